From an optimization exercise on the open Yosys and OpenROAD flow, aimed at small area; shortcuts taken in it are not production practice. At most, simulation tests tie the RTL to the original design; equivalence was not proved. Order is by start time. A run may have started before the one above it ended, and the first run may already hold edits. Not every run is shown, and edits may drop behaviour that the tests do not exercise. For runs 3 to 6, only the layout was checked, not whether the RTL still works.

==> flow/design.v <==
`default_nettype none
module pdm_sampler (
    input  logic clk_i,
    input  logic rst_n_i,
    input  logic pdm_data_i,
    output logic pdm_clk_o,
    output logic pdm_bit_o,
    output logic pdm_valid_o
);
    localparam int CNT_W = ($clog2(4) > 0) ? $clog2(4) : 1;
    logic [CNT_W-1:0] div_cnt;
    logic             pdm_clk_q;
    logic             half_end;
    logic [1:0]       sync_q;
    logic             valid_q;
    assign half_end = (div_cnt == CNT_W'(4 - 1));   
    always_ff @(posedge clk_i) begin
        if (!rst_n_i) begin
            div_cnt   <= '0;
            pdm_clk_q <= 1'b0;
        end else if (half_end) begin
            div_cnt   <= '0;
            pdm_clk_q <= ~pdm_clk_q;
        end else begin
            div_cnt <= div_cnt + 1'b1;
        end
    end
    always_ff @(posedge clk_i) begin
        sync_q <= {sync_q[0], pdm_data_i};   
    end
    always_ff @(posedge clk_i) begin
        if (!rst_n_i) begin
            valid_q <= 1'b0;
        end else begin
            valid_q <= pdm_clk_q & half_end;   
        end
    end
    assign pdm_clk_o   = pdm_clk_q;
    assign pdm_bit_o   = sync_q[1];
    assign pdm_valid_o = valid_q;
endmodule
`default_nettype wire
`default_nettype none
module cic_filter (
    input  logic                    clk_i,
    input  logic                    rst_n_i,
    input  logic                    clear_i,
    input  logic [7-1:0] decim_i,
    input  logic                    pdm_bit_i,
    input  logic                    pdm_valid_i,
    output logic [32-1:0]               pcm_o,
    output logic                    pcm_valid_o
);
    localparam int N = 4;
    localparam int W = 32;
    logic [7-1:0] decim_cnt;
    logic                    fire;
    assign fire = pdm_valid_i && (decim_cnt == decim_i - 1'b1);
    always_ff @(posedge clk_i) begin
        if (!rst_n_i || clear_i) begin
            decim_cnt <= '0;
        end else if (fire) begin
            decim_cnt <= '0;                   
        end else if (pdm_valid_i) begin
            decim_cnt <= decim_cnt + 1'b1;
        end
    end
    logic [W-1:0] integ_in [N];
    logic [W-1:0] integ_ff [N];
    for (genvar i = 0; i < N; i++) begin : g_integ
        if (i == 0) begin : g_head
            assign integ_in[i] = W'(pdm_bit_i);   
        end else begin : g_tail
            assign integ_in[i] = integ_ff[i-1];   
        end
        always_ff @(posedge clk_i) begin
            if (!rst_n_i || clear_i) begin
                integ_ff[i] <= '0;
            end else if (pdm_valid_i) begin
                integ_ff[i] <= integ_ff[i] + integ_in[i];   
            end
        end
    end
    logic [W-1:0] comb_in  [N];
    logic [W-1:0] comb_dly [N];
    logic [W-1:0] comb_ff  [N];
    for (genvar i = 0; i < N; i++) begin : g_comb
        if (i == 0) begin : g_head
            assign comb_in[i] = integ_ff[N-1];
        end else begin : g_tail
            assign comb_in[i] = comb_ff[i-1];
        end
        always_ff @(posedge clk_i) begin
            if (!rst_n_i || clear_i) begin
                comb_dly[i] <= '0;
                comb_ff[i]  <= '0;
            end else if (fire) begin
                comb_dly[i] <= comb_in[i];                  
                comb_ff[i]  <= comb_in[i] - comb_dly[i];
            end
        end
    end
    logic [N-1:0] fill_q;
    always_ff @(posedge clk_i) begin
        if (!rst_n_i || clear_i) begin
            fill_q <= '0;
        end else if (fire) begin
            fill_q <= {fill_q[N-2:0], 1'b1};
        end
    end
    assign pcm_valid_o = fill_q[N-1] & fire & ~clear_i;
    assign pcm_o       = comb_ff[N-1];
endmodule
`default_nettype wire
`default_nettype none
module pcm_fifo (
    input  logic      clk_i,
    input  logic      rst_n_i,
    input  logic      clear_i,
    input  logic      wr_i,
    input  logic [32-1:0] wr_data_i,
    input  logic      rd_i,
    output logic [32-1:0] rd_data_o,
    output logic      empty_o,
    output logic      overflow_o
);
    localparam int AW = $clog2(8);
    logic [32-1:0]   mem [8];
    logic [32-1:0]   rd_data_q;
    logic [AW:0] wr_ptr;        
    logic [AW:0] rd_ptr;
    logic        full;
    logic        wr_ok;
    logic        overflow_q;
    assign empty_o = (wr_ptr == rd_ptr);
    assign full    = (wr_ptr[AW] != rd_ptr[AW]) && (wr_ptr[AW-1:0] == rd_ptr[AW-1:0]);
    assign wr_ok   = wr_i & ~full;   
    always_ff @(posedge clk_i) begin
        if (!rst_n_i || clear_i) begin
            wr_ptr <= '0;
            rd_ptr <= '0;
        end else begin
            if (wr_ok) begin
                wr_ptr <= wr_ptr + 1'b1;
            end
            if (rd_i) begin
                rd_ptr <= rd_ptr + 1'b1;
            end
        end
    end
    always_ff @(posedge clk_i) begin
        if (!rst_n_i || clear_i) begin
            overflow_q <= 1'b0;
        end else if (wr_i && full) begin
            overflow_q <= 1'b1;   
        end
    end
    always_ff @(posedge clk_i) begin
        if (wr_ok) begin
            mem[wr_ptr[AW-1:0]] <= wr_data_i;
        end
    end
    always_ff @(posedge clk_i) begin
        if (rd_i) begin
            rd_data_q <= mem[rd_ptr[AW-1:0]];   
        end
    end
    assign rd_data_o  = rd_data_q;
    assign overflow_o = overflow_q;
endmodule
`default_nettype wire
`default_nettype none
module pcm_reader (
    input  logic                    clk_i,
    input  logic                    rst_n_i,
    input  logic                    rd_en_i,
    input  logic                    empty_i,
    input  logic [32-1:0]               word_i,
    output logic                    pop_o,
    output logic [16-1:0] audio_o,
    output logic                    audio_valid_o,
    output logic                    clip_o
);
    logic                    pend_q;
    logic                    over;
    logic [16-1:0] audio_q;
    logic                    valid_q;
    logic                    clip_q;
    assign pop_o = rd_en_i & ~empty_i & ~pend_q;
    always_ff @(posedge clk_i) begin
        if (!rst_n_i) begin
            pend_q <= 1'b0;
        end else begin
            pend_q <= pop_o;   
        end
    end
    assign over = (word_i[32-1:16] != '0);   
    always_ff @(posedge clk_i) begin
        if (!rst_n_i) begin
            valid_q <= 1'b0;
            clip_q  <= 1'b0;
        end else begin
            valid_q <= pend_q;
            if (pend_q) begin
                clip_q <= over;
            end
        end
    end
    always_ff @(posedge clk_i) begin
        if (pend_q) begin
            audio_q <= over ? '1 : word_i[16-1:0];
        end
    end
    assign audio_o       = audio_q;
    assign audio_valid_o = valid_q;
    assign clip_o        = clip_q;
endmodule
`default_nettype wire
`default_nettype none
module pdm_mic_top (
    input  logic                    clk_i,
    input  logic                    rst_n_i,
    input  logic                    clear_i,
    input  logic [7-1:0] decim_i,
    input  logic                    pdm_data_i,
    input  logic                    rd_en_i,
    output logic                    pdm_clk_o,
    output logic [16-1:0] audio_o,
    output logic                    audio_valid_o,
    output logic                    clip_o,
    output logic                    overflow_o
);
    logic      pdm_bit;      
    logic      pdm_valid;
    logic [32-1:0] pcm_word;     
    logic      pcm_valid;
    logic [32-1:0] fifo_word;
    logic      fifo_empty;
    logic      fifo_pop;
    pdm_sampler pdm_sampler_i (
        .clk_i       (clk_i),
        .rst_n_i     (rst_n_i),
        .pdm_data_i  (pdm_data_i),
        .pdm_clk_o   (pdm_clk_o),
        .pdm_bit_o   (pdm_bit),
        .pdm_valid_o (pdm_valid)
    );
    cic_filter cic_filter_i (
        .clk_i       (clk_i),
        .rst_n_i     (rst_n_i),
        .clear_i     (clear_i),
        .decim_i     (decim_i),
        .pdm_bit_i   (pdm_bit),
        .pdm_valid_i (pdm_valid),
        .pcm_o       (pcm_word),
        .pcm_valid_o (pcm_valid)
    );
    pcm_fifo pcm_fifo_i (
        .clk_i      (clk_i),
        .rst_n_i    (rst_n_i),
        .clear_i    (clear_i),
        .wr_i       (pcm_valid),
        .wr_data_i  (pcm_word),
        .rd_i       (fifo_pop),
        .rd_data_o  (fifo_word),
        .empty_o    (fifo_empty),
        .overflow_o (overflow_o)
    );
    pcm_reader pcm_reader_i (
        .clk_i         (clk_i),
        .rst_n_i       (rst_n_i),
        .rd_en_i       (rd_en_i),
        .empty_i       (fifo_empty),
        .word_i        (fifo_word),
        .pop_o         (fifo_pop),
        .audio_o       (audio_o),
        .audio_valid_o (audio_valid_o),
        .clip_o        (clip_o)
    );
endmodule
`default_nettype wire
==> flow/run.sh <==
#!/bin/bash
# synth_recipe.tcl (not shown) runs the flow's synth.tcl, then flattens the netlist and writes it again
# the make line also repeats each setting of config.mk as NAME=value (left out here)
make -C /OpenROAD-flow-scripts/flow DESIGN_CONFIG=/design/flow/config.mk WORK_HOME=/design/flow/orfs CLKGATE_MAP_FILE= SYNTH_SCRIPT=/design/flow/synth_recipe.tcl finish
==> flow/config.mk <==
export PLATFORM = sky130hd
export DESIGN_NAME = pdm_mic_top
export DESIGN_NICKNAME = pdm_mic_top
export VERILOG_FILES = /design/flow/design.v
export SDC_FILE = /design/flow/constraint.sdc
export NUM_CORES = 4
export LEC_CHECK = 0
export CAP_MARGIN = 20
export CORE_MARGIN = 2
export CORE_UTILIZATION = 40
export SLEW_MARGIN = 20
==> flow/constraint.sdc <==
create_clock -name core_clock -period 10.0 [get_ports {clk_i}]
set_input_delay 2.0000 -clock core_clock [delete_from_list [all_inputs] [get_ports {clk_i}]]
set_output_delay 2.0000 -clock core_clock [all_outputs]
set_load 0.01 [all_outputs]
==> run summary, run 1 <==
Final Slew Violations = 0
RSZ-0062 raised after global routing = false
Compound-gate portion of the synthesized area = 14.8%
Crit-path cells = clkdlybuf4s50_1, inv_1, ha_1, nand2b_1, nor4_1, xnor2_1, nand4_1, a211o_4, nor4b_4, nand2b_1, nor2_4, buf_16
Adder-Cell Fraction of Synth Area = 8.04%
Placed Cells = 4780
Die area = 93900 sq um
Worst Hold Depth = 0
Reg2reg path depth = 11
Syn avg cell area = 9.88 sq um
Crit-path max cell delay = 0.56 ns
Synth Warn # = 9
EDFF count, synth = 304
Top-area cell type share of the netlist area = 25.0%
Rel. slew slack = 27.2%
Post_cts resized = 0
Final cell count without fillers = 4921
Synth top cells by count = nand2_1, dfxtp_1, a21oi_1, edfxtp_1
Hold Path Origin = pdm_sampler_i.sync_q[0]
Worst clock skew = 0.0203 ns
Core Area = 90300 sq um
CTS Sinks = 717
Largest delay contributor family on the critical path = simple AND/OR/NAND/NOR gates
Min-Delay Path Class = reg -> reg
Initial drt markers = 1282
Fillers = 8579
Fin. Hold Viols = 0
Crit share post-route = 52.8%
WS Path Type = in -> reg
DP HPWL = 48800 microns
Post-synth net total = 3945
Peak Freq = 189 MHz
Initial antenna violation count = 0
Antenna fix cells = 0
Xor/xnor cell area share of the yosys netlist = 4.88%
Area occupied by multi-input gates = 18100 sq um
Hold WS = 0.385 ns
Fin nets = 3930
Detailed Route WL = 74800 microns
Worst skew pair latency = 0.63 ns
Syn Inst Count = 3702
Main synth FF type = dfxtp_1
Gr usage total = 16.0%
R2r setup slk = 6.21 ns
Critical Path Start Type = primary input
Gr ovfl total = 0
Ys async rst share = 0%
CP bufs+invs = 3
Yosys top cell by area = edfxtp_1
Clock slew seen by the registers of the worst setup and hold paths = 0.06 ns
CTS tree = done
CP required = 10.33 ns
FF-to-FF End = cic_filter_i.comb_ff[1][29]
Hold Path End = pdm_sampler_i.sync_q[1]
# setup viols final = 0
Largest family of logic cells by synthesized area = simple AND/OR/NAND/NOR gates
Flops & latches, synth = 717
Post-synth cell types = 76
Largest cells by area after synthesis = edfxtp_1, dfxtp_1, ha_1
Crit path DAT = 5.61 ns
Drc violations = 0
Register Area = 17400 sq um
Die W = 306 microns
Slowest CP cell = nor2_4
Post-CTS setup buffers = 0
Min Tclk post-route = 5.28 ns
Worst-margin pin slew = 1.06 ns
CP Max Fanout = 28
Most common cell in the netlist = nand2_1
DIE HEIGHT = 306 microns
Vias in the first global route = 25056
Multiplexer share of the synthesized area = 6.62%
Reg2reg start = cic_filter_i.comb_ff[0][0]
Row count = 110
Drt wl/cell = 15.2 microns
Cts bufs inserted = 77
Max-Cap Viols = 0
IO Pins = 32
Area Growth Syn to Fin = 11.3%
Most used cell, CP = nand2b_1
IO buf count = 31
Initial core utilization = 40.5%
Clock root buffer = clkbuf_16
Layout cell share with drive strength beyond 1 = 7.82%
Pin count of the biggest net entering global routing = 208
Status = finished clean
H-tree levels = 3
Stages on the worst setup path = 12
# hold bufs at CTS = 0
Worst Setup End Kind = flop
Vias = 25682
Synth Cell Area = 36600 sq um
Register area share after synthesis = 47.5%
ANT nets after route = 0
GPL Wtd Cong = 0.824
1st-pass router iterations = 5
Clock tree buffer depth = 3
DR vias/cell = 5.22
Fin Setup TNS = 0 ns
Simple-gate portion of the synthesized area = 14.9%
First-pass GRT wire length = 125000 microns
layout by cell type (no fill, tap or decap), types with 19 or more instances in the layout:
| cell | instances |
|---|---|
| or2_2 | 22 |
| a21o_1 | 113 |
| nor2b_1 | 23 |
| o21ai_0 | 168 |
| a211oi_1 | 38 |
| nand2_1 | 557 |
| mux2i_1 | 61 |
| a31oi_1 | 34 |
| ha_1 | 224 |
| or3_1 | 25 |
| nand3_1 | 85 |
| nor3_1 | 42 |
| o21bai_1 | 22 |
| nor2_1 | 217 |
| nand2b_1 | 45 |
| xnor2_1 | 93 |
| mux2_2 | 33 |
| and3_1 | 36 |
| dfxtp_1 | 410 |
| inv_1 | 159 |
| clkbuf_16 | 77 |
| mux4_2 | 64 |
| clkdlybuf4s50_1 | 31 |
| a21oi_1 | 372 |
| buf_4 | 19 |
| o21a_1 | 40 |
| edfxtp_1 | 304 |
| nand4_1 | 42 |
| xor2_1 | 111 |
how the worst max path moves through the flow:
| stage | startpoint | end | slack [ns] |
|---|---|---|---|
| floorplan | decim_i[1] | pcm_fifo_i.mem[0][0] | 3.54 |
| global placement | decim_i[0] | pcm_fifo_i.mem[2][4] | 3.81 |
| detailed placement | decim_i[0] | pcm_fifo_i.mem[4][3] | 3.78 |
| CTS | decim_i[0] | pcm_fifo_i.mem[4][10] | 4.45 |
| global route | decim_i[0] | pcm_fifo_i.mem[2][4] | 4.41 |
| finish | decim_i[0] | pcm_fifo_i.mem[2][1] | 4.72 |
per-stage QoR:
step                      setup WS [ns]  util (%)  instance area (sq um)
after floorplan                    3.54         -                  36600
after global placement             3.81      42.2                  38100
after detailed placement           3.78      42.2                  38100
after CTS                          4.45      45.0                  40600
after global routing               4.41      45.1                  40700
final                              4.72      45.1                  40700
worst register-to-register path, cell delays in order, from the launching register on:
cell	delay, ns
dfxtp_1	0.34
inv_1	0.05
ha_1	0.22
nand2b_1	0.17
a21oi_1	0.28
o21ai_0	0.25
a2111oi_0	0.99
nor4_1	0.23
o31ai_1	0.66
a311o_1	0.27
nand3_1	0.08
a21oi_1	0.16
sequential cells by signal (all words and copies together), names as in the netlist, 2 cells and up:
register	count
pcm_reader_i.audio_q	16
cic_filter_i.comb_dly	128
pcm_fifo_i.rd_data_q	32
pdm_sampler_i.div_cnt	2
pcm_fifo_i.wr_ptr	4
cic_filter_i.comb_ff	128
cic_filter_i.integ_ff	128
cic_filter_i.fill_q	4
pdm_sampler_i.sync_q	2
pcm_fifo_i.rd_ptr	4
cic_filter_i.decim_cnt	7
pcm_fifo_i.mem	256
cell families (layout without fill, tap and decap cells):
| kind of cell | count (synthesis) | count (layout) |
|---|---|---|
| xor+xnor | 204 | 204 |
| flops | 717 | 717 |
| buf+inv | 311 | 354 |
| compound gates | 891 | 891 |
| simple gates | 1190 | 1190 |
| mux | 158 | 158 |
| fa+ha+maj | 231 | 231 |
layout make-up:
type / count / area share [%]
multi-input combinational: 2674 / 44.5
sequential: 717 / 42.7
clock buffer: 98 / 5.10
tap: 1176 / 3.61
timing repair buffer: 58 / 1.58
inverter: 159 / 1.47
clock inverter: 39 / 1.03
per-layer routing:
layer	share of wire, %	GRT usage (%)
met5	0	0
met4	3.0	5.24
met3	2.5	2.03
met2	50	29.3
met1	44	19.4
Power of run 1 is not shown: the default activity estimate is doubtful for this run.
==> inputs of run 2 (changes only) <==
==> flow/design.v (replaced) <==
`default_nettype none
module pdm_sampler (
    input  logic       clk_i,
    input  logic       rst_n_i,
    input  logic       pdm_data_i,
    output logic       pdm_clk_o,
    output logic       pdm_bit_o,
    output logic       pdm_valid_o,
    output logic [2:0] phase_o
);
    logic [2:0] ph_q;
    logic [1:0] sync_q;
    logic       valid_q;
    always_ff @(posedge clk_i) begin
        if (!rst_n_i) begin
            ph_q    <= '0;
            valid_q <= 1'b0;
        end else begin
            ph_q    <= ph_q + 1'b1;
            valid_q <= (ph_q == 3'd7);   
        end
    end
    always_ff @(posedge clk_i) begin
        sync_q <= {sync_q[0], pdm_data_i};   
    end
    assign pdm_clk_o   = ph_q[2];
    assign pdm_bit_o   = sync_q[1];
    assign pdm_valid_o = valid_q;
    assign phase_o     = ph_q;
endmodule
`default_nettype wire
`default_nettype none
module cic_filter (
    input  logic                    clk_i,
    input  logic                    rst_n_i,
    input  logic                    clear_i,
    input  logic [7-1:0] decim_i,
    input  logic                    pdm_bit_i,
    input  logic                    pdm_valid_i,
    input  logic [2:0]              phase_i,
    output logic [16:0]             pcm_o,         
    output logic                    pcm_valid_o
);
    localparam int N = 4;
    logic clr;
    logic ph0;
    assign clr = !rst_n_i || clear_i;
    assign ph0 = (phase_i == 3'd0);
    logic [7-1:0] decim_cnt;
    logic                    fire;
    assign fire = pdm_valid_i && (decim_cnt == 7'(1));
    always_ff @(posedge clk_i) begin
        if (clr) begin
            decim_cnt <= decim_i;
        end else if (pdm_valid_i) begin
            decim_cnt <= fire ? decim_i : decim_cnt - 1'b1;
        end
    end
    logic [2:0] fill_q;   
    always_ff @(posedge clk_i) begin
        if (clr) begin
            fill_q <= '0;
        end else if (fire && !fill_q[2]) begin
            fill_q <= fill_q + 1'b1;
        end
    end
    logic zero_q, mask_q, act_q, fire_q;
    logic mask, act, fire_now;
    always_ff @(posedge clk_i) begin
        if (clr)      zero_q <= 1'b1;
        else if (ph0) zero_q <= 1'b0;
    end
    always_ff @(posedge clk_i) begin
        if (ph0) begin
            mask_q <= zero_q;
            act_q  <= pdm_valid_i;
            fire_q <= fire;
        end
    end
    assign mask     = ph0 ? zero_q      : mask_q;
    assign act      = ph0 ? pdm_valid_i : act_q;
    assign fire_now = ph0 ? fire        : fire_q;
    logic [31:0] integ_q [N];
    logic [3:0]  integ_d [N];    
    logic [N-1:0] icarry_q;
    for (genvar i = 0; i < N; i++) begin : g_integ
        logic [3:0] addend;
        logic       cin;
        logic [4:0] sum;
        assign integ_d[i] = mask ? 4'd0 : integ_q[i][3:0];
        if (i == 0) begin : g_head
            assign addend = 4'd0;
            assign cin    = ph0 ? (act & pdm_bit_i) : icarry_q[i];   
        end else begin : g_tail
            assign addend = act ? integ_d[i-1] : 4'd0;
            assign cin    = ph0 ? 1'b0 : icarry_q[i];
        end
        assign sum = {1'b0, integ_d[i]} + {1'b0, addend} + {4'd0, cin};
        always_ff @(posedge clk_i) begin
            integ_q[i]  <= {sum[3:0], integ_q[i][31:4]};
            icarry_q[i] <= sum[4];
        end
    end
    logic [31:0]  comb_q [N];
    logic [3:0]   comb_in [N+1];
    logic [N-1:0] cborrow_q;
    assign comb_in[0] = integ_d[N-1];
    for (genvar i = 0; i < N; i++) begin : g_comb
        logic [3:0] dly;
        logic       cin;
        logic [4:0] diff;
        assign dly  = mask ? 4'd0 : comb_q[i][3:0];
        assign cin  = ph0 ? 1'b1 : cborrow_q[i];
        assign diff = {1'b0, comb_in[i]} + {1'b0, ~dly} + {4'd0, cin};
        assign comb_in[i+1] = diff[3:0];
        always_ff @(posedge clk_i) begin
            comb_q[i]    <= {(fire_now ? comb_in[i] : dly), comb_q[i][31:4]};
            cborrow_q[i] <= diff[4];
        end
    end
    logic [3:0]  zd;
    logic [15:0] line_lo [4];
    logic        line_ov [4];
    assign zd = comb_in[N];
    always_ff @(posedge clk_i) begin
        if (fire_now && !phase_i[2]) begin
            line_lo[0] <= {zd, line_lo[0][15:4]};
        end
        if (fire_now && phase_i[2]) begin
            line_ov[0] <= (phase_i[1:0] != 2'd0 && line_ov[0]) || (zd != 4'd0);
        end
    end
    for (genvar i = 1; i < 4; i++) begin : g_line
        always_ff @(posedge clk_i) begin
            if (fire) begin
                line_lo[i] <= line_lo[i-1];
                line_ov[i] <= line_ov[i-1];
            end
        end
    end
    assign pcm_valid_o = fill_q[2] & fire & ~clear_i;
    assign pcm_o       = {line_ov[3], line_lo[3]};
endmodule
`default_nettype wire
`default_nettype none
module pcm_fifo (
    input  logic        clk_i,
    input  logic        rst_n_i,
    input  logic        clear_i,
    input  logic        wr_i,
    input  logic [16:0] wr_data_i,
    input  logic        rd_i,
    output logic [16:0] rd_data_o,
    output logic        empty_o,
    output logic        overflow_o
);
    localparam int AW = $clog2(8);
    logic [16:0] mem [8];
    logic [AW:0] wr_ptr;        
    logic [AW:0] rd_ptr;
    logic [AW-1:0] rd_slot_q;   
    logic        full;
    logic        wr_ok;
    logic        overflow_q;
    assign empty_o = (wr_ptr == rd_ptr);
    assign full    = (wr_ptr[AW] != rd_ptr[AW]) && (wr_ptr[AW-1:0] == rd_ptr[AW-1:0]);
    assign wr_ok   = wr_i & ~full;   
    always_ff @(posedge clk_i) begin
        if (!rst_n_i || clear_i) begin
            wr_ptr <= '0;
            rd_ptr <= '0;
        end else begin
            if (wr_ok) begin
                wr_ptr <= wr_ptr + 1'b1;
            end
            if (rd_i) begin
                rd_ptr <= rd_ptr + 1'b1;
            end
        end
    end
    always_ff @(posedge clk_i) begin
        if (!rst_n_i || clear_i) begin
            overflow_q <= 1'b0;
        end else if (wr_i && full) begin
            overflow_q <= 1'b1;   
        end
    end
    always_ff @(posedge clk_i) begin
        if (wr_ok) begin
            mem[wr_ptr[AW-1:0]] <= wr_data_i;
        end
    end
    always_ff @(posedge clk_i) begin
        rd_slot_q <= rd_ptr[AW-1:0];
    end
    assign rd_data_o  = mem[rd_slot_q];
    assign overflow_o = overflow_q;
endmodule
`default_nettype wire
`default_nettype none
module pcm_reader (
    input  logic                    clk_i,
    input  logic                    rst_n_i,
    input  logic                    rd_en_i,
    input  logic                    empty_i,
    input  logic [16:0]             word_i,    
    output logic                    pop_o,
    output logic [16-1:0] audio_o,
    output logic                    audio_valid_o,
    output logic                    clip_o
);
    logic                    pend_q;
    logic                    over;
    logic [16-1:0] audio_q;
    logic                    valid_q;
    logic                    clip_q;
    assign pop_o = rd_en_i & ~empty_i & ~pend_q;
    always_ff @(posedge clk_i) begin
        if (!rst_n_i) begin
            pend_q <= 1'b0;
        end else begin
            pend_q <= pop_o;   
        end
    end
    assign over = word_i[16];
    always_ff @(posedge clk_i) begin
        if (!rst_n_i) begin
            valid_q <= 1'b0;
            clip_q  <= 1'b0;
        end else begin
            valid_q <= pend_q;
            if (pend_q) begin
                clip_q <= over;
            end
        end
    end
    always_ff @(posedge clk_i) begin
        audio_q <= over ? '1 : word_i[16-1:0];
    end
    assign audio_o       = audio_q;
    assign audio_valid_o = valid_q;
    assign clip_o        = clip_q;
endmodule
`default_nettype wire
`default_nettype none
module pdm_mic_top (
    input  logic                    clk_i,
    input  logic                    rst_n_i,
    input  logic                    clear_i,
    input  logic [7-1:0] decim_i,
    input  logic                    pdm_data_i,
    input  logic                    rd_en_i,
    output logic                    pdm_clk_o,
    output logic [16-1:0] audio_o,
    output logic                    audio_valid_o,
    output logic                    clip_o,
    output logic                    overflow_o
);
    logic        pdm_bit;      
    logic        pdm_valid;
    logic [2:0]  phase;
    logic [16:0] pcm_word;     
    logic        pcm_valid;
    logic [16:0] fifo_word;
    logic        fifo_empty;
    logic        fifo_pop;
    pdm_sampler pdm_sampler_i (
        .clk_i       (clk_i),
        .rst_n_i     (rst_n_i),
        .pdm_data_i  (pdm_data_i),
        .pdm_clk_o   (pdm_clk_o),
        .pdm_bit_o   (pdm_bit),
        .pdm_valid_o (pdm_valid),
        .phase_o     (phase)
    );
    cic_filter cic_filter_i (
        .clk_i       (clk_i),
        .rst_n_i     (rst_n_i),
        .clear_i     (clear_i),
        .decim_i     (decim_i),
        .pdm_bit_i   (pdm_bit),
        .pdm_valid_i (pdm_valid),
        .phase_i     (phase),
        .pcm_o       (pcm_word),
        .pcm_valid_o (pcm_valid)
    );
    pcm_fifo pcm_fifo_i (
        .clk_i      (clk_i),
        .rst_n_i    (rst_n_i),
        .clear_i    (clear_i),
        .wr_i       (pcm_valid),
        .wr_data_i  (pcm_word),
        .rd_i       (fifo_pop),
        .rd_data_o  (fifo_word),
        .empty_o    (fifo_empty),
        .overflow_o (overflow_o)
    );
    pcm_reader pcm_reader_i (
        .clk_i         (clk_i),
        .rst_n_i       (rst_n_i),
        .rd_en_i       (rd_en_i),
        .empty_i       (fifo_empty),
        .word_i        (fifo_word),
        .pop_o         (fifo_pop),
        .audio_o       (audio_o),
        .audio_valid_o (audio_valid_o),
        .clip_o        (clip_o)
    );
endmodule
`default_nettype wire
==> run 2 against run 1 <==
Net effect: highest routed layer unchanged; still clean; final cell count decreased by 68%; die area down 56%; via count down 73%; global-route usage decreased by 3.6 points; utilization increased by 2.8 points; count of clock-buffer cells in the layout is 24 lower; flip-flop and latch count fell by 198.
==> run summary, run 2 <==
Status = finished clean
Syn Inst Count = 918 (-75%)
Worst skew pair latency = 0.57 ns (-0.06 ns)
Clock root buffer = clkbuf_16
Post-CTS setup buffers = 0 (unchanged)
Vias = 6960 (-73%)
IO Pins = 32 (unchanged)
Reg2reg start = pdm_sampler_i.ph_q[0]
Commonest non-fill, non-tap cells in the layout = dfxtp_1, edfxtp_1, nand2_1
Post-synth cell types = 40 (-47%)
DR vias/cell = 4.48 (-14%)
Vias in the first global route = 7186 (-71%)
GR Util met3 = 3.21% (+1.2 points)
DP HPWL = 13700 microns (-72%)
1st-pass router iterations = 4 (-1)
Flops & latches, synth = 519 (-28%)
Crit path DAT = 5.58 ns (-0.03 ns)
Final Slew Violations = 0 (unchanged)
Fin. Hold Viols = 0 (unchanged)
CTS tree = done
Met2 layer usage reported by global route = 20.5% (-8.8 points)
Min-Delay Path Class = reg -> reg
Main synth FF type = dfxtp_1
WS Path Type = reg -> reg
Initial drt markers = 341 (-73%)
Initial core utilization = 40.8% (+0.25 points)
Slowest CP cell = mux2i_4
Synth Warn # = 10 (+1)
CP required = 10.31 ns (-0.02 ns)
Antenna fix cells = 0 (unchanged)
Register area share after synthesis = 78.8% (+31 points)
Fin nets = 1051 (-73%)
Top-area cell type share of the netlist area = 39.9% (+15 points)
Peak Freq = 190 MHz (+0.16%)
Ys async rst share = 0% (unchanged)
Crit-path max cell delay = 0.54 ns (-0.02 ns)
DIE HEIGHT = 203 microns (-34%)
# hold bufs at CTS = 0 (unchanged)
Layout cell share with drive strength beyond 1 = 15.0% (+7.2 points)
Die area = 41300 sq um (-56%)
Grt met1 use = 15.7% (-3.6 points)
Area Growth Syn to Fin = 17.5%
End of the critical path = cic_filter_i.line_ov[0]
GPL Wtd Cong = 0.684 (-17%)
R2r setup slk = 4.72 ns (-1.49 ns)
Synth top cells by count = dfxtp_1, edfxtp_1, nand2_1, mux4_2, mux2i_1
Grt peak-use layer = met2
Critical Path Start Type = flop
Syn avg cell area = 17.3 sq um (+75%)
RSZ-0062 raised after global routing = false
Crit-path cells = inv_1, ha_1, nand2b_1, mux2i_4, nand2_1, fa_1, fa_1, fa_1, xnor2_1, ha_1, a21oi_1, o21ai_0, xor2_1, ha_1, xnor2_1, or3_1
Gr usage total = 12.4% (-3.6 points)
Initial antenna violation count = 0 (unchanged)
Clock tree buffer depth = 3 (unchanged)
Clock slew seen by the registers of the worst setup and hold paths = 0.06 ns (about the same)
FF-to-FF End = cic_filter_i.line_ov[0]
Fin Setup TNS = 0 ns (unchanged)
Die W = 203 microns (-34%)
Reg2reg path depth = 16 (+5)
Post_cts resized = 0 (unchanged)
Hold WS = 0.313 ns (-0.0713 ns)
Gr ovfl total = 0 (unchanged)
# setup viols final = 0 (unchanged)
ANT nets after route = 0 (unchanged)
Rel. slew slack = 41.9% (+15 points)
Crit share post-route = 52.8% (-0.082 points)
Largest cells by area after synthesis = edfxtp_1, dfxtp_1, mux4_2
Post-synth net total = 975 (-75%)
Core Area = 38900 sq um (-57%)
H-tree levels = 2 (-1)
Detailed Route WL = 24300 microns (-68%)
Row count = 72 (-35%)
First-pass GRT wire length = 39300 microns (-69%)
Worst clock skew = 0.0147 ns (-0.00567 ns)
EDFF count, synth = 211 (-31%)
Worst Setup End Kind = flop
Worst-margin pin slew = 0.866 ns (-0.198 ns)
Critical Path Start = pdm_sampler_i.ph_q[0]
Min Tclk post-route = 5.28 ns (-0.00820 ns)
Pin count of the biggest net entering global routing = 52 (-75%)
IO buf count = 31 (unchanged)
Commonest non-fill, non-tap cell in the layout = dfxtp_1
Max FFs per register = 136 (-47%)
Most common cell in the netlist = dfxtp_1
Synth Cell Area = 15900 sq um (-57%)
CTS Sinks = 519 (-28%)
CP Max Fanout = 13 (-54%)
Yosys top cell by area = edfxtp_1
Drc violations = 0 (unchanged)
Cts bufs inserted = 51 (-34%)
Fillers = 3290 (-62%)
Drt wl/cell = 15.6 microns (+2.8%)
Max-Cap Viols = 0 (unchanged)
==> run 2: through the flow <==
step	setup slack, ns	instances	utilization [%]	instance area [sq um]
5_1_grt	4.38	1553	47.9	18600
6_report	4.72	1553	47.9	18600
3_5_place_dp	4.69	1459	43.4	16900
2_1_floorplan	5.08	918	-	15900
4_1_cts	4.69	1553	47.9	18600
3_3_place_gp	4.84	1459	43.4	16900
==> run 2: kinds of logic after synthesis <==
| kind of cell | count (synthesis) | synth area share, % |
|---|---|---|
| AOI/OAI and AO/OA | 46 | 1.82 |
| and+or+nand+nor | 152 | 4.92 |
| DFF | 519 | 78.8 |
| buffers and inverters | 56 | 1.44 |
| adders and majority gates | 45 | 4.21 |
| muxes | 73 | 7.33 |
| xor gates and xnor gates | 27 | 1.49 |
==> run 2: routing by layer <==
layer	routed length, microns	share of wire, %
met5	0	0
met4	597	2.5
met3	893	3.7
met2	11700	48
met1	11100	46
==> run 2: area by class of cell <==
type	count	area, sq um	area share (%)
flip-flops and latches	519	12500	67.1
multi-input cells	343	3210	17.2
clock buffers	74	1530	8.22
well taps	518	648	3.48
repair buffers	47	430	2.31
clock inverters	20	196	1.05
inverters	32	120	0.644
==> run 2: worst min-delay path by stage <==
| stage | slack [ns] | from | to | cells after the start |
|---|---|---|---|---|
| finish | 0.31 | cic_filter_i.comb_q[2][5] | cic_filter_i.comb_q[2][1] | 0 |
| global route | 0.32 | cic_filter_i.comb_q[3][17] | cic_filter_i.comb_q[3][13] | 0 |
| CTS | 0.31 | cic_filter_i.comb_q[2][5] | cic_filter_i.comb_q[2][1] | 0 |
| detailed placement | 0.31 | cic_filter_i.comb_q[1][12] | cic_filter_i.comb_q[1][8] | 0 |
| global placement | 0.31 | cic_filter_i.integ_q[1][5] | cic_filter_i.integ_q[1][1] | 0 |
| floorplan | 0.31 | cic_filter_i.comb_q[0][4] | cic_filter_i.comb_q[0][0] | 0 |
==> run 2: worst max-delay path: cells and delay by family (launching register included) <==
kind	cells	cell delay (ns)
muxes	1	0.54
adders and majority gates	6	2.22
xor gates and xnor gates	3	0.54
AOI/OAI and AO/OA	2	0.31
buffers and inverters	1	0.06
DFF	1	0.36
and+or+nand+nor	3	0.98
Power of run 2 is not shown: the default activity estimate is doubtful for this run.
==> inputs of run 3 (changes only) <==
--- a/flow/design.v
+++ b/flow/design.v
@@ -37,15 +37,12 @@
     input  logic [7-1:0] decim_i,
     input  logic                    pdm_bit_i,
     input  logic                    pdm_valid_i,
-    input  logic [2:0]              phase_i,
     output logic [16:0]             pcm_o,         
     output logic                    pcm_valid_o
 );
     localparam int N = 4;
     logic clr;
-    logic ph0;
     assign clr = !rst_n_i || clear_i;
-    assign ph0 = (phase_i == 3'd0);
     logic [7-1:0] decim_cnt;
     logic                    fire;
     assign fire = pdm_valid_i && (decim_cnt == 7'(1));
@@ -64,23 +61,46 @@
             fill_q <= fill_q + 1'b1;
         end
     end
+    logic [2:0] step_q;
+    logic       start;
+    always_ff @(posedge clk_i) begin
+        step_q <= (step_q >= 3'd6) ? 3'd0 : step_q + 1'b1;
+    end
+    assign start = (step_q == 3'd0);
+    logic act_p, fire_p, bit_p;    
+    always_ff @(posedge clk_i) begin
+        if (clr) begin
+            act_p  <= 1'b0;
+            fire_p <= 1'b0;
+        end else if (pdm_valid_i && !start) begin
+            act_p  <= 1'b1;
+            fire_p <= fire;
+        end else if (start) begin
+            act_p  <= 1'b0;
+            fire_p <= 1'b0;
+        end
+    end
+    always_ff @(posedge clk_i) begin
+        if (pdm_valid_i) bit_p <= pdm_bit_i;
+    end
     logic zero_q, mask_q, act_q, fire_q;
-    logic mask, act, fire_now;
+    logic mask, act, fire_now, bit_now;
     always_ff @(posedge clk_i) begin
-        if (clr)      zero_q <= 1'b1;
-        else if (ph0) zero_q <= 1'b0;
+        if (clr)        zero_q <= 1'b1;
+        else if (start) zero_q <= 1'b0;
     end
     always_ff @(posedge clk_i) begin
-        if (ph0) begin
+        if (start) begin
             mask_q <= zero_q;
-            act_q  <= pdm_valid_i;
-            fire_q <= fire;
+            act_q  <= act_p | pdm_valid_i;
+            fire_q <= fire_p | fire;
         end
     end
-    assign mask     = ph0 ? zero_q      : mask_q;
-    assign act      = ph0 ? pdm_valid_i : act_q;
-    assign fire_now = ph0 ? fire        : fire_q;
-    logic [31:0] integ_q [N];
+    assign mask     = start ? zero_q                : mask_q;
+    assign act      = start ? (act_p | pdm_valid_i) : act_q;
+    assign fire_now = start ? (fire_p | fire)       : fire_q;
+    assign bit_now  = pdm_valid_i ? pdm_bit_i : bit_p;
+    logic [27:0] integ_q [N];
     logic [3:0]  integ_d [N];    
     logic [N-1:0] icarry_q;
     for (genvar i = 0; i < N; i++) begin : g_integ
@@ -90,18 +110,18 @@
         assign integ_d[i] = mask ? 4'd0 : integ_q[i][3:0];
         if (i == 0) begin : g_head
             assign addend = 4'd0;
-            assign cin    = ph0 ? (act & pdm_bit_i) : icarry_q[i];   
+            assign cin    = start ? (act & bit_now) : icarry_q[i];   
         end else begin : g_tail
             assign addend = act ? integ_d[i-1] : 4'd0;
-            assign cin    = ph0 ? 1'b0 : icarry_q[i];
+            assign cin    = start ? 1'b0 : icarry_q[i];
         end
         assign sum = {1'b0, integ_d[i]} + {1'b0, addend} + {4'd0, cin};
         always_ff @(posedge clk_i) begin
-            integ_q[i]  <= {sum[3:0], integ_q[i][31:4]};
+            integ_q[i]  <= {sum[3:0], integ_q[i][27:4]};
             icarry_q[i] <= sum[4];
         end
     end
-    logic [31:0]  comb_q [N];
+    logic [27:0]  comb_q [N];
     logic [3:0]   comb_in [N+1];
     logic [N-1:0] cborrow_q;
     assign comb_in[0] = integ_d[N-1];
@@ -110,11 +130,11 @@
         logic       cin;
         logic [4:0] diff;
         assign dly  = mask ? 4'd0 : comb_q[i][3:0];
-        assign cin  = ph0 ? 1'b1 : cborrow_q[i];
+        assign cin  = start ? 1'b1 : cborrow_q[i];
         assign diff = {1'b0, comb_in[i]} + {1'b0, ~dly} + {4'd0, cin};
         assign comb_in[i+1] = diff[3:0];
         always_ff @(posedge clk_i) begin
-            comb_q[i]    <= {(fire_now ? comb_in[i] : dly), comb_q[i][31:4]};
+            comb_q[i]    <= {(fire_now ? comb_in[i] : dly), comb_q[i][27:4]};
             cborrow_q[i] <= diff[4];
         end
     end
@@ -123,16 +143,16 @@
     logic        line_ov [4];
     assign zd = comb_in[N];
     always_ff @(posedge clk_i) begin
-        if (fire_now && !phase_i[2]) begin
+        if (fire_now && (step_q < 3'd4)) begin
             line_lo[0] <= {zd, line_lo[0][15:4]};
         end
-        if (fire_now && phase_i[2]) begin
-            line_ov[0] <= (phase_i[1:0] != 2'd0 && line_ov[0]) || (zd != 4'd0);
+        if (fire_now && (step_q >= 3'd4)) begin
+            line_ov[0] <= (step_q != 3'd4 && line_ov[0]) || (zd != 4'd0);
         end
     end
     for (genvar i = 1; i < 4; i++) begin : g_line
         always_ff @(posedge clk_i) begin
-            if (fire) begin
+            if (start && fire_now) begin
                 line_lo[i] <= line_lo[i-1];
                 line_ov[i] <= line_ov[i-1];
             end
@@ -280,7 +300,6 @@
         .decim_i     (decim_i),
         .pdm_bit_i   (pdm_bit),
         .pdm_valid_i (pdm_valid),
-        .phase_i     (phase),
         .pcm_o       (pcm_word),
         .pcm_valid_o (pcm_valid)
     );
--- a/flow/config.mk
+++ b/flow/config.mk
@@ -5,7 +5,9 @@
 export SDC_FILE = /design/flow/constraint.sdc
 export NUM_CORES = 4
 export LEC_CHECK = 0
+export ABC_AREA = 1
 export CAP_MARGIN = 20
 export CORE_MARGIN = 2
-export CORE_UTILIZATION = 40
+export CORE_UTILIZATION = 70
+export PLACE_DENSITY = 0.8
 export SLEW_MARGIN = 20
==> run 3 against run 2 <==
Net effect: clock skew up 0.0012 ns; via count up 24%; routed wire length up 11%; first-iteration DRC count up 49%; cell area down 3.5%; critical path type unchanged; highest routed layer unchanged.
==> run summary, run 3 <==
Status = finished clean
Crit share post-route = 51.4% (-1.4 points)
GPL Wtd Cong = 0.815 (+19%)
Drt wl/cell = 16.9 microns (+7.8%)
DP HPWL = 15600 microns (+14%)
Vias = 8637 (+24%)
Row count = 55 (-24%)
Post-CTS setup buffers = 0 (unchanged)
Die W = 155 microns (-24%)
CP Max Fanout = 37 (+24)
Gr usage total = 23.5% (+11 points)
Fin Setup TNS = 0 ns (unchanged)
ANT nets after route = 0 (unchanged)
Initial drt markers = 509 (+49%)
Final cell count without fillers = 1601 (+3.1%)
Clock root buffer = clkbuf_16
Drc violations = 0 (unchanged)
IO Pins = 32 (unchanged)
Yosys top cell by area = edfxtp_1
RSZ-0062 raised after global routing = false
Top-area cell type share of the netlist area = 39.9% (-0.072 points)
Post-synth cell types = 40 (unchanged)
Synth top cells by count = dfxtp_1, edfxtp_1, nor2_1, nand2_1, inv_1
Main synth FF type = dfxtp_1
DIE HEIGHT = 155 microns (-24%)
# hold bufs at CTS = 0 (unchanged)
Worst clock skew = 0.0159 ns (+0.00119 ns)
Commonest non-fill, non-tap cells in the layout = dfxtp_1, edfxtp_1, nor2_1
Worst-margin pin slew = 1.12 ns (+0.254 ns)
Syn Inst Count = 1229 (+34%)
Post_cts resized = 0 (unchanged)
Min Tclk post-route = 5.14 ns (-0.137 ns)
Synth Cell Area = 15900 sq um (+0.18%)
Flops & latches, synth = 493 (-5.0%)
Final Slew Violations = 0 (unchanged)
Area Growth Syn to Fin = 13.2%
Max FFs per register = 136 (unchanged)
WS Path Type = reg -> reg
EDFF count, synth = 211 (unchanged)
Fin. Hold Viols = 0 (unchanged)
Cts bufs inserted = 43 (-16%)
Initial antenna violation count = 0 (unchanged)
Register area share after synthesis = 75.4% (-3.4 points)
Worst Setup End Kind = flop
First-pass GRT wire length = 43600 microns (+11%)
Fin nets = 1340 (+27%)
Layout cell share with drive strength beyond 1 = 8.59% (-6.4 points)
Ys async rst share = 0% (unchanged)
Rel. slew slack = 25.1% (-17 points)
Core Area = 22400 sq um (-42%)
Most common cell in the netlist = dfxtp_1
Largest cells by area after synthesis = edfxtp_1, dfxtp_1, nor2_1
Clock tree buffer depth = 3 (unchanged)
Fillers = 1204 (-63%)
Min-Delay Path Class = reg -> reg
CTS tree = done
Cell area after placement = 16500 sq um (-2.3%)
Post-synth net total = 1287 (+32%)
Initial core utilization = 70.9% (+30 points)
Die area = 23900 sq um (-42%)
Crit path DAT = 5.42 ns (-0.16 ns)
DR vias/cell = 5.39 (+20%)
Placed Cells = 1522 (+4.3%)
CP required = 10.28 ns (-0.03 ns)
Antenna fix cells = 0 (unchanged)
# setup viols final = 0 (unchanged)
Syn avg cell area = 12.9 sq um (-25%)
Pin count of the biggest net entering global routing = 70 (+35%)
Clock slew seen by the registers of the worst setup and hold paths = 0.06 ns (about the same)
H-tree levels = 2 (unchanged)
Worst skew pair latency = 0.54 ns (-0.03 ns)
Gr ovfl total = 0 (unchanged)
Max-Cap Viols = 0 (unchanged)
Design area = 18000 sq um (-3.5%)
1st-pass router iterations = 5 (+1)
IO buf count = 31 (unchanged)
Synth Warn # = 10 (unchanged)
Detailed Route WL = 27000 microns (+11%)
Commonest non-fill, non-tap cell in the layout = dfxtp_1
Critical Path Start Type = flop
Vias in the first global route = 8776 (+22%)
CTS Sinks = 493 (-5.0%)
Peak Freq = 195 MHz (+2.7%)
==> run 3: cell count changes after synthesis, sizes merged, moves of 18 or more <==
cell   previous run  this run
nand2            64       142
mux2i            33         0
dfxtp           308       282
nor2             16       152
nand3             6        24
a21oi            10        29
and2             21         0
inv              32       121
o21ai            15        99
mux4             34         0
==> run 3: worst max-delay path, cell delays in order, from the launching register on <==
cell and delay [ns]:
dfxtp_1 0.33, inv_1 0.06, ha_1 0.22, nand2_4 0.17, o21ai_4 0.76, inv_2 0.15
nand2_1 0.18, fa_1 0.47, fa_1 0.44, fa_1 0.42, xnor2_1 0.16, ha_1 0.36
nand2_1 0.07, o21a_1 0.18, xnor2_1 0.21, ha_1 0.32, inv_1 0.08, xor2_1 0.19
nand3_1 0.09
==> run 3: layout make-up <==
type | count | area (sq um) | area share [%]
clock buffer | 63 | 1290 | 7.19
clock inverter | 16 | 189 | 1.05
inverter | 121 | 454 | 2.52
multi-input combinational | 580 | 3320 | 18.4
sequential | 493 | 12000 | 66.6
tap | 285 | 357 | 1.98
timing repair buffer | 43 | 400 | 2.22
==> run 3: stage by stage <==
| step | setup slack [ns] | hold slack [ns] | utilization (%) |
|---|---|---|---|
| after global routing | 4.45 | 0.327 | 80.2 |
| after floorplan | 5.60 | 0.310 | - |
| final | 4.86 | 0.318 | 80.2 |
| after global placement | 5.07 | 0.310 | 73.6 |
| after detailed placement | 4.89 | 0.312 | 73.6 |
| after CTS | 4.82 | 0.315 | 80.2 |
==> run 3: cell families after synthesis <==
group / synth area share [%]
XOR/XNOR: 1.27
adder cells (fa/ha/maj): 4.28
AND/OR/NAND/NOR: 9.06
flip-flops: 75.4
buffers and inverters: 4.07
AO/OA/AOI/OAI: 5.96
==> run 3: path summary, 6_finish.rpt <==
check | from | end | slack [ns] | cells after the start
worst max-delay path | cic_filter_i.step_q[0] | cic_filter_i.line_ov[0] | 4.86 | 18
worst min-delay path | cic_filter_i.comb_q[0][27] | cic_filter_i.comb_q[0][23] | 0.32 | 0
worst max register to register | cic_filter_i.step_q[0] | cic_filter_i.line_ov[0] | 4.86 | 18
worst min register to register | cic_filter_i.comb_q[0][27] | cic_filter_i.comb_q[0][23] | 0.32 | 0
==> run 3: per-layer routing <==
metal / wire [microns] / track usage [%]
met1: 10500 / 27.8
met5: 0 / 0
met3: 1390 / 4.57
met2: 14100 / 42.1
met4: 960 / 9.92
Power of run 3 is not shown: the default activity estimate is doubtful for this run.
==> inputs of run 4 (changes only) <==
--- a/flow/config.mk
+++ b/flow/config.mk
@@ -9,5 +9,7 @@
 export CAP_MARGIN = 20
 export CORE_MARGIN = 2
 export CORE_UTILIZATION = 70
+export CTS_CLUSTER_DIAMETER = 60
+export CTS_CLUSTER_SIZE = 30
 export PLACE_DENSITY = 0.8
 export SLEW_MARGIN = 20
==> run 4 against run 3 <==
Net effect: sequential share of layout area up 2.2 points; first-iteration DRC count up 2.4%; still clean; cell area is 3.3% lower; synthesized cell count unchanged; setup slack better by 0.056 ns; count of clock-buffer cells in the layout shrank 34.
==> run summary, run 4 <==
Status = finished clean
Critical Path Start Type = flop
Die W = 155 microns (unchanged)
EDFF count, synth = 211 (unchanged)
Row count = 55 (unchanged)
Worst skew pair latency = 0.55 ns (about the same)
Fin nets = 1322 (-1.3%)
Initial core utilization = 70.9% (unchanged)
Drc violations = 0 (unchanged)
Die area = 23900 sq um (unchanged)
Fillers = 1330 (+10%)
Top-area cell type share of the netlist area = 39.9% (unchanged)
Vias in the first global route = 8341 (-5.0%)
CP required = 10.30 ns (+0.02 ns)
Crit-path cells = inv_1, ha_1, nand2_4, o21ai_4, inv_2, nand2_1, fa_1, fa_1, fa_1, xnor2_1, ha_1, nand2_1, o21a_1, xnor2_1, ha_1, inv_1, xor2_1, nand3_1
Synth top cells by count = dfxtp_1, edfxtp_1, nor2_1, nand2_1, inv_1
CTS tree = done
Pin count of the biggest net entering global routing = 70 (unchanged)
Post_cts resized = 0 (unchanged)
Rel. slew slack = 25.1% (about the same)
R2r setup slk = 4.92 ns (+0.06 ns)
Hold Path End = cic_filter_i.integ_q[3][19]
Worst clock skew = 0.0159 ns (+0.0000757 ns)
Ys async rst share = 0% (unchanged)
Clock slew seen by the registers of the worst setup and hold paths = 0.10 ns (+0.04 ns)
Fin. Hold Viols = 0 (unchanged)
Post-synth cell types = 40 (unchanged)
DP HPWL = 15600 microns (unchanged)
Slowest CP cell = o21ai_4
Area Growth Syn to Fin = 9.50%
Clock root buffer = clkbuf_16
Yosys top cell by area = edfxtp_1
IO buf count = 31 (unchanged)
GPL Wtd Cong = 0.815 (unchanged)
CP Max Fanout = 37 (unchanged)
Worst Setup End Kind = flop
Detailed Route WL = 25300 microns (-6.1%)
Syn avg cell area = 12.9 sq um (unchanged)
Worst Hold Depth = 0 (unchanged)
Register area share after synthesis = 75.4% (unchanged)
Crit-path max cell delay = 0.76 ns (about the same)
Synth Warn # = 10 (unchanged)
Most common cell in the netlist = dfxtp_1
Gr ovfl total = 0 (unchanged)
# setup viols final = 0 (unchanged)
Post-CTS setup buffers = 0 (unchanged)
Largest cells by area after synthesis = edfxtp_1, dfxtp_1, nor2_1
Worst-margin pin slew = 1.12 ns (-0.000144 ns)
CTS Sinks = 493 (unchanged)
Flops & latches, synth = 493 (unchanged)
Max-Cap Viols = 0 (unchanged)
First-pass GRT wire length = 40900 microns (-6.2%)
FF-to-FF End = cic_filter_i.line_ov[0]
Fin Setup TNS = 0 ns (unchanged)
Initial drt markers = 521 (+2.4%)
Cts bufs inserted = 25 (-42%)
WS Path Type = reg -> reg
RSZ-0062 raised after global routing = false
DIE HEIGHT = 155 microns (unchanged)
IO Pins = 32 (unchanged)
Final Slew Violations = 0 (unchanged)
Initial antenna violation count = 0 (unchanged)
Max FFs per register = 136 (unchanged)
Min Tclk post-route = 5.08 ns (-0.0565 ns)
Reg2reg start = cic_filter_i.step_q[0]
Peak Freq = 197 MHz (+1.1%)
Layout cell share with drive strength beyond 1 = 6.56% (-2.0 points)
Crit path DAT = 5.39 ns (-0.03 ns)
Synth Cell Area = 15900 sq um (unchanged)
# hold bufs at CTS = 0 (unchanged)
Core Area = 22400 sq um (unchanged)
Crit share post-route = 50.8% (-0.56 points)
Syn Inst Count = 1229 (unchanged)
H-tree levels = 1 (-1)
ANT nets after route = 0 (unchanged)
DR vias/cell = 5.38 (-0.26%)
Commonest non-fill, non-tap cell in the layout = dfxtp_1
Drt wl/cell = 16.2 microns (-4.0%)
Post-synth net total = 1287 (unchanged)
Placed Cells = 1522 (unchanged)
Main synth FF type = dfxtp_1
Final cell count without fillers = 1566 (-2.2%)
Clock tree buffer depth = 3 (unchanged)
Gr usage total = 21.6% (-1.8 points)
Min-Delay Path Class = reg -> reg
Vias = 8426 (-2.4%)
Antenna fix cells = 0 (unchanged)
Commonest non-fill, non-tap cells in the layout = dfxtp_1, edfxtp_1, nor2_1
1st-pass router iterations = 5 (unchanged)
Hold Path Origin = cic_filter_i.integ_q[3][23]
Reg2reg path depth = 18 (unchanged)
## run 4: cell counts after synthesis
No cell type changed its count.
## run 4: metrics by stage
step	instance area [sq um]	hold WS, ns	setup WS [ns]	utilization (%)
CTS	17400	0.328	4.86	77.6
global route	17400	0.336	4.53	77.6
finish	17400	0.328	4.92	77.6
detailed placement	16500	0.312	4.89	73.6
global placement	16500	0.310	5.07	73.6
floorplan	15900	0.310	5.60	-
## run 4: logic make-up (layout without fill, tap and decap cells)
group / after synthesis / count (layout) / synth area share [%]
adder cells (fa/ha/maj): 46 / 46 / 4.28
AND/OR/NAND/NOR: 345 / 345 / 9.06
AO/OA/AOI/OAI: 166 / 166 / 5.96
buffers and inverters: 156 / 208 / 4.07
flip-flops: 493 / 493 / 75.4
XOR/XNOR: 23 / 23 / 1.27
## run 4: final cells by class
type                            count  area [sq um]  area share (%)
Inverter                          121           454            2.61
Multi-Input combinational cell    580          3320            19.1
Sequential cell                   493         12000            68.8
Tap cell                          285           357            2.05
Clock inverter                     15           224            1.29
Clock buffer                       29           672            3.86
Timing Repair Buffer               43           400            2.30
## run 4: metal layers
| layer | global-route usage [%] | up-vias | part of all wire [%] |
|---|---|---|---|
| met5 | 0 | - | 0 |
| met4 | 7.76 | 0 | 2.9 |
| met3 | 3.33 | 55 | 4.4 |
| met2 | 38.6 | 201 | 51 |
| met1 | 27.1 | 4018 | 42 |
| li1 | - | 4152 | - |
## run 4: worst max path at each step
| stage | from | to | cells past startpoint | slack, ns |
|---|---|---|---|---|
| after floorplan | cic_filter_i.step_q[0] | cic_filter_i.line_ov[0] | 20 | 5.60 |
| after global placement | cic_filter_i.step_q[0] | cic_filter_i.line_ov[0] | 17 | 5.07 |
| after detailed placement | cic_filter_i.step_q[0] | cic_filter_i.line_ov[0] | 18 | 4.89 |
| after CTS | cic_filter_i.step_q[0] | cic_filter_i.line_ov[0] | 18 | 4.86 |
| after global routing | cic_filter_i.step_q[0] | cic_filter_i.line_ov[0] | 18 | 4.53 |
| final | cic_filter_i.step_q[0] | cic_filter_i.line_ov[0] | 18 | 4.92 |
## run 4: critical path: cells and delay by family (launching register included)
kind / cells / cell delay, ns
XOR/XNOR: 3 / 0.56
buffers and inverters: 3 / 0.29
AND/OR/NAND/NOR: 4 / 0.50
AO/OA/AOI/OAI: 2 / 0.94
flip-flops: 1 / 0.34
adder cells (fa/ha/maj): 6 / 2.20
Power of run 4 is not shown: the default activity estimate is doubtful for this run.
==> inputs of run 5 (changes only) <==
--- a/flow/config.mk
+++ b/flow/config.mk
@@ -5,7 +5,6 @@
 export SDC_FILE = /design/flow/constraint.sdc
 export NUM_CORES = 4
 export LEC_CHECK = 0
-export ABC_AREA = 1
 export CAP_MARGIN = 20
 export CORE_MARGIN = 2
 export CORE_UTILIZATION = 70
==> run 5 against run 4 <==
Net effect: still clean on timing, DRC and antenna; fmax is 0.62% lower; cell area decreased by 2.8%; synthesized area fell by 2.6%; sequential share of layout area rose by 2.0 points; routed wire length shrank 7.8%.
==> run summary, run 5 <==
Synth Warn # = 10 (unchanged)
Die W = 153 microns (-1.3%)
IO buf count = 31 (unchanged)
DIE HEIGHT = 153 microns (-1.3%)
CTS tree = done
FF-to-FF End = cic_filter_i.line_ov[0]
Area Growth Syn to Fin = 9.27%
Vias in the first global route = 7475 (-10%)
Post-synth net total = 972 (-24%)
Fillers = 1182 (-11%)
Reg2reg start = cic_filter_i.step_q[1]
Top-area cell type share of the netlist area = 40.9% (+1.1 points)
Reg2reg path depth = 15 (-3)
WS Path Type = reg -> reg
Drc violations = 0 (unchanged)
Fin Setup TNS = 0 ns (unchanged)
RSZ-0062 raised after global routing = false
Most common cell in the netlist = dfxtp_1
Main synth FF type = dfxtp_1
Row count = 54 (-1.8%)
Syn avg cell area = 16.9 sq um (+31%)
Worst-margin pin slew = 0.813 ns (-0.307 ns)
Gr ovfl total = 0 (unchanged)
Critical Path Start = cic_filter_i.step_q[1]
Worst Setup End Kind = flop
Clock root buffer = clkbuf_16
Antenna fix cells = 0 (unchanged)
Clock tree buffer depth = 3 (unchanged)
Rel. slew slack = 45.4% (+20 points)
Vias = 6985 (-17%)
Max-Cap Viols = 0 (unchanged)
Pin count of the biggest net entering global routing = 52 (-26%)
Crit path DAT = 5.39 ns (about the same)
Fin nets = 1016 (-23%)
Initial core utilization = 71.2% (+0.32 points)
Max FFs per register = 136 (unchanged)
Commonest non-fill, non-tap cells in the layout = dfxtp_1, edfxtp_1, nand2_1
Die area = 23300 sq um (-2.5%)
DR vias/cell = 5.57 (+3.5%)
Worst Hold Depth = 0 (unchanged)
Largest cells by area after synthesis = edfxtp_1, dfxtp_1, mux4_2
1st-pass router iterations = 4 (-1)
Syn Inst Count = 914 (-26%)
Register area share after synthesis = 77.4% (+2.0 points)
# hold bufs at CTS = 0 (unchanged)
Worst skew pair latency = 0.55 ns (about the same)
Status = finished clean
Initial drt markers = 311 (-40%)
CTS Sinks = 493 (unchanged)
Fin. Hold Viols = 0 (unchanged)
Ys async rst share = 0% (unchanged)
Synth Cell Area = 15500 sq um (-2.6%)
EDFF count, synth = 211 (unchanged)
IO Pins = 32 (unchanged)
H-tree levels = 1 (unchanged)
Layout cell share with drive strength beyond 1 = 10.6% (+4.0 points)
Hold Path End = cic_filter_i.integ_q[3][20]
Drt wl/cell = 18.6 microns (+15%)
ANT nets after route = 0 (unchanged)
# setup viols final = 0 (unchanged)
Hold Path Origin = cic_filter_i.integ_q[3][24]
Critical Path Start Type = flop
Post-CTS setup buffers = 0 (unchanged)
Min-Delay Path Class = reg -> reg
Gr usage total = 20.7% (-0.93 points)
Final core occ = 77.8% (+0.19 points)
Initial antenna violation count = 0 (unchanged)
Cts bufs inserted = 22 (-12%)
Final Slew Violations = 0 (unchanged)
Detailed Route WL = 23400 microns (-7.8%)
Clock slew seen by the registers of the worst setup and hold paths = 0.11 ns (about the same)
CP Max Fanout = 34 (-8.1%)
Post-synth cell types = 51 (+28%)
DP HPWL = 14500 microns (-7.2%)
Crit share post-route = 51.1% (+0.32 points)
First-pass GRT wire length = 38100 microns (-6.9%)
Peak Freq = 196 MHz (-0.62%)
Flops & latches, synth = 493 (unchanged)
Yosys top cell by area = edfxtp_1
Min Tclk post-route = 5.11 ns (+0.0319 ns)
Post_cts resized = 0 (unchanged)
GPL Wtd Cong = 0.833 (+2.3%)
R2r setup slk = 4.89 ns (-0.03 ns)
Synth top cells by count = dfxtp_1, edfxtp_1, nand2_1, inv_1, mux4_2
Worst clock skew = 0.0239 ns (+0.00800 ns)
Commonest non-fill, non-tap cell in the layout = dfxtp_1
Core Area = 21800 sq um (-3.0%)
CP required = 10.27 ns (-0.03 ns)
## run 5: changes by cell type in the layout (fill, tap and decap cells not counted), sizes merged, moves of 16 or more
cell and delta:
nor2 -131, inv -89, nand2 -82, o21ai -79, mux4 +34, mux2i +31, and2 +27, nand3 -18
o211ai -16
## run 5: how the worst max path moves through the flow
stage and end:
5_1_grt cic_filter_i.line_ov[0], 6_report cic_filter_i.line_ov[0], 3_3_place_gp cic_filter_i.line_ov[0], 2_1_floorplan pcm_fifo_i.mem[1][0], 4_1_cts cic_filter_i.line_ov[0], 3_5_place_dp cic_filter_i.line_ov[0]
## run 5: stage by stage
stage	setup slack, ns	hold WS, ns	area, sq um	std cells
floorplan	5.18	0.310	15500	914
global placement	5.18	0.310	16200	1213
detailed placement	4.94	0.312	16200	1213
CTS	4.89	0.324	16900	1253
global route	4.60	0.338	16900	1254
finish	4.89	0.315	16900	1254
## run 5: worst max-delay path, stage by stage (launching register included)
cell       delay (ns)
dfxtp_1          0.39
inv_1            0.07
ha_1             0.21
nand2b_1         0.35
mux2i_4          0.33
buf_4            0.35
nand2_1          0.14
inv_1            0.19
fa_1             0.47
inv_1            0.12
fa_1             0.49
fa_1             0.55
fa_1             0.47
xnor2_1          0.17
a2111oi_0        0.37
o21ai_0          0.16
## run 5: cell type report
cell class	count	area [sq um]	share of cell area [%]
Multi-Input combinational cell	359	3310	19.6
Timing Repair Buffer	45	423	2.50
Tap cell	280	350	2.07
Inverter	37	139	0.821
Clock inverter	10	138	0.813
Clock buffer	30	581	3.43
Sequential cell	493	12000	70.8
## run 5: cells by family (layout without fill, tap and decap cells)
logic type / count (synthesis) / in the layout / share of synthesized area (%)
adder cells (fa/ha/maj): 46 / 46 / 4.39
multiplexers: 72 / 72 / 7.56
AND/OR/NAND/NOR: 157 / 157 / 5.19
flip-flops: 493 / 493 / 77.4
XOR/XNOR: 26 / 26 / 1.47
buffers and inverters: 62 / 122 / 1.68
AO/OA/AOI/OAI: 58 / 58 / 2.34
## run 5: routing by layer
| layer | routed length [microns] | vias to the layer above | GRT usage [%] |
|---|---|---|---|
| li1 | - | 3308 | - |
| met1 | 9810 | 3519 | 26.3 |
| met2 | 12300 | 110 | 37.9 |
| met3 | 691 | 48 | 2.67 |
| met4 | 551 | 0 | 5.56 |
| met5 | 0 | - | 0 |
Power of run 5 is not shown: the default activity estimate is doubtful for this run.
==> inputs of run 6 (changes only) <==
--- a/flow/config.mk
+++ b/flow/config.mk
@@ -7,8 +7,8 @@
 export LEC_CHECK = 0
 export CAP_MARGIN = 20
 export CORE_MARGIN = 2
-export CORE_UTILIZATION = 70
+export CORE_UTILIZATION = 85
 export CTS_CLUSTER_DIAMETER = 60
 export CTS_CLUSTER_SIZE = 30
-export PLACE_DENSITY = 0.8
+export PLACE_DENSITY = 0.9
 export SLEW_MARGIN = 20
==> run 6 against run 5 <==
Net effect: utilization increased by 16 points; cell area decreased by 1.1%; first-iteration DRC count increased to 3.2 times the previous value; sequential share of layout area increased by 0.76 points; synthesized cell count unchanged; worst hold slack improved by 0.0051 ns; fmax decreased by 17%; critical path type unchanged; largest cell class unchanged.
==> run summary, run 6 <==
CP bufs+invs = 2 (-2)
Post-synth cell types = 51 (unchanged)
Die W = 139 microns (-9.0%)
Reg2reg start = cic_filter_i.step_q[1]
Cell area after placement = 16100 sq um (-0.39%)
Fin Setup TNS = 0 ns (unchanged)
Initial antenna violation count = 1 (+1)
Reg2reg path depth = 17 (+2)
Register area share after synthesis = 77.4% (unchanged)
R2r setup slk = 3.86 ns (-1.02 ns)
Detailed Route WL = 35400 microns (+52%)
Worst Setup End Kind = flop
Syn avg cell area = 16.9 sq um (unchanged)
Layout cell share with drive strength beyond 1 = 9.91% (-0.67 points)
Crit-path max cell delay = 0.56 ns (about the same)
CP Max Fanout = 36 (+5.9%)
Worst Hold Depth = 0 (unchanged)
Final core occ = 93.5% (+16 points)
Largest delay contributor family on the critical path = adder cells
RSZ-0062 raised after global routing = false
Initial drt markers = 994 (+220%)
Top-area cell type share of the netlist area = 40.9% (unchanged)
Clock root buffer = clkbuf_16
# setup viols final = 0 (unchanged)
Synth top cells by count = dfxtp_1, edfxtp_1, nand2_1, inv_1, mux4_2
Cts bufs inserted = 21 (-4.5%)
Slowest CP cell = fa_1
Post-synth net total = 972 (unchanged)
Worst-margin pin slew = 0.996 ns (+0.183 ns)
Syn Inst Count = 914 (unchanged)
CP required = 10.28 ns (about the same)
WS Path Type = reg -> reg
Max-Cap Viols = 0 (unchanged)
Commonest non-fill, non-tap cell in the layout = dfxtp_1
Final Slew Violations = 0 (unchanged)
Post-CTS setup buffers = 0 (unchanged)
First-pass GRT wire length = 54000 microns (+42%)
CTS Sinks = 493 (unchanged)
Min-Delay Path Class = reg -> reg
Vias in the first global route = 8679 (+16%)
H-tree levels = 1 (unchanged)
Synth Warn # = 10 (unchanged)
Min Tclk post-route = 6.14 ns (+1.02 ns)
Fin nets = 1014 (-0.20%)
Worst clock skew = 0.0281 ns (+0.00413 ns)
DR vias/cell = 6.81 (+22%)
Flops & latches, synth = 493 (unchanged)
1st-pass router iterations = 5 (+1)
Critical Path Start Type = flop
Max FFs per register = 136 (unchanged)
Gr ovfl total = 0 (unchanged)
Hold Path End = cic_filter_i.integ_q[1][1]
Drc violations = 0 (unchanged)
Core Area = 17900 sq um (-18%)
FF-to-FF End = cic_filter_i.line_ov[0]
Commonest non-fill, non-tap cells in the layout = dfxtp_1, edfxtp_1, nand2_1
Post_cts resized = 0 (unchanged)
Clock tree buffer depth = 3 (unchanged)
EDFF count, synth = 211 (unchanged)
Synth Cell Area = 15500 sq um (unchanged)
Die area = 19300 sq um (-17%)
Crit-path cells = inv_1, ha_1, nand2b_1, mux2i_4, buf_4, nand2_1, fa_1, fa_1, fa_1, xnor2_1, ha_1, nand2_1, o21ai_0, xor2_1, ha_1, nor3b_1, o21ai_0
Crit path DAT = 6.42 ns (+1.03 ns)
Yosys top cell by area = edfxtp_1
Crit share post-route = 61.4% (+10 points)
Hold Path Origin = cic_filter_i.integ_q[1][5]
Row count = 49 (-9.3%)
Antenna fix cells = 0 (unchanged)
Drt wl/cell = 29.6 microns (+59%)
Gr usage total = 37.9% (+17 points)
Pin count of the biggest net entering global routing = 52 (unchanged)
Area Growth Syn to Fin = 8.11%
IO buf count = 31 (unchanged)
CTS tree = done
DP HPWL = 18300 microns (+26%)
GPL Wtd Cong = 0.809 (-3.0%)
Status = finished clean
Largest cells by area after synthesis = edfxtp_1, dfxtp_1, mux4_2
Worst skew pair latency = 0.55 ns (about the same)
Fin. Hold Viols = 0 (unchanged)
# hold bufs at CTS = 0 (unchanged)
Main synth FF type = dfxtp_1
ANT nets after route = 0 (unchanged)
IO Pins = 32 (unchanged)
Fillers = 423 (-64%)
Vias = 8161 (+17%)
Peak Freq = 163 MHz (-17%)
Rel. slew slack = 33.4% (-12 points)
DIE HEIGHT = 139 microns (-9.0%)
Initial core utilization = 86.5% (+15 points)
Clock slew seen by the registers of the worst setup and hold paths = 0.12 ns (about the same)
Most common cell in the netlist = dfxtp_1
Ys async rst share = 0% (unchanged)
Design area = 16700 sq um (-1.1%)
run 6: how the worst max path moves through the flow:
stage                         endpoint  slack, ns  cells past startpoint                    from
6_report       cic_filter_i.line_ov[0]       3.86                     17  cic_filter_i.step_q[1]
5_1_grt        cic_filter_i.line_ov[0]       3.75                     17  cic_filter_i.step_q[1]
4_1_cts        cic_filter_i.line_ov[0]       4.00                     18  cic_filter_i.step_q[1]
3_5_place_dp   cic_filter_i.line_ov[0]       4.42                     16  cic_filter_i.step_q[0]
3_3_place_gp   cic_filter_i.line_ov[0]       4.89                     16  cic_filter_i.step_q[1]
2_1_floorplan     pcm_fifo_i.mem[1][0]       5.18                      4                 clear_i
run 6: metal layers:
layer	track usage, %	wire (microns)	vias up
met3	5.56	2720	197
met4	21.4	2490	2
met5	0	13	-
met1	46.7	11900	4010
met2	65.3	18300	653
li1	-	-	3299
run 6: cells by family (layout without fill, tap and decap cells):
family / after synthesis / after routing / synth area share (%)
AOI/OAI and AO/OA: 58 / 58 / 2.34
adders and majority gates: 46 / 46 / 4.39
buffers and inverters: 62 / 117 / 1.68
xor gates and xnor gates: 26 / 26 / 1.47
DFF: 493 / 493 / 77.4
and+or+nand+nor: 157 / 157 / 5.19
muxes: 72 / 72 / 7.56
run 6: stage by stage:
stage | setup slack [ns] | hold WS, ns | cells
floorplan | 5.18 | 0.310 | 914
global placement | 4.89 | 0.310 | 1162
detailed placement | 4.42 | 0.312 | 1162
CTS | 4.00 | 0.326 | 1198
global route | 3.75 | 0.325 | 1198
finish | 3.86 | 0.320 | 1198
run 6: final cells by class:
| cell class | instances | area [sq um] | area share, % |
|---|---|---|---|
| repair buffers | 44 | 408 | 2.44 |
| clock inverters | 4 | 51.3 | 0.306 |
| flip-flops and latches | 493 | 12000 | 71.6 |
| multi-input cells | 359 | 3310 | 19.8 |
| inverters | 37 | 139 | 0.829 |
| clock buffers | 32 | 567 | 3.39 |
| well taps | 229 | 287 | 1.71 |
Power of run 6 is not shown: the default activity estimate is doubtful for this run.
==> inputs of run 7 (changes only) <==
--- a/flow/design.v
+++ b/flow/design.v
@@ -104,28 +104,35 @@
     logic [3:0]  integ_d [N];    
     logic [N-1:0] icarry_q;
     for (genvar i = 0; i < N; i++) begin : g_integ
+        logic [3:0] own;
         logic [3:0] addend;
         logic       cin;
         logic [4:0] sum;
         assign integ_d[i] = mask ? 4'd0 : integ_q[i][3:0];
         if (i == 0) begin : g_head
+            assign own    = integ_d[i];
             assign addend = 4'd0;
             assign cin    = start ? (act & bit_now) : icarry_q[i];   
         end else begin : g_tail
+            if (i == N - 1) begin : g_dump
+                assign own = fire_now ? 4'd0 : integ_d[i];
+            end else begin : g_run
+                assign own = integ_d[i];
+            end
             assign addend = act ? integ_d[i-1] : 4'd0;
             assign cin    = start ? 1'b0 : icarry_q[i];
         end
-        assign sum = {1'b0, integ_d[i]} + {1'b0, addend} + {4'd0, cin};
+        assign sum = {1'b0, own} + {1'b0, addend} + {4'd0, cin};
         always_ff @(posedge clk_i) begin
             integ_q[i]  <= {sum[3:0], integ_q[i][27:4]};
             icarry_q[i] <= sum[4];
         end
     end
-    logic [27:0]  comb_q [N];
+    logic [27:0]  comb_q [1:N-1];
     logic [3:0]   comb_in [N+1];
-    logic [N-1:0] cborrow_q;
-    assign comb_in[0] = integ_d[N-1];
-    for (genvar i = 0; i < N; i++) begin : g_comb
+    logic [N-1:1] cborrow_q;
+    assign comb_in[1] = integ_d[N-1];   
+    for (genvar i = 1; i < N; i++) begin : g_comb
         logic [3:0] dly;
         logic       cin;
         logic [4:0] diff;
@@ -167,6 +174,7 @@
     input  logic        clk_i,
     input  logic        rst_n_i,
     input  logic        clear_i,
+    input  logic [2:0]  phase_i,
     input  logic        wr_i,
     input  logic [16:0] wr_data_i,
     input  logic        rd_i,
@@ -175,13 +183,18 @@
     output logic        overflow_o
 );
     localparam int AW = $clog2(8);
-    logic [16:0] mem [8];
-    logic [AW:0] wr_ptr;        
-    logic [AW:0] rd_ptr;
-    logic [AW-1:0] rd_slot_q;   
-    logic        full;
-    logic        wr_ok;
-    logic        overflow_q;
+    logic [16:0]   ring_q [8];
+    logic [16:0]   hold_q;
+    logic [AW-1:0] hold_slot_q;
+    logic          hold_v_q;
+    logic          ins;
+    logic [AW:0]   wr_ptr;        
+    logic [AW:0]   rd_ptr;
+    logic [AW-1:0] rd_slot_q;     
+    logic [AW-1:0] rd_pos;
+    logic          full;
+    logic          wr_ok;
+    logic          overflow_q;
     assign empty_o = (wr_ptr == rd_ptr);
     assign full    = (wr_ptr[AW] != rd_ptr[AW]) && (wr_ptr[AW-1:0] == rd_ptr[AW-1:0]);
     assign wr_ok   = wr_i & ~full;   
@@ -205,15 +218,25 @@
             overflow_q <= 1'b1;   
         end
     end
+    assign ins = hold_v_q && (phase_i == hold_slot_q - 1'b1);
     always_ff @(posedge clk_i) begin
         if (wr_ok) begin
-            mem[wr_ptr[AW-1:0]] <= wr_data_i;
+            hold_q      <= wr_data_i;
+            hold_slot_q <= wr_ptr[AW-1:0];
+        end
+        hold_v_q <= wr_ok || (hold_v_q && !ins);
+    end
+    always_ff @(posedge clk_i) begin
+        ring_q[0] <= ins ? hold_q : ring_q[8-1];
+        for (int i = 1; i < 8; i++) begin
+            ring_q[i] <= ring_q[i-1];
         end
     end
     always_ff @(posedge clk_i) begin
         rd_slot_q <= rd_ptr[AW-1:0];
     end
-    assign rd_data_o  = mem[rd_slot_q];
+    assign rd_pos     = phase_i - rd_slot_q;
+    assign rd_data_o  = (hold_v_q && hold_slot_q == rd_slot_q) ? hold_q : ring_q[rd_pos];
     assign overflow_o = overflow_q;
 endmodule
 `default_nettype wire
@@ -307,6 +330,7 @@
         .clk_i      (clk_i),
         .rst_n_i    (rst_n_i),
         .clear_i    (clear_i),
+        .phase_i    (phase),
         .wr_i       (pcm_valid),
         .wr_data_i  (pcm_word),
         .rd_i       (fifo_pop),
--- a/flow/config.mk
+++ b/flow/config.mk
@@ -7,8 +7,8 @@
 export LEC_CHECK = 0
 export CAP_MARGIN = 20
 export CORE_MARGIN = 2
-export CORE_UTILIZATION = 85
+export CORE_UTILIZATION = 70
 export CTS_CLUSTER_DIAMETER = 60
 export CTS_CLUSTER_SIZE = 30
-export PLACE_DENSITY = 0.9
+export PLACE_DENSITY = 0.8
 export SLEW_MARGIN = 20
==> run 7 against run 6 <==
Net effect: utilization decreased by 15 points; synthesized area decreased by 5.5%; largest cell class unchanged; fmax increased by 22%; clock skew increased by 0.0016 ns; critical path depth decreased by 3; critical endpoint unchanged; non-clock buffer count decreased by 3; setup slack improved by 1.1 ns; cell area decreased by 4.2%; via count decreased by 11%; still clean; die area increased by 14%; count of clock-buffer cells in the layout decreased by 3; sequential share of layout area decreased by 5.1 points.
==> run summary, run 7 <==
Status = finished clean
Post-synth cell types = 68 (+33%)
CP required = 10.28 ns (about the same)
CTS tree = done
Largest delay contributor family on the critical path = adder cells
RSZ-0062 raised after global routing = false
CP bufs+invs = 3 (+1)
Peak Freq = 198 MHz (+22%)
Post-CTS setup buffers = 0 (unchanged)
Synth top cells by count = dfxtp_1, edfxtp_1, nand2_1, inv_1, mux2i_1
Vias = 7297 (-11%)
Fin. Hold Viols = 0 (unchanged)
Main synth FF type = dfxtp_1
CTS Sinks = 485 (-1.6%)
Layout cell share with drive strength beyond 1 = 10.2% (+0.34 points)
1st-pass router iterations = 4 (-1)
H-tree levels = 1 (unchanged)
# setup viols final = 0 (unchanged)
CP Max Fanout = 34 (-5.6%)
Worst-margin pin slew = 1.13 ns (+0.131 ns)
Crit path DAT = 5.33 ns (-1.09 ns)
Worst Hold Depth = 0 (unchanged)
Register area share after synthesis = 72.9% (-4.5 points)
Worst Setup End Kind = flop
WS Path Type = reg -> reg
Rel. slew slack = 24.8% (-8.5 points)
ANT nets after route = 0 (unchanged)
Detailed Route WL = 23400 microns (-34%)
DR vias/cell = 5.47 (-20%)
Clock tree buffer depth = 3 (unchanged)
Min Tclk post-route = 5.05 ns (-1.09 ns)
Flops & latches, synth = 485 (-1.6%)
Gr usage total = 21.9% (-16 points)
Die W = 149 microns (+6.9%)
Die area = 22100 sq um (+14%)
Routed wl met2 = 11800 microns (-35%)
Max FFs per register = 136 (unchanged)
Commonest non-fill, non-tap cells in the layout = dfxtp_1, edfxtp_1, nand2_1
Ys async rst share = 0% (unchanged)
Crit-path cells = inv_1, ha_1, nand2b_1, mux2i_2, buf_4, nand2_1, fa_1, fa_1, fa_1, inv_1, fa_1, xor2_1, a21oi_1, or4b_2
DP HPWL = 14300 microns (-22%)
Drt wl/cell = 17.5 microns (-41%)
Yosys top cell by area = dfxtp_1
Initial drt markers = 387 (-61%)
Synth Warn # = 11 (+1)
M1 WL = 10100 microns (-16%)
IO buf count = 31 (unchanged)
Max-Cap Viols = 0 (unchanged)
Core Area = 20400 sq um (+14%)
Crit share post-route = 50.5% (-11 points)
Worst skew pair latency = 0.56 ns (about the same)
Fin nets = 1103 (+8.8%)
Stages on the worst setup path = 14 (-3)
Vias in the first global route = 7479 (-14%)
IO Pins = 32 (unchanged)
Fin Setup TNS = 0 ns (unchanged)
Syn Inst Count = 1014 (+11%)
DIE HEIGHT = 149 microns (+6.9%)
Clock slew seen by the registers of the worst setup and hold paths = 0.10 ns (-0.02 ns)
Fillers = 1198 (+180%)
GPL Wtd Cong = 0.774 (-4.3%)
# hold bufs at CTS = 0 (unchanged)
Crit-path max cell delay = 0.62 ns (+0.06 ns)
Cts bufs inserted = 24 (+14%)
Pin count of the biggest net entering global routing = 60 (+15%)
Syn avg cell area = 14.4 sq um (-15%)
Slowest CP cell = or4b_2
Initial antenna violation count = 0 (-1)
Antenna fix cells = 0 (unchanged)
Critical Path Start Type = flop
Drc violations = 0 (unchanged)
Commonest non-fill, non-tap cell in the layout = dfxtp_1
Hold WS = 0.329 ns (+0.00885 ns)
Clock root buffer = clkbuf_16
First-pass GRT wire length = 38200 microns (-29%)
Post-synth net total = 1070 (+10%)
Synth Cell Area = 14600 sq um (-5.5%)
Gr ovfl total = 0 (unchanged)
Min-Delay Path Class = reg -> reg
Final Slew Violations = 0 (unchanged)
Area Growth Syn to Fin = 9.58%
Initial core utilization = 71.9% (-15 points)
Top-area cell type share of the netlist area = 53.4% (+12 points)
Reg2reg path depth = 14 (-3)
EDFF count, synth = 95 (-55%)
Largest cells by area after synthesis = dfxtp_1, edfxtp_1, ha_1
Top routing layer in use = met4
Most common cell in the netlist = dfxtp_1
Post_cts resized = 0 (unchanged)
Row count = 52 (+6.1%)
DR WL met3 = 762 microns (-72%)
Worst clock skew = 0.0296 ns (+0.00156 ns)
Most used cell, CP = fa_1
[run 7: cell count changes in the layout (fill, tap and decap cells not counted), moves of 8 or more]
cell | previous run | this run
mux2_2 | 7 | 24
o22ai_1 | 0 | 8
nand2_1 | 60 | 46
mux4_2 | 34 | 7
dfxtp_1 | 281 | 390
edfxtp_1 | 211 | 95
nand3_1 | 6 | 16
nor3_1 | 3 | 18
a21oi_1 | 15 | 26
o211ai_2 | 0 | 8
[run 7: layout make-up]
type / count / area [sq um] / area share, %
inverter: 35 / 131 / 0.819
tap: 270 / 338 / 2.11
timing repair buffer: 41 / 385 / 2.40
clock buffer: 29 / 629 / 3.93
clock inverter: 14 / 209 / 1.30
sequential: 485 / 10700 / 66.5
multi-input combinational: 460 / 3680 / 23.0
[run 7: metal layers]
metal	vias to the layer above	track usage (%)
met3	52	2.48
met5	-	0
li1	3580	-
met4	0	7.29
met2	151	38.1
met1	3514	28.9
[run 7: cells by family after synthesis]
kind of cell / Yosys count / synth area share, %
flip-flops: 485 / 72.9
AND/OR/NAND/NOR: 190 / 6.90
AO/OA/AOI/OAI: 124 / 6.09
buffers and inverters: 69 / 2.09
multiplexers: 63 / 5.11
adder cells (fa/ha/maj): 44 / 4.43
XOR/XNOR: 39 / 2.53
[run 7: worst reg2reg max path, delay by kind of cell, from the launching register on]
kind	cells	cell delay (ns)
fa+ha+maj	5	2.12
simple gates	3	1.18
buf+inv	3	0.48
flops	1	0.39
mux	1	0.26
xor+xnor	1	0.19
compound gates	1	0.14
[run 7: worst paths after layout]
kind                              startpoint                    endpoint  slack [ns]
setup / recovery      cic_filter_i.step_q[1]     cic_filter_i.line_ov[0]        4.95
hold / removal    cic_filter_i.comb_q[3][17]  cic_filter_i.comb_q[3][13]        0.33
setup reg to reg      cic_filter_i.step_q[1]     cic_filter_i.line_ov[0]        4.95
hold reg to reg   cic_filter_i.comb_q[3][17]  cic_filter_i.comb_q[3][13]        0.33
[run 7: through the flow]
| stage | utilization, % | cell area [sq um] | setup slack, ns | cells |
|---|---|---|---|---|
| 2_1_floorplan | - | 14600 | 5.45 | 1014 |
| 3_3_place_gp | 74.6 | 15200 | 5.19 | 1291 |
| 3_5_place_dp | 74.6 | 15200 | 4.98 | 1291 |
| 4_1_cts | 78.7 | 16000 | 4.94 | 1334 |
| 5_1_grt | 78.7 | 16000 | 4.66 | 1334 |
| 6_report | 78.7 | 16000 | 4.95 | 1334 |
Power of run 7 is not shown: the default activity estimate is doubtful for this run.
==> inputs of run 8 (changes only) <==
==> flow/flow/run.sh (new file) <==
#!/bin/bash
# Own flow: the standard layout (standard.sh), with the port buffers made
# from the smallest buffer cell and clock-tree synthesis without dummy loads.
set -euo pipefail
export BUFFER_PORTS_ARGS="-buffer_cell sky130_fd_sc_hd__buf_1"
export CTS_ARGS="-sink_clustering_enable -repair_clock_nets -sink_clustering_size 30 -sink_clustering_max_diameter 60 -dont_use_dummy_load"
bash standard.sh > standard_flow.log 2>&1
==> flow/standard.sh (new file) <==
#!/bin/bash
# synth_recipe.tcl (not shown) runs the flow's synth.tcl, then flattens the netlist and writes it again
# the make line also repeats each setting of config.mk as NAME=value (left out here)
make -C /OpenROAD-flow-scripts/flow DESIGN_CONFIG=/design/flow/config.mk WORK_HOME=/design/flow/orfs CLKGATE_MAP_FILE= SYNTH_SCRIPT=/design/flow/synth_recipe.tcl "${@:-finish}"
removed: flow/run.sh
==> run 8 against run 7 <==
Net effect: critical path depth is 1 higher; routed wire length fell by 6.2%; via count shrank 2.8%; utilization shrank 2.2 points; largest cell class unchanged; cell area decreased by 2.8%; global-route usage decreased by 1.5 points; sequential share of layout area is 1.9 points higher; register-to-register slack better by 0.11 ns; synthesized cell count unchanged.
==> run summary, run 8 <==
Status = finished clean
Crit path DAT = 5.19 ns (-0.14 ns)
Main synth FF type = dfxtp_1
RSZ-0062 raised after global routing = false
Simple-gate portion of the synthesized area = 6.90% (unchanged)
CP Max Fanout = 34 (unchanged)
Drt wl/cell = 16.7 microns (-4.8%)
Synth Warn # = 11 (unchanged)
Vias in the first global route = 7096 (-5.1%)
Gr ovfl total = 0 (unchanged)
Final core occ = 76.5% (-2.2 points)
Synth Cell Area = 14600 sq um (unchanged)
Post-CTS setup buffers = 0 (unchanged)
Yosys top cell by area = dfxtp_1
Ys async rst share = 0% (unchanged)
Die area = 22100 sq um (unchanged)
H-tree levels = 1 (unchanged)
Fin Setup TNS = 0 ns (unchanged)
Largest cells by area after synthesis = dfxtp_1, edfxtp_1, ha_1
Pin count of the biggest net entering global routing = 60 (unchanged)
DP HPWL = 13700 microns (-3.8%)
# hold bufs at CTS = 0 (unchanged)
Final cell count without fillers = 1315 (-1.4%)
Commonest non-fill, non-tap cell in the layout = dfxtp_1
GPL Wtd Cong = 0.751 (-2.9%)
Fin nets = 1103 (unchanged)
Min-Delay Path Class = reg -> reg
Commonest non-fill, non-tap cells in the layout = dfxtp_1, edfxtp_1, nand2_1
Flops & latches, synth = 485 (unchanged)
Die W = 149 microns (unchanged)
Fin. Hold Viols = 0 (unchanged)
Vias = 7092 (-2.8%)
Max FFs per register = 136 (unchanged)
Post-synth cell types = 68 (unchanged)
# setup viols final = 0 (unchanged)
Register Area = 10700 sq um (unchanged)
IO Pins = 32 (unchanged)
Worst Setup End Kind = flop
Layout cell share with drive strength beyond 1 = 9.00% (-1.2 points)
Detailed Route WL = 21900 microns (-6.2%)
Fillers = 1221 (+1.9%)
Area Growth Syn to Fin = 6.51%
Register area share after synthesis = 72.9% (unchanged)
Syn avg cell area = 14.4 sq um (unchanged)
Drc violations = 0 (unchanged)
CP required = 10.25 ns (-0.03 ns)
Rel. slew slack = 42.5% (+18 points)
Core Area = 20400 sq um (unchanged)
Placed Cells = 1292 (+0.077%)
Post-synth net total = 1070 (unchanged)
Critical Path Start Type = flop
Initial core utilization = 71.9% (unchanged)
Cts bufs inserted = 23 (-4.2%)
Compound-gate portion of the synthesized area = 6.09% (unchanged)
Post_cts resized = 0 (unchanged)
Top-area cell type share of the netlist area = 53.4% (unchanged)
Largest family of logic cells by synthesized area = simple AND/OR/NAND/NOR gates
EDFF count, synth = 95 (unchanged)
Worst skew pair latency = 0.54 ns (-0.02 ns)
CTS tree = done
DIE HEIGHT = 149 microns (unchanged)
Worst-margin pin slew = 0.851 ns (-0.277 ns)
Worst clock skew = 0.0604 ns (+0.0307 ns)
Synth top cells by count = dfxtp_1, edfxtp_1, nand2_1, inv_1, mux2i_1
Clock root buffer = clkbuf_16
Syn Inst Count = 1014 (unchanged)
Multiplexer share of the synthesized area = 5.11% (unchanged)
Peak Freq = 202 MHz (+2.3%)
Area occupied by multi-input gates = 3680 sq um (unchanged)
ANT nets after route = 0 (unchanged)
Final Slew Violations = 0 (unchanged)
Adder-Cell Fraction of Synth Area = 4.43% (unchanged)
Gr usage total = 20.4% (-1.5 points)
Initial drt markers = 435 (+12%)
Max-Cap Viols = 0 (unchanged)
WS Path Type = reg -> reg
Antenna fix cells = 0 (unchanged)
Initial antenna violation count = 0 (unchanged)
1st-pass router iterations = 5 (+1)
Crit share post-route = 49.4% (-1.1 points)
Clock tree buffer depth = 3 (unchanged)
DR vias/cell = 5.39 (-1.4%)
Most common cell in the netlist = dfxtp_1
First-pass GRT wire length = 36000 microns (-5.9%)
Row count = 52 (unchanged)
Min Tclk post-route = 4.94 ns (-0.113 ns)
Xor/xnor cell area share of the yosys netlist = 2.53% (unchanged)
Clock slew seen by the registers of the worst setup and hold paths = 0.10 ns (about the same)
CTS Sinks = 485 (unchanged)
IO buf count = 31 (unchanged)
run 8: cell types whose count changed in the layout (fill, tap and decap cells not counted):
cell / previous run / this run
clkdlybuf4s50_1: 31 / 0
clkinv_16: 1 / 0
clkinv_2: 1 / 0
clkinv_8: 3 / 0
bufinv_16: 1 / 0
inv_8: 3 / 0
inv_4: 2 / 0
clkbuf_16: 24 / 23
buf_4: 10 / 11
buf_1: 0 / 31
inv_12: 3 / 0
clkbuf_8: 1 / 0
clkbuf_1: 4 / 0
run 8: final cells by class:
type / instances / area share [%]
Timing Repair Buffer: 42 / 1.28
Tap cell: 270 / 2.17
Sequential cell: 485 / 68.4
Inverter: 35 / 0.843
Clock buffer: 23 / 3.69
Multi-Input combinational cell: 460 / 23.6
run 8: path summary, 6_finish.rpt:
path	start	endpoint	slack, ns	cells past startpoint
setup / recovery	cic_filter_i.step_q[1]	cic_filter_i.line_ov[0]	5.06	15
hold / removal	cic_filter_i.integ_q[0][10]	cic_filter_i.integ_q[0][6]	0.30	0
hold reg to reg	cic_filter_i.integ_q[0][10]	cic_filter_i.integ_q[0][6]	0.30	0
setup reg to reg	cic_filter_i.step_q[1]	cic_filter_i.line_ov[0]	5.06	15
run 8: cell families after synthesis:
group,after synthesis
AND/OR/NAND/NOR,190
adder cells (fa/ha/maj),44
multiplexers,63
AO/OA/AOI/OAI,124
XOR/XNOR,39
buffers and inverters,69
flip-flops,485
run 8: layer usage:
layer | track usage (%) | vias up | routed length, microns
met5 | 0 | - | 0
met4 | 4.71 | 0 | 438
met3 | 2.76 | 32 | 719
met2 | 34.8 | 90 | 10600
met1 | 28.2 | 3421 | 10100
li1 | - | 3549 | -
run 8: metrics by stage:
stage | area [sq um] | hold slack, ns | setup WS (ns)
global route | 15600 | 0.314 | 4.69
global placement | 15000 | 0.310 | 5.20
finish | 15600 | 0.299 | 5.06
CTS | 15600 | 0.294 | 5.05
floorplan | 14600 | 0.310 | 5.45
detailed placement | 15000 | 0.312 | 5.09
run 8: worst max-delay path, stage by stage, from the launching register on:
cell      delay, ns
dfxtp_1        0.38
inv_1          0.07
ha_1           0.20
nand2b_1       0.35
mux2i_2        0.25
buf_4          0.33
nand2_1        0.15
fa_1           0.44
fa_1           0.51
fa_1           0.54
inv_1          0.08
ha_1           0.28
a21o_1         0.17
a21oi_1        0.17
xnor2_1        0.10
or4b_2         0.61
Power of run 8 is not shown: the default activity estimate is doubtful for this run.
==> inputs of run 9 (changes only) <==
--- a/flow/design.v
+++ b/flow/design.v
@@ -122,7 +122,15 @@
             assign addend = act ? integ_d[i-1] : 4'd0;
             assign cin    = start ? 1'b0 : icarry_q[i];
         end
-        assign sum = {1'b0, own} + {1'b0, addend} + {4'd0, cin};
+        always_comb begin
+            logic c;
+            c = cin;
+            for (int b = 0; b < 4; b++) begin
+                sum[b] = own[b] ^ addend[b] ^ c;
+                c      = (own[b] & addend[b]) | (c & (own[b] ^ addend[b]));
+            end
+            sum[4] = c;
+        end
         always_ff @(posedge clk_i) begin
             integ_q[i]  <= {sum[3:0], integ_q[i][27:4]};
             icarry_q[i] <= sum[4];
@@ -138,7 +146,15 @@
         logic [4:0] diff;
         assign dly  = mask ? 4'd0 : comb_q[i][3:0];
         assign cin  = start ? 1'b1 : cborrow_q[i];
-        assign diff = {1'b0, comb_in[i]} + {1'b0, ~dly} + {4'd0, cin};
+        always_comb begin
+            logic c;
+            c = cin;
+            for (int b = 0; b < 4; b++) begin
+                diff[b] = comb_in[i][b] ^ ~dly[b] ^ c;
+                c       = (comb_in[i][b] & ~dly[b]) | (c & (comb_in[i][b] ^ ~dly[b]));
+            end
+            diff[4] = c;
+        end
         assign comb_in[i+1] = diff[3:0];
         always_ff @(posedge clk_i) begin
             comb_q[i]    <= {(fire_now ? comb_in[i] : dly), comb_q[i][27:4]};
@@ -190,8 +206,10 @@
     logic          ins;
     logic [AW:0]   wr_ptr;        
     logic [AW:0]   rd_ptr;
-    logic [AW-1:0] rd_slot_q;     
+    logic [8-1:0] rd_sel_q;   
     logic [AW-1:0] rd_pos;
+    logic          rd_hold;
+    logic          rd_hold_q;     
     logic          full;
     logic          wr_ok;
     logic          overflow_q;
@@ -232,11 +250,20 @@
             ring_q[i] <= ring_q[i-1];
         end
     end
+    assign rd_pos = phase_i + 1'b1 - rd_ptr[AW-1:0];
+    assign rd_hold = hold_v_q && !ins && (hold_slot_q == rd_ptr[AW-1:0]);
     always_ff @(posedge clk_i) begin
-        rd_slot_q <= rd_ptr[AW-1:0];
+        for (int i = 0; i < 8; i++) begin
+            rd_sel_q[i] <= !rd_hold && (rd_pos == AW'(i));
+        end
+        rd_hold_q <= rd_hold;
+    end
+    always_comb begin
+        rd_data_o = rd_hold_q ? hold_q : '0;
+        for (int i = 0; i < 8; i++) begin
+            rd_data_o = rd_data_o | (rd_sel_q[i] ? ring_q[i] : '0);
+        end
     end
-    assign rd_pos     = phase_i - rd_slot_q;
-    assign rd_data_o  = (hold_v_q && hold_slot_q == rd_slot_q) ? hold_q : ring_q[rd_pos];
     assign overflow_o = overflow_q;
 endmodule
 `default_nettype wire
==> run 9 against run 8 <==
Net effect: die area shrank 4.5%; synthesized area down 4.6%; setup slack got worse by 0.63 ns; via count fell by 4.5%; final cell count decreased by 8.7%; critical path depth stayed put; utilization fell by 0.48 points; routed wire length up 2.8%; non-clock buffer count shrank 7; cell area fell by 4.7%.
==> run summary, run 9 <==
Status = finished clean
IO Pins = 32 (unchanged)
Critical Path Start Type = flop
DIE HEIGHT = 145 microns (-2.3%)
End of the critical path = cic_filter_i.line_ov[0]
Max-Cap Viols = 0 (unchanged)
Final cell count without fillers = 1201 (-8.7%)
Crit path DAT = 5.83 ns (+0.64 ns)
Clock root buffer = clkbuf_16
Register area share after synthesis = 77.2% (+4.4 points)
Post-synth cell types = 52 (-24%)
Hold Path Origin = cic_filter_i.comb_q[3][15]
Pin count of the biggest net entering global routing = 52 (-13%)
Post_cts resized = 0 (unchanged)
Max FFs per register = 136 (unchanged)
Fin. Hold Viols = 0 (unchanged)
CP required = 10.27 ns (+0.02 ns)
Flops & latches, synth = 491 (+1.2%)
Detailed Route WL = 22500 microns (+2.8%)
Min-Delay Path Class = reg -> reg
Vias in the first global route = 7084 (-0.17%)
Reg2reg start = cic_filter_i.step_q[1]
DP Worst Slack = 4.44 ns (-0.650 ns)
Post-synth net total = 964 (-9.9%)
Area Growth Syn to Fin = 6.37%
Synth top cells by count = dfxtp_1, edfxtp_1, inv_1, nand2_1, fa_1
CP Max Fanout = 37 (+8.8%)
WS Path Type = reg -> reg
GPL Wtd Cong = 0.751 (about the same)
Largest cells by area after synthesis = dfxtp_1, edfxtp_1, fa_1
Hold WS = 0.308 ns (+0.00859 ns)
# hold bufs at CTS = 0 (unchanged)
Placed Cells = 1179 (-8.7%)
Syn Inst Count = 912 (-10%)
Setup WS post-layout = 4.43 ns (-0.630 ns)
Worst-margin pin slew = 0.958 ns (+0.107 ns)
Commonest non-fill, non-tap cells in the layout = dfxtp_1, edfxtp_1, inv_1
Main synth FF type = dfxtp_1
Fin nets = 990 (-10%)
Peak Freq = 180 MHz (-11%)
Syn avg cell area = 15.3 sq um (+6.1%)
Fillers = 1146 (-6.1%)
Rel. slew slack = 34.8% (-7.7 points)
CTS tree = done
Register Area = 10800 sq um (+1.1%)
Critical Path Start = cic_filter_i.step_q[1]
Crit-path cells = inv_1, ha_1, nand2b_1, mux2i_4, nand2_1, fa_1, fa_1, inv_1, fa_1, fa_1, inv_1, fa_1, fa_1, nor2_1, nand4_1
Initial drt markers = 536 (+23%)
ANT nets after route = 0 (unchanged)
Crit-path max cell delay = 0.90 ns (+0.29 ns)
Synth Cell Area = 14000 sq um (-4.6%)
Clock slew seen by the registers of the worst setup and hold paths = 0.10 ns (about the same)
Drc violations = 0 (unchanged)
EDFF count, synth = 95 (unchanged)
R2r setup slk = 4.43 ns (-0.63 ns)
Drt wl/cell = 18.8 microns (+13%)
1st-pass router iterations = 6 (+1)
# setup viols final = 0 (unchanged)
Slowest CP cell = mux2i_4
Layout cell share with drive strength beyond 1 = 6.20% (-2.8 points)
DR vias/cell = 5.64 (+4.6%)
Die W = 145 microns (-2.3%)
Worst Setup End Kind = flop
CTS Sinks = 491 (+1.2%)
Synth Warn # = 11 (unchanged)
Worst clock skew = 0.0389 ns (-0.0214 ns)
Vias = 6776 (-4.5%)
IO buf count = 31 (unchanged)
Gr ovfl total = 0 (unchanged)
Yosys top cell by area = dfxtp_1
Clock tree buffer depth = 3 (unchanged)
Core Area = 19500 sq um (-4.1%)
Cts bufs inserted = 22 (-4.3%)
DP HPWL = 13800 microns (+0.15%)
Ys async rst share = 0% (unchanged)
Row count = 51 (-1.9%)
Area occupied by multi-input gates = 2870 sq um (-22%)
Crit share post-route = 55.7% (+6.3 points)
Die area = 21100 sq um (-4.5%)
Most used cell, CP = fa_1
Worst skew pair latency = 0.53 ns (about the same)
FF-to-FF End = cic_filter_i.line_ov[0]
Final Slew Violations = 0 (unchanged)
Most common cell in the netlist = dfxtp_1
First-pass GRT wire length = 36700 microns (+2.0%)
Commonest non-fill, non-tap cell in the layout = dfxtp_1
Top-area cell type share of the netlist area = 56.8% (+3.4 points)
Post-CTS setup buffers = 0 (unchanged)
H-tree levels = 1 (unchanged)
RSZ-0062 raised after global routing = false
Initial antenna violation count = 0 (unchanged)
Min Tclk post-route = 5.57 ns (+0.630 ns)
Gr usage total = 21.7% (+1.4 points)
Antenna fix cells = 0 (unchanged)
Initial core utilization = 71.5% (-0.36 points)
Fin Setup TNS = 0 ns (unchanged)
Reg2reg path depth = 15 (unchanged)
run 9: worst min-delay path by stage:
stage	cells after the start	endpoint
CTS	0	cic_filter_i.comb_q[3][11]
global placement	0	cic_filter_i.comb_q[1][1]
floorplan	0	cic_filter_i.comb_q[1][0]
global route	0	pcm_fifo_i.ring_q[7][4]
detailed placement	0	cic_filter_i.comb_q[1][4]
finish	0	cic_filter_i.comb_q[3][11]
run 9: layout make-up:
cell class                 count  share of cell area, %
clock buffer                  22                   3.71
tap                          265                   2.23
timing repair buffer          35                  0.986
inverter                      47                   1.19
multi-input combinational    341                   19.3
sequential                   491                   72.6
run 9: per-stage QoR:
stage               instance area (sq um)  util [%]
global route                        14900      76.1
floorplan                           14000         -
CTS                                 14900      76.1
finish                              14900      76.1
global placement                    14300      73.2
detailed placement                  14300      73.2
run 9: metal layers:
| metal | part of all wire, % | track usage (%) | routed length [microns] | vias up |
|---|---|---|---|---|
| met5 | 0 | 0 | 0 | - |
| met4 | 2.3 | 6.81 | 529 | 0 |
| met3 | 4.3 | 3.18 | 959 | 43 |
| met2 | 51 | 38.8 | 11600 | 174 |
| met1 | 42 | 27.5 | 9470 | 3371 |
| li1 | - | - | - | 3188 |
run 9: critical path: cells and delay by family, from the launching register on:
kind          cells  cell delay (ns)
simple gates      4             0.87
mux               1             0.90
fa+ha+maj         7             2.95
flops             1             0.40
buf+inv           3             0.19
run 9: cell families after synthesis:
group,Yosys count,share of synthesized area (%)
fa+ha+maj,40,4.93
buf+inv,80,2.33
compound gates,97,5.62
flops,491,77.2
mux,35,2.79
xor+xnor,20,1.35
simple gates,149,5.76
Power of run 9 is not shown: the default activity estimate is doubtful for this run.
==> inputs of run 10 (changes only) <==
==> flow/flow/run.sh (replaced) <==
#!/bin/bash
set -euo pipefail
export BUFFER_PORTS_ARGS="-buffer_cell sky130_fd_sc_hd__buf_1"
export CTS_ARGS="-sink_clustering_enable -repair_clock_nets -sink_clustering_size 25 -sink_clustering_max_diameter 50 -dont_use_dummy_load -root_buf sky130_fd_sc_hd__clkbuf_16 -buf_list sky130_fd_sc_hd__clkbuf_8 sky130_fd_sc_hd__clkbuf_16"
bash standard.sh > standard_flow.log 2>&1
==> run 10 against run 9 <==
Net effect: the run now fails in clock tree synthesis; synthesized cell count unchanged; synthesized area unchanged.
==> run summary, run 10 <==
Status = aborted with a tool error
Failed at = clock tree synthesis
Err = [ERROR STA-0564] clock_tree_synthesis positional arguments not supported.
Largest family of logic cells by synthesized area = simple AND/OR/NAND/NOR gates
Register area share after synthesis = 77.2% (unchanged)
Die W = 145 microns (unchanged)
IO buf count = 31 (unchanged)
DIE HEIGHT = 145 microns (unchanged)
Most common cell in the netlist = dfxtp_1
EDFF count, synth = 95 (unchanged)
Top-area cell type share of the netlist area = 56.8% (unchanged)
Post-synth net total = 964 (unchanged)
Simple-gate portion of the synthesized area = 5.76% (unchanged)
Ys async rst share = 0% (unchanged)
Largest cells by area after synthesis = dfxtp_1, edfxtp_1, fa_1
Multiplexer share of the synthesized area = 2.79% (unchanged)
Main synth FF type = dfxtp_1
GPL Wtd Cong = 0.751 (unchanged)
Synth Cell Area = 14000 sq um (unchanged)
Xor/xnor cell area share of the yosys netlist = 1.35% (unchanged)
Flops & latches, synth = 491 (unchanged)
Post-synth cell types = 52 (unchanged)
Syn Inst Count = 912 (unchanged)
Synth top cells by count = dfxtp_1, edfxtp_1, inv_1, nand2_1, fa_1
Adder-Cell Fraction of Synth Area = 4.93% (unchanged)
Syn avg cell area = 15.3 sq um (unchanged)
Initial core utilization = 71.5% (unchanged)
Synth Warn # = 11 (unchanged)
Row count = 51 (unchanged)
Compound-gate portion of the synthesized area = 5.62% (unchanged)
IO Pins = 32 (unchanged)
Yosys top cell by area = dfxtp_1
DP HPWL = 13800 microns (unchanged)
## run 10: logic make-up after synthesis
group                    after synthesis
XOR/XNOR                              20
buffers and inverters                 80
flip-flops                           491
AO/OA/AOI/OAI                         97
multiplexers                          35
adder cells (fa/ha/maj)               40
AND/OR/NAND/NOR                      149
## run 10: per-stage QoR
step | hold WS, ns | setup slack [ns] | utilization, % | area (sq um) | cells
after detailed placement | 0.312 | 4.44 | 73.2 | 14300 | 1179
after global placement | 0.310 | 4.61 | 73.2 | 14300 | 1179
after floorplan | 0.310 | 5.35 | - | 14000 | 912
## run 10: worst min path at each step
| stage | end | slack [ns] | start | depth (start not counted) |
|---|---|---|---|---|
| after floorplan | cic_filter_i.comb_q[1][0] | 0.31 | cic_filter_i.comb_q[1][4] | 0 |
| after global placement | cic_filter_i.comb_q[1][1] | 0.31 | cic_filter_i.comb_q[1][5] | 0 |
| after detailed placement | cic_filter_i.comb_q[1][4] | 0.31 | cic_filter_i.comb_q[1][8] | 0 |
==> inputs of run 11 (changes only) <==
==> flow/flow/run.sh (replaced) <==
#!/bin/bash
set -euo pipefail
export BUFFER_PORTS_ARGS="-buffer_cell sky130_fd_sc_hd__buf_1"
export CTS_ARGS="-sink_clustering_enable -repair_clock_nets -sink_clustering_size 25 -sink_clustering_max_diameter 50 -dont_use_dummy_load -root_buf sky130_fd_sc_hd__clkbuf_16 -buf_list {sky130_fd_sc_hd__clkbuf_8 sky130_fd_sc_hd__clkbuf_16}"
bash standard.sh > standard_flow.log 2>&1
==> run 11 against run 10 <==
Net effect: the run now finishes clean; synthesized area is the same; synthesized cell count is the same.
==> run summary, run 11 <==
Main synth FF type = dfxtp_1
Synth Cell Area = 14000 sq um (unchanged)
Initial core utilization = 71.5% (unchanged)
Max-Cap Viols = 0
Die area = 21100 sq um
Final Slew Violations = 0
Worst Setup End Kind = flop
Fin Setup TNS = 0 ns
Flops & latches, synth = 491 (unchanged)
Die W = 145 microns (unchanged)
Critical Path Start = cic_filter_i.step_q[1]
Commonest non-fill, non-tap cell in the layout = dfxtp_1
Post-synth net total = 964 (unchanged)
Area Growth Syn to Fin = 8.52%
Top-area cell type share of the netlist area = 56.8% (unchanged)
Initial antenna violation count = 0
Fin. Hold Viols = 0
Simple-gate portion of the synthesized area = 5.76% (unchanged)
Worst skew pair latency = 0.52 ns
Drc violations = 0
DP HPWL = 13800 microns (unchanged)
Hold Path Origin = cic_filter_i.integ_q[0][15]
Reg2reg path depth = 15
Multiplexer share of the synthesized area = 2.79% (unchanged)
Core Area = 19500 sq um
CTS tree = done
Compound-gate portion of the synthesized area = 5.62% (unchanged)
DIE HEIGHT = 145 microns (unchanged)
1st-pass router iterations = 5
Row count = 51 (unchanged)
Peak Freq = 181 MHz
Gr usage total = 22.4%
Clock root buffer = clkbuf_16
Detailed Route WL = 22800 microns
RSZ-0062 raised after global routing = false
Yosys top cell by area = dfxtp_1
Clock slew seen by the registers of the worst setup and hold paths = 0.09 ns
Fin nets = 1002
Min-Delay Path Class = reg -> reg
Post-synth cell types = 52 (unchanged)
Crit path DAT = 5.77 ns
EDFF count, synth = 95 (unchanged)
Post-CTS setup buffers = 0
IO Pins = 32 (unchanged)
Commonest non-fill, non-tap cells in the layout = dfxtp_1, edfxtp_1, inv_1
Reg2reg start = cic_filter_i.step_q[1]
Syn avg cell area = 15.3 sq um (unchanged)
Min Tclk post-route = 5.52 ns
CP Max Fanout = 37
# hold bufs at CTS = 0
Most common cell in the netlist = dfxtp_1
Gr ovfl total = 0
IO buf count = 31 (unchanged)
Worst clock skew = 0.0385 ns
Clock tree buffer depth = 3
Synth Warn # = 11 (unchanged)
WS Path Type = reg -> reg
Worst Hold Depth = 0
Adder-Cell Fraction of Synth Area = 4.93% (unchanged)
Worst-margin pin slew = 0.948 ns
R2r setup slk = 4.48 ns
CTS Sinks = 491
Antenna fix cells = 0
Vias = 6869
CP required = 10.25 ns
Crit-path cells = inv_1, ha_1, nand2b_1, mux2i_4, nand2_1, fa_1, fa_1, inv_1, fa_1, fa_1, inv_1, fa_1, fa_1, nor2_1, nand4_1
Layout cell share with drive strength beyond 1 = 7.38%
Max FFs per register = 136
# setup viols final = 0
Synth top cells by count = dfxtp_1, edfxtp_1, inv_1, nand2_1, fa_1
DR vias/cell = 5.66
Drt wl/cell = 18.8 microns
Xor/xnor cell area share of the yosys netlist = 1.35% (unchanged)
Register area share after synthesis = 77.2% (unchanged)
Largest family of logic cells by synthesized area = simple AND/OR/NAND/NOR gates
Rel. slew slack = 35.4%
Post_cts resized = 0
GPL Wtd Cong = 0.751 (unchanged)
Cts bufs inserted = 34
Critical Path Start Type = flop
Most used cell, CP = fa_1
End of the critical path = cic_filter_i.line_ov[0]
Vias in the first global route = 7200
Ys async rst share = 0% (unchanged)
Crit-path max cell delay = 0.89 ns
Crit share post-route = 55.2%
FF-to-FF End = cic_filter_i.line_ov[0]
First-pass GRT wire length = 37500 microns
ANT nets after route = 0
Status = finished clean
Pin count of the biggest net entering global routing = 52
Syn Inst Count = 912 (unchanged)
Slowest CP cell = mux2i_4
H-tree levels = 2
Initial drt markers = 488
Largest cells by area after synthesis = dfxtp_1, edfxtp_1, fa_1
## run 11: cell counts after synthesis
No cell type changed its count.
## run 11: worst max-delay path, delay by kind of cell, from the launching register on
kind | cells | cell delay, ns
adder cells (fa/ha/maj) | 7 | 2.94
multiplexers | 1 | 0.89
flip-flops | 1 | 0.38
AND/OR/NAND/NOR | 4 | 0.86
buffers and inverters | 3 | 0.19
## run 11: worst min-delay path by stage
stage,slack (ns),endpoint
after detailed placement,0.31,cic_filter_i.comb_q[1][4]
after CTS,0.29,cic_filter_i.integ_q[1][10]
after floorplan,0.31,cic_filter_i.comb_q[1][0]
final,0.28,cic_filter_i.integ_q[0][11]
after global routing,0.28,cic_filter_i.integ_q[1][10]
after global placement,0.31,cic_filter_i.comb_q[1][1]
## run 11: per-layer routing
layer  part of all wire [%]  vias up  GRT usage (%)
li1                       -     3221              -
met1                     42     3419           28.3
met2                     51      189           39.2
met3                    5.1       40           3.81
met4                    1.9        0           7.75
met5                      0        -              0
## run 11: cell families after synthesis
| group | Yosys count |
|---|---|
| AOI/OAI and AO/OA | 97 |
| buffers and inverters | 80 |
| xor gates and xnor gates | 20 |
| and+or+nand+nor | 149 |
| muxes | 35 |
| adders and majority gates | 40 |
| DFF | 491 |
## run 11: layout make-up
class / count / area, sq um
Inverter: 47 / 176
Multi-Input combinational cell: 341 / 2870
Clock buffer: 34 / 851
Sequential cell: 491 / 10800
Tap cell: 265 / 332
Timing Repair Buffer: 35 / 146
Fill cell: 1103 / 4380
## run 11: through the flow
stage	worst slack (ns)	hold WS, ns	std cells	area, sq um	util, %
final	4.48	0.284	1213	15200	77.6
after global routing	4.13	0.285	1213	15200	77.6
after CTS	4.46	0.290	1213	15200	77.6
after detailed placement	4.44	0.312	1179	14300	73.2
after global placement	4.61	0.310	1179	14300	73.2
after floorplan	5.35	0.310	912	14000	-
Power of run 11 is not shown: the default activity estimate is doubtful for this run.
==> inputs of run 12 (changes only) <==
--- a/flow/design.v
+++ b/flow/design.v
@@ -250,13 +250,16 @@
             ring_q[i] <= ring_q[i-1];
         end
     end
-    assign rd_pos = phase_i + 1'b1 - rd_ptr[AW-1:0];
-    assign rd_hold = hold_v_q && !ins && (hold_slot_q == rd_ptr[AW-1:0]);
+    assign rd_pos  = phase_i + 2'd2 - rd_ptr[AW-1:0];
+    assign rd_hold = hold_v_q && !ins && (phase_i + 2'd2 != hold_slot_q) &&
+                     (hold_slot_q == rd_ptr[AW-1:0]);
     always_ff @(posedge clk_i) begin
-        for (int i = 0; i < 8; i++) begin
-            rd_sel_q[i] <= !rd_hold && (rd_pos == AW'(i));
+        if (rd_i) begin
+            for (int i = 0; i < 8; i++) begin
+                rd_sel_q[i] <= !rd_hold && (rd_pos == AW'(i));
+            end
+            rd_hold_q <= rd_hold;
         end
-        rd_hold_q <= rd_hold;
     end
     always_comb begin
         rd_data_o = rd_hold_q ? hold_q : '0;
@@ -281,7 +284,6 @@
 );
     logic                    pend_q;
     logic                    over;
-    logic [16-1:0] audio_q;
     logic                    valid_q;
     logic                    clip_q;
     assign pop_o = rd_en_i & ~empty_i & ~pend_q;
@@ -299,17 +301,14 @@
             clip_q  <= 1'b0;
         end else begin
             valid_q <= pend_q;
-            if (pend_q) begin
+            if (valid_q) begin
                 clip_q <= over;
             end
         end
     end
-    always_ff @(posedge clk_i) begin
-        audio_q <= over ? '1 : word_i[16-1:0];
-    end
-    assign audio_o       = audio_q;
+    assign audio_o       = over ? '1 : word_i[16-1:0];
     assign audio_valid_o = valid_q;
-    assign clip_o        = clip_q;
+    assign clip_o        = valid_q ? over : clip_q;
 endmodule
 `default_nettype wire
 `default_nettype none
==> flow/flow/run.sh (replaced) <==
#!/bin/bash
# Own flow: the standard layout (standard.sh), with the port buffers made
# from the smallest buffer cell and clock-tree synthesis without dummy loads.
set -euo pipefail
export BUFFER_PORTS_ARGS="-buffer_cell sky130_fd_sc_hd__buf_1"
export CTS_ARGS="-sink_clustering_enable -repair_clock_nets -sink_clustering_size 30 -sink_clustering_max_diameter 60 -dont_use_dummy_load"
bash standard.sh > standard_flow.log 2>&1
==> run 12 against run 11 <==
Net effect: still clean on timing, DRC and antenna; synthesized cell count decreased by 0.88%; fmax increased by 6.4%; utilization shrank 1.6 points; synthesized area decreased by 1.6%; die area shrank 1.6%; register-to-register slack better by 0.33 ns; global-route usage increased by 0.17 points; clock skew is 0.0025 ns higher; first-iteration DRC count fell by 10%; largest cell class unchanged.
==> run summary, run 12 <==
Peak Freq = 193 MHz (+6.4%)
Final Slew Violations = 0 (unchanged)
DR vias/cell = 5.59 (-1.3%)
Rel. slew slack = 27.8% (-7.7 points)
Worst Setup End Kind = flop
Critical Path Start Type = flop
Max FFs per register = 136 (unchanged)
R2r setup slk = 4.81 ns (+0.33 ns)
ANT nets after route = 0 (unchanged)
WS Path Type = reg -> reg
DIE HEIGHT = 144 microns (-0.81%)
# hold bufs at CTS = 0 (unchanged)
Row count = 51 (unchanged)
Critical Path Start = cic_filter_i.step_q[1]
CP Max Fanout = 37 (unchanged)
Commonest non-fill, non-tap cells in the layout = dfxtp_1, edfxtp_1, inv_1
Vias in the first global route = 7134 (-0.92%)
Initial antenna violation count = 0 (unchanged)
H-tree levels = 1 (-1)
IO buf count = 31 (unchanged)
Die W = 144 microns (-0.81%)
Antenna fix cells = 0 (unchanged)
Worst-margin pin slew = 1.08 ns (+0.135 ns)
Top-area cell type share of the netlist area = 54.1% (-2.7 points)
Clock slew seen by the registers of the worst setup and hold paths = 0.10 ns (about the same)
Post-synth cell types = 47 (-9.6%)
Area Growth Syn to Fin = 7.03%
Flops & latches, synth = 475 (-3.3%)
CTS tree = done
Reg2reg start = cic_filter_i.step_q[1]
Post_cts resized = 0 (unchanged)
Initial core utilization = 71.0% (-0.48 points)
Crit-path max cell delay = 0.59 ns (-0.30 ns)
Core Area = 19300 sq um (-0.98%)
Worst skew pair latency = 0.54 ns (+0.02 ns)
Register Area = 10600 sq um (-2.1%)
Crit share post-route = 51.9% (-3.3 points)
Crit-path cells = inv_1, ha_1, nand2b_1, mux2i_2, buf_4, nand2_1, fa_1, fa_1, inv_1, fa_1, fa_1, inv_1, fa_1, fa_1, nor2_1, nand4_1
Most common cell in the netlist = dfxtp_1
Clock tree buffer depth = 3 (unchanged)
Largest cells by area after synthesis = dfxtp_1, edfxtp_1, fa_1
Initial drt markers = 437 (-10%)
Die area = 20800 sq um (-1.6%)
Drt wl/cell = 18.6 microns (-1.0%)
Main synth FF type = dfxtp_1
Fin Setup TNS = 0 ns (unchanged)
CP required = 10.27 ns (+0.02 ns)
Gr usage total = 22.5% (+0.17 points)
Status = finished clean
Synth Cell Area = 13700 sq um (-1.6%)
Fin. Hold Viols = 0 (unchanged)
Syn avg cell area = 15.2 sq um (-0.78%)
Register area share after synthesis = 76.8% (-0.38 points)
CTS Sinks = 475 (-3.3%)
Clock root buffer = clkbuf_16
DP HPWL = 13800 microns (+0.54%)
Cts bufs inserted = 24 (-29%)
1st-pass router iterations = 5 (unchanged)
DP Worst Slack = 4.86 ns (+0.418 ns)
Pin count of the biggest net entering global routing = 52 (unchanged)
Post-synth net total = 956 (-0.83%)
Yosys top cell by area = dfxtp_1
Vias = 6683 (-2.7%)
Max-Cap Viols = 0 (unchanged)
Synth Warn # = 11 (unchanged)
Drc violations = 0 (unchanged)
Slowest CP cell = fa_1
IO Pins = 32 (unchanged)
Hold Path Origin = cic_filter_i.integ_q[0][24]
Detailed Route WL = 22200 microns (-2.4%)
Min Tclk post-route = 5.19 ns (-0.330 ns)
Fin nets = 985 (-1.7%)
Worst clock skew = 0.0410 ns (+0.00253 ns)
Layout cell share with drive strength beyond 1 = 6.66% (-0.72 points)
Fillers = 1134 (+2.8%)
GPL Wtd Cong = 0.787 (+4.7%)
EDFF count, synth = 104 (+9.5%)
Gr ovfl total = 0 (unchanged)
# setup viols final = 0 (unchanged)
Crit path DAT = 5.46 ns (-0.31 ns)
Synth top cells by count = dfxtp_1, edfxtp_1, inv_1, nand2_1, clkbuf_1
Most used cell, CP = fa_1
Syn Inst Count = 904 (-0.88%)
Ys async rst share = 0% (unchanged)
Min-Delay Path Class = reg -> reg
Area occupied by multi-input gates = 2880 sq um (+0.39%)
Setup WS post-layout = 4.81 ns (+0.330 ns)
Post-CTS setup buffers = 0 (unchanged)
First-pass GRT wire length = 36200 microns (-3.6%)
Commonest non-fill, non-tap cell in the layout = dfxtp_1
RSZ-0062 raised after global routing = false
-- run 12: cell count changes after synthesis, sizes merged, moves of 4 or more --
cell,change
buf,-7
clkbuf,+7
edfxtp,+9
nor3b,+4
dfxtp,-25
-- run 12: area by class of cell --
| type | instances | share of cell area [%] |
|---|---|---|
| clock buffer | 24 | 4.09 |
| inverter | 49 | 1.25 |
| multi-input combinational | 347 | 19.6 |
| sequential | 475 | 71.8 |
| tap | 265 | 2.26 |
| timing repair buffer | 36 | 1.05 |
-- run 12: worst paths after layout --
| check | end | cells past startpoint |
|---|---|---|
| setup / recovery | cic_filter_i.line_ov[0] | 16 |
| hold / removal | cic_filter_i.integ_q[0][20] | 0 |
| setup reg to reg | cic_filter_i.line_ov[0] | 16 |
| hold reg to reg | cic_filter_i.integ_q[0][20] | 0 |
-- run 12: critical path, delay by kind of cell, from the launching register on --
| kind | cells | cell delay (ns) |
|---|---|---|
| adders and majority gates | 7 | 2.97 |
| buffers and inverters | 4 | 0.59 |
| DFF | 1 | 0.42 |
| muxes | 1 | 0.26 |
| and+or+nand+nor | 4 | 0.73 |
-- run 12: routing by layer --
layer / GRT usage [%] / wire length, microns / vias up
met3: 3.44 / 1120 / 54
met4: 7.95 / 580 / 0
li1: - / - / 3174
met2: 40.1 / 11200 / 189
met5: 0 / 0 / -
met1: 28.3 / 9320 / 3266
-- run 12: cells by family (layout without fill, tap and decap cells) --
group	after synthesis	in the layout	share of synthesized area (%)
and+or+nand+nor	150	150	5.71
xor gates and xnor gates	22	22	1.51
AOI/OAI and AO/OA	99	99	5.80
adders and majority gates	40	40	5.01
DFF	475	475	76.8
muxes	36	36	2.82
buffers and inverters	82	109	2.31
-- run 12: through the flow --
| step | util (%) | hold WS (ns) | cells | cell area (sq um) |
|---|---|---|---|---|
| 6_report | 76.0 | 0.286 | 1196 | 14700 |
| 5_1_grt | 76.0 | 0.286 | 1196 | 14700 |
| 4_1_cts | 76.0 | 0.287 | 1196 | 14700 |
| 3_5_place_dp | 72.9 | 0.312 | 1172 | 14100 |
| 3_3_place_gp | 72.9 | 0.310 | 1172 | 14100 |
| 2_1_floorplan | - | 0.310 | 904 | 13700 |
Power of run 12 is not shown: the default activity estimate is doubtful for this run.
==> inputs of run 13 (changes only) <==
--- a/flow/config.mk
+++ b/flow/config.mk
@@ -7,8 +7,8 @@
 export LEC_CHECK = 0
 export CAP_MARGIN = 20
 export CORE_MARGIN = 2
-export CORE_UTILIZATION = 70
+export CORE_UTILIZATION = 80
 export CTS_CLUSTER_DIAMETER = 60
 export CTS_CLUSTER_SIZE = 30
-export PLACE_DENSITY = 0.8
+export PLACE_DENSITY = 0.85
 export SLEW_MARGIN = 20
==> run 13 against run 12 <==
Net effect: global-route usage grew 7.6 points; critical path depth did not move; fmax is 5.8% lower; sequential share of layout area rose by 0.78 points; final cell count shrank 4.2%; via count increased by 5.3%; largest cell class unchanged.
==> run summary, run 13 <==
IO buf count = 31 (unchanged)
Worst Setup End Kind = flop
DR vias/cell = 6.14 (+9.8%)
CTS tree = done
Area occupied by multi-input gates = 2880 sq um (+0.17%)
Fin nets = 980 (-0.51%)
Synth top cells by count = dfxtp_1, edfxtp_1, inv_1, nand2_1, clkbuf_1
Worst Hold Depth = 0 (unchanged)
Detailed Route WL = 26300 microns (+18%)
EDFF count, synth = 104 (unchanged)
Main synth FF type = dfxtp_1
Fin Setup TNS = 0 ns (unchanged)
Antenna fix cells = 0 (unchanged)
Worst clock skew = 0.0457 ns (+0.00468 ns)
Initial core utilization = 82.2% (+11 points)
Area Growth Syn to Fin = 5.88%
Initial drt markers = 744 (+70%)
Final Slew Violations = 0 (unchanged)
Min-Delay Path Class = reg -> reg
Largest cells by area after synthesis = dfxtp_1, edfxtp_1, fa_1
Clock root buffer = clkbuf_16
Initial antenna violation count = 0 (unchanged)
IO Pins = 32 (unchanged)
Row count = 47 (-7.8%)
Ys async rst share = 0% (unchanged)
Max-Cap Viols = 0 (unchanged)
Synth Cell Area = 13700 sq um (unchanged)
Post-synth net total = 956 (unchanged)
WS Path Type = reg -> reg
Layout cell share with drive strength beyond 1 = 6.16% (-0.50 points)
Syn Inst Count = 904 (unchanged)
Post-synth cell types = 47 (unchanged)
Crit path DAT = 5.80 ns (+0.34 ns)
Commonest non-fill, non-tap cell in the layout = dfxtp_1
Vias in the first global route = 7501 (+5.1%)
Yosys top cell by area = dfxtp_1
RSZ-0062 raised after global routing = false
DIE HEIGHT = 135 microns (-6.3%)
Post-CTS setup buffers = 0 (unchanged)
Vias = 7034 (+5.3%)
CP required = 10.28 ns (about the same)
Hold Path End = cic_filter_i.integ_q[3][2]
Syn avg cell area = 15.2 sq um (unchanged)
Pin count of the biggest net entering global routing = 52 (unchanged)
GPL Wtd Cong = 0.784 (-0.29%)
Clock slew seen by the registers of the worst setup and hold paths = 0.11 ns (about the same)
Top-area cell type share of the netlist area = 54.1% (unchanged)
Min Tclk post-route = 5.51 ns (+0.320 ns)
Max FFs per register = 136 (unchanged)
Register area share after synthesis = 76.8% (unchanged)
1st-pass router iterations = 5 (unchanged)
Status = finished clean
Drc violations = 0 (unchanged)
Clock tree buffer depth = 3 (unchanged)
H-tree levels = 1 (unchanged)
Worst skew pair latency = 0.53 ns (about the same)
Crit share post-route = 55.1% (+3.2 points)
Reg2reg start = cic_filter_i.step_q[0]
Gr usage total = 30.1% (+7.6 points)
FF-to-FF End = cic_filter_i.line_ov[0]
Fillers = 643 (-43%)
Commonest non-fill, non-tap cells in the layout = dfxtp_1, edfxtp_1, inv_1
Register Area = 10600 sq um (unchanged)
Drt wl/cell = 22.9 microns (+23%)
CTS Sinks = 475 (unchanged)
Die W = 135 microns (-6.3%)
R2r setup slk = 4.49 ns (-0.32 ns)
CP Max Fanout = 37 (unchanged)
# setup viols final = 0 (unchanged)
DP HPWL = 15500 microns (+12%)
Critical Path Start Type = flop
Synth Warn # = 11 (unchanged)
Post_cts resized = 0 (unchanged)
First-pass GRT wire length = 41400 microns (+14%)
Gr ovfl total = 0 (unchanged)
Hold Path Origin = cic_filter_i.integ_q[3][6]
Flops & latches, synth = 475 (unchanged)
Peak Freq = 181 MHz (-5.8%)
Cts bufs inserted = 20 (-17%)
Rel. slew slack = 26.3% (-1.5 points)
Most common cell in the netlist = dfxtp_1
Reg2reg path depth = 16 (unchanged)
Die area = 18200 sq um (-12%)
Fin. Hold Viols = 0 (unchanged)
Core Area = 16700 sq um (-14%)
Worst-margin pin slew = 1.11 ns (+0.0223 ns)
ANT nets after route = 0 (unchanged)
# hold bufs at CTS = 0 (unchanged)
==> run 13: cell counts after synthesis <==
No cell type changed its count.
==> run 13: metrics by stage <==
step                area [sq um]  cells  worst slack [ns]  hold WS [ns]  utilization [%]
CTS                        14500   1146              4.48         0.335             87.0
global route               14500   1146              4.27         0.335             87.0
global placement           14000   1126              5.01         0.310             84.0
finish                     14500   1146              4.49         0.334             87.0
detailed placement         14000   1126              4.59         0.312             84.1
floorplan                  13700    904              5.02         0.310                -
==> run 13: cell type report <==
cell class	instances	share of cell area, %
inverters	49	1.27
flip-flops and latches	475	72.6
well taps	220	1.89
multi-input cells	347	19.8
repair buffers	35	1.01
clock buffers	20	3.44
==> run 13: worst max-delay path by stage <==
stage	startpoint	end	slack (ns)	depth (start not counted)
finish	cic_filter_i.step_q[0]	cic_filter_i.line_ov[0]	4.49	16
global route	cic_filter_i.step_q[1]	cic_filter_i.line_ov[0]	4.27	16
CTS	cic_filter_i.step_q[0]	cic_filter_i.line_ov[0]	4.48	16
detailed placement	cic_filter_i.step_q[1]	cic_filter_i.line_ov[0]	4.59	16
global placement	cic_filter_i.step_q[1]	cic_filter_i.line_ov[0]	5.01	16
floorplan	cic_filter_i.step_q[1]	cic_filter_i.line_ov[0]	5.02	17
==> run 13: logic make-up (layout without fill, tap and decap cells) <==
group	after synthesis	count (layout)	synth area share, %
flip-flops	475	475	76.8
AND/OR/NAND/NOR	150	150	5.71
AO/OA/AOI/OAI	99	99	5.80
buffers and inverters	82	104	2.31
adder cells (fa/ha/maj)	40	40	5.01
multiplexers	36	36	2.82
XOR/XNOR	22	22	1.51
==> run 13: metal layers <==
layer  GRT usage, %  vias up  share of wire, %
met3           3.79       66               5.1
li1               -     3164                 -
met1           36.6     3503                38
met5              0        -                 0
met4           10.2        0               2.9
met2           55.8      301                54
==> run 13: critical path, cell delays in order, from the launching register on <==
cell,delay [ns]
dfxtp_1,0.41
inv_1,0.09
ha_1,0.24
nand2b_1,0.36
mux2i_2,0.28
buf_4,0.36
nand2_1,0.19
fa_1,0.44
fa_1,0.40
inv_1,0.11
fa_1,0.48
fa_1,0.59
inv_1,0.07
fa_1,0.45
fa_1,0.48
nor2_1,0.17
nand4_1,0.12
Power of run 13 is not shown: the default activity estimate is doubtful for this run.
==> inputs of run 14 (changes only) <==
--- a/flow/design.v
+++ b/flow/design.v
@@ -216,17 +216,14 @@
     assign empty_o = (wr_ptr == rd_ptr);
     assign full    = (wr_ptr[AW] != rd_ptr[AW]) && (wr_ptr[AW-1:0] == rd_ptr[AW-1:0]);
     assign wr_ok   = wr_i & ~full;   
+    logic [AW:0] rd_next;
+    assign rd_next = rd_ptr + {{AW{1'b0}}, rd_i};
     always_ff @(posedge clk_i) begin
+        rd_ptr <= rd_next;
         if (!rst_n_i || clear_i) begin
-            wr_ptr <= '0;
-            rd_ptr <= '0;
-        end else begin
-            if (wr_ok) begin
-                wr_ptr <= wr_ptr + 1'b1;
-            end
-            if (rd_i) begin
-                rd_ptr <= rd_ptr + 1'b1;
-            end
+            wr_ptr <= rd_next;
+        end else if (wr_ok) begin
+            wr_ptr <= wr_ptr + 1'b1;
         end
     end
     always_ff @(posedge clk_i) begin
@@ -251,15 +248,12 @@
         end
     end
     assign rd_pos  = phase_i + 2'd2 - rd_ptr[AW-1:0];
-    assign rd_hold = hold_v_q && !ins && (phase_i + 2'd2 != hold_slot_q) &&
-                     (hold_slot_q == rd_ptr[AW-1:0]);
+    assign rd_hold = hold_v_q && !ins && (hold_slot_q == rd_ptr[AW-1:0] - 1'b1);
     always_ff @(posedge clk_i) begin
-        if (rd_i) begin
-            for (int i = 0; i < 8; i++) begin
-                rd_sel_q[i] <= !rd_hold && (rd_pos == AW'(i));
-            end
-            rd_hold_q <= rd_hold;
+        for (int i = 0; i < 8; i++) begin
+            rd_sel_q[i] <= !rd_hold && (rd_pos == AW'(i));
         end
+        rd_hold_q <= rd_hold;
     end
     always_comb begin
         rd_data_o = rd_hold_q ? hold_q : '0;
==> run 14 against run 13 <==
Net effect: critical path depth is 1 lower; register-to-register slack got worse by 0.26 ns; utilization down 0.18 points; final cell count down 1.5%; synthesized area is 0.36% lower; setup slack worse by 0.26 ns; routed wire length decreased by 1.5%; flip-flop and latch count stayed put; die area shrank 0.35%; first-iteration DRC count fell by 14%; critical path type unchanged; critical endpoint unchanged; highest routed layer unchanged.
==> run summary, run 14 <==
Final Slew Violations = 0 (unchanged)
Crit path DAT = 6.06 ns (+0.26 ns)
Multiplexer share of the synthesized area = 2.94% (+0.13 points)
Core Area = 16600 sq um (-0.35%)
Clock tree buffer depth = 3 (unchanged)
Crit share post-route = 57.7% (+2.6 points)
Worst Setup End Kind = flop
Main synth FF type = dfxtp_1
Initial core utilization = 82.2% (about the same)
Post-synth cell types = 50 (+6.4%)
Syn avg cell area = 15.4 sq um (+1.5%)
Pin count of the biggest net entering global routing = 52 (unchanged)
Min-Delay Path Class = reg -> reg
CP Max Fanout = 37 (unchanged)
Hold WS = 0.300 ns (-0.0337 ns)
Simple-gate portion of the synthesized area = 5.31% (-0.40 points)
IO buf count = 31 (unchanged)
Die area = 18200 sq um (-0.35%)
Synth top cells by count = dfxtp_1, edfxtp_1, inv_1, nand2_1, fa_1
Yosys top cell by area = dfxtp_1
Status = finished clean
GPL Wtd Cong = 0.794 (+1.2%)
Rel. slew slack = 26.9% (+0.63 points)
Top-area cell type share of the netlist area = 55.0% (+0.93 points)
Register area share after synthesis = 76.8% (-0.085 points)
Commonest non-fill, non-tap cell in the layout = dfxtp_1
EDFF count, synth = 99 (-4.8%)
Antenna fix cells = 0 (unchanged)
WS Path Type = reg -> reg
Fillers = 677 (+5.3%)
Fin Setup TNS = 0 ns (unchanged)
ANT nets after route = 0 (unchanged)
Commonest non-fill, non-tap cells in the layout = dfxtp_1, edfxtp_1, inv_1
Post-synth net total = 942 (-1.5%)
Fin. Hold Viols = 0 (unchanged)
DP HPWL = 14900 microns (-3.9%)
DP Worst Slack = 4.40 ns (-0.193 ns)
RSZ-0062 raised after global routing = false
Row count = 47 (unchanged)
Flops & latches, synth = 475 (unchanged)
Most common cell in the netlist = dfxtp_1
Post_cts resized = 0 (unchanged)
Setup WS post-layout = 4.23 ns (-0.262 ns)
Initial drt markers = 639 (-14%)
Compound-gate portion of the synthesized area = 5.57% (-0.23 points)
Adder-Cell Fraction of Synth Area = 5.25% (+0.24 points)
Worst-margin pin slew = 1.10 ns (-0.00944 ns)
DIE HEIGHT = 135 microns (-0.18%)
Max FFs per register = 136 (unchanged)
Peak Freq = 173 MHz (-4.5%)
Xor/xnor cell area share of the yosys netlist = 1.70% (+0.19 points)
Gr usage total = 29.8% (-0.33 points)
Largest cells by area after synthesis = dfxtp_1, edfxtp_1, fa_1
H-tree levels = 1 (unchanged)
Layout cell share with drive strength beyond 1 = 6.05% (-0.10 points)
IO Pins = 32 (unchanged)
Synth Cell Area = 13700 sq um (-0.36%)
DR vias/cell = 6.04 (-1.7%)
1st-pass router iterations = 5 (unchanged)
First-pass GRT wire length = 40600 microns (-2.0%)
Synth Warn # = 11 (unchanged)
Drt wl/cell = 22.9 microns (about the same)
Cts bufs inserted = 20 (unchanged)
CTS tree = done
# setup viols final = 0 (unchanged)
Post-CTS setup buffers = 0 (unchanged)
# hold bufs at CTS = 0 (unchanged)
Vias = 6815 (-3.1%)
Die W = 135 microns (-0.18%)
Largest family of logic cells by synthesized area = compound AO/OA/AOI/OAI gates
Min Tclk post-route = 5.77 ns (+0.262 ns)
Area Growth Syn to Fin = 5.67%
Clock slew seen by the registers of the worst setup and hold paths = 0.11 ns (about the same)
Detailed Route WL = 25900 microns (-1.5%)
Gr ovfl total = 0 (unchanged)
Critical Path Start Type = flop
Initial antenna violation count = 0 (unchanged)
Clock root buffer = clkbuf_16
Worst skew pair latency = 0.53 ns (about the same)
Worst clock skew = 0.0375 ns (-0.00823 ns)
Max-Cap Viols = 0 (unchanged)
CP required = 10.28 ns (about the same)
Syn Inst Count = 887 (-1.9%)
CTS Sinks = 475 (unchanged)
Ys async rst share = 0% (unchanged)
Fin nets = 966 (-1.4%)
Drc violations = 0 (unchanged)
Vias in the first global route = 7365 (-1.8%)
[run 14: worst paths after layout]
kind,start,endpoint,slack (ns),cells past startpoint
max,cic_filter_i.step_q[1],cic_filter_i.line_ov[0],4.23,15
min,cic_filter_i.integ_q[0][22],cic_filter_i.integ_q[0][18],0.30,0
max reg2reg,cic_filter_i.step_q[1],cic_filter_i.line_ov[0],4.23,15
min reg2reg,cic_filter_i.integ_q[0][22],cic_filter_i.integ_q[0][18],0.30,0
[run 14: through the flow]
step | area (sq um) | instances | util, %
5_1_grt | 14500 | 1129 | 86.9
3_3_place_gp | 14000 | 1109 | 83.9
2_1_floorplan | 13700 | 887 | -
3_5_place_dp | 14000 | 1109 | 83.9
4_1_cts | 14500 | 1129 | 86.9
6_report | 14500 | 1129 | 86.9
[run 14: cells by family (layout without fill, tap and decap cells)]
kind of cell | after synthesis | count (layout)
flip-flops | 475 | 475
multiplexers | 36 | 36
buffers and inverters | 84 | 106
AO/OA/AOI/OAI | 91 | 91
AND/OR/NAND/NOR | 133 | 133
adder cells (fa/ha/maj) | 43 | 43
XOR/XNOR | 25 | 25
[run 14: routing by layer]
layer  share of wire, %  GRT usage, %  vias to the layer above
li1                   -             -                     3094
met1                 38          35.9                     3371
met2                 53          53.4                      275
met3                5.3          4.73                       75
met4                4.1          13.0                        0
met5                  0             0                        -
[run 14: worst max-delay path: stages (launching register included)]
cell and delay [ns]:
dfxtp_1 0.41, inv_1 0.07, ha_1 0.20, nand2b_1 0.41
mux2i_4 0.92, nand2_1 0.23, fa_1 0.46, fa_1 0.39
inv_1 0.08, fa_1 0.48, fa_1 0.61, inv_1 0.07
fa_1 0.44, fa_1 0.47, nor2_1 0.16, nand4_1 0.11
[run 14: layout make-up]
class,instances,area [sq um],share of cell area [%]
Clock buffer,20,500,3.46
Multi-Input combinational cell,328,2850,19.7
Timing Repair Buffer,33,131,0.909
Inverter,53,199,1.38
Tap cell,220,275,1.90
Sequential cell,475,10500,72.6
Power of run 14 is not shown: the default activity estimate is doubtful for this run.
==> inputs of run 15 (changes only) <==
--- a/flow/config.mk
+++ b/flow/config.mk
@@ -7,8 +7,8 @@
 export LEC_CHECK = 0
 export CAP_MARGIN = 20
 export CORE_MARGIN = 2
-export CORE_UTILIZATION = 80
+export CORE_UTILIZATION = 88
 export CTS_CLUSTER_DIAMETER = 60
 export CTS_CLUSTER_SIZE = 30
-export PLACE_DENSITY = 0.85
+export PLACE_DENSITY = 0.92
 export SLEW_MARGIN = 20
==> run 15 against run 14 <==
Net effect: the run now fails in clock tree synthesis; synthesized area unchanged; synthesized cell count unchanged.
==> run summary, run 15 <==
Main synth FF type = dfxtp_1
Status = aborted with a tool error
Yosys top cell by area = dfxtp_1
Ys async rst share = 0% (unchanged)
Largest cells by area after synthesis = dfxtp_1, edfxtp_1, fa_1
Post-synth cell types = 50 (unchanged)
Syn Inst Count = 887 (unchanged)
Post-synth net total = 942 (unchanged)
# hold bufs at CTS = 0 (unchanged)
Clock root buffer = clkbuf_16
IO buf count = 31 (unchanged)
Row count = 45 (-4.3%)
Register area share after synthesis = 76.8% (unchanged)
Synth top cells by count = dfxtp_1, edfxtp_1, inv_1, nand2_1, fa_1
Synth Cell Area = 13700 sq um (unchanged)
Flops & latches, synth = 475 (unchanged)
Err = [ERROR DPL-0033] detailed placement checks failed during check placement.
IO Pins = 32 (unchanged)
GPL Wtd Cong = 0.781 (-1.7%)
EDFF count, synth = 99 (unchanged)
Most common cell in the netlist = dfxtp_1
Clock tree buffer depth = 3 (unchanged)
DIE HEIGHT = 129 microns (-4.5%)
H-tree levels = 1 (unchanged)
Post-CTS setup buffers = 0 (unchanged)
Post_cts resized = 0 (unchanged)
Die W = 129 microns (-4.5%)
CTS Sinks = 475 (unchanged)
Cts bufs inserted = 19 (-5.0%)
DP HPWL = 17700 microns (+19%)
Synth Warn # = 11 (unchanged)
Failed at = clock tree synthesis
Top-area cell type share of the netlist area = 55.0% (unchanged)
Initial core utilization = 90.0% (+7.8 points)
Syn avg cell area = 15.4 sq um (unchanged)
-- run 15: cell counts after synthesis --
No cell type changed its count.
-- run 15: how the worst max path moves through the flow --
stage | slack, ns | to
2_1_floorplan | 5.40 | cic_filter_i.line_ov[0]
3_3_place_gp | 4.62 | cic_filter_i.line_ov[0]
3_5_place_dp | 4.20 | cic_filter_i.line_ov[0]
-- run 15: metrics by stage --
step	instance area [sq um]	hold WS, ns	setup WS [ns]	std cells	utilization [%]
after floorplan	13700	0.310	5.40	887	-
after global placement	13900	0.310	4.62	1077	91.5
after detailed placement	13900	0.312	4.20	1077	91.5
-- run 15: kinds of logic after synthesis --
family                     share of synthesized area [%]
muxes                                               2.94
AOI/OAI and AO/OA                                   5.57
buffers and inverters                               2.47
adders and majority gates                           5.25
xor gates and xnor gates                            1.70
and+or+nand+nor                                     5.31
DFF                                                 76.8
==> inputs of run 16 (changes only) <==
--- a/flow/design.v
+++ b/flow/design.v
@@ -63,10 +63,12 @@
     end
     logic [2:0] step_q;
     logic       start;
+    logic       last;
     always_ff @(posedge clk_i) begin
         step_q <= (step_q >= 3'd6) ? 3'd0 : step_q + 1'b1;
     end
     assign start = (step_q == 3'd0);
+    assign last  = (step_q >= 3'd6);     
     logic act_p, fire_p, bit_p;    
     always_ff @(posedge clk_i) begin
         if (clr) begin
@@ -112,7 +114,7 @@
         if (i == 0) begin : g_head
             assign own    = integ_d[i];
             assign addend = 4'd0;
-            assign cin    = start ? (act & bit_now) : icarry_q[i];   
+            assign cin    = icarry_q[i] | (start & act & bit_now);   
         end else begin : g_tail
             if (i == N - 1) begin : g_dump
                 assign own = fire_now ? 4'd0 : integ_d[i];
@@ -120,7 +122,7 @@
                 assign own = integ_d[i];
             end
             assign addend = act ? integ_d[i-1] : 4'd0;
-            assign cin    = start ? 1'b0 : icarry_q[i];
+            assign cin    = icarry_q[i];
         end
         always_comb begin
             logic c;
@@ -133,7 +135,7 @@
         end
         always_ff @(posedge clk_i) begin
             integ_q[i]  <= {sum[3:0], integ_q[i][27:4]};
-            icarry_q[i] <= sum[4];
+            icarry_q[i] <= sum[4] & ~last;
         end
     end
     logic [27:0]  comb_q [1:N-1];
@@ -145,7 +147,7 @@
         logic       cin;
         logic [4:0] diff;
         assign dly  = mask ? 4'd0 : comb_q[i][3:0];
-        assign cin  = start ? 1'b1 : cborrow_q[i];
+        assign cin  = cborrow_q[i];
         always_comb begin
             logic c;
             c = cin;
@@ -158,7 +160,7 @@
         assign comb_in[i+1] = diff[3:0];
         always_ff @(posedge clk_i) begin
             comb_q[i]    <= {(fire_now ? comb_in[i] : dly), comb_q[i][27:4]};
-            cborrow_q[i] <= diff[4];
+            cborrow_q[i] <= diff[4] | last;
         end
     end
     logic [3:0]  zd;
==> flow/flow/run.sh (replaced) <==
#!/bin/bash
# Own flow: the standard layout (standard.sh), with the port buffers made
# from the smallest buffer cell and clock-tree synthesis without dummy loads.
set -euo pipefail
export BUFFER_PORTS_ARGS="-buffer_cell sky130_fd_sc_hd__buf_1"
export CTS_ARGS="-sink_clustering_enable -repair_clock_nets -sink_clustering_size 36 -sink_clustering_max_diameter 60 -dont_use_dummy_load"
bash standard.sh > standard_flow.log 2>&1
--- a/flow/config.mk
+++ b/flow/config.mk
@@ -7,8 +7,8 @@
 export LEC_CHECK = 0
 export CAP_MARGIN = 20
 export CORE_MARGIN = 2
-export CORE_UTILIZATION = 88
+export CORE_UTILIZATION = 80
 export CTS_CLUSTER_DIAMETER = 60
 export CTS_CLUSTER_SIZE = 30
-export PLACE_DENSITY = 0.92
+export PLACE_DENSITY = 0.85
 export SLEW_MARGIN = 20
==> run 16 against run 15 <==
Net effect: now clean on timing, DRC and antenna; synthesized area down 0.26%; synthesized cell count up 0.45%.
==> run summary, run 16 <==
Status = finished clean
Most common cell in the netlist = dfxtp_1
Setup WS post-layout = 4.49 ns
Syn avg cell area = 15.3 sq um (-0.70%)
Yosys top cell by area = dfxtp_1
Detailed Route WL = 25800 microns
First-pass GRT wire length = 39800 microns
Vias in the first global route = 7310
Area Growth Syn to Fin = 5.71%
DR vias/cell = 6.05
Initial antenna violation count = 0
Top-area cell type share of the netlist area = 55.2% (+0.14 points)
Clock slew seen by the registers of the worst setup and hold paths = 0.12 ns
Crit path DAT = 5.80 ns
Peak Freq = 182 MHz
DIE HEIGHT = 135 microns (+4.6%)
Final Slew Violations = 0
Final core occ = 86.7%
Syn Inst Count = 891 (+0.45%)
Vias = 6862
Critical Path Start Type = flop
Core Area = 16600 sq um
Fin Setup TNS = 0 ns
Crit share post-route = 55.1%
Synth top cells by count = dfxtp_1, edfxtp_1, inv_1, nand2_1, and2_1
Max-Cap Viols = 0
Cts bufs inserted = 19 (unchanged)
CTS Sinks = 475 (unchanged)
Ys async rst share = 0% (unchanged)
Worst clock skew = 0.0576 ns
DP HPWL = 14800 microns (-16%)
1st-pass router iterations = 5
Commonest non-fill, non-tap cell in the layout = dfxtp_1
Clock tree buffer depth = 3 (unchanged)
Largest cells by area after synthesis = dfxtp_1, edfxtp_1, fa_1
Synth Cell Area = 13600 sq um (-0.26%)
EDFF count, synth = 99 (unchanged)
Initial core utilization = 82.0% (-8.0 points)
Grt peak-use layer = met2
Clock root buffer = clkbuf_16
Min-Delay Path Class = reg -> reg
Gr ovfl total = 0
Post-synth cell types = 45 (-10%)
Fin. Hold Viols = 0
ANT nets after route = 0
Min Tclk post-route = 5.51 ns
Pin count of the biggest net entering global routing = 52
Post-CTS setup buffers = 0 (unchanged)
Commonest non-fill, non-tap cells in the layout = dfxtp_1, edfxtp_1, inv_1
Rel. slew slack = 35.7%
Gr usage total = 29.3%
Fin nets = 971
Drt wl/cell = 22.7 microns
CTS tree = done
Main synth FF type = dfxtp_1
Worst skew pair latency = 0.54 ns
H-tree levels = 1 (unchanged)
WS Path Type = reg -> reg
IO Pins = 32 (unchanged)
R2r setup slk = 4.49 ns
Synth Warn # = 11 (unchanged)
DP Worst Slack = 4.81 ns (+0.610 ns)
GR Util met3 = 4.43%
Fillers = 677
IO buf count = 31 (unchanged)
Max FFs per register = 136
# hold bufs at CTS = 0 (unchanged)
Post_cts resized = 0 (unchanged)
RSZ-0062 raised after global routing = false
Drc violations = 0
Layout cell share with drive strength beyond 1 = 6.02%
Post-synth net total = 946 (+0.42%)
GPL Wtd Cong = 0.800 (+2.4%)
Row count = 47 (+4.4%)
Register area share after synthesis = 76.9% (+0.20 points)
Antenna fix cells = 0
Worst-margin pin slew = 0.963 ns
Met2 layer usage reported by global route = 52.5%
CP required = 10.29 ns
Grt met1 use = 35.5%
Flops & latches, synth = 475 (unchanged)
CP Max Fanout = 39
Die W = 135 microns (+4.6%)
Worst Setup End Kind = flop
Initial drt markers = 722
# setup viols final = 0
Die area = 18100 sq um
-- run 16: cell type report --
type	instances	area (sq um)	area share (%)
flip-flops and latches	475	10500	72.8
multi-input cells	336	2840	19.7
clock buffers	19	475	3.30
well taps	220	275	1.91
inverters	48	180	1.25
repair buffers	36	154	1.07
-- run 16: cell families (layout without fill, tap and decap cells) --
logic type / Yosys count / after routing / synth area share [%]
compound gates: 98 / 98 / 5.74
xor+xnor: 26 / 26 / 1.77
mux: 33 / 33 / 2.64
flops: 475 / 475 / 76.9
fa+ha+maj: 43 / 43 / 5.21
buf+inv: 80 / 103 / 2.32
simple gates: 136 / 136 / 5.37
-- run 16: final timing paths --
check	from	to	cells past startpoint
worst min-delay path	pcm_fifo_i.ring_q[3][15]	pcm_fifo_i.ring_q[4][15]	0
worst max-delay path	cic_filter_i.step_q[1]	cic_filter_i.line_ov[0]	17
worst max register to register	cic_filter_i.step_q[1]	cic_filter_i.line_ov[0]	17
worst min register to register	pcm_fifo_i.ring_q[3][15]	pcm_fifo_i.ring_q[4][15]	0
-- run 16: worst max-delay path, stage by stage, from the launching register on --
cell	delay [ns]
dfxtp_1	0.47
inv_1	0.11
ha_1	0.23
nand2b_1	0.25
mux2i_2	0.28
buf_4	0.39
nand2_1	0.16
ha_1	0.24
a31o_2	0.22
fa_1	0.38
inv_1	0.09
fa_1	0.47
fa_1	0.59
inv_1	0.09
fa_1	0.46
fa_1	0.47
nor4_1	0.24
nand2_1	0.09
-- run 16: through the flow --
step / instances / area [sq um] / hold WS [ns]
finish: 1134 / 14400 / 0.301
global route: 1134 / 14400 / 0.306
CTS: 1134 / 14400 / 0.310
detailed placement: 1115 / 13900 / 0.312
global placement: 1115 / 13900 / 0.310
floorplan: 891 / 13600 / 0.310
-- run 16: per-layer routing --
metal  wire (microns)  vias up
met4              984        0
met5                0        -
li1                 -     3121
met2            13500      289
met1             9980     3375
met3             1280       77
Power of run 16 is not shown: the default activity estimate is doubtful for this run.
==> inputs of run 17 (changes only) <==
==> flow/flow/run.sh (replaced) <==
#!/bin/bash
# Own flow: the standard layout (standard.sh), with the port buffers made
# from the smallest buffer cell and clock-tree synthesis without dummy loads.
set -euo pipefail
export BUFFER_PORTS_ARGS="-buffer_cell sky130_fd_sc_hd__buf_1"
export CTS_ARGS="-sink_clustering_enable -repair_clock_nets -sink_clustering_size 30 -sink_clustering_max_diameter 60 -dont_use_dummy_load"
bash standard.sh > standard_flow.log 2>&1
==> run 17 against run 16 <==
Net effect: routed wire length is 1.1% lower; register-to-register slack worse by 0.099 ns; still clean; count of clock-buffer cells in the layout is 1 higher; first-iteration DRC count is 22% lower; largest cell class unchanged; sequential share of layout area is 0.13 points lower; synthesized cell count stayed put; die area stayed put.
==> run summary, run 17 <==
Status = finished clean
Clock root buffer = clkbuf_16
Most common cell in the netlist = dfxtp_1
EDFF count, synth = 99 (unchanged)
Ys async rst share = 0% (unchanged)
Fin Setup TNS = 0 ns (unchanged)
Top-area cell type share of the netlist area = 55.2% (unchanged)
Crit share post-route = 56.0% (+0.99 points)
Fillers = 685 (+1.2%)
Final Slew Violations = 0 (unchanged)
Commonest non-fill, non-tap cell in the layout = dfxtp_1
Design area = 14500 sq um (+0.17%)
Cell area after placement = 13900 sq um (unchanged)
Synth Warn # = 11 (unchanged)
Post-CTS setup buffers = 0 (unchanged)
# hold bufs at CTS = 0 (unchanged)
Drc violations = 0 (unchanged)
Synth top cells by count = dfxtp_1, edfxtp_1, inv_1, nand2_1, and2_1
RSZ-0062 raised after global routing = false
Max-Cap Viols = 0 (unchanged)
Detailed Route WL = 25500 microns (-1.1%)
Area occupied by multi-input gates = 2840 sq um (unchanged)
Post-synth net total = 946 (unchanged)
CP Max Fanout = 39 (unchanged)
Clock slew seen by the registers of the worst setup and hold paths = 0.11 ns (about the same)
Critical Path Start Type = flop
Area Growth Syn to Fin = 5.90%
Die W = 135 microns (unchanged)
Pin count of the biggest net entering global routing = 52 (unchanged)
Vias = 6849 (-0.19%)
1st-pass router iterations = 5 (unchanged)
H-tree levels = 1 (unchanged)
Reg2reg start = cic_filter_i.step_q[1]
Fin nets = 972 (+0.10%)
Min-Delay Path Class = reg -> reg
Post-synth cell types = 45 (unchanged)
Hold Path Origin = cic_filter_i.integ_q[0][15]
Register area share after synthesis = 76.9% (unchanged)
First-pass GRT wire length = 39600 microns (-0.50%)
Commonest non-fill, non-tap cells in the layout = dfxtp_1, edfxtp_1, inv_1
Gr usage total = 29.0% (-0.22 points)
Initial core utilization = 82.0% (unchanged)
WS Path Type = reg -> reg
Synth Cell Area = 13600 sq um (unchanged)
IO buf count = 31 (unchanged)
Largest cells by area after synthesis = dfxtp_1, edfxtp_1, fa_1
Row count = 47 (unchanged)
Antenna fix cells = 0 (unchanged)
Main synth FF type = dfxtp_1
Yosys top cell by area = dfxtp_1
Max FFs per register = 136 (unchanged)
CTS tree = done
Critical Path Start = cic_filter_i.step_q[1]
Crit path DAT = 5.89 ns (+0.09 ns)
# setup viols final = 0 (unchanged)
Cts bufs inserted = 20 (+1)
CP required = 10.29 ns (about the same)
GPL Wtd Cong = 0.800 (unchanged)
DR vias/cell = 6.03 (-0.28%)
Worst Setup End Kind = flop
Die area = 18100 sq um (unchanged)
DIE HEIGHT = 135 microns (unchanged)
Fin. Hold Viols = 0 (unchanged)
Min Tclk post-route = 5.60 ns (+0.0995 ns)
R2r setup slk = 4.40 ns (-0.10 ns)
Post_cts resized = 0 (unchanged)
Worst-margin pin slew = 0.932 ns (-0.0316 ns)
Register Area = 10500 sq um (unchanged)
Layout cell share with drive strength beyond 1 = 6.12% (+0.10 points)
Drt wl/cell = 22.4 microns (-1.2%)
Worst skew pair latency = 0.54 ns (about the same)
IO Pins = 32 (unchanged)
Worst clock skew = 0.0444 ns (-0.0132 ns)
ANT nets after route = 0 (unchanged)
Rel. slew slack = 37.8% (+2.1 points)
Clock tree buffer depth = 3 (unchanged)
CTS Sinks = 475 (unchanged)
Gr ovfl total = 0 (unchanged)
Vias in the first global route = 7321 (+0.15%)
DP HPWL = 14800 microns (unchanged)
Syn Inst Count = 891 (unchanged)
Peak Freq = 178 MHz (-1.8%)
Initial antenna violation count = 0 (unchanged)
Core Area = 16600 sq um (unchanged)
Flops & latches, synth = 475 (unchanged)
Syn avg cell area = 15.3 sq um (unchanged)
Initial drt markers = 560 (-22%)
-- run 17: cell families (layout without fill, tap and decap cells) --
family | count (synthesis) | count (layout) | synth area share [%]
muxes | 33 | 33 | 2.64
adders and majority gates | 43 | 43 | 5.21
xor gates and xnor gates | 26 | 26 | 1.77
DFF | 475 | 475 | 76.9
AOI/OAI and AO/OA | 98 | 98 | 5.74
and+or+nand+nor | 136 | 136 | 5.37
buffers and inverters | 80 | 104 | 2.32
-- run 17: layer usage --
layer	vias to the layer above	GRT usage (%)	part of all wire, %
li1	3116	-	-
met1	3421	35.9	40
met2	232	51.3	51
met3	80	4.65	4.5
met4	0	12.3	4.0
met5	-	0	0
-- run 17: path summary, 6_finish.rpt --
| path | endpoint | depth (start not counted) |
|---|---|---|
| min | cic_filter_i.integ_q[0][11] | 0 |
| max | cic_filter_i.line_ov[0] | 17 |
| min reg2reg | cic_filter_i.integ_q[0][11] | 0 |
| max reg2reg | cic_filter_i.line_ov[0] | 17 |
-- run 17: worst max-delay path, cell delays in order (launching register included) --
cell      delay, ns
dfxtp_1        0.47
inv_1          0.11
ha_1           0.23
nand2b_1       0.28
mux2i_2        0.31
buf_4          0.40
nand2_1        0.16
ha_1           0.27
a31o_2         0.23
fa_1           0.36
inv_1          0.08
fa_1           0.45
fa_1           0.59
inv_1          0.07
fa_1           0.45
fa_1           0.48
nor4_1         0.30
nand2_1        0.09
-- run 17: cell type report --
cell class | count | area share [%]
sequential | 475 | 72.7
multi-input combinational | 336 | 19.7
clock buffer | 20 | 3.46
tap | 220 | 1.90
timing repair buffer | 36 | 1.07
inverter | 48 | 1.25
-- run 17: stage by stage --
stage / instances / utilization, % / hold slack [ns] / setup slack [ns]
6_report: 1135 / 86.8 / 0.319 / 4.40
2_1_floorplan: 891 / - / 0.310 / 5.06
3_3_place_gp: 1115 / 83.8 / 0.310 / 5.12
4_1_cts: 1135 / 86.8 / 0.323 / 4.47
5_1_grt: 1135 / 86.8 / 0.326 / 4.23
3_5_place_dp: 1115 / 83.8 / 0.312 / 4.81
Power of run 17 is not shown: the default activity estimate is doubtful for this run.
==> inputs of run 18 (changes only) <==
==> flow/flow/run.sh (replaced) <==
#!/bin/bash
# Own flow: the standard layout (standard.sh), with the port buffers made
# from the smallest buffer cell and clock-tree synthesis without dummy loads.
set -euo pipefail
export BUFFER_PORTS_ARGS="-buffer_cell sky130_fd_sc_hd__buf_1"
export CTS_ARGS="-sink_clustering_enable -repair_clock_nets -sink_clustering_size 20 -sink_clustering_max_diameter 40 -dont_use_dummy_load -root_buf sky130_fd_sc_hd__clkbuf_16 -buf_list {sky130_fd_sc_hd__clkbuf_8}"
bash standard.sh > standard_flow.log 2>&1
==> run 18 against run 17 <==
Net effect: still clean on timing, DRC and antenna; die area did not move; fmax increased by 3.8%; count of clock-buffer cells in the layout up 17; global-route usage down 1.6 points; largest cell class unchanged.
==> run summary, run 18 <==
Status = finished clean
H-tree levels = 2 (+1)
Post-CTS setup buffers = 0 (unchanged)
Crit share post-route = 54.0% (-2.0 points)
Row count = 47 (unchanged)
CTS tree = done
Initial core utilization = 82.0% (unchanged)
Drt wl/cell = 20.8 microns (-7.5%)
Fillers = 708 (+3.4%)
Initial antenna violation count = 0 (unchanged)
Hold Path Origin = pdm_sampler_i.sync_q[0]
IO buf count = 31 (unchanged)
Pin count of the biggest net entering global routing = 52 (unchanged)
Min Tclk post-route = 5.40 ns (-0.205 ns)
Die area = 18100 sq um (unchanged)
Largest cells by area after synthesis = dfxtp_1, edfxtp_1, fa_1
CP required = 10.23 ns (-0.06 ns)
Crit path DAT = 5.63 ns (-0.26 ns)
Post-synth net total = 946 (unchanged)
First-pass GRT wire length = 37600 microns (-5.1%)
Max-Cap Viols = 0 (unchanged)
Flops & latches, synth = 475 (unchanged)
Area Growth Syn to Fin = 6.37%
Synth top cells by count = dfxtp_1, edfxtp_1, inv_1, nand2_1, and2_1
Area occupied by multi-input gates = 2840 sq um (unchanged)
Clock tree buffer depth = 3 (unchanged)
Drc violations = 0 (unchanged)
Worst skew pair latency = 0.51 ns (-0.03 ns)
Clock root buffer = clkbuf_16
CTS Sinks = 475 (unchanged)
Register Area = 10500 sq um (unchanged)
Fin. Hold Viols = 0 (unchanged)
Layout cell share with drive strength beyond 1 = 7.83% (+1.7 points)
Min-Delay Path Class = reg -> reg
Gr usage total = 27.5% (-1.6 points)
Design area = 14500 sq um (+0.45%)
Reg2reg start = cic_filter_i.step_q[1]
Clock slew seen by the registers of the worst setup and hold paths = 0.10 ns (about the same)
DP HPWL = 14800 microns (unchanged)
Post_cts resized = 0 (unchanged)
Ys async rst share = 0% (unchanged)
Yosys top cell by area = dfxtp_1
1st-pass router iterations = 5 (unchanged)
Synth Warn # = 11 (unchanged)
Max FFs per register = 136 (unchanged)
Initial drt markers = 526 (-6.1%)
Commonest non-fill, non-tap cells in the layout = dfxtp_1, edfxtp_1, inv_1
Post-synth cell types = 45 (unchanged)
Die W = 135 microns (unchanged)
Gr ovfl total = 0 (unchanged)
Core Area = 16600 sq um (unchanged)
# setup viols final = 0 (unchanged)
Peak Freq = 185 MHz (+3.8%)
DR vias/cell = 5.96 (-1.2%)
Register area share after synthesis = 76.9% (unchanged)
Vias in the first global route = 7320 (-0.014%)
Detailed Route WL = 23900 microns (-6.1%)
Reg2reg path depth = 17 (unchanged)
EDFF count, synth = 99 (unchanged)
Rel. slew slack = 36.6% (-1.2 points)
# hold bufs at CTS = 0 (unchanged)
DIE HEIGHT = 135 microns (unchanged)
Syn Inst Count = 891 (unchanged)
Main synth FF type = dfxtp_1
Worst Setup End Kind = flop
Final Slew Violations = 0 (unchanged)
Vias = 6871 (+0.32%)
FF-to-FF End = cic_filter_i.line_ov[0]
Top-area cell type share of the netlist area = 55.2% (unchanged)
Worst-margin pin slew = 0.950 ns (+0.0181 ns)
Worst clock skew = 0.0475 ns (+0.00309 ns)
Fin Setup TNS = 0 ns (unchanged)
WS Path Type = reg -> reg
IO Pins = 32 (unchanged)
Syn avg cell area = 15.3 sq um (unchanged)
Antenna fix cells = 0 (unchanged)
Synth Cell Area = 13600 sq um (unchanged)
R2r setup slk = 4.60 ns (+0.20 ns)
RSZ-0062 raised after global routing = false
Commonest non-fill, non-tap cell in the layout = dfxtp_1
Fin nets = 989 (+1.7%)
Most common cell in the netlist = dfxtp_1
Hold Path End = pdm_sampler_i.sync_q[1]
Cts bufs inserted = 37 (+85%)
Worst Hold Depth = 0 (unchanged)
Cell area after placement = 13900 sq um (unchanged)
ANT nets after route = 0 (unchanged)
Critical Path Start Type = flop
GPL Wtd Cong = 0.800 (unchanged)
CP Max Fanout = 39 (unchanged)
[run 18: cell counts after synthesis]
No cell type changed its count.
[run 18: per-layer routing]
metal / vias to the layer above / track usage (%) / wire, microns
met4: 0 / 11.6 / 850
met2: 255 / 48.3 / 12200
met1: 3389 / 33.3 / 9570
li1: 3150 / - / -
met3: 77 / 5.71 / 1340
met5: - / 0 / 0
[run 18: worst max-delay path: stages (launching register included)]
cell and delay (ns):
dfxtp_1 0.46, inv_1 0.09, ha_1 0.21, nand2b_1 0.25
mux2i_2 0.26, buf_4 0.37, nand2_1 0.16, ha_1 0.24
a31o_2 0.22, fa_1 0.37, inv_1 0.08, fa_1 0.45
fa_1 0.59, inv_1 0.07, fa_1 0.44, fa_1 0.46
nor4_1 0.29, nand2_1 0.08
[run 18: kinds of logic after synthesis]
family,share of synthesized area (%)
fa+ha+maj,5.21
compound gates,5.74
mux,2.64
xor+xnor,1.77
simple gates,5.37
buf+inv,2.32
flops,76.9
[run 18: how the worst max path moves through the flow]
stage / cells past startpoint / startpoint / endpoint / slack (ns)
4_1_cts: 17 / cic_filter_i.step_q[1] / cic_filter_i.line_ov[0] / 4.61
6_report: 17 / cic_filter_i.step_q[1] / cic_filter_i.line_ov[0] / 4.60
3_5_place_dp: 17 / cic_filter_i.step_q[1] / cic_filter_i.line_ov[0] / 4.81
3_3_place_gp: 17 / cic_filter_i.step_q[1] / cic_filter_i.line_ov[0] / 5.12
2_1_floorplan: 18 / cic_filter_i.step_q[1] / cic_filter_i.line_ov[0] / 5.06
5_1_grt: 17 / cic_filter_i.step_q[1] / cic_filter_i.line_ov[0] / 4.39
[run 18: cell type report]
cell class	count	area share, %
clock buffers	37	3.90
well taps	220	1.90
repair buffers	36	1.06
inverters	48	1.24
flip-flops and latches	475	72.3
multi-input cells	336	19.6
[run 18: per-stage QoR]
step | hold slack (ns) | setup WS, ns | util, % | cells
floorplan | 0.310 | 5.06 | - | 891
global placement | 0.310 | 5.12 | 83.8 | 1115
detailed placement | 0.312 | 4.81 | 83.8 | 1115
CTS | 0.290 | 4.61 | 87.2 | 1152
global route | 0.288 | 4.39 | 87.2 | 1152
finish | 0.287 | 4.60 | 87.2 | 1152
Power of run 18 is not shown: the default activity estimate is doubtful for this run.
==> inputs of run 19 (changes only) <==
--- a/flow/design.v
+++ b/flow/design.v
@@ -69,21 +69,26 @@
     end
     assign start = (step_q == 3'd0);
     assign last  = (step_q >= 3'd6);     
-    logic act_p, fire_p, bit_p;    
+    logic new_v, new_f, new_b;     
+    logic due_v, due_f, due_b;     
     always_ff @(posedge clk_i) begin
         if (clr) begin
-            act_p  <= 1'b0;
-            fire_p <= 1'b0;
-        end else if (pdm_valid_i && !start) begin
-            act_p  <= 1'b1;
-            fire_p <= fire;
+            new_v <= 1'b0;
+            due_v <= 1'b0;
+        end else if (pdm_valid_i) begin
+            new_v <= 1'b1;
+            due_v <= new_v;            
         end else if (start) begin
-            act_p  <= 1'b0;
-            fire_p <= 1'b0;
+            due_v <= 1'b0;
         end
     end
     always_ff @(posedge clk_i) begin
-        if (pdm_valid_i) bit_p <= pdm_bit_i;
+        if (pdm_valid_i) begin
+            new_f <= fire;
+            new_b <= pdm_bit_i;
+            due_f <= new_f;
+            due_b <= new_b;
+        end
     end
     logic zero_q, mask_q, act_q, fire_q;
     logic mask, act, fire_now, bit_now;
@@ -94,14 +99,14 @@
     always_ff @(posedge clk_i) begin
         if (start) begin
             mask_q <= zero_q;
-            act_q  <= act_p | pdm_valid_i;
-            fire_q <= fire_p | fire;
+            act_q  <= due_v;
+            fire_q <= due_v & due_f;
         end
     end
-    assign mask     = start ? zero_q                : mask_q;
-    assign act      = start ? (act_p | pdm_valid_i) : act_q;
-    assign fire_now = start ? (fire_p | fire)       : fire_q;
-    assign bit_now  = pdm_valid_i ? pdm_bit_i : bit_p;
+    assign mask     = start ? zero_q          : mask_q;
+    assign act      = start ? due_v           : act_q;
+    assign fire_now = start ? (due_v & due_f) : fire_q;
+    assign bit_now  = due_b;
     logic [27:0] integ_q [N];
     logic [3:0]  integ_d [N];    
     logic [N-1:0] icarry_q;
@@ -183,8 +188,16 @@
             end
         end
     end
+    logic back_q;
+    always_ff @(posedge clk_i) begin
+        if (pdm_valid_i && fire) begin
+            back_q <= new_v & new_f;
+        end else if (start && fire_now) begin
+            back_q <= 1'b0;
+        end
+    end
     assign pcm_valid_o = fill_q[2] & fire & ~clear_i;
-    assign pcm_o       = {line_ov[3], line_lo[3]};
+    assign pcm_o       = back_q ? {line_ov[2], line_lo[2]} : {line_ov[3], line_lo[3]};
 endmodule
 `default_nettype wire
 `default_nettype none
@@ -202,7 +215,6 @@
 );
     localparam int AW = $clog2(8);
     logic [16:0]   ring_q [8];
-    logic [16:0]   hold_q;
     logic [AW-1:0] hold_slot_q;
     logic          hold_v_q;
     logic          ins;
@@ -238,13 +250,12 @@
     assign ins = hold_v_q && (phase_i == hold_slot_q - 1'b1);
     always_ff @(posedge clk_i) begin
         if (wr_ok) begin
-            hold_q      <= wr_data_i;
             hold_slot_q <= wr_ptr[AW-1:0];
         end
         hold_v_q <= wr_ok || (hold_v_q && !ins);
     end
     always_ff @(posedge clk_i) begin
-        ring_q[0] <= ins ? hold_q : ring_q[8-1];
+        ring_q[0] <= ins ? wr_data_i : ring_q[8-1];
         for (int i = 1; i < 8; i++) begin
             ring_q[i] <= ring_q[i-1];
         end
@@ -258,7 +269,7 @@
         rd_hold_q <= rd_hold;
     end
     always_comb begin
-        rd_data_o = rd_hold_q ? hold_q : '0;
+        rd_data_o = rd_hold_q ? wr_data_i : '0;
         for (int i = 0; i < 8; i++) begin
             rd_data_o = rd_data_o | (rd_sel_q[i] ? ring_q[i] : '0);
         end
==> flow/flow/run.sh (replaced) <==
#!/bin/bash
# Own flow: the standard layout (standard.sh), with the port buffers made
# from the smallest buffer cell and clock-tree synthesis without dummy loads.
set -euo pipefail
export BUFFER_PORTS_ARGS="-buffer_cell sky130_fd_sc_hd__buf_1"
export CTS_ARGS="-sink_clustering_enable -repair_clock_nets -sink_clustering_size 30 -sink_clustering_max_diameter 60 -dont_use_dummy_load"
bash standard.sh > standard_flow.log 2>&1
==> run 19 against run 18 <==
Net effect: still clean; flip-flop and latch count is 13 lower; register-to-register slack worse by 0.06 ns; cell area is 1.7% lower; clock skew is 0.0069 ns higher; synthesized cell count is 3.5% higher; routed wire length is 8.7% higher; non-clock buffer count is 1 lower; synthesized area is 1.1% lower; worst hold slack better by 0.0045 ns; critical path type unchanged.
==> run summary, run 19 <==
Grt peak-use layer = met2
Vias = 7096 (+3.3%)
Largest cells by area after synthesis = dfxtp_1, edfxtp_1, fa_1
Gr ovfl total = 0 (unchanged)
First-pass GRT wire length = 41000 microns (+9.0%)
Drt wl/cell = 22.4 microns (+7.9%)
Flops & latches, synth = 462 (-2.7%)
Initial drt markers = 577 (+9.7%)
DR vias/cell = 6.12 (+2.6%)
Crit-path cells = inv_1, ha_1, nand2b_1, mux2i_4, buf_4, nand2_1, ha_1, a31o_1, fa_1, inv_1, fa_1, fa_1, inv_1, fa_1, fa_1, nor4_1, nand2_1
Crit share post-route = 54.6% (+0.57 points)
Post-synth cell types = 52 (+16%)
Yosys top cell by area = dfxtp_1
Worst-margin pin slew = 0.942 ns (-0.00743 ns)
# hold bufs at CTS = 0 (unchanged)
Antenna fix cells = 0 (unchanged)
Ys async rst share = 0% (unchanged)
Most used cell, CP = fa_1
DP Worst Slack = 4.89 ns (+0.0777 ns)
Initial core utilization = 81.7% (-0.30 points)
Min Tclk post-route = 5.46 ns (+0.0572 ns)
FF-to-FF End = cic_filter_i.line_ov[0]
Worst skew pair latency = 0.54 ns (+0.03 ns)
IO buf count = 31 (unchanged)
ANT nets after route = 0 (unchanged)
Reg2reg start = cic_filter_i.step_q[0]
Area Growth Syn to Fin = 5.66%
Pin count of the biggest net entering global routing = 54 (+3.8%)
Register area share after synthesis = 75.0% (-2.0 points)
Crit-path max cell delay = 0.59 ns (about the same)
Status = finished clean
Setup WS post-layout = 4.54 ns (-0.0572 ns)
Row count = 47 (unchanged)
IO Pins = 32 (unchanged)
Cts bufs inserted = 20 (-46%)
# setup viols final = 0 (unchanged)
Hold Path End = cic_filter_i.integ_q[1][11]
Hold Path Origin = cic_filter_i.integ_q[1][15]
GPL Wtd Cong = 0.793 (-0.76%)
Worst Setup End Kind = flop
Commonest non-fill, non-tap cell in the layout = dfxtp_1
Slowest CP cell = fa_1
Detailed Route WL = 26000 microns (+8.7%)
Most common cell in the netlist = dfxtp_1
Critical Path Start = cic_filter_i.step_q[0]
Min-Delay Path Class = reg -> reg
Die W = 134 microns (-0.52%)
H-tree levels = 1 (-1)
Critical Path Start Type = flop
Met2 layer usage reported by global route = 52.7% (+4.4 points)
Clock tree buffer depth = 3 (unchanged)
Layout cell share with drive strength beyond 1 = 4.68% (-3.2 points)
R2r setup slk = 4.54 ns (-0.06 ns)
Synth Cell Area = 13500 sq um (-1.1%)
Post-CTS setup buffers = 0 (unchanged)
GR Util met3 = 4.31% (-1.4 points)
Grt met1 use = 37.7% (+4.4 points)
Syn Inst Count = 922 (+3.5%)
Fin. Hold Viols = 0 (unchanged)
CTS Sinks = 462 (-2.7%)
EDFF count, synth = 87 (-12%)
Gr usage total = 29.7% (+2.2 points)
Synth top cells by count = dfxtp_1, edfxtp_1, nand2_1, inv_1
Worst clock skew = 0.0544 ns (+0.00691 ns)
Vias in the first global route = 7592 (+3.7%)
RSZ-0062 raised after global routing = false
1st-pass router iterations = 5 (unchanged)
Final Slew Violations = 0 (unchanged)
Fin Setup TNS = 0 ns (unchanged)
Rel. slew slack = 37.1% (+0.50 points)
CP Max Fanout = 47 (+21%)
Commonest non-fill, non-tap cells in the layout = dfxtp_1, edfxtp_1, nand2_1
CTS tree = done
Core Area = 16500 sq um (-0.71%)
Initial antenna violation count = 0 (unchanged)
Main synth FF type = dfxtp_1
Die area = 17900 sq um (-1.0%)
Max-Cap Viols = 0 (unchanged)
Clock root buffer = clkbuf_16
Crit path DAT = 5.75 ns (+0.12 ns)
DP HPWL = 15200 microns (+2.5%)
Max FFs per register = 136 (unchanged)
Post-synth net total = 977 (+3.3%)
Worst Hold Depth = 0 (unchanged)
Reg2reg path depth = 17 (unchanged)
Post_cts resized = 0 (unchanged)
Syn avg cell area = 14.6 sq um (-4.4%)
CP required = 10.29 ns (+0.06 ns)
Clock slew seen by the registers of the worst setup and hold paths = 0.10 ns (about the same)
Synth Warn # = 11 (unchanged)
Fin nets = 997 (+0.81%)
Drc violations = 0 (unchanged)
Top-area cell type share of the netlist area = 55.6% (+0.45 points)
DIE HEIGHT = 134 microns (-0.52%)
WS Path Type = reg -> reg
Peak Freq = 183 MHz (-1.0%)
==> run 19: how the worst max path moves through the flow <==
stage | endpoint | cells after the start
2_1_floorplan | cic_filter_i.line_ov[0] | 18
4_1_cts | cic_filter_i.line_ov[0] | 17
3_5_place_dp | cic_filter_i.line_ov[0] | 17
6_report | cic_filter_i.line_ov[0] | 17
5_1_grt | cic_filter_i.line_ov[0] | 17
3_3_place_gp | cic_filter_i.line_ov[0] | 17
==> run 19: worst max-delay path: cells and delay by family (launching register included) <==
kind | cells | cell delay, ns
adders and majority gates | 7 | 2.87
and+or+nand+nor | 4 | 0.77
buffers and inverters | 4 | 0.69
DFF | 1 | 0.41
muxes | 1 | 0.27
AOI/OAI and AO/OA | 1 | 0.21
==> run 19: logic make-up (layout without fill, tap and decap cells) <==
kind of cell	count (synthesis)	after routing	share of synthesized area [%]
flops	462	462	75.0
simple gates	155	155	6.18
compound gates	134	134	7.49
buf+inv	77	95	2.38
fa+ha+maj	43	43	5.26
xor+xnor	26	26	1.79
mux	25	25	1.93
==> run 19: final cells by class <==
class,instances,area [sq um]
flip-flops and latches,462,10100
multi-input cells,383,3070
fillers,700,2260
clock buffers,20,500
well taps,220,275
inverters,40,150
repair buffers,35,146
==> run 19: metal layers <==
layer	up-vias	part of all wire, %
met1	3516	40
met5	-	0
li1	3214	-
met4	0	3.3
met2	285	52
met3	81	5.3
==> run 19: metrics by stage <==
step                hold slack (ns)  area, sq um  utilization [%]  instances
floorplan                     0.310        13500                -        922
global placement              0.310        13800             83.3       1140
detailed placement            0.312        13800             83.3       1140
CTS                           0.298        14300             86.3       1160
global route                  0.297        14300             86.3       1160
finish                        0.291        14300             86.3       1160
Power of run 19 is not shown: the default activity estimate is doubtful for this run.
==> inputs of run 20 (changes only) <==
--- a/flow/config.mk
+++ b/flow/config.mk
@@ -7,8 +7,8 @@
 export LEC_CHECK = 0
 export CAP_MARGIN = 20
 export CORE_MARGIN = 2
-export CORE_UTILIZATION = 80
+export CORE_UTILIZATION = 84
 export CTS_CLUSTER_DIAMETER = 60
 export CTS_CLUSTER_SIZE = 30
-export PLACE_DENSITY = 0.85
+export PLACE_DENSITY = 0.9
 export SLEW_MARGIN = 20
==> run 20 against run 19 <==
Net effect: final cell count down 0.52%; sequential share of layout area up 0.18 points; register-to-register slack worse by 0.03 ns; synthesized cell count unchanged; setup slack worse by 0.035 ns; first-iteration DRC count up 9.0%; non-clock buffer count down 1; worst hold slack better by 0.040 ns; utilization up 3.9 points; flip-flop and latch count unchanged; fmax down 0.63%; cell area down 0.25%; largest cell class unchanged; highest routed layer is now met5.
==> run summary, run 20 <==
Min Tclk post-route = 5.49 ns (+0.0346 ns)
Clock slew seen by the registers of the worst setup and hold paths = 0.11 ns (about the same)
Min-Delay Path Class = reg -> reg
Worst Setup End Kind = flop
Design area = 14200 sq um (-0.25%)
Ys async rst share = 0% (unchanged)
Final Slew Violations = 0 (unchanged)
Pin count of the biggest net entering global routing = 54 (unchanged)
Largest delay contributor family on the critical path = adder cells
Synth top cells by count = dfxtp_1, edfxtp_1, nand2_1, inv_1
CTS Sinks = 462 (unchanged)
Top-area cell type share of the netlist area = 55.6% (unchanged)
# hold bufs at CTS = 0 (unchanged)
Crit share post-route = 54.9% (+0.35 points)
DIE HEIGHT = 131 microns (-2.3%)
WS Path Type = reg -> reg
Die W = 131 microns (-2.3%)
# setup viols final = 0 (unchanged)
Rel. slew slack = 33.7% (-3.4 points)
Flops & latches, synth = 462 (unchanged)
Hold Path End = cic_filter_i.integ_q[2][8]
FF-to-FF End = cic_filter_i.line_ov[0]
Commonest non-fill, non-tap cells in the layout = dfxtp_1, edfxtp_1, nand2_1
Fin. Hold Viols = 0 (unchanged)
1st-pass router iterations = 5 (unchanged)
Commonest non-fill, non-tap cell in the layout = dfxtp_1
Syn Inst Count = 922 (unchanged)
DP HPWL = 16500 microns (+8.6%)
Fin nets = 995 (-0.20%)
R2r setup slk = 4.51 ns (-0.03 ns)
Worst clock skew = 0.0457 ns (-0.00874 ns)
Vias = 7347 (+3.5%)
Initial drt markers = 629 (+9.0%)
Final core occ = 90.2% (+3.9 points)
Yosys top cell by area = dfxtp_1
CP Max Fanout = 47 (unchanged)
Antenna fix cells = 0 (unchanged)
Fin Setup TNS = 0 ns (unchanged)
Clock tree buffer depth = 3 (unchanged)
Crit path DAT = 5.77 ns (+0.02 ns)
Layout cell share with drive strength beyond 1 = 4.48% (-0.20 points)
Detailed Route WL = 27900 microns (+7.2%)
Status = finished clean
GPL Wtd Cong = 0.771 (-2.8%)
First-pass GRT wire length = 42900 microns (+4.6%)
Reg2reg start = cic_filter_i.step_q[1]
ANT nets after route = 0 (unchanged)
Register area share after synthesis = 75.0% (unchanged)
Critical Path Start Type = flop
RSZ-0062 raised after global routing = false
Hold Path Origin = cic_filter_i.integ_q[2][12]
Gr usage total = 33.7% (+4.1 points)
IO Pins = 32 (unchanged)
Max FFs per register = 136 (unchanged)
Area Growth Syn to Fin = 5.40%
IO buf count = 31 (unchanged)
Vias in the first global route = 7764 (+2.3%)
Post_cts resized = 0 (unchanged)
Reg2reg path depth = 17 (unchanged)
Crit-path max cell delay = 0.57 ns (-0.02 ns)
Post-CTS setup buffers = 0 (unchanged)
Die area = 17100 sq um (-4.6%)
Largest cells by area after synthesis = dfxtp_1, edfxtp_1, fa_1
CP required = 10.28 ns (about the same)
Cts bufs inserted = 19 (-5.0%)
Most common cell in the netlist = dfxtp_1
Post-synth net total = 977 (unchanged)
Main synth FF type = dfxtp_1
Synth Warn # = 11 (unchanged)
Drc violations = 0 (unchanged)
Syn avg cell area = 14.6 sq um (unchanged)
Drt wl/cell = 24.1 microns (+7.7%)
CTS tree = done
Synth Cell Area = 13500 sq um (unchanged)
Worst Hold Depth = 0 (unchanged)
Slowest CP cell = fa_1
Max-Cap Viols = 0 (unchanged)
Row count = 46 (-2.1%)
Crit-path cells = inv_1, ha_1, nand2b_1, mux2i_4, buf_4, nand2_1, ha_1, a31o_1, fa_1, inv_1, fa_1, fa_1, inv_1, fa_1, fa_1, nor4_1, nand2_1
DR vias/cell = 6.37 (+4.1%)
Worst-margin pin slew = 0.994 ns (+0.0512 ns)
Core Area = 15800 sq um (-4.6%)
Peak Freq = 182 MHz (-0.63%)
Post-synth cell types = 52 (unchanged)
Gr ovfl total = 0 (unchanged)
Most used cell, CP = fa_1
CP bufs+invs = 4 (unchanged)
Initial core utilization = 85.6% (+3.9 points)
EDFF count, synth = 87 (unchanged)
Worst skew pair latency = 0.53 ns (about the same)
Initial antenna violation count = 1 (+1)
H-tree levels = 1 (unchanged)
Clock root buffer = clkbuf_16
Cell area after placement = 13800 sq um (about the same)
run 20: cell counts after synthesis:
Identical to the previous run, type by type.
run 20: worst max path at each step:
stage	depth (start not counted)	to	start	slack (ns)
6_report	17	cic_filter_i.line_ov[0]	cic_filter_i.step_q[1]	4.51
5_1_grt	17	cic_filter_i.line_ov[0]	cic_filter_i.step_q[1]	4.28
4_1_cts	17	cic_filter_i.line_ov[0]	cic_filter_i.step_q[1]	4.54
3_5_place_dp	17	cic_filter_i.line_ov[0]	cic_filter_i.step_q[1]	4.74
3_3_place_gp	17	cic_filter_i.line_ov[0]	cic_filter_i.step_q[1]	5.15
2_1_floorplan	18	cic_filter_i.line_ov[0]	cic_filter_i.step_q[1]	5.38
run 20: stage by stage:
| step | cells | setup WS, ns | hold slack [ns] |
|---|---|---|---|
| after floorplan | 922 | 5.38 | 0.310 |
| final | 1154 | 4.51 | 0.331 |
| after global routing | 1154 | 4.28 | 0.337 |
| after global placement | 1135 | 5.15 | 0.311 |
| after CTS | 1154 | 4.54 | 0.332 |
| after detailed placement | 1135 | 4.74 | 0.312 |
run 20: per-layer routing:
layer	vias up	share of wire [%]	GRT usage [%]
li1	3197	-	-
met1	3670	38	42.5
met2	385	52	59.3
met3	93	6.4	5.13
met4	2	3.6	13.7
met5	-	0.047	0
run 20: area by class of cell:
cell class	count	area, sq um
clock buffer	19	475
inverter	40	150
timing repair buffer	34	139
tap	216	270
sequential	462	10100
multi-input combinational	383	3070
fill	548	1540
run 20: logic make-up (layout without fill, tap and decap cells):
| family | count (synthesis) | in the layout | share of synthesized area, % |
|---|---|---|---|
| buffers and inverters | 77 | 93 | 2.38 |
| flip-flops | 462 | 462 | 75.0 |
| adder cells (fa/ha/maj) | 43 | 43 | 5.26 |
| AND/OR/NAND/NOR | 155 | 155 | 6.18 |
| multiplexers | 25 | 25 | 1.93 |
| XOR/XNOR | 26 | 26 | 1.79 |
| AO/OA/AOI/OAI | 134 | 134 | 7.49 |
run 20: worst register-to-register path, delay by kind of cell (launching register included):
| family | cells | cell delay (ns) |
|---|---|---|
| AOI/OAI and AO/OA | 1 | 0.22 |
| adders and majority gates | 7 | 2.80 |
| buffers and inverters | 4 | 0.66 |
| DFF | 1 | 0.43 |
| muxes | 1 | 0.29 |
| and+or+nand+nor | 4 | 0.84 |
Power of run 20 is not shown: the default activity estimate is doubtful for this run.
==> inputs of run 21 (changes only) <==
--- a/flow/design.v
+++ b/flow/design.v
@@ -65,10 +65,11 @@
     logic       start;
     logic       last;
     always_ff @(posedge clk_i) begin
-        step_q <= (step_q >= 3'd6) ? 3'd0 : step_q + 1'b1;
+        if (!rst_n_i || step_q >= 3'd6) step_q <= 3'd0;
+        else                           step_q <= step_q + 1'b1;
     end
     assign start = (step_q == 3'd0);
-    assign last  = (step_q >= 3'd6);     
+    assign last  = (step_q >= 3'd6) || !rst_n_i;   
     logic new_v, new_f, new_b;     
     logic due_v, due_f, due_b;     
     always_ff @(posedge clk_i) begin
@@ -233,11 +234,16 @@
     logic [AW:0] rd_next;
     assign rd_next = rd_ptr + {{AW{1'b0}}, rd_i};
     always_ff @(posedge clk_i) begin
-        rd_ptr <= rd_next;
-        if (!rst_n_i || clear_i) begin
-            wr_ptr <= rd_next;
-        end else if (wr_ok) begin
-            wr_ptr <= wr_ptr + 1'b1;
+        if (!rst_n_i) begin
+            rd_ptr <= '0;
+            wr_ptr <= '0;
+        end else begin
+            rd_ptr <= rd_next;
+            if (clear_i) begin
+                wr_ptr <= rd_next;
+            end else if (wr_ok) begin
+                wr_ptr <= wr_ptr + 1'b1;
+            end
         end
     end
     always_ff @(posedge clk_i) begin
@@ -252,7 +258,7 @@
         if (wr_ok) begin
             hold_slot_q <= wr_ptr[AW-1:0];
         end
-        hold_v_q <= wr_ok || (hold_v_q && !ins);
+        hold_v_q <= rst_n_i && (wr_ok || (hold_v_q && !ins));
     end
     always_ff @(posedge clk_i) begin
         ring_q[0] <= ins ? wr_data_i : ring_q[8-1];
==> run 21 against run 20 <==
Net effect: the run now fails in clock tree synthesis; synthesized area is 1.8% higher; synthesized cell count grew 2.3%.
==> run summary, run 21 <==
Status = aborted with a tool error
Failed at = clock tree synthesis
Err = [ERROR DPL-0033] detailed placement checks failed during check placement.
Largest cells by area after synthesis = dfxtp_1, edfxtp_1, a22oi_1
Most common cell in the netlist = dfxtp_1
Register area share after synthesis = 73.3% (-1.6 points)
Row count = 46 (unchanged)
Clock tree buffer depth = 3 (unchanged)
EDFF count, synth = 83 (-4.6%)
Die W = 132 microns (+0.88%)
Cts bufs inserted = 20 (+1)
GPL Wtd Cong = 0.821 (+6.5%)
Compound-gate portion of the synthesized area = 6.74% (-0.75 points)
Post_cts resized = 0 (unchanged)
Post-synth net total = 998 (+2.1%)
# hold bufs at CTS = 0 (unchanged)
Synth top cells by count = dfxtp_1, edfxtp_1, a22oi_1, nand2_1, inv_1
Largest family of logic cells by synthesized area = simple AND/OR/NAND/NOR gates
CTS Sinks = 462 (unchanged)
Yosys top cell by area = dfxtp_1
Synth Warn # = 11 (unchanged)
Syn avg cell area = 14.6 sq um (-0.44%)
Initial core utilization = 86.2% (+0.62 points)
Xor/xnor cell area share of the yosys netlist = 1.77% (-0.023 points)
DIE HEIGHT = 132 microns (+0.88%)
Top-area cell type share of the netlist area = 55.2% (-0.41 points)
Post-synth cell types = 60 (+15%)
Clock root buffer = clkbuf_16
IO buf count = 31 (unchanged)
Flops & latches, synth = 462 (unchanged)
Synth Cell Area = 13700 sq um (+1.8%)
Main synth FF type = dfxtp_1
Simple-gate portion of the synthesized area = 7.20% (+1.0 points)
IO Pins = 32 (unchanged)
Multiplexer share of the synthesized area = 3.38% (+1.4 points)
DP HPWL = 17400 microns (+5.4%)
Syn Inst Count = 943 (+2.3%)
H-tree levels = 1 (unchanged)
Adder-Cell Fraction of Synth Area = 5.17% (-0.094 points)
Post-CTS setup buffers = 0 (unchanged)
Ys async rst share = 0% (unchanged)
## run 21: metrics by stage
stage / instance area [sq um] / cells / hold WS (ns) / setup slack (ns) / utilization [%]
2_1_floorplan: 13700 / 943 / 0.310 / 5.34 / -
3_3_place_gp: 14000 / 1155 / 0.311 / 5.15 / 87.6
3_5_place_dp: 14000 / 1155 / 0.312 / 4.69 / 87.6
## run 21: cells by family after synthesis
| logic type | Yosys count |
|---|---|
| buffers and inverters | 78 |
| xor gates and xnor gates | 25 |
| AOI/OAI and AO/OA | 125 |
| and+or+nand+nor | 173 |
| adders and majority gates | 43 |
| muxes | 37 |
| DFF | 462 |
## run 21: worst min path at each step
stage	start	end	slack, ns	cells past startpoint
after floorplan	cic_filter_i.comb_q[1][4]	cic_filter_i.comb_q[1][0]	0.31	0
after detailed placement	cic_filter_i.integ_q[1][27]	cic_filter_i.integ_q[1][23]	0.31	0
after global placement	cic_filter_i.comb_q[1][4]	cic_filter_i.comb_q[1][0]	0.31	0
==> inputs of run 22 (changes only) <==
--- a/flow/config.mk
+++ b/flow/config.mk
@@ -7,8 +7,8 @@
 export LEC_CHECK = 0
 export CAP_MARGIN = 20
 export CORE_MARGIN = 2
-export CORE_UTILIZATION = 84
+export CORE_UTILIZATION = 80
 export CTS_CLUSTER_DIAMETER = 60
 export CTS_CLUSTER_SIZE = 30
-export PLACE_DENSITY = 0.9
+export PLACE_DENSITY = 0.85
 export SLEW_MARGIN = 20
==> run 22 against run 21 <==
Net effect: the run now finishes clean; synthesized area stayed put; synthesized cell count unchanged.
==> run summary, run 22 <==
Status = finished clean
Main synth FF type = dfxtp_1
CP required = 10.29 ns
1st-pass router iterations = 8
Largest delay contributor family on the critical path = adder cells
Crit-path cells = inv_1, ha_1, nand2b_1, mux2i_4, buf_4, nand2_1, ha_1, a31o_2, fa_1, inv_1, fa_1, fa_1, inv_1, fa_1, fa_1, nor4_1, nand2_1
Synth Warn # = 11 (unchanged)
Slowest CP cell = fa_1
Post_cts resized = 0 (unchanged)
Worst clock skew = 0.0668 ns
Min-Delay Path Class = reg -> reg
GPL Wtd Cong = 0.782 (-4.7%)
CTS tree = done
Fillers = 660
Ys async rst share = 0% (unchanged)
Layout cell share with drive strength beyond 1 = 8.03%
Drc violations = 0
Area occupied by multi-input gates = 3340 sq um
Antenna fix cells = 0
Worst-margin pin slew = 0.935 ns
Crit share post-route = 57.7%
First-pass GRT wire length = 43400 microns
Hold WS = 0.288 ns
Fin nets = 1016
Synth Cell Area = 13700 sq um (unchanged)
Placed Cells = 1159 (+0.35%)
Fin Setup TNS = 0 ns
Clock slew seen by the registers of the worst setup and hold paths = 0.11 ns
Drt wl/cell = 23.7 microns
Final cell count without fillers = 1179
WS Path Type = reg -> reg
RSZ-0062 raised after global routing = false
Register Area = 10100 sq um
Syn Inst Count = 943 (unchanged)
CP bufs+invs = 4
Commonest non-fill, non-tap cells in the layout = dfxtp_1, edfxtp_1, a22oi_1
Max-Cap Viols = 0
Fin. Hold Viols = 0
Post-synth cell types = 60 (unchanged)
DIE HEIGHT = 135 microns (+2.4%)
Cts bufs inserted = 20 (unchanged)
IO Pins = 32 (unchanged)
Max FFs per register = 136
CTS Sinks = 462 (unchanged)
# setup viols final = 0
Largest cells by area after synthesis = dfxtp_1, edfxtp_1, a22oi_1
Pin count of the biggest net entering global routing = 54
Register area share after synthesis = 73.3% (unchanged)
Cell area after placement = 14000 sq um (about the same)
Area Growth Syn to Fin = 5.32%
Core Area = 16700 sq um
Crit-path max cell delay = 0.55 ns
Clock root buffer = clkbuf_16
Detailed Route WL = 27900 microns
Gr ovfl total = 0
Crit path DAT = 6.06 ns
Design area = 14500 sq um
Post-CTS setup buffers = 0 (unchanged)
Peak Freq = 173 MHz
Most used cell, CP = fa_1
IO buf count = 31 (unchanged)
Gr usage total = 31.5%
Die area = 18200 sq um
Initial antenna violation count = 2
Flops & latches, synth = 462 (unchanged)
Min Tclk post-route = 5.77 ns
Yosys top cell by area = dfxtp_1
Syn avg cell area = 14.6 sq um (unchanged)
Final Slew Violations = 0
Rel. slew slack = 37.5%
Initial drt markers = 812
Worst skew pair latency = 0.54 ns
Vias in the first global route = 7751
Top-area cell type share of the netlist area = 55.2% (unchanged)
Vias = 7421
Post-synth net total = 998 (unchanged)
ANT nets after route = 0
Die W = 135 microns (+2.4%)
DR vias/cell = 6.29
H-tree levels = 1 (unchanged)
Clock tree buffer depth = 3 (unchanged)
Initial core utilization = 82.3% (-3.9 points)
CP Max Fanout = 46
Synth top cells by count = dfxtp_1, edfxtp_1, a22oi_1, nand2_1, inv_1
Worst Setup End Kind = flop
Critical Path Start Type = flop
Row count = 47 (+2.2%)
DP HPWL = 15800 microns (-9.1%)
EDFF count, synth = 83 (unchanged)
# hold bufs at CTS = 0 (unchanged)
Commonest non-fill, non-tap cell in the layout = dfxtp_1
Most common cell in the netlist = dfxtp_1
[run 22: cell counts after synthesis]
Identical to the previous run, type by type.
[run 22: per-stage QoR]
stage               setup slack [ns]  utilization, %
finish                          4.23            86.7
global route                    4.11            86.7
CTS                             4.37            86.7
detailed placement              4.76            83.7
global placement                5.13            83.7
floorplan                       5.34               -
[run 22: path summary, 6_finish.rpt]
check | start | to | slack (ns) | depth (start not counted)
setup / recovery | cic_filter_i.step_q[1] | cic_filter_i.line_ov[0] | 4.23 | 17
hold / removal | cic_filter_i.integ_q[0][14] | cic_filter_i.integ_q[0][10] | 0.29 | 0
setup reg to reg | cic_filter_i.step_q[1] | cic_filter_i.line_ov[0] | 4.23 | 17
hold reg to reg | cic_filter_i.integ_q[0][14] | cic_filter_i.integ_q[0][10] | 0.29 | 0
[run 22: worst reg2reg max path, delay by kind of cell, from the launching register on]
family | cells | cell delay (ns)
and+or+nand+nor | 4 | 1.00
DFF | 1 | 0.40
adders and majority gates | 7 | 2.90
AOI/OAI and AO/OA | 1 | 0.23
muxes | 1 | 0.29
buffers and inverters | 4 | 0.70
[run 22: final cells by class]
type	instances	share of cell area [%]
clock buffer	20	3.46
inverter	41	1.06
multi-input combinational	403	23.0
sequential	462	69.6
tap	220	1.90
timing repair buffer	33	0.907
[run 22: cells by family (layout without fill, tap and decap cells)]
logic type	after synthesis	in the layout	share of synthesized area [%]
XOR/XNOR	25	25	1.77
AO/OA/AOI/OAI	125	125	6.74
AND/OR/NAND/NOR	173	173	7.20
buffers and inverters	78	94	2.42
adder cells (fa/ha/maj)	43	43	5.17
multiplexers	37	37	3.38
flip-flops	462	462	73.3
[run 22: metal layers]
| layer | GRT usage (%) | wire, microns |
|---|---|---|
| met5 | 0 | 11 |
| met4 | 12.3 | 1070 |
| met3 | 4.32 | 1560 |
| met2 | 54.6 | 14100 |
| met1 | 40.9 | 11100 |
Power of run 22 is not shown: the default activity estimate is doubtful for this run.
==> inputs of run 23 (changes only) <==
--- a/flow/design.v
+++ b/flow/design.v
@@ -65,11 +65,12 @@
     logic       start;
     logic       last;
     always_ff @(posedge clk_i) begin
-        if (!rst_n_i || step_q >= 3'd6) step_q <= 3'd0;
-        else                           step_q <= step_q + 1'b1;
+        if (!rst_n_i)           step_q <= 3'd6;   
+        else if (step_q >= 3'd6) step_q <= 3'd0;
+        else                    step_q <= step_q + 1'b1;
     end
     assign start = (step_q == 3'd0);
-    assign last  = (step_q >= 3'd6) || !rst_n_i;   
+    assign last  = (step_q >= 3'd6);     
     logic new_v, new_f, new_b;     
     logic due_v, due_f, due_b;     
     always_ff @(posedge clk_i) begin
@@ -258,7 +259,7 @@
         if (wr_ok) begin
             hold_slot_q <= wr_ptr[AW-1:0];
         end
-        hold_v_q <= rst_n_i && (wr_ok || (hold_v_q && !ins));
+        hold_v_q <= wr_ok || (hold_v_q && !ins);
     end
     always_ff @(posedge clk_i) begin
         ring_q[0] <= ins ? wr_data_i : ring_q[8-1];
--- a/flow/config.mk
+++ b/flow/config.mk
@@ -7,8 +7,8 @@
 export LEC_CHECK = 0
 export CAP_MARGIN = 20
 export CORE_MARGIN = 2
-export CORE_UTILIZATION = 80
+export CORE_UTILIZATION = 82
 export CTS_CLUSTER_DIAMETER = 60
 export CTS_CLUSTER_SIZE = 30
-export PLACE_DENSITY = 0.85
+export PLACE_DENSITY = 0.88
 export SLEW_MARGIN = 20
==> run 23 against run 22 <==
Net effect: largest cell class unchanged; synthesized cell count is 0.21% higher; final cell count rose by 0.25%; critical endpoint unchanged; clock skew fell by 0.0079 ns; highest routed layer unchanged.
==> run summary, run 23 <==
Status = finished clean
Fillers = 645 (-2.3%)
First-pass GRT wire length = 43400 microns (+0.13%)
Ys async rst share = 0% (unchanged)
Synth Cell Area = 13700 sq um (-0.24%)
Drc violations = 0 (unchanged)
Most used cell, CP = fa_1
Drt wl/cell = 23.2 microns (-2.1%)
GPL Wtd Cong = 0.788 (+0.73%)
Largest cells by area after synthesis = dfxtp_1, edfxtp_1, a22oi_1
CP Max Fanout = 47 (+2.2%)
DR vias/cell = 6.18 (-1.7%)
Post-CTS setup buffers = 0 (unchanged)
Yosys top cell by area = dfxtp_1
CP required = 10.29 ns (about the same)
Most common cell in the netlist = dfxtp_1
Gr usage total = 32.0% (+0.45 points)
# setup viols final = 0 (unchanged)
EDFF count, synth = 83 (unchanged)
Antenna fix cells = 0 (unchanged)
Worst Setup End Kind = flop
Post-synth net total = 1000 (+0.20%)
Crit share post-route = 56.8% (-0.93 points)
Peak Freq = 176 MHz (+1.6%)
Min-Delay Path Class = reg -> reg
# hold bufs at CTS = 0 (unchanged)
IO buf count = 31 (unchanged)
Area Growth Syn to Fin = 5.54%
Fin Setup TNS = 0 ns (unchanged)
Post_cts resized = 0 (unchanged)
Vias in the first global route = 7854 (+1.3%)
Vias = 7310 (-1.5%)
Crit-path cells = inv_1, ha_1, nand2b_1, mux2i_4, buf_4, nand2_1, ha_1, a31o_2, fa_1, inv_1, fa_1, fa_1, inv_1, fa_1, fa_1, nor4_1, nand2_1
CTS tree = done
Pin count of the biggest net entering global routing = 54 (unchanged)
ANT nets after route = 0 (unchanged)
Max-Cap Viols = 0 (unchanged)
IO Pins = 32 (unchanged)
Die area = 17800 sq um (-2.6%)
Die W = 133 microns (-1.3%)
Worst clock skew = 0.0589 ns (-0.00787 ns)
Initial antenna violation count = 1 (-1)
RSZ-0062 raised after global routing = false
CP bufs+invs = 4 (unchanged)
Clock root buffer = clkbuf_16
Slowest CP cell = fa_1
Commonest non-fill, non-tap cells in the layout = dfxtp_1, edfxtp_1, a22oi_1
Post-synth cell types = 57 (-5.0%)
Syn avg cell area = 14.5 sq um (-0.45%)
H-tree levels = 1 (unchanged)
DIE HEIGHT = 133 microns (-1.3%)
Clock tree buffer depth = 3 (unchanged)
Top-area cell type share of the netlist area = 55.3% (+0.13 points)
Initial core utilization = 83.3% (+0.98 points)
WS Path Type = reg -> reg
Critical Path Start Type = flop
Synth Warn # = 11 (unchanged)
1st-pass router iterations = 6 (-2)
Crit path DAT = 5.97 ns (-0.09 ns)
Crit-path max cell delay = 0.58 ns (+0.03 ns)
Rel. slew slack = 37.6% (+0.087 points)
Syn Inst Count = 945 (+0.21%)
Main synth FF type = dfxtp_1
Register area share after synthesis = 73.5% (+0.17 points)
Initial drt markers = 679 (-16%)
CTS Sinks = 462 (unchanged)
Layout cell share with drive strength beyond 1 = 7.90% (-0.13 points)
Worst-margin pin slew = 0.934 ns (-0.000588 ns)
Max FFs per register = 136 (unchanged)
Largest delay contributor family on the critical path = adder cells
Fin nets = 1019 (+0.30%)
Cts bufs inserted = 20 (unchanged)
Gr ovfl total = 0 (unchanged)
Min Tclk post-route = 5.68 ns (-0.0930 ns)
Worst skew pair latency = 0.54 ns (about the same)
Clock slew seen by the registers of the worst setup and hold paths = 0.11 ns (about the same)
Synth top cells by count = dfxtp_1, edfxtp_1, a22oi_1, nand2_1, inv_1
Core Area = 16500 sq um (-1.4%)
Final Slew Violations = 0 (unchanged)
Detailed Route WL = 27400 microns (-1.9%)
Commonest non-fill, non-tap cell in the layout = dfxtp_1
Fin. Hold Viols = 0 (unchanged)
Row count = 47 (unchanged)
DP HPWL = 16100 microns (+1.7%)
Flops & latches, synth = 462 (unchanged)
## run 23: cell types whose count changed after synthesis, sizes merged
cell    delta
mux2i      +1
nand2      +5
nor2       +1
nand3      +2
xor2       -1
a21boi     -1
mux2       -1
and3       +1
buf        +1
and2       -5
clkbuf     -1
## run 23: worst paths after layout
| check | from | endpoint | slack, ns | depth (start not counted) |
|---|---|---|---|---|
| max | cic_filter_i.step_q[0] | cic_filter_i.line_ov[0] | 4.32 | 17 |
| min | cic_filter_i.integ_q[1][22] | cic_filter_i.integ_q[1][18] | 0.28 | 0 |
| max reg2reg | cic_filter_i.step_q[0] | cic_filter_i.line_ov[0] | 4.32 | 17 |
| min reg2reg | cic_filter_i.integ_q[1][22] | cic_filter_i.integ_q[1][18] | 0.28 | 0 |
## run 23: worst reg2reg max path, stage by stage, from the launching register on
cell and delay [ns]:
dfxtp_1 0.37, inv_1 0.09, ha_1 0.25, nand2b_1 0.29, mux2i_4 0.29, buf_4 0.41, nand2_1 0.16, ha_1 0.26
a31o_2 0.24, fa_1 0.38, inv_1 0.13, fa_1 0.52, fa_1 0.59, inv_1 0.07, fa_1 0.44, fa_1 0.47
nor4_1 0.37, nand2_1 0.08
## run 23: cell families after synthesis
group / after synthesis / synth area share, %
buffers and inverters: 78 / 2.35
multiplexers: 37 / 3.28
XOR/XNOR: 24 / 1.71
adder cells (fa/ha/maj): 43 / 5.18
AO/OA/AOI/OAI: 124 / 6.70
flip-flops: 462 / 73.5
AND/OR/NAND/NOR: 177 / 7.27
## run 23: through the flow
stage	hold slack, ns	setup slack [ns]	util (%)	cells	area (sq um)
finish	0.282	4.32	87.9	1182	14500
global route	0.276	4.09	87.9	1182	14500
CTS	0.282	4.38	87.9	1182	14500
detailed placement	0.312	4.69	84.9	1162	14000
global placement	0.310	5.13	84.9	1162	14000
floorplan	0.310	5.33	-	945	13700
## run 23: layout make-up
type / count / area (sq um) / share of cell area, %
tap: 220 / 275 / 1.90
sequential: 462 / 10100 / 69.6
inverter: 41 / 154 / 1.06
timing repair buffer: 34 / 139 / 0.960
clock buffer: 20 / 500 / 3.46
multi-input combinational: 405 / 3320 / 23.0
## run 23: per-layer routing
| metal | GRT usage (%) | part of all wire [%] | up-vias |
|---|---|---|---|
| met1 | 40.3 | 39 | 3605 |
| met3 | 5.02 | 5.2 | 102 |
| li1 | - | - | 3284 |
| met2 | 55.5 | 51 | 317 |
| met4 | 13.9 | 4.5 | 2 |
| met5 | 0 | 0.058 | - |
Power of run 23 is not shown: the default activity estimate is doubtful for this run.
==> inputs of run 24 (changes only) <==
==> flow/flow/run.sh (replaced) <==
#!/bin/bash
# Own flow: the standard layout (standard.sh), with the port buffers made
# from the smallest buffer cell, clock-tree synthesis without dummy loads,
# and power recovery (downsizing of cells with timing slack) after global
# routing.
set -euo pipefail
export BUFFER_PORTS_ARGS="-buffer_cell sky130_fd_sc_hd__buf_1"
export CTS_ARGS="-sink_clustering_enable -repair_clock_nets -sink_clustering_size 30 -sink_clustering_max_diameter 60 -dont_use_dummy_load"
export RECOVER_POWER=100
bash standard.sh > standard_flow.log 2>&1
==> run 24 against run 23 <==
Net effect: now fails the layout checks on max-capacitance violations, max-slew violations; synthesized cell count did not move; global-route usage did not move; critical path depth did not move.
==> run summary, run 24 <==
Status = finished with violations
SO Faults = max-capacitance violations, max-slew violations
Register area share after synthesis = 73.5% (unchanged)
DIE HEIGHT = 133 microns (unchanged)
Worst Setup End Kind = flop
Peak Freq = 149 MHz (-15%)
CP required = 10.29 ns (about the same)
DP HPWL = 16100 microns (unchanged)
Gr usage total = 32.0% (unchanged)
Post-synth cell types = 57 (unchanged)
Cts bufs inserted = 20 (unchanged)
WS Path Type = reg -> reg
Reg2reg path depth = 17 (unchanged)
Commonest non-fill, non-tap cells in the layout = dfxtp_1, edfxtp_1, a22oi_1
Fin nets = 1019 (unchanged)
Crit share post-route = 67.0% (+10 points)
Min-Delay Path Class = reg -> reg
Fin Setup TNS = 0 ns (unchanged)
Worst-margin pin slew = 2.66 ns (+1.73 ns)
End of the critical path = cic_filter_i.line_ov[0]
Most common cell in the netlist = dfxtp_1
Stages on the worst setup path = 17 (unchanged)
Crit-path cells = inv_1, ha_1, nand2b_1, mux2i_4, clkbuf_1, nand2_1, ha_1, a31o_2, fa_1, inv_1, fa_1, fa_1, inv_1, fa_1, fa_1, nor4_1, nand2_1
CTS tree = done
Fin. Hold Viols = 0 (unchanged)
ANT nets after route = 0 (unchanged)
Crit path DAT = 7.00 ns (+1.03 ns)
Pin count of the biggest net entering global routing = 54 (unchanged)
Main synth FF type = dfxtp_1
Clock slew seen by the registers of the worst setup and hold paths = 0.11 ns (about the same)
Layout cell share with drive strength beyond 1 = 5.93% (-2.0 points)
First-pass GRT wire length = 43400 microns (unchanged)
R2r setup slk = 3.30 ns (-1.03 ns)
Met2 layer usage reported by global route = 55.5% (unchanged)
Vias in the first global route = 7854 (unchanged)
Max FFs per register = 136 (unchanged)
# setup viols final = 0 (unchanged)
Yosys top cell by area = dfxtp_1
Row count = 47 (unchanged)
Most used cell, CP = fa_1
Die W = 133 microns (unchanged)
Post-synth net total = 1000 (unchanged)
Largest delay contributor family on the critical path = adder cells
Worst clock skew = 0.0596 ns (+0.000653 ns)
Final core occ = 87.4% (-0.52 points)
Die area = 17800 sq um (unchanged)
CTS Sinks = 462 (unchanged)
Vias = 7269 (-0.56%)
Critical Path Start Type = flop
EDFF count, synth = 83 (unchanged)
Synth Cell Area = 13700 sq um (unchanged)
H-tree levels = 1 (unchanged)
RSZ-0062 raised after global routing = false
IO buf count = 31 (unchanged)
Post_cts resized = 0 (unchanged)
Reg2reg start = cic_filter_i.step_q[0]
Commonest non-fill, non-tap cell in the layout = dfxtp_1
Detailed Route WL = 27400 microns (about the same)
Post-CTS setup buffers = 0 (unchanged)
Initial antenna violation count = 1 (unchanged)
Grt met1 use = 40.3% (unchanged)
Grt peak-use layer = met2
Initial drt markers = 674 (-0.74%)
Drc violations = 0 (unchanged)
Syn Inst Count = 945 (unchanged)
Clock tree buffer depth = 3 (unchanged)
Area Growth Syn to Fin = 4.92%
Critical Path Start = cic_filter_i.step_q[0]
Slowest CP cell = clkbuf_1
Synth top cells by count = dfxtp_1, edfxtp_1, a22oi_1, nand2_1, inv_1
Rel. slew slack = -77.5% (-120 points)
GPL Wtd Cong = 0.788 (unchanged)
DR vias/cell = 6.15 (-0.56%)
Clock root buffer = clkbuf_16
Worst skew pair latency = 0.54 ns (about the same)
# hold bufs at CTS = 0 (unchanged)
Initial core utilization = 83.3% (unchanged)
Ys async rst share = 0% (unchanged)
Final Slew Violations = 121 (+121)
Core Area = 16500 sq um (unchanged)
FF-to-FF End = cic_filter_i.line_ov[0]
Largest cells by area after synthesis = dfxtp_1, edfxtp_1, a22oi_1
CP bufs+invs = 4 (unchanged)
Gr ovfl total = 0 (unchanged)
Synth Warn # = 11 (unchanged)
1st-pass router iterations = 5 (-1)
Flops & latches, synth = 462 (unchanged)
Syn avg cell area = 14.5 sq um (unchanged)
Drt wl/cell = 23.2 microns (about the same)
CP Max Fanout = 47 (unchanged)
GR Util met3 = 5.02% (unchanged)
IO Pins = 32 (unchanged)
Min Tclk post-route = 6.70 ns (+1.03 ns)
Crit-path max cell delay = 1.31 ns (+0.73 ns)
Antenna fix cells = 0 (unchanged)
Top-area cell type share of the netlist area = 55.3% (unchanged)
Max-Cap Viols = 3 (+3)
## run 24: through the flow
step	hold slack, ns	instances	instance area, sq um	setup WS [ns]
2_1_floorplan	0.310	945	13700	5.33
3_3_place_gp	0.310	1162	14000	5.13
3_5_place_dp	0.312	1162	14000	4.69
4_1_cts	0.282	1182	14500	4.38
5_1_grt	0.276	1182	14400	2.98
6_report	0.281	1182	14400	3.30
## run 24: kinds of logic (layout without fill, tap and decap cells)
group	after synthesis	in the layout	share of synthesized area [%]
flip-flops	462	462	73.5
buffers and inverters	78	95	2.35
adder cells (fa/ha/maj)	43	43	5.18
XOR/XNOR	24	24	1.71
AO/OA/AOI/OAI	124	124	6.70
multiplexers	37	37	3.28
AND/OR/NAND/NOR	177	177	7.27
## run 24: worst min-delay path by stage
stage,end,slack [ns],start,depth (start not counted)
final,cic_filter_i.integ_q[1][18],0.28,cic_filter_i.integ_q[1][22],0
after CTS,cic_filter_i.integ_q[1][23],0.28,cic_filter_i.integ_q[1][27],0
after floorplan,cic_filter_i.comb_q[1][0],0.31,cic_filter_i.comb_q[1][4],0
after global routing,cic_filter_i.integ_q[1][18],0.28,cic_filter_i.integ_q[1][22],0
after global placement,cic_filter_i.integ_q[3][1],0.31,cic_filter_i.integ_q[3][5],0
after detailed placement,cic_filter_i.comb_q[2][22],0.31,cic_filter_i.comb_q[2][26],0
## run 24: worst register-to-register path, stage by stage (launching register included)
cell and delay, ns:
dfxtp_1 0.38, inv_1 0.09, ha_1 0.25, nand2b_1 0.27, mux2i_4 0.29, clkbuf_1 1.31, nand2_1 0.25, ha_1 0.35
a31o_2 0.24, fa_1 0.38, inv_1 0.13, fa_1 0.52, fa_1 0.59, inv_1 0.07, fa_1 0.44, fa_1 0.47
nor4_1 0.35, nand2_1 0.08
## run 24: cell type report
type	count	area [sq um]
Clock buffer	20	500
Fill cell	669	2080
Inverter	41	154
Multi-Input combinational cell	405	3250
Sequential cell	462	10100
Tap cell	220	275
Timing Repair Buffer	34	128
## run 24: layer usage
layer | vias to the layer above | part of all wire (%)
met4 | 2 | 4.4
met3 | 98 | 4.9
li1 | 3282 | -
met2 | 278 | 51
met1 | 3609 | 40
met5 | - | 0.037
Power of run 24 is not shown: the default activity estimate is doubtful for this run.
==> inputs of run 25 (changes only) <==
--- a/flow/design.v
+++ b/flow/design.v
@@ -65,9 +65,7 @@
     logic       start;
     logic       last;
     always_ff @(posedge clk_i) begin
-        if (!rst_n_i)           step_q <= 3'd6;   
-        else if (step_q >= 3'd6) step_q <= 3'd0;
-        else                    step_q <= step_q + 1'b1;
+        step_q <= (step_q >= 3'd6) ? 3'd0 : step_q + 1'b1;
     end
     assign start = (step_q == 3'd0);
     assign last  = (step_q >= 3'd6);     
@@ -235,16 +233,11 @@
     logic [AW:0] rd_next;
     assign rd_next = rd_ptr + {{AW{1'b0}}, rd_i};
     always_ff @(posedge clk_i) begin
-        if (!rst_n_i) begin
-            rd_ptr <= '0;
-            wr_ptr <= '0;
-        end else begin
-            rd_ptr <= rd_next;
-            if (clear_i) begin
-                wr_ptr <= rd_next;
-            end else if (wr_ok) begin
-                wr_ptr <= wr_ptr + 1'b1;
-            end
+        rd_ptr <= rd_next;
+        if (!rst_n_i || clear_i) begin
+            wr_ptr <= rd_next;
+        end else if (wr_ok) begin
+            wr_ptr <= wr_ptr + 1'b1;
         end
     end
     always_ff @(posedge clk_i) begin
--- a/flow/config.mk
+++ b/flow/config.mk
@@ -7,8 +7,8 @@
 export LEC_CHECK = 0
 export CAP_MARGIN = 20
 export CORE_MARGIN = 2
-export CORE_UTILIZATION = 82
+export CORE_UTILIZATION = 84
 export CTS_CLUSTER_DIAMETER = 60
 export CTS_CLUSTER_SIZE = 30
-export PLACE_DENSITY = 0.88
+export PLACE_DENSITY = 0.9
 export SLEW_MARGIN = 20
==> run 25 against run 24 <==
Net effect: the layout still fails its checks (max-capacitance violations, max-slew violations); sequential share of layout area grew 1.4 points; fmax grew 2.9%; count of clock-buffer cells in the layout shrank 1; global-route usage grew 1.7 points; synthesized area shrank 1.6%; final cell count shrank 2.4%; first-iteration DRC count grew 9.8%; critical path type unchanged; highest routed layer unchanged.
==> run summary, run 25 <==
Yosys top cell by area = dfxtp_1
1st-pass router iterations = 7 (+2)
RSZ-0062 raised after global routing = false
Peak Freq = 153 MHz (+2.9%)
Syn avg cell area = 14.6 sq um (+0.90%)
Clock slew seen by the registers of the worst setup and hold paths = 0.11 ns (about the same)
Die W = 131 microns (-1.9%)
Drt wl/cell = 24.2 microns (+4.6%)
DP Worst Slack = 4.74 ns (+0.0490 ns)
Worst-margin pin slew = 2.31 ns (-0.354 ns)
Worst skew pair latency = 0.53 ns (about the same)
Initial drt markers = 740 (+9.8%)
Min Tclk post-route = 6.52 ns (-0.189 ns)
First-pass GRT wire length = 42900 microns (-1.2%)
CP Max Fanout = 47 (unchanged)
Crit-path max cell delay = 1.35 ns (+0.04 ns)
Die area = 17100 sq um (-3.8%)
Post-CTS setup buffers = 0 (unchanged)
Clock root buffer = clkbuf_16
CTS tree = done
Rel. slew slack = -54.0% (+24 points)
WS Path Type = reg -> reg
Commonest non-fill, non-tap cell in the layout = dfxtp_1
Most used cell, CP = fa_1
EDFF count, synth = 87 (+4.8%)
Vias = 7401 (+1.8%)
Gr ovfl total = 0 (unchanged)
Layout cell share with drive strength beyond 1 = 3.20% (-2.7 points)
Ys async rst share = 0% (unchanged)
Slowest CP cell = clkbuf_1
Flops & latches, synth = 462 (unchanged)
# setup viols final = 0 (unchanged)
DR vias/cell = 6.41 (+4.3%)
Status = finished with violations
CP bufs+invs = 4 (unchanged)
Commonest non-fill, non-tap cells in the layout = dfxtp_1, edfxtp_1, nand2_1
IO buf count = 31 (unchanged)
CP required = 10.28 ns (about the same)
Crit path DAT = 6.79 ns (-0.21 ns)
Most common cell in the netlist = dfxtp_1
Cts bufs inserted = 19 (-5.0%)
Worst clock skew = 0.0512 ns (-0.00839 ns)
CTS Sinks = 462 (unchanged)
Fin. Hold Viols = 0 (unchanged)
# hold bufs at CTS = 0 (unchanged)
Top-area cell type share of the netlist area = 55.6% (+0.28 points)
Critical Path Start Type = flop
Min-Delay Path Class = reg -> reg
Synth Warn # = 11 (unchanged)
Post_cts resized = 0 (unchanged)
Initial core utilization = 85.6% (+2.3 points)
Detailed Route WL = 28000 microns (+2.1%)
Cell area after placement = 13800 sq um (-1.6%)
SO Faults = max-capacitance violations, max-slew violations
Final Slew Violations = 135 (+12%)
ANT nets after route = 0 (unchanged)
Crit-path cells = inv_1, ha_1, nand2b_1, mux2i_4, clkbuf_1, nand2_1, ha_1, a31o_1, fa_1, inv_1, fa_1, fa_1, inv_1, fa_1, fa_1, nor4_1, nand2_1
Design area = 14200 sq um (-1.5%)
Main synth FF type = dfxtp_1
Row count = 46 (-2.1%)
Syn Inst Count = 922 (-2.4%)
Post-synth cell types = 52 (-8.8%)
Worst Setup End Kind = flop
Area Growth Syn to Fin = 4.98% (about the same)
Final core occ = 89.9% (+2.5 points)
H-tree levels = 1 (unchanged)
Largest cells by area after synthesis = dfxtp_1, edfxtp_1, fa_1
Synth top cells by count = dfxtp_1, edfxtp_1, nand2_1, inv_1
Largest delay contributor family on the critical path = adder cells
Vias in the first global route = 7764 (-1.1%)
Drc violations = 0 (unchanged)
Max-Cap Viols = 4 (+1)
Fin Setup TNS = 0 ns (unchanged)
GPL Wtd Cong = 0.771 (-2.1%)
Synth Cell Area = 13500 sq um (-1.6%)
Setup WS post-layout = 3.48 ns (+0.189 ns)
Gr usage total = 33.7% (+1.7 points)
DP HPWL = 16500 microns (+2.6%)
Fin nets = 995 (-2.4%)
IO Pins = 32 (unchanged)
Post-synth net total = 977 (-2.3%)
Max FFs per register = 136 (unchanged)
Initial antenna violation count = 1 (unchanged)
Core Area = 15800 sq um (-4.2%)
Clock tree buffer depth = 3 (unchanged)
Crit share post-route = 65.2% (-1.9 points)
Antenna fix cells = 0 (unchanged)
Pin count of the biggest net entering global routing = 54 (unchanged)
DIE HEIGHT = 131 microns (-1.9%)
Register area share after synthesis = 75.0% (+1.5 points)
==> run 25: final timing paths <==
path,start,endpoint,slack [ns],depth (start not counted)
max reg2reg,cic_filter_i.step_q[1],cic_filter_i.line_ov[0],3.48,17
max,cic_filter_i.step_q[1],cic_filter_i.line_ov[0],3.48,17
min reg2reg,cic_filter_i.integ_q[2][12],cic_filter_i.integ_q[2][8],0.33,0
min,cic_filter_i.integ_q[2][12],cic_filter_i.integ_q[2][8],0.33,0
==> run 25: cell type report <==
class,instances,area (sq um)
timing repair buffer,34,128
inverter,40,150
multi-input combinational,383,3030
tap,216,270
clock buffer,19,475
fill,565,1600
sequential,462,10100
==> run 25: per-layer routing <==
| layer | track usage [%] | wire length, microns | part of all wire [%] | up-vias |
|---|---|---|---|---|
| li1 | - | - | - | 3202 |
| met1 | 42.5 | 10800 | 38 | 3704 |
| met2 | 59.3 | 14400 | 52 | 385 |
| met3 | 5.13 | 1660 | 5.9 | 108 |
| met4 | 13.7 | 1070 | 3.8 | 2 |
| met5 | 0 | 13 | 0.047 | - |
==> run 25: kinds of logic (layout without fill, tap and decap cells) <==
| group | after synthesis | count (layout) | synth area share (%) |
|---|---|---|---|
| flip-flops | 462 | 462 | 75.0 |
| buffers and inverters | 77 | 93 | 2.38 |
| AO/OA/AOI/OAI | 134 | 134 | 7.49 |
| multiplexers | 25 | 25 | 1.93 |
| XOR/XNOR | 26 | 26 | 1.79 |
| adder cells (fa/ha/maj) | 43 | 43 | 5.26 |
| AND/OR/NAND/NOR | 155 | 155 | 6.18 |
==> run 25: stage by stage <==
step                hold slack [ns]  instances
detailed placement            0.312       1135
finish                        0.326       1154
global placement              0.311       1135
floorplan                     0.310        922
CTS                           0.332       1154
global route                  0.337       1154
Power of run 25 is not shown: the default activity estimate is doubtful for this run.
==> inputs of run 26 (changes only) <==
--- a/flow/design.v
+++ b/flow/design.v
@@ -65,7 +65,9 @@
     logic       start;
     logic       last;
     always_ff @(posedge clk_i) begin
-        step_q <= (step_q >= 3'd6) ? 3'd0 : step_q + 1'b1;
+        if (!rst_n_i)           step_q <= 3'd6;   
+        else if (step_q >= 3'd6) step_q <= 3'd0;
+        else                    step_q <= step_q + 1'b1;
     end
     assign start = (step_q == 3'd0);
     assign last  = (step_q >= 3'd6);     
@@ -233,11 +235,16 @@
     logic [AW:0] rd_next;
     assign rd_next = rd_ptr + {{AW{1'b0}}, rd_i};
     always_ff @(posedge clk_i) begin
-        rd_ptr <= rd_next;
-        if (!rst_n_i || clear_i) begin
-            wr_ptr <= rd_next;
-        end else if (wr_ok) begin
-            wr_ptr <= wr_ptr + 1'b1;
+        if (!rst_n_i) begin
+            rd_ptr <= '0;
+            wr_ptr <= '0;
+        end else begin
+            rd_ptr <= rd_next;
+            if (clear_i) begin
+                wr_ptr <= rd_next;
+            end else if (wr_ok) begin
+                wr_ptr <= wr_ptr + 1'b1;
+            end
         end
     end
     always_ff @(posedge clk_i) begin
==> flow/flow/run.sh (replaced) <==
#!/bin/bash
# Own flow: the standard layout (standard.sh), with the port buffers made
# from the smallest buffer cell, clock-tree synthesis without dummy loads,
# and a power-recovery pass (downsizing cells with timing slack) before the
# placement resize step, which then repairs slew and capacitance.
set -euo pipefail
export BUFFER_PORTS_ARGS="-buffer_cell sky130_fd_sc_hd__buf_1"
export CTS_ARGS="-sink_clustering_enable -repair_clock_nets -sink_clustering_size 30 -sink_clustering_max_diameter 60 -dont_use_dummy_load"
export PRE_RESIZE_TCL="$PWD/flow/recover.tcl"
bash standard.sh > standard_flow.log 2>&1
==> flow/flow/recover.tcl (new file) <==
# Runs in ORFS's resize step before repair_design: downsize cells that have
# timing slack to spare (the clock period is met with several ns left), then
# let the step's repair_design fix any slew or capacitance this leaves.
set_dont_use $::env(DONT_USE_CELLS)
estimate_parasitics -placement
repair_timing -setup -recover_power 100
--- a/flow/config.mk
+++ b/flow/config.mk
@@ -7,8 +7,8 @@
 export LEC_CHECK = 0
 export CAP_MARGIN = 20
 export CORE_MARGIN = 2
-export CORE_UTILIZATION = 84
+export CORE_UTILIZATION = 82
 export CTS_CLUSTER_DIAMETER = 60
 export CTS_CLUSTER_SIZE = 30
-export PLACE_DENSITY = 0.9
+export PLACE_DENSITY = 0.88
 export SLEW_MARGIN = 20
==> run 26 against run 25 <==
Net effect: the run now finishes clean; non-clock buffer count rose by 2; sequential share of layout area fell by 1.6 points; die area rose by 3.9%; setup slack improved by 0.50 ns; routed wire length rose by 3.3%; utilization fell by 2.2 points; via count rose by 1.4%; synthesized area rose by 1.6%; flip-flop and latch count did not move; cell area rose by 1.9%; fmax rose by 8.3%; clock skew fell by 0.0058 ns; largest cell class unchanged.
==> run summary, run 26 <==
Syn avg cell area = 14.5 sq um (-0.89%)
Adder-Cell Fraction of Synth Area = 5.18% (-0.082 points)
Multiplexer share of the synthesized area = 3.28% (+1.4 points)
Critical Path Start Type = flop
Gr usage total = 33.4% (-0.37 points)
Largest family of logic cells by synthesized area = simple AND/OR/NAND/NOR gates
Cts bufs inserted = 20 (+1)
Xor/xnor cell area share of the yosys netlist = 1.71% (-0.083 points)
Setup WS post-layout = 3.98 ns (+0.500 ns)
Largest delay contributor family on the critical path = adder cells
Commonest non-fill, non-tap cell in the layout = dfxtp_1
IO buf count = 31 (unchanged)
Vias in the first global route = 7922 (+2.0%)
Simple-gate portion of the synthesized area = 7.27% (+1.1 points)
Status = finished clean
Worst skew pair latency = 0.54 ns (about the same)
Crit-path max cell delay = 0.69 ns (-0.66 ns)
Main synth FF type = dfxtp_1
Most used cell, CP = fa_1
CTS Sinks = 462 (unchanged)
Max FFs per register = 136 (unchanged)
ANT nets after route = 0 (unchanged)
RSZ-0062 raised after global routing = false
Drt wl/cell = 24.4 microns (+0.66%)
Die area = 17800 sq um (+3.9%)
Crit-path cells = inv_1, ha_1, nand2b_1, mux2i_4, clkbuf_2, nand2_1, ha_1, a31o_2, fa_1, inv_1, fa_1, fa_1, inv_1, fa_1, fa_1, nor4_1, nand2_1
Final core occ = 87.7% (-2.2 points)
Min Tclk post-route = 6.02 ns (-0.500 ns)
Cell area after placement = 13900 sq um (+1.2%)
Worst Setup End Kind = flop
Ys async rst share = 0% (unchanged)
Pin count of the biggest net entering global routing = 48 (-11%)
Area Growth Syn to Fin = 5.26%
First-pass GRT wire length = 45000 microns (+5.0%)
Peak Freq = 166 MHz (+8.3%)
GPL Wtd Cong = 0.788 (+2.2%)
Gr ovfl total = 0 (unchanged)
CTS tree = done
Post-CTS setup buffers = 0 (unchanged)
# setup viols final = 0 (unchanged)
DP Worst Slack = 4.33 ns (-0.408 ns)
Largest cells by area after synthesis = dfxtp_1, edfxtp_1, a22oi_1
Clock slew seen by the registers of the worst setup and hold paths = 0.12 ns (about the same)
Post-synth net total = 1000 (+2.4%)
IO Pins = 32 (unchanged)
DP HPWL = 16300 microns (-1.1%)
Min-Delay Path Class = reg -> reg
Antenna fix cells = 0 (unchanged)
Initial core utilization = 83.3% (-2.3 points)
# hold bufs at CTS = 0 (unchanged)
Clock tree buffer depth = 3 (unchanged)
Initial drt markers = 816 (+10%)
Design area = 14400 sq um (+1.9%)
Post_cts resized = 0 (unchanged)
Crit share post-route = 60.2% (-5.0 points)
Compound-gate portion of the synthesized area = 6.70% (-0.79 points)
Fin nets = 1021 (+2.6%)
DR vias/cell = 6.34 (-1.2%)
Synth Warn # = 11 (unchanged)
Rel. slew slack = 34.8% (+89 points)
H-tree levels = 1 (unchanged)
Synth top cells by count = dfxtp_1, edfxtp_1, a22oi_1, nand2_1, inv_1
Fin Setup TNS = 0 ns (unchanged)
Worst-margin pin slew = 0.975 ns (-1.33 ns)
Synth Cell Area = 13700 sq um (+1.6%)
Row count = 47 (+2.2%)
Vias = 7506 (+1.4%)
Commonest non-fill, non-tap cells in the layout = dfxtp_1, edfxtp_1, a22oi_1
Core Area = 16500 sq um (+4.4%)
1st-pass router iterations = 5 (-2)
Initial antenna violation count = 0 (-1)
Drc violations = 0 (unchanged)
Detailed Route WL = 28900 microns (+3.3%)
CP Max Fanout = 47 (unchanged)
Clock root buffer = clkbuf_16
Max-Cap Viols = 0 (-4)
Layout cell share with drive strength beyond 1 = 6.64% (+3.4 points)
Flops & latches, synth = 462 (unchanged)
Slowest CP cell = clkbuf_2
Syn Inst Count = 945 (+2.5%)
WS Path Type = reg -> reg
DIE HEIGHT = 133 microns (+1.9%)
Yosys top cell by area = dfxtp_1
Die W = 133 microns (+1.9%)
Top-area cell type share of the netlist area = 55.3% (-0.28 points)
CP required = 10.30 ns (+0.02 ns)
CP bufs+invs = 4 (unchanged)
EDFF count, synth = 83 (-4.6%)
Crit path DAT = 6.31 ns (-0.48 ns)
Worst clock skew = 0.0454 ns (-0.00576 ns)
Final Slew Violations = 0 (-100%)
Fin. Hold Viols = 0 (unchanged)
Most common cell in the netlist = dfxtp_1
Post-synth cell types = 57 (+9.6%)
Register area share after synthesis = 73.5% (-1.5 points)
## run 26: cell types whose count changed in the layout (fill, tap and decap cells not counted), sizes merged, moves of 13 or more
cell     delta
a211o      +16
a221oi     -31
a22o       -31
a22oi      +62
mux2       +26
mux2i      -14
nand4      +17
o2111ai    -15
o21ai      -13
## run 26: final cells by class
class                           instances  area [sq um]
Sequential cell                       462         10100
Multi-Input combinational cell        405          3260
Fill cell                             638          2030
Clock buffer                           20           500
Tap cell                              220           275
Timing Repair Buffer                   36           165
Inverter                               41           154
## run 26: cell families after synthesis
family                     count (synthesis)
AOI/OAI and AO/OA                        124
buffers and inverters                     78
xor gates and xnor gates                  24
and+or+nand+nor                          177
muxes                                     37
adders and majority gates                 43
DFF                                      462
## run 26: path summary, 6_finish.rpt
kind                                     from                    endpoint  slack, ns  depth (start not counted)
hold / removal    cic_filter_i.integ_q[1][11]  cic_filter_i.integ_q[1][7]       0.30                          0
setup reg to reg       cic_filter_i.step_q[1]     cic_filter_i.line_ov[0]       3.98                         17
setup / recovery       cic_filter_i.step_q[1]     cic_filter_i.line_ov[0]       3.98                         17
hold reg to reg   cic_filter_i.integ_q[1][11]  cic_filter_i.integ_q[1][7]       0.30                          0
## run 26: per-stage QoR
step | hold slack (ns) | std cells
after global routing | 0.299 | 1184
after detailed placement | 0.312 | 1163
after CTS | 0.304 | 1183
after floorplan | 0.310 | 945
final | 0.295 | 1184
after global placement | 0.310 | 1162
## run 26: layer usage
| layer | part of all wire [%] | wire, microns | global-route usage (%) | vias to the layer above |
|---|---|---|---|---|
| li1 | - | - | - | 3286 |
| met1 | 39 | 11100 | 42.1 | 3780 |
| met2 | 52 | 15000 | 58.8 | 354 |
| met3 | 5.1 | 1470 | 4.60 | 86 |
| met4 | 4.3 | 1230 | 13.7 | 0 |
| met5 | 0 | 0 | 0 | - |
## run 26: worst reg2reg max path: cells and delay by family (launching register included)
family          cells  cell delay (ns)
fa+ha+maj           7             2.94
compound gates      1             0.23
flops               1             0.42
simple gates        4             0.94
mux                 1             0.28
buf+inv             4             0.95
Power of run 26 is not shown: the default activity estimate is doubtful for this run.
==> inputs of run 27 (changes only) <==
--- a/flow/design.v
+++ b/flow/design.v
@@ -65,9 +65,7 @@
     logic       start;
     logic       last;
     always_ff @(posedge clk_i) begin
-        if (!rst_n_i)           step_q <= 3'd6;   
-        else if (step_q >= 3'd6) step_q <= 3'd0;
-        else                    step_q <= step_q + 1'b1;
+        step_q <= (step_q >= 3'd6) ? 3'd0 : step_q + 1'b1;
     end
     assign start = (step_q == 3'd0);
     assign last  = (step_q >= 3'd6);     
@@ -235,16 +233,11 @@
     logic [AW:0] rd_next;
     assign rd_next = rd_ptr + {{AW{1'b0}}, rd_i};
     always_ff @(posedge clk_i) begin
-        if (!rst_n_i) begin
-            rd_ptr <= '0;
-            wr_ptr <= '0;
-        end else begin
-            rd_ptr <= rd_next;
-            if (clear_i) begin
-                wr_ptr <= rd_next;
-            end else if (wr_ok) begin
-                wr_ptr <= wr_ptr + 1'b1;
-            end
+        rd_ptr <= rd_next;
+        if (!rst_n_i || clear_i) begin
+            wr_ptr <= rd_next;
+        end else if (wr_ok) begin
+            wr_ptr <= wr_ptr + 1'b1;
         end
     end
     always_ff @(posedge clk_i) begin
--- a/flow/config.mk
+++ b/flow/config.mk
@@ -7,8 +7,8 @@
 export LEC_CHECK = 0
 export CAP_MARGIN = 20
 export CORE_MARGIN = 2
-export CORE_UTILIZATION = 82
+export CORE_UTILIZATION = 84
 export CTS_CLUSTER_DIAMETER = 60
 export CTS_CLUSTER_SIZE = 30
-export PLACE_DENSITY = 0.88
+export PLACE_DENSITY = 0.9
 export SLEW_MARGIN = 20
==> run 27 against run 26 <==
Net effect: still clean on timing, DRC and antenna; setup slack worse by 0.023 ns; via count up 0.53%; fmax down 0.39%; utilization up 2.4 points; synthesized cell count down 2.4%; worst hold slack better by 0.024 ns; flip-flop and latch count unchanged; clock skew down 0.014 ns; critical path type unchanged.
==> run summary, run 27 <==
Status = finished clean
Min-Delay Path Class = reg -> reg
Commonest non-fill, non-tap cell in the layout = dfxtp_1
Fin Setup TNS = 0 ns (unchanged)
DIE HEIGHT = 131 microns (-1.9%)
ANT nets after route = 0 (unchanged)
H-tree levels = 1 (unchanged)
CP required = 10.28 ns (-0.02 ns)
Syn avg cell area = 14.6 sq um (+0.90%)
Synth Warn # = 11 (unchanged)
Syn Inst Count = 922 (-2.4%)
Initial antenna violation count = 0 (unchanged)
Post-synth net total = 977 (-2.3%)
Worst skew pair latency = 0.53 ns (about the same)
Crit path DAT = 6.32 ns (about the same)
Register area share after synthesis = 75.0% (+1.5 points)
Drt wl/cell = 26.2 microns (+7.3%)
Die W = 131 microns (-1.9%)
Die area = 17100 sq um (-3.8%)
Core Area = 15800 sq um (-4.2%)
Post_cts resized = 0 (unchanged)
CTS Sinks = 462 (unchanged)
Crit-path max cell delay = 0.68 ns (about the same)
Main synth FF type = dfxtp_1
Yosys top cell by area = dfxtp_1
Worst Setup End Kind = flop
First-pass GRT wire length = 45600 microns (+1.3%)
Final cell count without fillers = 1155 (-2.4%)
Worst-margin pin slew = 1.00 ns (+0.0254 ns)
1st-pass router iterations = 6 (+1)
Slowest CP cell = clkbuf_2
Peak Freq = 166 MHz (-0.39%)
Gr usage total = 36.6% (+3.3 points)
Top-area cell type share of the netlist area = 55.6% (+0.28 points)
Post-CTS setup buffers = 0 (unchanged)
Crit-path cells = inv_1, ha_1, nand2b_1, mux2i_4, clkbuf_2, nand2_1, ha_1, a31o_1, fa_1, inv_1, fa_1, fa_1, inv_1, fa_1, fa_1, nor4_1, nand2_1
Most used cell, CP = fa_1
Rel. slew slack = 33.3% (-1.5 points)
Cts bufs inserted = 19 (-5.0%)
IO buf count = 31 (unchanged)
DP HPWL = 16600 microns (+1.6%)
Pin count of the biggest net entering global routing = 48 (unchanged)
Antenna fix cells = 0 (unchanged)
Ys async rst share = 0% (unchanged)
Fin. Hold Viols = 0 (unchanged)
Flops & latches, synth = 462 (unchanged)
Fillers = 530 (-17%)
Largest cells by area after synthesis = dfxtp_1, edfxtp_1, fa_1
CP Max Fanout = 47 (unchanged)
DR vias/cell = 6.53 (+3.1%)
Max-Cap Viols = 0 (unchanged)
Critical Path Start Type = flop
Placed Cells = 1136 (-2.3%)
Row count = 46 (-2.1%)
Initial core utilization = 85.6% (+2.3 points)
Layout cell share with drive strength beyond 1 = 3.73% (-2.9 points)
RSZ-0062 raised after global routing = false
Register Area = 10100 sq um (+0.40%)
Initial drt markers = 837 (+2.6%)
# hold bufs at CTS = 0 (unchanged)
Worst clock skew = 0.0318 ns (-0.0136 ns)
CTS tree = done
# setup viols final = 0 (unchanged)
Vias in the first global route = 7915 (-0.088%)
Detailed Route WL = 30200 microns (+4.7%)
Max FFs per register = 136 (unchanged)
Area occupied by multi-input gates = 3030 sq um (-7.0%)
Final Slew Violations = 0 (unchanged)
IO Pins = 32 (unchanged)
Vias = 7546 (+0.53%)
WS Path Type = reg -> reg
EDFF count, synth = 87 (+4.8%)
Gr ovfl total = 0 (unchanged)
Synth top cells by count = dfxtp_1, edfxtp_1, nand2_1, inv_1
Min Tclk post-route = 6.04 ns (+0.0234 ns)
GPL Wtd Cong = 0.771 (-2.1%)
Clock slew seen by the registers of the worst setup and hold paths = 0.11 ns (about the same)
Crit share post-route = 60.4% (+0.23 points)
Synth Cell Area = 13500 sq um (-1.6%)
Clock tree buffer depth = 3 (unchanged)
Fin nets = 996 (-2.4%)
Commonest non-fill, non-tap cells in the layout = dfxtp_1, edfxtp_1, nand2_1
Area Growth Syn to Fin = 5.18% (about the same)
Drc violations = 0 (unchanged)
Post-synth cell types = 52 (-8.8%)
Clock root buffer = clkbuf_16
Most common cell in the netlist = dfxtp_1
## run 27: cell count changes after synthesis, moves of 9 or more
cell	change
mux2_4	-10
nand4_1	-16
mux2_2	-19
o21ai_0	-13
a221oi_1	+32
a211o_1	-16
a22o_1	+31
nand2_1	+9
o2111ai_1	+15
o21ai_1	+27
a22oi_1	-62
mux2i_1	+14
## run 27: layer usage
layer | wire length (microns) | vias up | GRT usage [%]
li1 | - | 3205 | -
met1 | 10800 | 3717 | 43.5
met2 | 15600 | 483 | 64.4
met3 | 2120 | 141 | 6.51
met4 | 1710 | 0 | 19.3
met5 | 0 | - | 0
## run 27: worst paths after layout
kind | endpoint | slack, ns | from | cells past startpoint
worst min-delay path | cic_filter_i.integ_q[0][7] | 0.32 | cic_filter_i.integ_q[0][11] | 0
worst max register to register | cic_filter_i.line_ov[0] | 3.96 | cic_filter_i.step_q[1] | 17
worst min register to register | cic_filter_i.integ_q[0][7] | 0.32 | cic_filter_i.integ_q[0][11] | 0
worst max-delay path | cic_filter_i.line_ov[0] | 3.96 | cic_filter_i.step_q[1] | 17
## run 27: area by class of cell
type                       count  area share, %
sequential                   462           71.3
inverter                      40           1.06
clock buffer                  19           3.35
multi-input combinational    383           21.4
tap                          216           1.90
timing repair buffer          35           1.06
## run 27: worst max-delay path, delay by kind of cell, from the launching register on
family | cells | cell delay [ns]
compound gates | 1 | 0.23
fa+ha+maj | 7 | 2.90
buf+inv | 4 | 0.96
flops | 1 | 0.46
mux | 1 | 0.29
simple gates | 4 | 0.93
## run 27: cell families (layout without fill, tap and decap cells)
logic type | Yosys count | count (layout) | share of synthesized area, %
mux | 25 | 25 | 1.93
compound gates | 134 | 134 | 7.49
simple gates | 155 | 155 | 6.18
buf+inv | 77 | 94 | 2.38
xor+xnor | 26 | 26 | 1.79
fa+ha+maj | 43 | 43 | 5.26
flops | 462 | 462 | 75.0
## run 27: metrics by stage
| stage | util, % | area, sq um | hold slack (ns) | setup WS, ns |
|---|---|---|---|---|
| 2_1_floorplan | - | 13500 | 0.310 | 5.38 |
| 3_3_place_gp | 87.2 | 13800 | 0.311 | 5.15 |
| 3_5_place_dp | 87.0 | 13700 | 0.312 | 4.34 |
| 4_1_cts | 90.0 | 14200 | 0.326 | 4.07 |
| 5_1_grt | 90.0 | 14200 | 0.326 | 3.81 |
| 6_report | 90.0 | 14200 | 0.320 | 3.96 |
Power of run 27 is not shown: the default activity estimate is doubtful for this run.
==> inputs of run 28 (changes only) <==
--- a/flow/design.v
+++ b/flow/design.v
@@ -65,7 +65,9 @@
     logic       start;
     logic       last;
     always_ff @(posedge clk_i) begin
-        step_q <= (step_q >= 3'd6) ? 3'd0 : step_q + 1'b1;
+        if (!rst_n_i)           step_q <= 3'd6;   
+        else if (step_q >= 3'd6) step_q <= 3'd0;
+        else                    step_q <= step_q + 1'b1;
     end
     assign start = (step_q == 3'd0);
     assign last  = (step_q >= 3'd6);     
@@ -233,11 +235,16 @@
     logic [AW:0] rd_next;
     assign rd_next = rd_ptr + {{AW{1'b0}}, rd_i};
     always_ff @(posedge clk_i) begin
-        rd_ptr <= rd_next;
-        if (!rst_n_i || clear_i) begin
-            wr_ptr <= rd_next;
-        end else if (wr_ok) begin
-            wr_ptr <= wr_ptr + 1'b1;
+        if (!rst_n_i) begin
+            rd_ptr <= '0;
+            wr_ptr <= '0;
+        end else begin
+            rd_ptr <= rd_next;
+            if (clear_i) begin
+                wr_ptr <= rd_next;
+            end else if (wr_ok) begin
+                wr_ptr <= wr_ptr + 1'b1;
+            end
         end
     end
     always_ff @(posedge clk_i) begin
--- a/flow/config.mk
+++ b/flow/config.mk
@@ -7,7 +7,7 @@
 export LEC_CHECK = 0
 export CAP_MARGIN = 20
 export CORE_MARGIN = 2
-export CORE_UTILIZATION = 84
+export CORE_UTILIZATION = 83
 export CTS_CLUSTER_DIAMETER = 60
 export CTS_CLUSTER_SIZE = 30
 export PLACE_DENSITY = 0.9
==> run 28 against run 27 <==
Net effect: setup slack got worse by 0.062 ns; clock skew increased by 0.022 ns; count of clock-buffer cells in the layout unchanged; critical endpoint unchanged; fmax decreased by 1.0%; die area increased by 2.7%; still clean; final cell count increased by 2.2%; via count increased by 3.7%; synthesized cell count increased by 2.5%.
==> run summary, run 28 <==
Drc violations = 0 (unchanged)
Flops & latches, synth = 462 (unchanged)
Pin count of the biggest net entering global routing = 54 (+13%)
Crit share post-route = 61.0% (+0.62 points)
Synth Cell Area = 13700 sq um (+1.6%)
Syn avg cell area = 14.5 sq um (-0.89%)
R2r setup slk = 3.90 ns (-0.06 ns)
DP HPWL = 16700 microns (+0.82%)
Hold WS = 0.307 ns (-0.0131 ns)
Initial drt markers = 1130 (+35%)
Ys async rst share = 0% (unchanged)
Post-synth cell types = 57 (+9.6%)
Post-CTS setup buffers = 0 (unchanged)
Row count = 46 (unchanged)
RSZ-0062 raised after global routing = false
Reg2reg path depth = 17 (unchanged)
Final Slew Violations = 0 (unchanged)
Critical Path Start Type = flop
H-tree levels = 1 (unchanged)
Worst skew pair latency = 0.54 ns (about the same)
CTS tree = done
Peak Freq = 164 MHz (-1.0%)
1st-pass router iterations = 6 (unchanged)
Most common cell in the netlist = dfxtp_1
Drt wl/cell = 27.5 microns (+5.0%)
# hold bufs at CTS = 0 (unchanged)
Die area = 17600 sq um (+2.7%)
Crit path DAT = 6.39 ns (+0.07 ns)
Min-Delay Path Class = reg -> reg
CP Max Fanout = 47 (unchanged)
Vias = 7826 (+3.7%)
Largest cells by area after synthesis = dfxtp_1, edfxtp_1, a22oi_1
Main synth FF type = dfxtp_1
# setup viols final = 0 (unchanged)
DR vias/cell = 6.63 (+1.5%)
Hold Path End = cic_filter_i.integ_q[2][12]
Clock root buffer = clkbuf_16
Fin Setup TNS = 0 ns (unchanged)
Clock tree buffer depth = 3 (unchanged)
Max-Cap Viols = 0 (unchanged)
Synth Warn # = 11 (unchanged)
Layout cell share with drive strength beyond 1 = 6.54% (+2.8 points)
Hold Path Origin = cic_filter_i.integ_q[2][16]
Rel. slew slack = 35.3% (+2.0 points)
First-pass GRT wire length = 49900 microns (+9.5%)
Detailed Route WL = 32400 microns (+7.3%)
Post_cts resized = 0 (unchanged)
CTS Sinks = 462 (unchanged)
Area Growth Syn to Fin = 4.94%
Worst Setup End Kind = flop
Max FFs per register = 136 (unchanged)
ANT nets after route = 0 (unchanged)
Cts bufs inserted = 19 (unchanged)
Die W = 133 microns (+1.3%)
Synth top cells by count = dfxtp_1, edfxtp_1, a22oi_1, nand2_1, inv_1
CP required = 10.29 ns (about the same)
Worst clock skew = 0.0539 ns (+0.0221 ns)
GPL Wtd Cong = 0.854 (+11%)
Core Area = 16000 sq um (+1.5%)
Fin nets = 1021 (+2.5%)
WS Path Type = reg -> reg
IO buf count = 31 (unchanged)
Worst Hold Depth = 0 (unchanged)
Register area share after synthesis = 73.5% (-1.5 points)
IO Pins = 32 (unchanged)
Top-area cell type share of the netlist area = 55.3% (-0.28 points)
Initial core utilization = 85.7% (+0.11 points)
DIE HEIGHT = 133 microns (+1.3%)
Reg2reg start = cic_filter_i.step_q[1]
Fin. Hold Viols = 0 (unchanged)
Syn Inst Count = 945 (+2.5%)
Worst-margin pin slew = 0.971 ns (-0.0298 ns)
Yosys top cell by area = dfxtp_1
Gr usage total = 37.8% (+1.2 points)
Initial antenna violation count = 0 (unchanged)
Status = finished clean
Gr ovfl total = 0 (unchanged)
EDFF count, synth = 83 (-4.6%)
Commonest non-fill, non-tap cells in the layout = dfxtp_1, edfxtp_1, a22oi_1
Clock slew seen by the registers of the worst setup and hold paths = 0.12 ns (about the same)
FF-to-FF End = cic_filter_i.line_ov[0]
Antenna fix cells = 0 (unchanged)
Commonest non-fill, non-tap cell in the layout = dfxtp_1
Vias in the first global route = 8120 (+2.6%)
Min Tclk post-route = 6.10 ns (+0.0624 ns)
Post-synth net total = 1000 (+2.4%)
-- run 28: final cells by class --
| cell class | count | area, sq um |
|---|---|---|
| Sequential cell | 462 | 10100 |
| Multi-Input combinational cell | 405 | 3250 |
| Fill cell | 527 | 1610 |
| Clock buffer | 19 | 475 |
| Tap cell | 216 | 270 |
| Timing Repair Buffer | 37 | 156 |
| Inverter | 41 | 154 |
-- run 28: worst max path at each step --
stage                                      start                 endpoint  slack (ns)  depth (start not counted)
after floorplan           cic_filter_i.step_q[1]  cic_filter_i.line_ov[0]        5.33                         18
after global placement    cic_filter_i.step_q[1]  cic_filter_i.line_ov[0]        5.14                         17
after detailed placement  cic_filter_i.step_q[1]  cic_filter_i.line_ov[0]        4.41                         17
after CTS                 cic_filter_i.step_q[1]  cic_filter_i.line_ov[0]        4.04                         17
after global routing      cic_filter_i.step_q[1]  cic_filter_i.line_ov[0]        3.79                         17
final                     cic_filter_i.step_q[1]  cic_filter_i.line_ov[0]        3.90                         17
-- run 28: cell families (layout without fill, tap and decap cells) --
kind of cell	count (synthesis)	after routing	synth area share (%)
muxes	37	37	3.28
AOI/OAI and AO/OA	124	124	6.70
xor gates and xnor gates	24	24	1.71
buffers and inverters	78	97	2.35
and+or+nand+nor	177	177	7.27
adders and majority gates	43	43	5.18
DFF	462	462	73.5
-- run 28: stage by stage --
| step | utilization, % | setup slack, ns | instances | area, sq um |
|---|---|---|---|---|
| 3_5_place_dp | 86.8 | 4.41 | 1159 | 13900 |
| 5_1_grt | 89.9 | 3.79 | 1180 | 14400 |
| 2_1_floorplan | - | 5.33 | 945 | 13700 |
| 3_3_place_gp | 87.3 | 5.14 | 1158 | 14000 |
| 6_report | 89.9 | 3.90 | 1180 | 14400 |
| 4_1_cts | 89.8 | 4.04 | 1178 | 14400 |
-- run 28: worst max-delay path, cell delays in order, from the launching register on --
cell and delay (ns):
dfxtp_1 0.42, inv_1 0.08, ha_1 0.23, nand2b_1 0.35, mux2i_4 0.36, clkbuf_2 0.72
nand2_1 0.16, ha_1 0.27, a31o_2 0.24, fa_1 0.37, inv_1 0.09, fa_1 0.48
fa_1 0.43, inv_1 0.10, fa_1 0.49, fa_1 0.58, nor4_1 0.36, nand2_1 0.09
-- run 28: layer usage --
metal | track usage [%] | routed length (microns)
met5 | 0 | 0
met4 | 17.3 | 1700
met2 | 66.1 | 16500
met3 | 5.25 | 2510
met1 | 47.1 | 11700
Power of run 28 is not shown: the default activity estimate is doubtful for this run.

-- static timing again, ports no longer ideal --
How much do the figures lean on ideal ports? The routed layouts below were timed once more, with nothing changed but the port constraints.
Step 1 (the two cells are an assumption about what drives the block):
set clk [get_ports {clk_i}]
set_driving_cell -lib_cell sky130_fd_sc_hd__clkbuf_16 $clk
set_driving_cell -lib_cell sky130_fd_sc_hd__buf_2 [delete_from_list [all_inputs] $clk]
Step 2 adds t to the input delays and takes it off the output delays; t is the mean of the earliest and latest rising clock arrival at the registers after step 1. Input paths then give back, and output paths get back, about the clock's delay inside the block.
Slacks: ideal / step 1 / step 2; pairs: ideal / step 1.
run | t, ns | setup slack, ns | worst hold slack (ns) | worst setup path at the end | clock arrival spread, ns
run 1 | 0.684 | 4.716 / 4.750 / 4.066 | 0.385 / 0.385 / 0.385 | input to register | 0.021 / 0.021
run 2 | 0.608 | 4.724 / 4.724 / 4.724 | 0.313 / 0.313 / 0.313 | register to register | 0.018 / 0.018
run 3 | 0.575 | 4.860 / 4.860 / 4.860 | 0.318 / 0.318 / 0.318 | register to register | 0.016 / 0.016
run 4 | 0.584 | 4.917 / 4.917 / 4.917 | 0.328 / 0.328 / 0.328 | register to register | 0.016 / 0.016
run 5 | 0.586 | 4.885 / 4.885 / 4.885 | 0.315 / 0.315 / 0.315 | register to register | 0.024 / 0.024
run 6 | 0.577 | 3.861 / 3.861 / 3.861 | 0.320 / 0.320 / 0.320 | register to register | 0.029 / 0.029
run 7 | 0.585 | 4.949 / 4.949 / 4.949 | 0.329 / 0.329 / 0.329 | register to register | 0.031 / 0.031
run 8 | 0.559 | 5.062 / 5.062 / 5.062 | 0.299 / 0.299 / 0.299 | register to register | 0.061 / 0.060
run 9 | 0.558 | 4.431 / 4.431 / 4.431 | 0.308 / 0.308 / 0.308 | register to register | 0.040 / 0.040
run 11 | 0.541 | 4.476 / 4.476 / 4.476 | 0.284 / 0.284 / 0.284 | register to register | 0.043 / 0.043
run 12 | 0.566 | 4.807 / 4.807 / 4.807 | 0.286 / 0.286 / 0.286 | register to register | 0.046 / 0.045
run 13 | 0.558 | 4.487 / 4.487 / 4.487 | 0.334 / 0.334 / 0.334 | register to register | 0.051 / 0.051
run 14 | 0.554 | 4.225 / 4.225 / 4.225 | 0.300 / 0.300 / 0.300 | register to register | 0.044 / 0.045
run 16 | 0.557 | 4.494 / 4.494 / 4.494 | 0.301 / 0.301 / 0.301 | register to register | 0.059 / 0.058
run 17 | 0.562 | 4.395 / 4.395 / 4.395 | 0.319 / 0.319 / 0.319 | register to register | 0.045 / 0.045
run 18 | 0.537 | 4.600 / 4.600 / 4.600 | 0.287 / 0.287 / 0.287 | register to register | 0.049 / 0.048
run 19 | 0.549 | 4.543 / 4.543 / 4.543 | 0.291 / 0.291 / 0.291 | register to register | 0.061 / 0.061
run 20 | 0.558 | 4.508 / 4.508 / 4.508 | 0.331 / 0.331 / 0.331 | register to register | 0.052 / 0.052
run 22 | 0.557 | 4.231 / 4.231 / 4.231 | 0.288 / 0.288 / 0.288 | register to register | 0.078 / 0.078
run 23 | 0.556 | 4.324 / 4.324 / 4.324 | 0.282 / 0.282 / 0.282 | register to register | 0.060 / 0.060
run 24 | 0.556 | 3.296 / 3.296 / 3.296 | 0.281 / 0.281 / 0.281 | register to register | 0.060 / 0.059
run 25 | 0.558 | 3.485 / 3.485 / 3.485 | 0.326 / 0.326 / 0.326 | register to register | 0.056 / 0.055
run 26 | 0.558 | 3.985 / 3.985 / 3.985 | 0.295 / 0.295 / 0.295 | register to register | 0.061 / 0.061
run 27 | 0.556 | 3.962 / 3.962 / 3.962 | 0.320 / 0.320 / 0.320 | register to register | 0.034 / 0.034
run 28 | 0.556 | 3.899 / 3.899 / 3.899 | 0.307 / 0.307 / 0.307 | register to register | 0.061 / 0.061
For run 1, which loses most, drivers alone change the setup slack by +0.034 ns; drivers and shift together by -0.650 ns.
